From an optimization exercise on the open Yosys and OpenROAD flow, aimed at small area; shortcuts taken in it are not production practice. Function was checked by simulation only, so behaviour that the tests miss may differ from the original. Order is by start time. A run may have started before the one above it ended, and the first run may already hold edits. Some runs may be left out. An edit can pass the tests and still lose a function that they never use. No driver is modelled on the clock port, so clocking that relies on it looks cheaper here than on a real chip.

==> design/flow/run.sh <==
#!/bin/bash
# synth_recipe.tcl (not shown) runs the flow's synth.tcl, then flattens the netlist and writes it again
# the make line also repeats each setting of config.mk as NAME=value (left out here)
make -C /OpenROAD-flow-scripts/flow DESIGN_CONFIG=/design/flow/config.mk WORK_HOME=/design/flow/orfs CLKGATE_MAP_FILE= SYNTH_SCRIPT=/design/flow/synth_recipe.tcl finish
==> design/flow/config.mk <==
export PLATFORM = sky130hd
export DESIGN_NAME = sorted_priority_queue_top
export DESIGN_NICKNAME = sorted_priority_queue_top
export VERILOG_FILES = /design/flow/design.v
export SDC_FILE = /design/flow/constraint.sdc
export NUM_CORES = 4
export LEC_CHECK = 0
export CAP_MARGIN = 20
export CORE_MARGIN = 2
export CORE_UTILIZATION = 45
export PLACE_DENSITY = 0.6
export SLEW_MARGIN = 20
==> design/flow/constraint.sdc <==
create_clock -name core_clock -period 4.0 [get_ports {clk}]
set_input_delay 0.8000 -clock core_clock [delete_from_list [all_inputs] [get_ports {clk}]]
set_output_delay 0.8000 -clock core_clock [all_outputs]
set_load 0.01 [all_outputs]
==> design/flow/design.v <==
`timescale 1ns / 1ps
package spq_pkg;
	localparam int DEPTH_DEFAULT = 16;
	localparam int ID_W = 6;
	localparam int PRI_W = 4;
	localparam int PAY_W = 32;
	localparam int FUNC_W = 2;
	localparam int OCC_W = 5;
	localparam logic [FUNC_W-1:0] FUNC_PUSH = 2'd0;
	localparam logic [FUNC_W-1:0] FUNC_POP = 2'd1;
	localparam logic [FUNC_W-1:0] FUNC_CLEAR = 2'd2;
	typedef enum logic {
		ST_IDLE,
		ST_HOLD
	} ctl_state_t;
	typedef struct packed {
		logic push;
		logic pop;
		logic clear;
		logic load;
	} ctl_cmd_t;
	typedef struct packed {
		logic full;
		logic empty;
	} dp_status_t;
endpackage
`timescale 1ns / 1ps
module spq_ctrl
(
	input  logic              clk,
	input  logic              arst_n,
	input  logic              req_valid,
	output logic              req_stall,
	output logic              rsp_valid,
	input  logic              rsp_stall,
	input  logic [spq_pkg::FUNC_W-1:0] func,
	input  spq_pkg::dp_status_t        status,
	output spq_pkg::ctl_cmd_t          cmd
);
	spq_pkg::ctl_state_t state_q;
	spq_pkg::ctl_state_t state_d;
	logic       accept;
	always_ff @(posedge clk or negedge arst_n) begin
		if (!arst_n) begin
			state_q <= spq_pkg::ST_IDLE;
		end else begin
			state_q <= state_d;
		end
	end
	always_comb begin
		req_stall = (state_q == spq_pkg::ST_HOLD) && rsp_stall;
		rsp_valid = (state_q == spq_pkg::ST_HOLD);
		accept = req_valid && !req_stall;
		cmd.load = accept;
		cmd.push = accept && (func == spq_pkg::FUNC_PUSH) && !status.full;
		cmd.pop = accept && (func == spq_pkg::FUNC_POP) && !status.empty;
		cmd.clear = accept && (func == spq_pkg::FUNC_CLEAR);
		state_d = state_q;
		case (state_q)
			spq_pkg::ST_IDLE: begin
				if (accept) begin
					state_d = spq_pkg::ST_HOLD;
				end
			end
			spq_pkg::ST_HOLD: begin
				if (!rsp_stall && !accept) begin
					state_d = spq_pkg::ST_IDLE;
				end
			end
			default: begin
				state_d = spq_pkg::ST_IDLE;
			end
		endcase
	end
endmodule
`timescale 1ns / 1ps
module spq_dp
#(
	parameter int DEPTH = spq_pkg::DEPTH_DEFAULT
) (
	input  logic             clk,
	input  logic             arst_n,
	input  spq_pkg::ctl_cmd_t         cmd,
	input  logic [spq_pkg::ID_W-1:0]  requester_id,
	input  logic [spq_pkg::PRI_W-1:0] priority_req,
	input  logic [spq_pkg::PAY_W-1:0] payload,
	output spq_pkg::dp_status_t       status,
	output logic             accepted,
	output logic [spq_pkg::ID_W-1:0]  popped_id,
	output logic [spq_pkg::PRI_W-1:0] popped_priority,
	output logic [spq_pkg::PAY_W-1:0] popped_payload,
	output logic [spq_pkg::OCC_W-1:0] occupancy,
	output logic [spq_pkg::ID_W-1:0]  head_id,
	output logic [spq_pkg::ID_W-1:0]  tail_id,
	output logic             is_empty
);
	localparam int CNT_W = $clog2(DEPTH + 1);
	logic [spq_pkg::ID_W-1:0]  id_q  [DEPTH];
	logic [spq_pkg::PRI_W-1:0] pri_q [DEPTH];
	logic [spq_pkg::PAY_W-1:0] pay_q [DEPTH];
	logic [DEPTH-1:0] vld_q;
	logic [DEPTH-1:0] ge;
	logic [CNT_W-1:0] count_q;
	logic [CNT_W-1:0] count_d;
	logic [spq_pkg::ID_W-1:0]  tail_q;
	logic [spq_pkg::ID_W-1:0]  tail_d;
	logic [spq_pkg::ID_W-1:0]  head_d;
	logic             empty_d;
	for (genvar g = 0; g < DEPTH; g++) begin : g_cell
		logic prev_ge;
		assign ge[g] = vld_q[g] && (pri_q[g] >= priority_req);
		if (g == 0) begin : g_first
			assign prev_ge = 1'b1;
		end else begin : g_rest
			assign prev_ge = ge[g-1];
		end
		always_ff @(posedge clk) begin
			if (cmd.push && !ge[g]) begin
				if (prev_ge) begin
					id_q[g] <= requester_id;
					pri_q[g] <= priority_req;
					pay_q[g] <= payload;
				end else begin
					id_q[g] <= id_q[(g == 0) ? 0 : g-1];
					pri_q[g] <= pri_q[(g == 0) ? 0 : g-1];
					pay_q[g] <= pay_q[(g == 0) ? 0 : g-1];
				end
			end else if (cmd.pop && (g < DEPTH - 1)) begin
				id_q[g] <= id_q[(g < DEPTH - 1) ? g+1 : g];
				pri_q[g] <= pri_q[(g < DEPTH - 1) ? g+1 : g];
				pay_q[g] <= pay_q[(g < DEPTH - 1) ? g+1 : g];
			end
		end
		always_ff @(posedge clk or negedge arst_n) begin
			if (!arst_n) begin
				vld_q[g] <= 1'b0;
			end else if (cmd.clear) begin
				vld_q[g] <= 1'b0;
			end else if (cmd.push) begin
				vld_q[g] <= vld_q[g] | ((g == 0) ? 1'b1 : vld_q[(g == 0) ? 0 : g-1]);
			end else if (cmd.pop) begin
				vld_q[g] <= (g == DEPTH - 1) ? 1'b0 : vld_q[(g < DEPTH - 1) ? g+1 : g];
			end
		end
	end
	assign status.full = vld_q[DEPTH-1];
	assign status.empty = !vld_q[0];
	always_comb begin
		count_d = count_q;
		tail_d = tail_q;
		head_d = vld_q[0] ? id_q[0] : '0;
		if (cmd.clear) begin
			count_d = '0;
			head_d = '0;
		end else if (cmd.push) begin
			count_d = count_q + CNT_W'(1);
			if (ge == vld_q) begin
				tail_d = requester_id;
			end
			if (!ge[0]) begin
				head_d = requester_id;
			end
		end else if (cmd.pop) begin
			count_d = count_q - CNT_W'(1);
			head_d = vld_q[1] ? id_q[1] : '0;
		end
		empty_d = (count_d == '0);
	end
	always_ff @(posedge clk or negedge arst_n) begin
		if (!arst_n) begin
			count_q <= '0;
			tail_q <= '0;
		end else begin
			count_q <= count_d;
			tail_q <= tail_d;
		end
	end
	always_ff @(posedge clk) begin
		if (cmd.load) begin
			accepted <= cmd.push | cmd.pop | cmd.clear;
			popped_id <= cmd.pop ? id_q[0] : '0;
			popped_priority <= cmd.pop ? pri_q[0] : '0;
			popped_payload <= cmd.pop ? pay_q[0] : '0;
			occupancy <= spq_pkg::OCC_W'(count_d);
			head_id <= head_d;
			tail_id <= empty_d ? '0 : tail_d;
			is_empty <= empty_d;
		end
	end
endmodule
`timescale 1ns / 1ps
module sorted_priority_queue_top
#(
	parameter int DEPTH = spq_pkg::DEPTH_DEFAULT
) (
	input  logic              clk,
	input  logic              arst_n,
	input  logic              req_valid,
	output logic              req_stall,
	input  logic [spq_pkg::FUNC_W-1:0] func,
	input  logic [spq_pkg::ID_W-1:0]   requester_id,
	input  logic [spq_pkg::PRI_W-1:0]  priority_req,
	input  logic [spq_pkg::PAY_W-1:0]  payload,
	output logic              rsp_valid,
	input  logic              rsp_stall,
	output logic              accepted,
	output logic [spq_pkg::ID_W-1:0]   popped_id,
	output logic [spq_pkg::PRI_W-1:0]  popped_priority,
	output logic [spq_pkg::PAY_W-1:0]  popped_payload,
	output logic [spq_pkg::OCC_W-1:0]  occupancy,
	output logic [spq_pkg::ID_W-1:0]   head_id,
	output logic [spq_pkg::ID_W-1:0]   tail_id,
	output logic              is_empty
);
	spq_pkg::ctl_cmd_t   cmd;
	spq_pkg::dp_status_t status;
	spq_ctrl u_ctrl (
		.clk       (clk),
		.arst_n    (arst_n),
		.req_valid (req_valid),
		.req_stall (req_stall),
		.rsp_valid (rsp_valid),
		.rsp_stall (rsp_stall),
		.func      (func),
		.status    (status),
		.cmd       (cmd)
	);
	spq_dp #(
		.DEPTH (DEPTH)
	) u_dp (
		.clk             (clk),
		.arst_n          (arst_n),
		.cmd             (cmd),
		.requester_id    (requester_id),
		.priority_req    (priority_req),
		.payload         (payload),
		.status          (status),
		.accepted        (accepted),
		.popped_id       (popped_id),
		.popped_priority (popped_priority),
		.popped_payload  (popped_payload),
		.occupancy       (occupancy),
		.head_id         (head_id),
		.tail_id         (tail_id),
		.is_empty        (is_empty)
	);
endmodule
==> flow_summary.yaml, run 1 <==
cts:
  cts_buffer_depth: 3
  post_cts_buffers: 0
  cts_resized: 0
  tritoncts: "built"
  cts_hold_buffers: 0
  numCtsBuffers: 81
  clock_latency_ns: 0.62
  htreeDepth: 3
  cts.sinks: 761
  clk_pin_slew_ns: 0.06
  root_buffer: "clkbuf_16"
place:
  dpl_cell_area_sq_um: 41150
  port_buffers: 110
  place.gp.congestion: 0.7940
  dp.cells: 4363
  hpwl_microns: 62010
cells_and_area:
  layout.cells.non_filler: 4510
  stdcell_area_sq_um: 43690
  syn2layout_area_growth_pct: 13.69
  n_antenna_cell: 0
  utilization_pct: 51.47
  layout.nets: 3412
  layout_commonest_cell: "edfxtp_1"
  mostFrequentLayoutCells: "edfxtp_1 (733), a21oi_1 (652), nor2_1 (643)"
  layout-drive-gt1-share_pct: 9.923
routing:
  first_pass_iters: 6
  wl_per_cell_microns: 19.73
  antenna_left: 0
  drt_iter0_drc: 2479
  drt_wl_total_microns: 88970
  drcViolationCount: 0
  vias_per_cell: 5.514
  vias: 24870
worst_setup_path:
  start_kind: "primary input"
  critPathArrivalTime_ns: 3.66
  critPathCaptureType: "register"
  worstPathMaxFanout: 31
  critPathRequiredTime_ns: 4.34
  path_class: "primary input to register"
yosys:
  ys_seq_elements: 761
  syn_nets: 3400
  synth_largest_area_cell: "edfxtp_1"
  ys_types: 47
  synth_cells: 3290
  synth_top_area_share_pct: 57.28
  yosys_warnings: 5
  synth_comb_area_leader: "multiplexers"
  synth-compound-area-share_pct: 10.52
  muxShareOfSynthArea_pct: 16.76
  synthXorXnorAreaFrac_pct: 0.02279
  synthSimpleGateAreaFrac_pct: 8.358
  synth.cell_area_sq_um: 38430
  synthAdderAreaFrac_pct: 2.019
  avgSynthCellArea_sq_um: 11.68
  ys_seq_area_share_pct: 59.10
  synth_area_leaders: "edfxtp_1 (57%), mux2i_1 (14%), a21oi_1 (8.5%)"
timing:
  finalMaxSlewViolations: 0
  fmax_mhz: 301.5
  clock_skew_ns: 0.02576
  min_period_over_period_pct: 82.91
  max_slew_margin_pct: 23.03
  fin_crit_ns: 3.317
  tightest_slew_ns: 1.151
  tns_ns: 0
  final_hold_viol_count: 0
  finalSetupViolations: 0
  rsz0062_at_grt: "no"
grt:
  grt_max_degree: 85
  grt_pass1_vias: 23674
  grt_first_pass_wirelength_microns: 140800
  grt_antenna_before_repair: 0
  grt_use_total_pct: 20.12
  overflow: 0
status:
  outcome: "finished clean"
floorplan:
  coreArea_sq_um: 84880
  die_h_microns: 296.2
  rows: 107
  die_w_microns: 296.2
  start_util_pct: 45.28
  ios: 111
  dieArea_sq_um: 87750
min_path:
  hold_path_class: "register to register"
run:
  drv_cap: 0
[cell families (layout without fill, tap and decap cells)]
group | after synthesis | count (layout)
fa+ha+maj | 62 | 62
xor+xnor | 1 | 1
compound gates | 763 | 763
flops | 761 | 761
mux | 633 | 633
buf+inv | 297 | 373
simple gates | 773 | 773
[path summary, 6_finish.rpt]
check                                                      to                        start  slack, ns  cells past startpoint
worst min register to register       u_dp.tail_q[3]$_DFF_PN0_     u_dp.tail_q[3]$_DFF_PN0_       0.50                      1
worst max-delay path            u_dp.tail_id[3]$_SDFFCE_PP0P_              priority_req[3]       0.68                     11
worst min-delay path                 u_dp.tail_q[3]$_DFF_PN0_     u_dp.tail_q[3]$_DFF_PN0_       0.50                      1
min in group asynchronous            u_dp.tail_q[0]$_DFF_PN0_                       arst_n       0.59                      2
max in group asynchronous           u_dp.count_q[1]$_DFF_PN0_                       arst_n       3.12                      2
worst max register to register  u_dp.tail_id[3]$_SDFFCE_PP0P_  u_dp.pri_q[12][3]$_DFFE_PP_       1.22                      8
[state kept, by name, summed over array words and instances (netlist names), 4 cells and up]
register and flops:
u_dp.count_q 5, u_dp.pay_q 512, u_dp.head_id 6, u_dp.popped_priority 4, u_dp.popped_id 6, u_dp.vld_q 16, u_dp.occupancy 5, u_dp.pri_q 64
u_dp.popped_payload 32, u_dp.tail_q 6, u_dp.tail_id 6, u_dp.id_q 96
[synth_stat cells, drive strengths merged]
cell type,count
a21bo,1
nor2b,6
nand2,28
o211ai,27
xnor2,1
clkbuf,142
and3,6
a211oi,6
a221oi,9
nor4,5
nand3b,1
o221a,1
mux2i,549
inv,30
o21a,1
nand3,4
edfxtp,733
a31oi,7
nor3b,16
a22oi,3
ha,62
o22ai,1
a21oi,666
nor2,643
mux2,84
o21ai,36
dfrtp,28
clkinv,3
a211o,1
buf,122
or2,16
nor3,3
and2,42
or3,3
o2111ai,4
[through the flow]
stage,hold slack [ns],worst slack (ns)
2_1_floorplan,0.4664,0.1475
3_3_place_gp,0.4780,0.1276
3_5_place_dp,0.4824,0.07811
4_1_cts,0.4948,0.7262
5_1_grt,0.5128,0.5611
6_report,0.4992,0.6834
[area by class of cell]
type,count,area [sq um]
Timing Repair Buffer,193,2250
Fill cell,7434,41190
Multi-Input combinational cell,2232,14630
Sequential cell,761,22710
Tap cell,1144,1431
Inverter,33,123.9
Clock inverter,41,336.6
Clock buffer,106,2205
[critical path, stage by stage]
cell	delay, ns
clkdlybuf4s50_1	0.46
clkinv_1	0.10
buf_12	0.18
ha_1	0.33
o211ai_1	0.10
o21ai_1	0.47
o2111ai_1	0.22
nor4_4	0.26
buf_4	0.21
mux2_2	0.35
nor2b_1	0.14
[per-layer routing]
layer	track usage, %	share of wire (%)	routed length, microns	vias up
li1	-	-	-	12082
met1	32.36	51	45800	12028
met2	28.68	42	37220	673
met3	2.331	5.2	4629	87
met4	4.780	1.5	1316	0
met5	0	0	0	-
Power of run 1 is not shown: the default activity estimate is doubtful for this run.
==> run 2, diff against run 1 <==
--- a/design/flow/design.v
+++ b/design/flow/design.v
@@ -97,2 +97,3 @@
 	localparam int CNT_W = $clog2(DEPTH + 1);
+	localparam int RK_W = $clog2(DEPTH);
 	logic [spq_pkg::ID_W-1:0]  id_q  [DEPTH];
@@ -100,33 +101,45 @@
 	logic [spq_pkg::PAY_W-1:0] pay_q [DEPTH];
+	logic [RK_W-1:0]  rank_q [DEPTH];
 	logic [DEPTH-1:0] vld_q;
+	logic [CNT_W-1:0] count_q;
+	logic [spq_pkg::ID_W-1:0] tail_q;
+	logic             acc_q;
+	logic             pop_q;
 	logic [DEPTH-1:0] ge;
-	logic [CNT_W-1:0] count_q;
-	logic [CNT_W-1:0] count_d;
-	logic [spq_pkg::ID_W-1:0]  tail_q;
-	logic [spq_pkg::ID_W-1:0]  tail_d;
-	logic [spq_pkg::ID_W-1:0]  head_d;
-	logic             empty_d;
-	for (genvar g = 0; g < DEPTH; g++) begin : g_cell
-		logic prev_ge;
-		assign ge[g] = vld_q[g] && (pri_q[g] >= priority_req);
-		if (g == 0) begin : g_first
-			assign prev_ge = 1'b1;
-		end else begin : g_rest
-			assign prev_ge = ge[g-1];
-		end
+	logic [DEPTH-1:0] lt;
+	logic [DEPTH-1:0] free_slot;
+	logic [DEPTH-1:0] sel_head;
+	logic [DEPTH-1:0] sel_pop;
+	logic [RK_W-1:0]  new_rank;
+	always_comb begin
+		logic all_vld;
+		all_vld = 1'b1;
+		new_rank = '0;
+		for (int s = 0; s < DEPTH; s++) begin
+			ge[s] = pri_q[s] >= priority_req;
+			lt[s] = vld_q[s] && !ge[s];
+			free_slot[s] = all_vld && !vld_q[s];
+			all_vld = all_vld && vld_q[s];
+			new_rank = new_rank + RK_W'(vld_q[s] && ge[s]);
+			sel_head[s] = vld_q[s] && (rank_q[s] == '0);
+			sel_pop[s] = pop_q && !vld_q[s] && (rank_q[s] == '1);
+		end
+	end
+	for (genvar g = 0; g < DEPTH; g++) begin : g_slot
 		always_ff @(posedge clk) begin
-			if (cmd.push && !ge[g]) begin
-				if (prev_ge) begin
-					id_q[g] <= requester_id;
-					pri_q[g] <= priority_req;
-					pay_q[g] <= payload;
-				end else begin
-					id_q[g] <= id_q[(g == 0) ? 0 : g-1];
-					pri_q[g] <= pri_q[(g == 0) ? 0 : g-1];
-					pay_q[g] <= pay_q[(g == 0) ? 0 : g-1];
+			if (cmd.push && free_slot[g]) begin
+				id_q[g] <= requester_id;
+				pri_q[g] <= priority_req;
+				pay_q[g] <= payload;
+			end
+		end
+		always_ff @(posedge clk) begin
+			if (cmd.push) begin
+				if (free_slot[g]) begin
+					rank_q[g] <= new_rank;
+				end else if (lt[g]) begin
+					rank_q[g] <= rank_q[g] + RK_W'(1);
 				end
-			end else if (cmd.pop && (g < DEPTH - 1)) begin
-				id_q[g] <= id_q[(g < DEPTH - 1) ? g+1 : g];
-				pri_q[g] <= pri_q[(g < DEPTH - 1) ? g+1 : g];
-				pay_q[g] <= pay_q[(g < DEPTH - 1) ? g+1 : g];
+			end else if (cmd.pop) begin
+				rank_q[g] <= vld_q[g] ? rank_q[g] - RK_W'(1) : '0;
 			end
@@ -138,32 +151,11 @@
 				vld_q[g] <= 1'b0;
-			end else if (cmd.push) begin
-				vld_q[g] <= vld_q[g] | ((g == 0) ? 1'b1 : vld_q[(g == 0) ? 0 : g-1]);
-			end else if (cmd.pop) begin
-				vld_q[g] <= (g == DEPTH - 1) ? 1'b0 : vld_q[(g < DEPTH - 1) ? g+1 : g];
-			end
-		end
-	end
-	assign status.full = vld_q[DEPTH-1];
-	assign status.empty = !vld_q[0];
-	always_comb begin
-		count_d = count_q;
-		tail_d = tail_q;
-		head_d = vld_q[0] ? id_q[0] : '0;
-		if (cmd.clear) begin
-			count_d = '0;
-			head_d = '0;
-		end else if (cmd.push) begin
-			count_d = count_q + CNT_W'(1);
-			if (ge == vld_q) begin
-				tail_d = requester_id;
-			end
-			if (!ge[0]) begin
-				head_d = requester_id;
-			end
-		end else if (cmd.pop) begin
-			count_d = count_q - CNT_W'(1);
-			head_d = vld_q[1] ? id_q[1] : '0;
-		end
-		empty_d = (count_d == '0);
-	end
+			end else if (cmd.push && free_slot[g]) begin
+				vld_q[g] <= 1'b1;
+			end else if (cmd.pop && sel_head[g]) begin
+				vld_q[g] <= 1'b0;
+			end
+		end
+	end
+	assign status.full = (count_q == CNT_W'(DEPTH));
+	assign status.empty = (count_q == '0);
 	always_ff @(posedge clk or negedge arst_n) begin
@@ -171,6 +163,13 @@
 			count_q <= '0;
-			tail_q <= '0;
-		end else begin
-			count_q <= count_d;
-			tail_q <= tail_d;
+		end else if (cmd.clear) begin
+			count_q <= '0;
+		end else if (cmd.push) begin
+			count_q <= count_q + CNT_W'(1);
+		end else if (cmd.pop) begin
+			count_q <= count_q - CNT_W'(1);
+		end
+	end
+	always_ff @(posedge clk) begin
+		if (cmd.push && !(|lt)) begin
+			tail_q <= requester_id;
 		end
@@ -179,12 +178,22 @@
 		if (cmd.load) begin
-			accepted <= cmd.push | cmd.pop | cmd.clear;
-			popped_id <= cmd.pop ? id_q[0] : '0;
-			popped_priority <= cmd.pop ? pri_q[0] : '0;
-			popped_payload <= cmd.pop ? pay_q[0] : '0;
-			occupancy <= spq_pkg::OCC_W'(count_d);
-			head_id <= head_d;
-			tail_id <= empty_d ? '0 : tail_d;
-			is_empty <= empty_d;
-		end
-	end
+			acc_q <= cmd.push | cmd.pop | cmd.clear;
+			pop_q <= cmd.pop;
+		end
+	end
+	always_comb begin
+		popped_id = '0;
+		popped_priority = '0;
+		popped_payload = '0;
+		head_id = '0;
+		for (int s = 0; s < DEPTH; s++) begin
+			popped_id = popped_id | ({spq_pkg::ID_W{sel_pop[s]}} & id_q[s]);
+			popped_priority = popped_priority | ({spq_pkg::PRI_W{sel_pop[s]}} & pri_q[s]);
+			popped_payload = popped_payload | ({spq_pkg::PAY_W{sel_pop[s]}} & pay_q[s]);
+			head_id = head_id | ({spq_pkg::ID_W{sel_head[s]}} & id_q[s]);
+		end
+	end
+	assign accepted = acc_q;
+	assign occupancy = spq_pkg::OCC_W'(count_q);
+	assign is_empty = (count_q == '0);
+	assign tail_id = is_empty ? '0 : tail_q;
 endmodule
==> run 2 against run 1 <==
  * The layout now fails its checks (setup timing)
  * Critical endpoint is now u_dp.rank_q[10][2]$_DFFE_PP_
  * Largest cell class unchanged
  * Die area down 14%
  * Sequential share of layout area increased by 4.6 points
  * Non-clock buffer count rose by 135
  * Global-route usage is 7.4 points higher
  * Wire length is 17% higher
  * Synthesized cell count is 34% lower
  * Final area is 7.3% lower
  * Clock skew increased by 0.0012 ns
  * Utilization rose by 4.3 points
  * Final cell count down 22%
  * Maximum frequency is 40% lower
==> flow_summary.yaml, run 2 <==
grt:
  overflow: 0
  grt_pass1_vias: 21916
  grt_first_pass_wirelength_microns: 149300
  grt_use_total_pct: 27.57
  grt_antenna_before_repair: 5
  grt_max_degree: 81
cts:
  numCtsBuffers: 82
  root_buffer: "clkbuf_16"
  clk_pin_slew_ns: 0.06
  clock_latency_ns: 0.64
  cts_buffer_depth: 3
  cts_hold_buffers: 0
  tritoncts: "built"
  cts.sinks: 766
  htreeDepth: 3
place:
  port_buffers: 110
  place.gp.congestion: 0.9025
  hpwl_microns: 59040
  dpl_cell_area_sq_um: 37200
  dp.cells: 3333
routing:
  drcViolationCount: 0
  first_pass_iters: 8
  drt_wl_total_microns: 104400
  met3_length_microns: 9326
  maxUsedRoutingLayer: "met5"
  vias_per_cell: 6.376
  drt_iter0_drc: 2794
  vias: 22323
  m1WireLength_microns: 41990
  wl_per_cell_microns: 29.83
  antenna_left: 0
  wl_met2_microns: 48740
yosys:
  ys_types: 61
  synthMostInstantiatedCell: "edfxtp_1"
  synth_cells: 2186
  ys_async_sr_fraction_pct: 2.872
  synth_area_leaders: "edfxtp_1 (68%), a22o_1 (5.2%), a221oi_1 (5.1%)"
  synth_edf_count: 744
  avgSynthCellArea_sq_um: 15.04
  syn_nets: 2349
  synth_largest_area_cell: "edfxtp_1"
  synth.cell_area_sq_um: 32870
  ys_seq_elements: 766
  yosys_warnings: 6
  synth_top_area_share_pct: 67.97
  ys.flop_type: "edfxtp_1"
  netlist_top_cells_count: "edfxtp_1 (744), a22o_1 (194), a221oi_1 (192)"
  ys_seq_area_share_pct: 69.64
cells_and_area:
  layout.cells.non_filler: 3501
  largest_reg_flops: 512
  n_antenna_cell: 0
  layout-drive-gt1-share_pct: 18.69
  multi_input_area_sq_um: 9920
  layout.nets: 2636
  reg_top3: "u_dp.pay_q x512, u_dp.id_q x96"
  syn2layout_area_growth_pct: 23.15
  stdcell_area_sq_um: 40480
  mostFrequentLayoutCells: "edfxtp_1 (744), a22o_1 (194), a221oi_1 (189)"
  top_register: "u_dp.pay_q"
  final.fill_count: 5803
  layout_commonest_cell: "edfxtp_1"
  utilization_pct: 55.77
  seq_area_sq_um: 22890
status:
  so_faults: "setup timing"
  outcome: "failed layout checks"
timing:
  finalMaxSlewViolations: 0
  tns_ns: -76.36
  min_period_over_period_pct: 138.2
  fin_ws_ns: -1.529
  final_hold_viol_count: 0
  max_slew_margin_pct: 29.50
  finalSetupViolations: 64
  tightest_slew_ns: 1.052
  fmax_mhz: 180.9
  rsz0062_at_grt: "yes"
  clock_skew_ns: 0.02693
  fin_crit_ns: 5.529
worst_setup_path:
  crit_path_start: "priority_req[3]"
  critPathCaptureType: "register"
  critical_path.endpoint: "u_dp.rank_q[10][2]$_DFFE_PP_"
  r2r_setup_slack_ns: -1.51
  critPathArrivalTime_ns: 5.91
  start_kind: "primary input"
  path_class: "primary input to register"
  critPathRequiredTime_ns: 4.38
  worst_r2r_path_depth: 20
  worstPathMaxFanout: 4
  rr_endpoint: "u_dp.rank_q[10][2]$_DFFE_PP_"
  worstReg2RegStart: "u_dp.pri_q[1][0]$_DFFE_PP_"
floorplan:
  die_w_microns: 274.3
  start_util_pct: 45.29
  coreArea_sq_um: 72590
  die_h_microns: 274.3
  dieArea_sq_um: 75230
  rows: 99
  ios: 111
run:
  drv_cap: 0
min_path:
  hold_path_class: "primary input to asynchronous set/reset pin"
-- run 2: cell types whose count changed in the layout (fill, tap and decap cells not counted), moves of 83 or more --
cell / previous run / this run
a21oi_1: 652 / 48
a221oi_1: 9 / 189
a22o_1: 0 / 194
buf_4: 41 / 152
mux2_2: 83 / 0
mux2i_1: 549 / 18
nor2_1: 643 / 47
-- run 2: cell families after synthesis --
| group | synth area share (%) |
|---|---|
| AO/OA/AOI/OAI | 14.26 |
| XOR/XNOR | 1.998 |
| adder cells (fa/ha/maj) | 4.629 |
| buffers and inverters | 2.505 |
| flip-flops | 69.64 |
| multiplexers | 0.5481 |
| AND/OR/NAND/NOR | 6.421 |
-- run 2: per-layer routing --
metal | vias up | global-route usage, %
met5 | - | 0
met4 | 10 | 11.21
met3 | 289 | 5.640
met2 | 1233 | 43.51
met1 | 11349 | 37.47
li1 | 9442 | -
-- run 2: worst min path at each step --
stage	cells after the start	slack (ns)	end
final	2	0.60	u_dp.vld_q[8]$_DFFE_PN0P_
after global routing	2	0.60	u_dp.vld_q[3]$_DFFE_PN0P_
after CTS	2	0.58	u_dp.vld_q[8]$_DFFE_PN0P_
after detailed placement	2	0.61	u_ctrl.state_q$_DFF_PN0_
after global placement	2	0.61	u_ctrl.state_q$_DFF_PN0_
after floorplan	0	0.50	u_ctrl.state_q$_DFF_PN0_
-- run 2: layout make-up --
type | count | area share, %
Clock buffer | 98 | 5.270
Multi-Input combinational cell | 1212 | 24.50
Tap cell | 959 | 2.964
Inverter | 83 | 0.8067
Timing Repair Buffer | 328 | 8.549
Clock inverter | 55 | 1.354
Sequential cell | 766 | 56.55
-- run 2: what timing repair did --
item,4_1_cts,5_1_grt
cloned,1,0
endpoints found under the setup margin,68,80
pin swaps,26,27
gates resized for setup,96,59
setup buffers,11,6
-- run 2: stage by stage --
step / hold WS [ns] / setup slack [ns]
2_1_floorplan: 0.5044 / -1.580
3_3_place_gp: 0.6086 / -2.427
3_5_place_dp: 0.6143 / -2.471
4_1_cts: 0.5774 / -1.449
5_1_grt: 0.6030 / -1.671
6_report: 0.5968 / -1.529
-- run 2: critical path, cell delays in order --
cell and delay [ns]:
clkdlybuf4s15_2 0.23, clkinvlp_4 0.18, ha_4 0.20, or3_1 0.38, o21ai_2 0.09, nor3b_2 0.07
ha_1 0.31, inv_2 0.04, fa_1 0.51, fa_1 0.44, fa_1 0.52, inv_2 0.04
fa_1 0.49, fa_2 0.38, fa_2 0.41, xor2_4 0.22, buf_12 0.15, buf_6 0.11
nand2_4 0.05, o21ai_2 0.04, a22o_1 0.22
Power of run 2 is not shown: the default activity estimate is doubtful for this run.
==> run 3, diff against run 2 <==
--- a/design/flow/design.v
+++ b/design/flow/design.v
@@ -97,8 +97,7 @@
 	localparam int CNT_W = $clog2(DEPTH + 1);
-	localparam int RK_W = $clog2(DEPTH);
+	localparam int SL_W = $clog2(DEPTH);
 	logic [spq_pkg::ID_W-1:0]  id_q  [DEPTH];
+	logic [spq_pkg::PAY_W-1:0] pay_q [DEPTH];
 	logic [spq_pkg::PRI_W-1:0] pri_q [DEPTH];
-	logic [spq_pkg::PAY_W-1:0] pay_q [DEPTH];
-	logic [RK_W-1:0]  rank_q [DEPTH];
-	logic [DEPTH-1:0] vld_q;
+	logic [SL_W-1:0]  slot_q [DEPTH];
 	logic [CNT_W-1:0] count_q;
@@ -107,39 +106,42 @@
 	logic             pop_q;
+	logic [DEPTH-1:0] vld;
 	logic [DEPTH-1:0] ge;
-	logic [DEPTH-1:0] lt;
-	logic [DEPTH-1:0] free_slot;
+	logic             lt_any;
+	logic [DEPTH-1:0] sel_new;
 	logic [DEPTH-1:0] sel_head;
 	logic [DEPTH-1:0] sel_pop;
-	logic [RK_W-1:0]  new_rank;
+	logic             empty;
+	assign empty = (count_q == '0);
+	function automatic logic pri_ge(input logic [spq_pkg::PRI_W-1:0] a,
+			input logic [spq_pkg::PRI_W-1:0] b);
+		logic r;
+		r = 1'b1;
+		for (int i = 0; i < spq_pkg::PRI_W; i++) begin
+			r = (a[i] & !b[i]) | ((a[i] | !b[i]) & r);
+		end
+		pri_ge = r;
+	endfunction
 	always_comb begin
-		logic all_vld;
-		all_vld = 1'b1;
-		new_rank = '0;
+		lt_any = 1'b0;
+		for (int r = 0; r < DEPTH; r++) begin
+			vld[r] = (count_q > CNT_W'(r));
+			ge[r] = vld[r] && pri_ge(pri_q[r], priority_req);
+			lt_any = lt_any | (vld[r] && !ge[r]);
+		end
 		for (int s = 0; s < DEPTH; s++) begin
-			ge[s] = pri_q[s] >= priority_req;
-			lt[s] = vld_q[s] && !ge[s];
-			free_slot[s] = all_vld && !vld_q[s];
-			all_vld = all_vld && vld_q[s];
-			new_rank = new_rank + RK_W'(vld_q[s] && ge[s]);
-			sel_head[s] = vld_q[s] && (rank_q[s] == '0);
-			sel_pop[s] = pop_q && !vld_q[s] && (rank_q[s] == '1);
-		end
-	end
-	for (genvar g = 0; g < DEPTH; g++) begin : g_slot
+			sel_new[s] = (slot_q[DEPTH-1] == SL_W'(s));
+			sel_head[s] = !empty && (slot_q[0] == SL_W'(s));
+			sel_pop[s] = pop_q && sel_new[s];
+		end
+	end
+	for (genvar r = 0; r < DEPTH; r++) begin : g_pos
+		localparam int PREV = (r == 0) ? 0 : r - 1;
+		localparam int NEXT = (r == DEPTH - 1) ? 0 : r + 1;
+		logic take_new;
+		assign take_new = (r == 0) ? 1'b1 : ge[PREV];
 		always_ff @(posedge clk) begin
-			if (cmd.push && free_slot[g]) begin
-				id_q[g] <= requester_id;
-				pri_q[g] <= priority_req;
-				pay_q[g] <= payload;
-			end
-		end
-		always_ff @(posedge clk) begin
-			if (cmd.push) begin
-				if (free_slot[g]) begin
-					rank_q[g] <= new_rank;
-				end else if (lt[g]) begin
-					rank_q[g] <= rank_q[g] + RK_W'(1);
-				end
+			if (cmd.push && !ge[r]) begin
+				pri_q[r] <= take_new ? priority_req : pri_q[PREV];
 			end else if (cmd.pop) begin
-				rank_q[g] <= vld_q[g] ? rank_q[g] - RK_W'(1) : '0;
+				pri_q[r] <= pri_q[NEXT];
 			end
@@ -148,9 +150,15 @@
 			if (!arst_n) begin
-				vld_q[g] <= 1'b0;
-			end else if (cmd.clear) begin
-				vld_q[g] <= 1'b0;
-			end else if (cmd.push && free_slot[g]) begin
-				vld_q[g] <= 1'b1;
-			end else if (cmd.pop && sel_head[g]) begin
-				vld_q[g] <= 1'b0;
+				slot_q[r] <= SL_W'(r);
+			end else if (cmd.push && !ge[r]) begin
+				slot_q[r] <= take_new ? slot_q[DEPTH-1] : slot_q[PREV];
+			end else if (cmd.pop) begin
+				slot_q[r] <= slot_q[NEXT];
+			end
+		end
+	end
+	for (genvar s = 0; s < DEPTH; s++) begin : g_slot
+		always_ff @(posedge clk) begin
+			if (cmd.push && sel_new[s]) begin
+				id_q[s] <= requester_id;
+				pay_q[s] <= payload;
 			end
@@ -159,3 +167,3 @@
 	assign status.full = (count_q == CNT_W'(DEPTH));
-	assign status.empty = (count_q == '0);
+	assign status.empty = empty;
 	always_ff @(posedge clk or negedge arst_n) begin
@@ -172,3 +180,3 @@
 	always_ff @(posedge clk) begin
-		if (cmd.push && !(|lt)) begin
+		if (cmd.push && !lt_any) begin
 			tail_q <= requester_id;
@@ -184,3 +192,2 @@
 		popped_id = '0;
-		popped_priority = '0;
 		popped_payload = '0;
@@ -189,3 +196,2 @@
 			popped_id = popped_id | ({spq_pkg::ID_W{sel_pop[s]}} & id_q[s]);
-			popped_priority = popped_priority | ({spq_pkg::PRI_W{sel_pop[s]}} & pri_q[s]);
 			popped_payload = popped_payload | ({spq_pkg::PAY_W{sel_pop[s]}} & pay_q[s]);
@@ -194,6 +200,7 @@
 	end
+	assign popped_priority = pop_q ? pri_q[DEPTH-1] : '0;
 	assign accepted = acc_q;
 	assign occupancy = spq_pkg::OCC_W'(count_q);
-	assign is_empty = (count_q == '0);
-	assign tail_id = is_empty ? '0 : tail_q;
+	assign is_empty = empty;
+	assign tail_id = empty ? '0 : tail_q;
 endmodule
--- a/design/flow/config.mk
+++ b/design/flow/config.mk
@@ -11,2 +11,3 @@
 export PLACE_DENSITY = 0.6
+export SETUP_SLACK_MARGIN = 0.1
 export SLEW_MARGIN = 20
==> run 3 against run 2 <==
  * The run now finishes clean
  * Count of clock-buffer cells in the layout rose by 1
  * First-iteration DRC count decreased by 13%
  * Synthesized cell count increased by 0.96%
==> flow_summary.yaml, run 3 <==
timing:
  tightest_slew_ns: 0.8952
  min_period_over_period_pct: 95.97
  finalSetupViolations: 0
  clock_skew_ns: 0.02689
  final_hold_viol_count: 0
  max_slew_margin_pct: 40.21
  rsz0062_at_grt: "no"
  fin_crit_ns: 3.839
  fmax_mhz: 260.5
  finalMaxSlewViolations: 0
  tns_ns: 0
yosys:
  netlist_top_cells_count: "edfxtp_1 (680), nand2_1 (163), a221oi_1 (156)"
  ys_types: 83
  ys.flop_type: "edfxtp_1"
  syn_nets: 2260
  synth_cells: 2207
  ys_async_sr_fraction_pct: 9.333
  synth_largest_area_cell: "edfxtp_1"
  synth_top_area_share_pct: 64.68
  synth_edf_count: 680
  synthMostInstantiatedCell: "edfxtp_1"
  synth.cell_area_sq_um: 31570
  ys_seq_elements: 750
  ys_seq_area_share_pct: 70.36
  synth_area_leaders: "edfxtp_1 (65%), a221oi_1 (4.3%), a22o_1 (4.1%)"
  yosys_warnings: 6
  avgSynthCellArea_sq_um: 14.30
routing:
  antenna_left: 0
  first_pass_iters: 5
  drt_wl_total_microns: 94670
  drcViolationCount: 0
  vias: 21487
  drt_iter0_drc: 2425
  wl_per_cell_microns: 27.53
  vias_per_cell: 6.248
cts:
  tritoncts: "built"
  cts_buffer_depth: 3
  htreeDepth: 3
  root_buffer: "clkbuf_16"
  clock_latency_ns: 0.65
  cts_hold_buffers: 0
  clk_pin_slew_ns: 0.06
  cts.sinks: 750
  numCtsBuffers: 79
cells_and_area:
  largest_reg_flops: 512
  reg_top3: "u_dp.pay_q x512, u_dp.id_q x96"
  top_register: "u_dp.pay_q"
  layout.nets: 2489
  mostFrequentLayoutCells: "edfxtp_1 (680), nand2_1 (157), a22o_1 (149)"
  layout_commonest_cell: "edfxtp_1"
  layout-drive-gt1-share_pct: 18.12
  syn2layout_area_growth_pct: 20.90
floorplan:
  start_util_pct: 45.24
  die_w_microns: 268.9
  coreArea_sq_um: 69790
  ios: 111
  die_h_microns: 268.9
  dieArea_sq_um: 72290
  rows: 97
place:
  port_buffers: 110
  hpwl_microns: 55350
  place.gp.congestion: 0.8860
worst_setup_path:
  critPathCaptureType: "primary output"
  critPathRequiredTime_ns: 3.20
  path_class: "register to primary output"
  start_kind: "register"
  worstPathMaxFanout: 29
  critPathArrivalTime_ns: 3.04
grt:
  grt_antenna_before_repair: 3
  overflow: 0
  grt_max_degree: 59
  grt_use_total_pct: 26.24
  grt_pass1_vias: 21180
  grt_first_pass_wirelength_microns: 139000
run:
  drv_cap: 0
status:
  outcome: "finished clean"
min_path:
  hold_path_class: "primary input to asynchronous set/reset pin"
-- run 3: stage by stage --
step                instance area, sq um  util [%]  hold slack, ns  setup slack, ns  instances
floorplan                          31600         -          0.4728          -0.8422       2207
global placement                   34850     49.95          0.4909           0.1532       3256
detailed placement                 34900     50.01          0.4957           0.1513       3258
CTS                                37970     54.41          0.2808          0.07805       3428
global route                       38160     54.69          0.3013           0.1021       3437
finish                             38170     54.69          0.2717           0.1610       3439
-- run 3: what timing repair did --
action,CTS,global route
endpoints found under the setup margin,44,39
gates resized for setup,86,39
pin swaps,23,13
cloned,2,0
setup buffers,28,7
-- run 3: cell type report --
cell class                 count  area, sq um
tap                          940         1176
inverter                      38        152.6
antenna                        4        10.01
clock buffer                  99         2073
fill                        5659        31620
clock inverter                41        546.8
sequential                   750        22220
multi-input combinational   1276         9138
timing repair buffer         291         2855
-- run 3: critical path, stage by stage (launching register included) --
cell and delay [ns]:
dfrtp_1 0.45, buf_4 0.28, nor2_1 0.35, a221oi_1 0.15
o21ai_0 0.24, o31ai_1 0.13, a21oi_2 0.23, clkdlybuf4s50_1 0.58
-- run 3: worst paths after layout --
path                                                     start                        endpoint  slack, ns  depth (start not counted)
worst max-delay path             u_dp.slot_q[0][2]$_DFFE_PN0P_                      head_id[3]       0.16                          7
worst min register to register  u_dp.slot_q[10][1]$_DFFE_PN1P_  u_dp.slot_q[10][1]$_DFFE_PN1P_       0.50                          2
worst min-delay path                                    arst_n        u_ctrl.state_q$_DFF_PN0_       0.27                          1
min in group core_clock         u_dp.slot_q[10][1]$_DFFE_PN1P_  u_dp.slot_q[10][1]$_DFFE_PN1P_       0.50                          2
worst max register to register     u_dp.count_q[1]$_DFFE_PN0P_        u_dp.tail_q[4]$_DFFE_PP_       0.59                          9
max in group asynchronous                               arst_n  u_dp.slot_q[13][3]$_DFFE_PN1P_       2.82                          2
-- run 3: kinds of logic (layout without fill, tap and decap cells) --
| logic type | Yosys count | count (layout) | share of synthesized area (%) |
|---|---|---|---|
| muxes | 113 | 113 | 3.916 |
| AOI/OAI and AO/OA | 665 | 665 | 15.59 |
| buffers and inverters | 182 | 469 | 2.263 |
| and+or+nand+nor | 473 | 474 | 7.074 |
| xor gates and xnor gates | 3 | 3 | 0.08324 |
| other | 0 | 4 | 0 |
| adders and majority gates | 21 | 21 | 0.7213 |
| DFF | 750 | 750 | 70.36 |
-- run 3: layer usage --
layer,share of wire [%],GRT usage (%),up-vias
li1,-,-,9311
met1,42,36.62,10891
met2,47,41.89,1086
met3,8.5,4.667,199
met4,2.9,8.574,0
met5,0,0,-
Power of run 3 is not shown: the default activity estimate is doubtful for this run.
==> run 4, diff against run 3 <==
--- a/design/flow/config.mk
+++ b/design/flow/config.mk
@@ -9,4 +9,4 @@
 export CORE_MARGIN = 2
-export CORE_UTILIZATION = 45
-export PLACE_DENSITY = 0.6
+export CORE_UTILIZATION = 60
+export PLACE_DENSITY = 0.7
 export SETUP_SLACK_MARGIN = 0.1
==> run 4 against run 3 <==
  * Global-route usage up 7.3 points
  * Critical endpoint is now popped_id[2]
  * Critical path type unchanged
  * Still clean on timing, DRC and antenna
  * Area after synthesis unchanged
  * Non-clock buffer count down 36
  * Sequential cell count unchanged
  * Clock skew down 0.0060 ns
  * Die area down 25%
  * Critical path depth up 3
  * Wire length down 4.4%
==> flow_summary.yaml, run 4 <==
grt:
  use_met3_pct: 6.384
  grt_pass1_vias: 21141
  grt_use_total_pct: 33.56
  grt_max_degree: 52
  met2_usage_pct: 52.96
  grt.busiest_layer: "met2"
  overflow: 0
  grt_antenna_before_repair: 3
  grt_first_pass_wirelength_microns: 133800
  met1_usage_pct: 46.94
cts:
  cts.sinks: 750
  htreeDepth: 3
  cts_hold_buffers: 0
  clock_latency_ns: 0.63
  root_buffer: "clkbuf_16"
  numCtsBuffers: 76
  cts_buffer_depth: 3
  clk_pin_slew_ns: 0.06
  tritoncts: "built"
worst_setup_path:
  path_class: "register to primary output"
  critPathArrivalTime_ns: 3.02
  start_kind: "register"
  cpMostUsedCell: "buf_4"
  crit_chain: "buf_6, nor2_1, nand2_2, buf_4, nor2_4, buf_4, a22o_1, a221oi_1, nand4_1, dlygate4sd2_1"
  worst_path_max_delay_cell: "dfstp_2"
  worstPathMaxFanout: 13
  critPathMaxStageDelay_ns: 0.55
  critPathCaptureType: "primary output"
  critPathRequiredTime_ns: 3.20
routing:
  first_pass_iters: 7
  vias_per_cell: 6.965
  drt_iter0_drc: 3120
  drcViolationCount: 0
  vias: 21940
  drt_wl_total_microns: 90550
  wl_per_cell_microns: 28.74
  antenna_left: 0
timing:
  finalSetupViolations: 0
  clock_skew_ns: 0.02089
  min_period_over_period_pct: 95.43
  fmax_mhz: 262.0
  fin_ws_ns: 0.1827
  fin_crit_ns: 3.817
  finalMaxSlewViolations: 0
  tightest_slew_ns: 1.052
  hold_slack_ns: 0.07333
  rsz0062_at_grt: "no"
  tns_ns: 0
  max_slew_margin_pct: 29.64
  final_hold_viol_count: 0
yosys:
  ys.flop_type: "edfxtp_1"
  synthMostInstantiatedCell: "edfxtp_1"
  synth_area_leaders: "edfxtp_1 (65%), a221oi_1 (4.3%), a22o_1 (4.1%)"
  yosys_warnings: 6
  syn_nets: 2260
  ys_types: 83
  synth_edf_count: 680
  netlist_top_cells_count: "edfxtp_1 (680), nand2_1 (163), a221oi_1 (156)"
  synth_largest_area_cell: "edfxtp_1"
  ys_seq_area_share_pct: 70.36
  avgSynthCellArea_sq_um: 14.30
  ys_seq_elements: 750
  synth_cells: 2207
  ys_async_sr_fraction_pct: 9.333
  synth.cell_area_sq_um: 31570
  synth_top_area_share_pct: 64.68
floorplan:
  rows: 84
  coreArea_sq_um: 52340
  die_h_microns: 233.4
  start_util_pct: 60.32
  ios: 111
  dieArea_sq_um: 54470
  die_w_microns: 233.4
place:
  place.gp.congestion: 0.9395
  pre_cts_slack_ns: -0.09645
  hpwl_microns: 51630
  port_buffers: 110
  dpl_cell_area_sq_um: 34400
cells_and_area:
  layout-drive-gt1-share_pct: 16.19
  reg_top3: "u_dp.pay_q x512, u_dp.id_q x96"
  largest_reg_flops: 512
  top_register: "u_dp.pay_q"
  stdcell_area_sq_um: 37140
  mostFrequentLayoutCells: "edfxtp_1 (680), nand2_1 (159), a22o_1 (149)"
  multi_input_area_sq_um: 9062
  layout.nets: 2451
  layout_commonest_cell: "edfxtp_1"
  syn2layout_area_growth_pct: 17.64
  seq_area_sq_um: 22210
  final.fill_count: 3426
status:
  outcome: "finished clean"
min_path:
  hold_path_class: "primary input to asynchronous set/reset pin"
run:
  drv_cap: 0
-- run 4: logic make-up after synthesis --
| family | Yosys count | share of synthesized area (%) |
|---|---|---|
| compound gates | 665 | 15.59 |
| xor+xnor | 3 | 0.08324 |
| fa+ha+maj | 21 | 0.7213 |
| buf+inv | 182 | 2.263 |
| flops | 750 | 70.36 |
| mux | 113 | 3.916 |
| simple gates | 473 | 7.074 |
-- run 4: routing by layer --
metal  wire length (microns)  vias up
li1                        -     9249
met1                   34990    10982
met2                   42780     1465
met3                    9490      242
met4                    3270        2
met5                      13        -
-- run 4: worst max-delay path: cells and delay by family (launching register included) --
family	cells	cell delay (ns)
AND/OR/NAND/NOR	4	0.46
buffers and inverters	4	0.87
AO/OA/AOI/OAI	2	0.50
flip-flops	1	0.55
-- run 4: timing repair --
item | CTS | global route
setup buffers | 15 | 4
gates resized for setup | 79 | 22
cloned | 2 | 0
hold endpoints to repair | 0 | 0
endpoints found under the setup margin | 39 | 49
pin swaps | 17 | 5
-- run 4: path summary, 6_finish.rpt --
check	start	end	cells past startpoint	slack [ns]
setup reg to reg	u_dp.count_q[0]$_DFFE_PN0P_	u_dp.tail_q[1]$_DFFE_PP_	9	0.41
min in group core_clock	u_dp.slot_q[10][1]$_DFFE_PN1P_	u_dp.slot_q[10][1]$_DFFE_PN1P_	2	0.51
hold reg to reg	u_dp.slot_q[10][1]$_DFFE_PN1P_	u_dp.slot_q[10][1]$_DFFE_PN1P_	2	0.51
hold / removal	arst_n	u_dp.count_q[3]$_DFFE_PN0P_	1	0.07
setup / recovery	u_dp.slot_q[15][2]$_DFFE_PN1P_	popped_id[2]	10	0.18
max in group asynchronous	arst_n	u_dp.slot_q[2][1]$_DFFE_PN1P_	2	3.12
-- run 4: per-stage QoR --
stage | utilization (%) | cells
3_3_place_gp | 65.73 | 2986
5_1_grt | 70.95 | 3149
3_5_place_dp | 65.73 | 2986
4_1_cts | 70.75 | 3142
6_report | 70.96 | 3150
2_1_floorplan | - | 2207
-- run 4: layout make-up --
class	instances	area share, %
antenna	3	0.02021
clock buffer	92	5.424
clock inverter	47	1.004
inverter	38	0.3975
multi-input combinational	1277	24.40
sequential	750	59.81
tap	688	2.318
timing repair buffer	255	6.620
Power of run 4 is not shown: the default activity estimate is doubtful for this run.
==> run 5, diff against run 4 <==
--- a/design/flow/design.v
+++ b/design/flow/design.v
@@ -140,9 +140,13 @@
 		logic take_new;
+		logic c_new, c_prev, c_next, c_hold;
 		assign take_new = (r == 0) ? 1'b1 : ge[PREV];
+		assign c_new = cmd.push && !ge[r] && take_new;
+		assign c_prev = cmd.push && !ge[r] && !take_new;
+		assign c_next = cmd.pop;
+		assign c_hold = !cmd.pop && !(cmd.push && !ge[r]);
 		always_ff @(posedge clk) begin
-			if (cmd.push && !ge[r]) begin
-				pri_q[r] <= take_new ? priority_req : pri_q[PREV];
-			end else if (cmd.pop) begin
-				pri_q[r] <= pri_q[NEXT];
-			end
+			pri_q[r] <= ({spq_pkg::PRI_W{c_hold}} & pri_q[r])
+				| ({spq_pkg::PRI_W{c_new}} & priority_req)
+				| ({spq_pkg::PRI_W{c_prev}} & pri_q[PREV])
+				| ({spq_pkg::PRI_W{c_next}} & pri_q[NEXT]);
 		end
@@ -151,6 +155,7 @@
 				slot_q[r] <= SL_W'(r);
-			end else if (cmd.push && !ge[r]) begin
-				slot_q[r] <= take_new ? slot_q[DEPTH-1] : slot_q[PREV];
-			end else if (cmd.pop) begin
-				slot_q[r] <= slot_q[NEXT];
+			end else begin
+				slot_q[r] <= ({SL_W{c_hold}} & slot_q[r])
+					| ({SL_W{c_new}} & slot_q[DEPTH-1])
+					| ({SL_W{c_prev}} & slot_q[PREV])
+					| ({SL_W{c_next}} & slot_q[NEXT]);
 			end
@@ -159,7 +164,7 @@
 	for (genvar s = 0; s < DEPTH; s++) begin : g_slot
+		logic we;
+		assign we = cmd.push && sel_new[s];
 		always_ff @(posedge clk) begin
-			if (cmd.push && sel_new[s]) begin
-				id_q[s] <= requester_id;
-				pay_q[s] <= payload;
-			end
+			id_q[s] <= ({spq_pkg::ID_W{!we}} & id_q[s]) | ({spq_pkg::ID_W{we}} & requester_id);
+			pay_q[s] <= ({spq_pkg::PAY_W{!we}} & pay_q[s]) | ({spq_pkg::PAY_W{we}} & payload);
 		end
==> design/flow/flow/run.sh (new file) <==
#!/bin/bash
# The standard ORFS flow (standard.sh) with three changes, all to how
# the layout is built, none to the design or its constraints:
#  - clock tree synthesis inserts no dummy loads,
#  - port buffers are the smallest buffer cell (buf_1) instead of a delay cell,
#  - after global routing, gates off the critical paths are downsized.
# Each make step writes its own log under orfs/logs; the whole make output is
# kept in flow_make.log.
set -uo pipefail
bash standard.sh finish \
	'CTS_ARGS=-sink_clustering_enable -repair_clock_nets -dont_use_dummy_load' \
	'BUFFER_PORTS_ARGS=-buffer_cell sky130_fd_sc_hd__buf_1' \
	RECOVER_POWER=100 > flow_make.log 2>&1
==> design/flow/standard.sh (new file) <==
#!/bin/bash
# synth_recipe.tcl (not shown) runs the flow's synth.tcl, then flattens the netlist and writes it again
# the make line also repeats each setting of config.mk as NAME=value (left out here)
make -C /OpenROAD-flow-scripts/flow DESIGN_CONFIG=/design/flow/config.mk WORK_HOME=/design/flow/orfs CLKGATE_MAP_FILE= SYNTH_SCRIPT=/design/flow/synth_recipe.tcl "${@:-finish}"
removed: design/flow/run.sh
==> run 5 against run 4 <==
  * The layout now fails its checks (capacitance limit, slew limit)
  * Count of clock-buffer cells in the layout down 15
  * Area after synthesis is 1.4% lower
  * Utilization fell by 2.7 points
  * Register-to-register slack got worse by 0.23 ns
  * Non-clock buffer count decreased by 33
  * Final area down 5.8%
  * Synthesized cell count down 0.59%
  * Die area decreased by 1.3%
  * Critical path type unchanged
  * Largest cell class unchanged
==> flow_summary.yaml, run 5 <==
status:
  outcome: "failed layout checks"
  so_faults: "capacitance limit, slew limit"
floorplan:
  die_h_microns: 231.8
  die_w_microns: 231.8
  ios: 111
  rows: 83
  dieArea_sq_um: 53740
  coreArea_sq_um: 51300
  start_util_pct: 60.70
worst_setup_path:
  path_class: "register to primary output"
  critPathRequiredTime_ns: 3.20
  worstPathMaxFanout: 13
  crit_chain: "inv_2, ha_1, or4b_4, inv_2, nor2_1, buf_4, a21oi_1, a2111oi_2, nor3_2, o221ai_2, clkbuf_2"
  critPathMaxStageDelay_ns: 0.55
  critPathArrivalTime_ns: 3.10
  cpMostUsedCell: "inv_2"
  worst_path_max_delay_cell: "or4b_4"
  critPathCaptureType: "primary output"
  start_kind: "register"
yosys:
  synth_cells: 2194
  netlist_top_cells_count: "edfxtp_1 (616), a221oi_1 (152), a22o_1 (145)"
  synth_edf_count: 616
  synth_largest_area_cell: "edfxtp_1"
  syn_nets: 2247
  synth_top_area_share_pct: 59.40
  yosys_warnings: 6
  ys_seq_area_share_pct: 69.27
  ys.flop_type: "edfxtp_1"
  synth.cell_area_sq_um: 31140
  avgSynthCellArea_sq_um: 14.19
  ys_seq_elements: 750
  synth_area_leaders: "edfxtp_1 (59%), a221oi_1 (4.3%), dfxtp_1 (4.1%)"
  ys_types: 98
  synthMostInstantiatedCell: "edfxtp_1"
  ys_async_sr_fraction_pct: 9.333
grt:
  grt_use_total_pct: 33.74
  grt_max_degree: 56
  grt_first_pass_wirelength_microns: 133700
  grt_pass1_vias: 21287
  overflow: 0
  grt_antenna_before_repair: 4
routing:
  first_pass_iters: 9
  drt_iter0_drc: 2877
  drcViolationCount: 0
  antenna_left: 0
  vias: 21935
  wl_per_cell_microns: 30.17
  drt_wl_total_microns: 91150
  vias_per_cell: 7.261
cts:
  cts_buffer_depth: 3
  clk_pin_slew_ns: 0.05
  cts.sinks: 750
  numCtsBuffers: 77
  clock_latency_ns: 0.63
  tritoncts: "built"
  htreeDepth: 3
  root_buffer: "clkbuf_16"
place:
  place.gp.congestion: 0.9332
  hpwl_microns: 49710
  port_buffers: 110
timing:
  rsz0062_at_grt: "yes"
  fin_crit_ns: 3.901
  clock_skew_ns: 0.06395
  max_slew_margin_pct: -38.38
  min_period_over_period_pct: 97.52
  finalSetupViolations: 0
  tightest_slew_ns: 2.076
  final_hold_viol_count: 0
  fmax_mhz: 256.4
  finalMaxSlewViolations: 36
  hold_slack_ns: 0.4370
cells_and_area:
  final.fill_count: 3564
  layout-drive-gt1-share_pct: 12.62
  layout.nets: 2393
  layout_commonest_cell: "edfxtp_1"
  utilization_pct: 68.21
  mostFrequentLayoutCells: "edfxtp_1 (616), a221oi_1 (149), a22o_1 (145)"
  syn2layout_area_growth_pct: 12.37
min_path:
  hold_path_class: "primary input to register"
run:
  drv_cap: 1
## run 5: changes by cell type in the layout (fill, tap and decap cells not counted), moves of 36 or more
cell,change
buf_4,-53
mux2i_1,-36
dfxtp_1,+64
buf_1,+67
a22oi_1,+61
a21oi_1,-54
edfxtp_1,-64
clkbuf_1,+38
a221o_1,+49
clkdlybuf4s50_1,-71
nand3_1,+52
## run 5: worst max-delay path: cells and delay by family, from the launching register on
kind,cells,cell delay (ns)
AND/OR/NAND/NOR,3,0.83
adder cells (fa/ha/maj),1,0.20
buffers and inverters,4,0.63
AO/OA/AOI/OAI,3,0.46
flip-flops,1,0.38
## run 5: path summary, 6_finish.rpt
| kind | startpoint | slack [ns] | end | cells past startpoint |
|---|---|---|---|---|
| max | u_dp.count_q[1]$_DFFE_PN0P_ | 0.1 | head_id[3] | 11 |
| min | req_valid | 0.44 | u_ctrl.state_q$_DFF_PN0_ | 2 |
| max reg2reg | u_dp.count_q[3]$_DFFE_PN0P_ | 0.18 | register | 7 |
| min reg2reg | u_dp.slot_q[4][2]$_DFF_PN1_ | 0.47 | u_dp.slot_q[5][2]$_DFF_PN1_ | 2 |
| max in group asynchronous | arst_n | 1.36 | u_dp.slot_q[0][0]$_DFF_PN0_ | 2 |
| min in group asynchronous | arst_n | 0.81 | u_dp.slot_q[13][1]$_DFF_PN0_ | 1 |
## run 5: cell type report
class | count | area, sq um | area share (%)
tap | 680 | 850.8 | 2.432
antenna | 3 | 7.507 | 0.02145
clock buffer | 77 | 1927 | 5.507
inverter | 24 | 90.09 | 0.2575
timing repair buffer | 222 | 1424 | 4.069
sequential | 750 | 21580 | 61.67
multi-input combinational | 1265 | 9114 | 26.05
## run 5: repair_timing
item | 4_1_cts | 5_1_grt
hold buffers | 0 | 0
pin swaps | 3 | 5
endpoints found under the setup margin | 41 | 21
setup buffers | 6 | 8
cloned | 1 | 1
resized for setup | 7 | 19
## run 5: logic make-up (layout without fill, tap and decap cells)
| logic type | count (synthesis) | in the layout | share of synthesized area (%) |
|---|---|---|---|
| DFF | 750 | 750 | 69.27 |
| AOI/OAI and AO/OA | 693 | 693 | 17.91 |
| and+or+nand+nor | 493 | 494 | 7.727 |
| buffers and inverters | 180 | 323 | 2.334 |
| muxes | 64 | 64 | 2.270 |
| adders and majority gates | 11 | 11 | 0.3978 |
| xor gates and xnor gates | 3 | 3 | 0.08440 |
| other | 0 | 3 | 0 |
## run 5: metrics by stage
stage	cell area [sq um]	instances	setup slack [ns]	TNS (ns)
floorplan	31150	2194	-0.3282	-123.69
global placement	33130	2925	0.3682	0
detailed placement	33130	2925	0.3112	0
CTS	35160	3009	0.1022	0
global route	34980	3018	-0.003935	-0.006367
finish	34990	3021	0.09929	0
## run 5: routing by layer
| metal | routed length (microns) | GRT usage [%] |
|---|---|---|
| met5 | 13 | 0 |
| met3 | 9431 | 6.790 |
| met1 | 34020 | 45.07 |
| met4 | 4127 | 15.95 |
| met2 | 43560 | 53.60 |
Power of run 5 is not shown: the default activity estimate is doubtful for this run.
==> run 6, diff against run 5 <==
==> design/flow/flow/run.sh (replaced) <==
#!/bin/bash
# The standard ORFS flow (standard.sh) with three changes, all to how
# the layout is built, none to the design or its constraints:
#  - clock tree synthesis inserts no dummy loads,
#  - port buffers are the smallest buffer cell (buf_1) instead of a delay cell,
#  - larger clock sink clusters.
# Each make step writes its own log under orfs/logs; the whole make output is
# kept in flow_make.log.
set -uo pipefail
bash standard.sh finish \
	'CTS_ARGS=-sink_clustering_enable -repair_clock_nets -dont_use_dummy_load -sink_clustering_size 30 -sink_clustering_max_diameter 100' \
	'BUFFER_PORTS_ARGS=-buffer_cell sky130_fd_sc_hd__buf_1' \
	> flow_make.log 2>&1
==> run 6 against run 5 <==
  * The run now finishes clean
  * Synthesized cell count stayed put
  * Via count is 1.4% lower
  * Area after synthesis stayed put
  * Maximum frequency is 2.1% higher
  * Worst hold slack lost 0.17 ns
  * Setup slack better by 0.080 ns
  * Utilization decreased by 1.6 points
  * Count of clock-buffer cells in the layout down 47
  * Critical path type unchanged
  * Highest routed layer unchanged
==> flow_summary.yaml, run 6 <==
worst_setup_path:
  path_buf_inv: 4
  r2r_setup_slack_ns: 0.68
  worstPathMaxFanout: 13
  critPathCaptureType: "primary output"
  start_kind: "register"
  critPathMaxStageDelay_ns: 0.55
  path_depth: 11
  critPathRequiredTime_ns: 3.20
  critPathTopFamily: "simple AND/OR/NAND/NOR gates"
  worst_r2r_path_depth: 9
  crit_chain: "inv_2, ha_4, or4b_4, inv_6, nor2_1, buf_4, a21oi_2, a2111oi_2, nor3_1, o221ai_2, clkbuf_2"
  crit_path_start: "u_dp.count_q[1]$_DFFE_PN0P_"
  path_class: "register to primary output"
  worstReg2RegStart: "u_dp.count_q[1]$_DFFE_PN0P_"
  critical_path.endpoint: "head_id[3]"
  rr_endpoint: "u_dp.slot_q[5][3]$_DFF_PN0_"
  critPathArrivalTime_ns: 3.02
  worst_path_max_delay_cell: "or4b_4"
yosys:
  synth_largest_area_cell: "edfxtp_1"
  synth_area_leaders: "edfxtp_1 (59%), a221oi_1 (4.3%), dfxtp_1 (4.1%)"
  ys_types: 98
  ys_async_sr_fraction_pct: 9.333
  netlist_top_cells_count: "edfxtp_1 (616), a221oi_1 (152), a22o_1 (145)"
  synth_cells: 2194
  ys_seq_elements: 750
  synth.cell_area_sq_um: 31140
  synth_edf_count: 616
  syn_nets: 2247
  avgSynthCellArea_sq_um: 14.19
  synthMostInstantiatedCell: "edfxtp_1"
  ys_seq_area_share_pct: 69.27
  yosys_warnings: 6
  ys.flop_type: "edfxtp_1"
  synth_top_area_share_pct: 59.40
floorplan:
  dieArea_sq_um: 53740
  start_util_pct: 60.70
  die_h_microns: 231.8
  die_w_microns: 231.8
  rows: 83
  ios: 111
  coreArea_sq_um: 51300
grt:
  grt_first_pass_wirelength_microns: 131700
  grt_max_degree: 56
  grt_antenna_before_repair: 4
  grt_pass1_vias: 20879
  grt_use_total_pct: 32.96
  overflow: 0
routing:
  drt_wl_total_microns: 89720
  drt_iter0_drc: 3022
  wl_per_cell_microns: 30.13
  drcViolationCount: 0
  antenna_left: 0
  vias: 21633
  first_pass_iters: 7
  vias_per_cell: 7.264
cells_and_area:
  mostFrequentLayoutCells: "edfxtp_1 (616), a221oi_1 (148), a22o_1 (145)"
  layout.nets: 2349
  layout_commonest_cell: "edfxtp_1"
  utilization_pct: 66.65
  syn2layout_area_growth_pct: 9.812
  layout-drive-gt1-share_pct: 12.16
  layout.cells.non_filler: 2978
cts:
  root_buffer: "clkbuf_16"
  clock_latency_ns: 0.63
  cts_buffer_depth: 3
  cts.sinks: 750
  cts_hold_buffers: 0
  numCtsBuffers: 30
  tritoncts: "built"
  clk_pin_slew_ns: 0.11
  htreeDepth: 1
place:
  port_buffers: 110
  place.gp.congestion: 0.9332
  hpwl_microns: 49710
  dp.cells: 2925
timing:
  finalSetupViolations: 0
  min_period_over_period_pct: 95.51
  rsz0062_at_grt: "no"
  fin_crit_ns: 3.820
  clock_skew_ns: 0.04179
  max_slew_margin_pct: 37.53
  finalMaxSlewViolations: 0
  final_hold_viol_count: 0
  tightest_slew_ns: 0.9293
  fmax_mhz: 261.8
min_path:
  hold_path_class: "primary input to asynchronous set/reset pin"
run:
  drv_cap: 0
status:
  outcome: "finished clean"
[run 6: through the flow]
step | hold WS [ns] | worst slack, ns | instance area, sq um | TNS, ns
global placement | 0.4576 | 0.3682 | 33130 | 0
detailed placement | 0.4662 | 0.3112 | 33130 | 0
finish | 0.2685 | 0.1798 | 34190 | 0
global route | 0.3174 | 0.07244 | 34190 | 0
CTS | 0.2876 | 0.1058 | 34050 | 0
floorplan | 0.4389 | -0.3282 | 31150 | -123.69
[run 6: cell families after synthesis]
family          count (synthesis)  share of synthesized area (%)
xor+xnor                        3                        0.08440
buf+inv                       180                          2.334
fa+ha+maj                      11                         0.3978
simple gates                  493                          7.727
flops                         750                          69.27
mux                            64                          2.270
compound gates                693                          17.91
[run 6: final cells by class]
cell class | instances | area, sq um
flip-flops and latches | 750 | 21580
fillers | 3652 | 17110
multi-input cells | 1265 | 9203
repair buffers | 225 | 1704
well taps | 680 | 850.8
clock buffers | 30 | 750.7
inverters | 24 | 97.59
diodes | 4 | 10.01
[run 6: timing repair]
| item | in CTS | in global routing |
|---|---|---|
| gates cloned | 1 | 0 |
| setup buffers | 12 | 6 |
| resized for setup | 8 | 21 |
| pin swaps | 5 | 4 |
| endpoints found under the setup margin | 43 | 28 |
[run 6: worst reg2reg max path, stage by stage, from the launching register on]
cell and delay (ns):
dfrtp_1 0.40, inv_2 0.10, ha_4 0.15, or4b_4 0.55, buf_4 0.28, nand4b_1 0.45, inv_4 0.36, buf_4 0.39
a222oi_1 0.43, nand2_1 0.10
[run 6: metal layers]
| layer | GRT usage [%] | vias up | share of wire (%) | wire, microns |
|---|---|---|---|---|
| met5 | 0 | - | 0.014 | 13 |
| met4 | 13.94 | 2 | 4.3 | 3872 |
| met3 | 5.108 | 286 | 10 | 9007 |
| met2 | 53.29 | 1321 | 48 | 42730 |
| met1 | 44.92 | 10911 | 38 | 34090 |
| li1 | - | 9113 | - | - |
[run 6: worst min-delay path by stage]
stage / start / endpoint / slack [ns] / cells past startpoint
3_3_place_gp: u_dp.slot_q[4][2]$_DFF_PN1_ / u_dp.slot_q[5][2]$_DFF_PN1_ / 0.46 / 2
6_report: arst_n / u_ctrl.state_q$_DFF_PN0_ / 0.27 / 1
4_1_cts: arst_n / u_dp.slot_q[11][2]$_DFF_PN0_ / 0.29 / 1
2_1_floorplan: u_dp.pri_q[7][0]$_DFF_P_ / u_dp.pri_q[8][0]$_DFF_P_ / 0.44 / 2
5_1_grt: arst_n / u_ctrl.state_q$_DFF_PN0_ / 0.32 / 1
3_5_place_dp: u_dp.slot_q[4][2]$_DFF_PN1_ / u_dp.slot_q[5][2]$_DFF_PN1_ / 0.47 / 2
Power of run 6 is not shown: the default activity estimate is doubtful for this run.
==> run 7, diff against run 6 <==
--- a/design/flow/config.mk
+++ b/design/flow/config.mk
@@ -7,3 +7,3 @@
 export LEC_CHECK = 0
-export CAP_MARGIN = 20
+export CAP_MARGIN = 0
 export CORE_MARGIN = 2
@@ -12,2 +12,2 @@
 export SETUP_SLACK_MARGIN = 0.1
-export SLEW_MARGIN = 20
+export SLEW_MARGIN = 0
==> run 7 against run 6 <==
  * Worst hold slack is the same
  * Clock skew unchanged
  * Register-to-register slack is essentially flat
  * Die area did not move
  * Maximum frequency unchanged
  * Via count did not move
  * Sequential cell count did not move
  * Utilization unchanged
  * Synthesized cell count did not move
  * Sequential share of layout area unchanged
  * Global-route usage is the same
  * Setup slack unchanged
  * Critical endpoint unchanged
  * Largest cell class unchanged
==> flow_summary.yaml, run 7 <==
status:
  outcome: "finished clean"
routing:
  drt_iter0_drc: 3022
  drcViolationCount: 0
  first_pass_iters: 7
  drt_wl_total_microns: 89720
  wl_per_cell_microns: 30.13
  antenna_left: 0
  vias: 21633
  vias_per_cell: 7.264
grt:
  grt_antenna_before_repair: 4
  grt_use_total_pct: 32.96
  overflow: 0
  grt_first_pass_wirelength_microns: 131700
  grt_pass1_vias: 20879
  grt_max_degree: 56
timing:
  tightest_slew_ns: 0.9293
  finalSetupViolations: 0
  fin_crit_ns: 3.820
  rsz0062_at_grt: "no"
  final_hold_viol_count: 0
  finalMaxSlewViolations: 0
  clock_skew_ns: 0.04179
  max_slew_margin_pct: 37.53
  fin_ws_ns: 0.1798
  min_period_over_period_pct: 95.51
  fmax_mhz: 261.8
floorplan:
  start_util_pct: 60.70
  die_w_microns: 231.8
  dieArea_sq_um: 53740
  coreArea_sq_um: 51300
  die_h_microns: 231.8
  ios: 111
  rows: 83
yosys:
  ys_async_sr_fraction_pct: 9.333
  yosys_warnings: 6
  ys.flop_type: "edfxtp_1"
  synth_edf_count: 616
  ys_seq_area_share_pct: 69.27
  synthMostInstantiatedCell: "edfxtp_1"
  synth_area_leaders: "edfxtp_1 (59%), a221oi_1 (4.3%), dfxtp_1 (4.1%)"
  synth_top_area_share_pct: 59.40
  syn_nets: 2247
  netlist_top_cells_count: "edfxtp_1 (616), a221oi_1 (152), a22o_1 (145)"
  avgSynthCellArea_sq_um: 14.19
  synth_largest_area_cell: "edfxtp_1"
  synth_cells: 2194
  ys_seq_elements: 750
  synth.cell_area_sq_um: 31140
  ys_types: 98
cells_and_area:
  layout_commonest_cell: "edfxtp_1"
  mostFrequentLayoutCells: "edfxtp_1 (616), a221oi_1 (148), a22o_1 (145)"
  final.fill_count: 3652
  utilization_pct: 66.65
  syn2layout_area_growth_pct: 9.812
  layout-drive-gt1-share_pct: 12.16
  multi_input_area_sq_um: 9203
  seq_area_sq_um: 21580
  layout.nets: 2349
run:
  drv_cap: 0
cts:
  numCtsBuffers: 30
  clk_pin_slew_ns: 0.11
  htreeDepth: 1
  clock_latency_ns: 0.63
  root_buffer: "clkbuf_16"
  cts_buffer_depth: 3
  tritoncts: "built"
  cts.sinks: 750
worst_setup_path:
  critPathArrivalTime_ns: 3.02
  crit_chain: "inv_2, ha_4, or4b_4, inv_6, nor2_1, buf_4, a21oi_2, a2111oi_2, nor3_1, o221ai_2, clkbuf_2"
  worst_r2r_path_depth: 9
  critPathCaptureType: "primary output"
  critPathMaxStageDelay_ns: 0.55
  worstReg2RegStart: "u_dp.count_q[1]$_DFFE_PN0P_"
  crit_path_start: "u_dp.count_q[1]$_DFFE_PN0P_"
  start_kind: "register"
  r2r_setup_slack_ns: 0.68
  critPathRequiredTime_ns: 3.20
  path_class: "register to primary output"
  worst_path_max_delay_cell: "or4b_4"
  rr_endpoint: "u_dp.slot_q[5][3]$_DFF_PN0_"
  worstPathMaxFanout: 13
min_path:
  hold_path_class: "primary input to asynchronous set/reset pin"
place:
  place.gp.congestion: 0.9332
  port_buffers: 110
  hpwl_microns: 49710
  pre_cts_slack_ns: 0.3112
-- run 7: how the worst max path moves through the flow --
stage / endpoint / slack (ns) / depth (start not counted)
2_1_floorplan: register / -0.33 / 9
3_3_place_gp: u_dp.tail_q[0]$_DFFE_PP_ / 0.37 / 8
3_5_place_dp: u_dp.tail_q[3]$_DFFE_PP_ / 0.31 / 8
4_1_cts: head_id[1] / 0.11 / 11
5_1_grt: head_id[1] / 0.07 / 11
6_report: head_id[3] / 0.18 / 11
-- run 7: worst max-delay path, delay by kind of cell (launching register included) --
kind / cells / cell delay (ns)
DFF: 1 / 0.40
buffers and inverters: 4 / 0.57
AOI/OAI and AO/OA: 3 / 0.43
adders and majority gates: 1 / 0.15
and+or+nand+nor: 3 / 0.85
-- run 7: logic make-up after synthesis --
| group | share of synthesized area [%] |
|---|---|
| xor+xnor | 0.08440 |
| fa+ha+maj | 0.3978 |
| flops | 69.27 |
| simple gates | 7.727 |
| compound gates | 17.91 |
| mux | 2.270 |
| buf+inv | 2.334 |
-- run 7: timing repair --
action / in CTS / in global routing
endpoints found under the setup margin: 43 / 28
setup buffers: 12 / 6
pin swaps: 5 / 4
hold buffers: 0 / 0
cloned: 1 / 0
gates resized for setup: 8 / 21
-- run 7: area by class of cell --
class | count | area share (%)
diodes | 4 | 0.02927
clock buffers | 30 | 2.195
repair buffers | 225 | 4.984
flip-flops and latches | 750 | 63.11
well taps | 680 | 2.488
multi-input cells | 1265 | 26.91
inverters | 24 | 0.2854
-- run 7: through the flow --
step	instances	hold WS [ns]	setup TNS [ns]	area (sq um)
4_1_cts	2968	0.2876	0	34050
6_report	2978	0.2685	0	34190
2_1_floorplan	2194	0.4389	-123.69	31150
3_3_place_gp	2925	0.4576	0	33130
3_5_place_dp	2925	0.4662	0	33130
5_1_grt	2975	0.3174	0	34190
-- run 7: layer usage --
metal | vias up | wire (microns) | global-route usage, %
met5 | - | 13 | 0
met4 | 2 | 3872 | 13.94
met3 | 286 | 9007 | 5.108
met2 | 1321 | 42730 | 53.29
met1 | 10911 | 34090 | 44.92
li1 | 9113 | - | -
Power of run 7 is not shown: the default activity estimate is doubtful for this run.
==> run 8, diff against run 7 <==
--- a/design/flow/config.mk
+++ b/design/flow/config.mk
@@ -7,7 +7,7 @@
 export LEC_CHECK = 0
-export CAP_MARGIN = 0
+export CAP_MARGIN = 20
 export CORE_MARGIN = 2
-export CORE_UTILIZATION = 60
-export PLACE_DENSITY = 0.7
+export CORE_UTILIZATION = 70
+export PLACE_DENSITY = 0.78
 export SETUP_SLACK_MARGIN = 0.1
-export SLEW_MARGIN = 0
+export SLEW_MARGIN = 20
==> run 8 against run 7 <==
  * Sequential share of layout area increased by 0.077 points
  * Register-to-register slack better by 0.09 ns
  * Global-route usage is 5.8 points higher
  * Clock skew rose by 0.0048 ns
  * Final area is 0.16% lower
  * First-iteration DRC count rose by 19%
  * Synthesized cell count stayed put
  * Via count grew 2.3%
  * Maximum frequency down 1.2%
  * Wire length rose by 0.73%
  * Die area is 14% lower
  * Critical endpoint is now popped_payload[26]
==> flow_summary.yaml, run 8 <==
status:
  outcome: "finished clean"
cells_and_area:
  layout_commonest_cell: "edfxtp_1"
  multi_input_area_sq_um: 9226
  syn2layout_area_growth_pct: 9.639
  layout.cells.non_filler: 2902
  seq_area_sq_um: 21570
  mostFrequentLayoutCells: "edfxtp_1 (616), a221oi_1 (150), a22o_1 (145)"
  stdcell_area_sq_um: 34140
  layout.nets: 2364
  layout-drive-gt1-share_pct: 12.60
  final.fill_count: 2582
yosys:
  ys_async_sr_fraction_pct: 9.333
  yosys_warnings: 6
  synth_edf_count: 616
  synth_cells: 2194
  netlist_top_cells_count: "edfxtp_1 (616), a221oi_1 (152), a22o_1 (145)"
  syn_nets: 2247
  synth_area_leaders: "edfxtp_1 (59%), a221oi_1 (4.3%), dfxtp_1 (4.1%)"
  ys.flop_type: "edfxtp_1"
  synth_top_area_share_pct: 59.40
  ys_seq_elements: 750
  ys_types: 98
  synth.cell_area_sq_um: 31140
  synthMostInstantiatedCell: "edfxtp_1"
  synth_largest_area_cell: "edfxtp_1"
  avgSynthCellArea_sq_um: 14.19
  ys_seq_area_share_pct: 69.27
cts:
  numCtsBuffers: 29
  cts.sinks: 750
  clock_latency_ns: 0.65
  cts_hold_buffers: 0
  clk_pin_slew_ns: 0.11
  root_buffer: "clkbuf_16"
  htreeDepth: 1
  tritoncts: "built"
  cts_buffer_depth: 3
timing:
  fmax_mhz: 258.7
  rsz0062_at_grt: "yes"
  fin_crit_ns: 3.865
  min_period_over_period_pct: 96.63
  clock_skew_ns: 0.04657
  hold_slack_ns: 0.2730
  max_slew_margin_pct: 36.50
  fin_ws_ns: 0.1347
  finalMaxSlewViolations: 0
  finalSetupViolations: 0
  tightest_slew_ns: 0.9461
  final_hold_viol_count: 0
worst_setup_path:
  critPathRequiredTime_ns: 3.20
  path_depth: 8
  worstReg2RegStart: "u_dp.count_q[0]$_DFFE_PN0P_"
  path_buf_inv: 3
  start_kind: "register"
  critPathCaptureType: "primary output"
  worstPathMaxFanout: 35
  r2r_setup_slack_ns: 0.77
  worst_path_max_delay_cell: "dfstp_2"
  critPathArrivalTime_ns: 3.07
  critPathTopFamily: "buffers and inverters"
  path_class: "register to primary output"
  critPathMaxStageDelay_ns: 0.57
  worst_r2r_path_depth: 10
  rr_endpoint: "u_dp.tail_q[0]$_DFFE_PP_"
  crit_chain: "buf_4, nand3_2, nor2_4, buf_12, a22o_1, a221oi_1, nand4_1, buf_1"
floorplan:
  start_util_pct: 70.72
  die_w_microns: 214.9
  coreArea_sq_um: 44030
  dieArea_sq_um: 46190
  rows: 77
  ios: 111
  die_h_microns: 214.9
grt:
  grt_antenna_before_repair: 0
  grt_max_degree: 66
  grt_first_pass_wirelength_microns: 133400
  grt_pass1_vias: 21534
  overflow: 0
  grt_use_total_pct: 38.72
routing:
  antenna_left: 0
  vias: 22138
  first_pass_iters: 9
  vias_per_cell: 7.629
  drt_wl_total_microns: 90370
  drt_iter0_drc: 3587
  wl_per_cell_microns: 31.14
  drcViolationCount: 0
run:
  drv_cap: 0
min_path:
  hold_path_class: "primary input to asynchronous set/reset pin"
place:
  hpwl_microns: 51620
  dpl_cell_area_sq_um: 32900
  place.gp.congestion: 0.9667
  pre_cts_slack_ns: 0.2965
  port_buffers: 110
  dp.cells: 2834
run 8: metrics by stage:
stage          setup TNS [ns]  util [%]
6_report                    0     77.54
2_1_floorplan         -123.69         -
3_3_place_gp                0     74.68
5_1_grt                     0     77.54
3_5_place_dp                0     74.72
4_1_cts                     0     77.01
run 8: routing by layer:
layer,global-route usage (%),vias up,wire length [microns]
met5,0,-,0
met4,18.36,0,4182
met3,6.752,321,10400
met2,62.78,1764,43810
met1,51.77,10903,31980
li1,-,9150,-
run 8: cell type report:
type	count	area share, %
flip-flops and latches	750	63.18
repair buffers	238	5.211
clock buffers	29	2.126
diodes	1	0.007330
well taps	592	2.170
inverters	24	0.2785
multi-input cells	1268	27.02
run 8: worst register-to-register path, delay by kind of cell, from the launching register on:
family	cells	cell delay, ns
AOI/OAI and AO/OA	3	1.07
buffers and inverters	3	0.56
DFF	1	0.41
and+or+nand+nor	4	0.91
run 8: what timing repair did:
| action | CTS | global route |
|---|---|---|
| gates cloned | 5 | 0 |
| resized for setup | 21 | 20 |
| pin swaps | 10 | 7 |
| setup buffers | 19 | 14 |
| setup endpoints to repair | 44 | 43 |
run 8: kinds of logic (layout without fill, tap and decap cells):
logic type      after synthesis  in the layout  synth area share, %
flops                       750            750                69.27
compound gates              693            693                17.91
simple gates                493            497                7.727
buf+inv                     180            291                2.334
mux                          64             64                2.270
fa+ha+maj                    11             11               0.3978
xor+xnor                      3              3              0.08440
other cells                   0              1                    0
run 8: how the worst max path moves through the flow:
stage,from,endpoint,slack (ns)
2_1_floorplan,u_dp.count_q[0]$_DFFE_PN0P_,register,-0.33
3_3_place_gp,priority_req[0],u_dp.tail_q[2]$_DFFE_PP_,0.28
3_5_place_dp,u_dp.count_q[0]$_DFFE_PN0P_,head_id[3],0.30
4_1_cts,u_dp.count_q[0]$_DFFE_PN0P_,head_id[3],0.07
5_1_grt,u_dp.count_q[0]$_DFFE_PN0P_,head_id[3],0.05
6_report,u_dp.slot_q[15][2]$_DFF_PN1_,popped_payload[26],0.13
Power of run 8 is not shown: the default activity estimate is doubtful for this run.
==> run 9, diff against run 8 <==
--- a/design/flow/design.v
+++ b/design/flow/design.v
@@ -83,2 +83,3 @@
 	input  spq_pkg::ctl_cmd_t         cmd,
+	input  logic             rsp_valid,
 	input  logic [spq_pkg::ID_W-1:0]  requester_id,
@@ -114,2 +115,4 @@
 	assign empty = (count_q == '0);
+	logic renumber;
+	assign renumber = empty && !cmd.push && !rsp_valid;
 	function automatic logic pri_ge(input logic [spq_pkg::PRI_W-1:0] a,
@@ -152,11 +155,8 @@
 		end
-		always_ff @(posedge clk or negedge arst_n) begin
-			if (!arst_n) begin
-				slot_q[r] <= SL_W'(r);
-			end else begin
-				slot_q[r] <= ({SL_W{c_hold}} & slot_q[r])
-					| ({SL_W{c_new}} & slot_q[DEPTH-1])
-					| ({SL_W{c_prev}} & slot_q[PREV])
-					| ({SL_W{c_next}} & slot_q[NEXT]);
-			end
+		always_ff @(posedge clk) begin
+			slot_q[r] <= ({SL_W{c_hold && !renumber}} & slot_q[r])
+				| ({SL_W{renumber}} & SL_W'(r))
+				| ({SL_W{c_new}} & slot_q[DEPTH-1])
+				| ({SL_W{c_prev}} & slot_q[PREV])
+				| ({SL_W{c_next}} & slot_q[NEXT]);
 		end
@@ -254,2 +254,3 @@
 		.cmd             (cmd),
+		.rsp_valid       (rsp_valid),
 		.requester_id    (requester_id),
--- a/design/flow/config.mk
+++ b/design/flow/config.mk
@@ -9,5 +9,4 @@
 export CORE_MARGIN = 2
-export CORE_UTILIZATION = 70
-export PLACE_DENSITY = 0.78
-export SETUP_SLACK_MARGIN = 0.1
+export CORE_UTILIZATION = 60
+export PLACE_DENSITY = 0.7
 export SLEW_MARGIN = 20
==> run 9 against run 8 <==
  * Wire length fell by 0.85%
  * Non-clock buffer count increased by 4
  * Final cell count grew 2.8%
  * Critical path type unchanged
  * Maximum frequency fell by 1.5%
  * Sequential cell count is the same
==> flow_summary.yaml, run 9 <==
floorplan:
  start_util_pct: 60.36
  coreArea_sq_um: 51090
  die_h_microns: 230.7
  die_w_microns: 230.7
  ios: 111
  dieArea_sq_um: 53230
  rows: 83
yosys:
  synth_cells: 2191
  avgSynthCellArea_sq_um: 14.08
  synth_area_leaders: "edfxtp_1 (60%), dfxtp_1 (8.3%), a221oi_1 (4.7%)"
  synth_top_area_share_pct: 59.98
  netlist_top_cells_count: "edfxtp_1 (616), a221oi_1 (166), a22o_1 (157)"
  synth_largest_area_cell: "edfxtp_1"
  ys_types: 82
  ys_seq_area_share_pct: 68.78
  ys_seq_elements: 750
  ys.flop_type: "edfxtp_1"
  ys_async_sr_fraction_pct: 0.8000
  yosys_warnings: 6
  synthMostInstantiatedCell: "edfxtp_1"
  synth.cell_area_sq_um: 30840
  synth_edf_count: 616
  syn_nets: 2244
cells_and_area:
  layout_commonest_cell: "edfxtp_1"
  final.fill_count: 3718
  layout.nets: 2357
  multi_input_area_sq_um: 9198
  seq_area_sq_um: 21210
  mostFrequentLayoutCells: "edfxtp_1 (616), a221oi_1 (166), a22o_1 (157)"
  layout-drive-gt1-share_pct: 11.21
  syn2layout_area_growth_pct: 9.831
worst_setup_path:
  r2r_setup_slack_ns: 0.62
  worst_r2r_path_depth: 8
  worst_path_max_delay_cell: "dfxtp_1"
  worstPathMaxFanout: 11
  worstReg2RegStart: "u_dp.count_q[0]$_DFFE_PN0P_"
  crit_chain: "inv_1, nand2_1, nor2_4, buf_4, a22o_1, a221oi_1, nand4_1, buf_1"
  start_kind: "register"
  path_buf_inv: 3
  path_class: "register to primary output"
  critPathMaxStageDelay_ns: 0.49
  critPathCaptureType: "primary output"
  path_depth: 8
  critPathArrivalTime_ns: 3.13
  rr_endpoint: "u_dp.tail_q[3]$_DFFE_PP_"
  critPathTopFamily: "simple AND/OR/NAND/NOR gates"
  critPathRequiredTime_ns: 3.20
timing:
  finalMaxSlewViolations: 0
  fmax_mhz: 254.7
  tns_ns: 0
  fin_crit_ns: 3.926
  finalSetupViolations: 0
  min_period_over_period_pct: 98.15
  final_hold_viol_count: 0
  tightest_slew_ns: 1.024
  max_slew_margin_pct: 31.68
  clock_skew_ns: 0.05111
grt:
  overflow: 0
  grt_use_total_pct: 33.32
  grt_max_degree: 47
  grt_antenna_before_repair: 3
  grt_pass1_vias: 20760
  grt_first_pass_wirelength_microns: 132400
cts:
  htreeDepth: 1
  clock_latency_ns: 0.63
  clk_pin_slew_ns: 0.11
  cts.sinks: 750
  cts_buffer_depth: 3
  numCtsBuffers: 30
  root_buffer: "clkbuf_16"
  tritoncts: "built"
routing:
  first_pass_iters: 6
  vias: 21437
  wl_per_cell_microns: 30.04
  drcViolationCount: 0
  drt_iter0_drc: 2627
  vias_per_cell: 7.186
  antenna_left: 0
  drt_wl_total_microns: 89610
status:
  outcome: "finished clean"
place:
  hpwl_microns: 53890
  port_buffers: 110
  place.gp.congestion: 0.9479
min_path:
  hold_path_class: "primary input to asynchronous set/reset pin"
run:
  drv_cap: 0
==> run 9: changes by cell type in the layout (fill, tap and decap cells not counted), moves of 37 or more <==
| cell | previous run | this run |
|---|---|---|
| a21oi_1 | 53 | 96 |
| dfxtp_1 | 64 | 126 |
| nand2_1 | 127 | 60 |
| o21ai_0 | 35 | 93 |
| a22oi_1 | 74 | 37 |
==> run 9: area by class of cell <==
cell class / count / share of cell area, %
flip-flops and latches: 750 / 62.63
multi-input cells: 1256 / 27.16
repair buffers: 242 / 5.190
well taps: 680 / 2.512
clock buffers: 30 / 2.216
inverters: 24 / 0.2881
diodes: 1 / 0.007388
==> run 9: how the worst max path moves through the flow <==
stage / end / start / slack, ns
2_1_floorplan: register / u_dp.count_q[0]$_DFFE_PN0P_ / -0.41
3_3_place_gp: u_dp.tail_q[0]$_DFFE_PP_ / priority_req[0] / 0.34
3_5_place_dp: u_dp.tail_q[1]$_DFFE_PP_ / priority_req[0] / 0.24
4_1_cts: popped_id[5] / u_dp.pop_q$_DFFE_PP_ / 0.008
5_1_grt: popped_id[3] / u_dp.slot_q[15][0]$_DFF_P_ / -0.003
6_report: popped_id[3] / u_dp.slot_q[15][0]$_DFF_P_ / 0.07
==> run 9: what timing repair did <==
item                       in CTS  in global routing
pin swaps                       5                  2
gates resized for setup         4                  4
hold buffers                    0                  0
setup endpoints to repair      38                 29
setup buffers                   4                  9
cloned                          2                  0
==> run 9: cell families after synthesis <==
logic type	Yosys count	synth area share [%]
muxes	82	2.877
and+or+nand+nor	404	6.544
AOI/OAI and AO/OA	745	18.58
buffers and inverters	187	2.410
adders and majority gates	20	0.7222
DFF	750	68.78
xor gates and xnor gates	3	0.08522
==> run 9: metal layers <==
| metal | track usage, % | up-vias | wire length [microns] |
|---|---|---|---|
| met5 | 0 | - | 39 |
| met4 | 12.10 | 6 | 3423 |
| met3 | 4.805 | 236 | 7929 |
| met2 | 55.05 | 1264 | 43160 |
| met1 | 45.52 | 10821 | 35050 |
| li1 | - | 9110 | - |
==> run 9: per-stage QoR <==
step | setup WS [ns] | hold slack, ns | util (%) | instance area [sq um] | cells
floorplan | -0.4143 | 0.4431 | - | 30870 | 2191
global placement | 0.3413 | 0.4752 | 64.42 | 32920 | 2937
detailed placement | 0.2365 | 0.4848 | 64.42 | 32920 | 2937
finish | 0.07409 | 0.03919 | 66.29 | 33870 | 2983
CTS | 0.008319 | 0.04594 | 66.06 | 33750 | 2973
global route | -0.003369 | 0.06463 | 66.28 | 33870 | 2982
Power of run 9 is not shown: the default activity estimate is doubtful for this run.
==> run 10, diff against run 9 <==
--- a/design/flow/flow/run.sh
+++ b/design/flow/flow/run.sh
@@ -10,3 +10,3 @@
 bash standard.sh finish \
-	'CTS_ARGS=-sink_clustering_enable -repair_clock_nets -dont_use_dummy_load -sink_clustering_size 30 -sink_clustering_max_diameter 100' \
+	'CTS_ARGS=-sink_clustering_enable -repair_clock_nets -dont_use_dummy_load -sink_clustering_size 24 -sink_clustering_max_diameter 100' \
 	'BUFFER_PORTS_ARGS=-buffer_cell sky130_fd_sc_hd__buf_1' \
--- a/design/flow/config.mk
+++ b/design/flow/config.mk
@@ -11,2 +11,3 @@
 export PLACE_DENSITY = 0.7
+export SETUP_SLACK_MARGIN = 0.1
 export SLEW_MARGIN = 20
==> run 10 against run 9 <==
  * First-iteration DRC count fell by 5.4%
  * Count of clock-buffer cells in the layout up 7
  * Setup slack improved by 0.055 ns
  * Sequential share of layout area decreased by 0.39 points
  * Maximum frequency rose by 1.4%
  * Via count is 0.30% higher
  * Sequential cell count unchanged
  * Synthesized cell count unchanged
  * Critical path type unchanged
  * Critical endpoint is now popped_payload[29]
==> flow_summary.yaml, run 10 <==
status:
  outcome: "finished clean"
worst_setup_path:
  r2r_setup_slack_ns: 0.58
  critPathArrivalTime_ns: 3.07
  rr_endpoint: "u_dp.tail_q[0]$_DFFE_PP_"
  crit_path_start: "u_dp.slot_q[15][3]$_DFF_P_"
  path_class: "register to primary output"
  worstReg2RegStart: "u_dp.count_q[0]$_DFFE_PN0P_"
  critPathRequiredTime_ns: 3.20
  worst_r2r_path_depth: 8
  start_kind: "register"
  critPathCaptureType: "primary output"
  worstPathMaxFanout: 27
yosys:
  synthSimpleGateAreaFrac_pct: 6.544
  muxShareOfSynthArea_pct: 2.877
  yosys_warnings: 6
  ys_seq_elements: 750
  ys_seq_area_share_pct: 68.78
  synthAdderAreaFrac_pct: 0.7222
  ys_types: 82
  avgSynthCellArea_sq_um: 14.08
  synthMostInstantiatedCell: "edfxtp_1"
  ys.flop_type: "edfxtp_1"
  ys_async_sr_fraction_pct: 0.8000
  netlist_top_cells_count: "edfxtp_1 (616), a221oi_1 (166), a22o_1 (157)"
  syn_nets: 2244
  synth-compound-area-share_pct: 18.58
  synth_cells: 2191
  synth_edf_count: 616
  synthXorXnorAreaFrac_pct: 0.08520
  synth.cell_area_sq_um: 30840
  synth_top_area_share_pct: 59.98
  synth_comb_area_leader: "compound AO/OA/AOI/OAI gates"
  synth_largest_area_cell: "edfxtp_1"
  synth_area_leaders: "edfxtp_1 (60%), dfxtp_1 (8.3%), a221oi_1 (4.7%)"
routing:
  drt_iter0_drc: 2484
  antenna_left: 0
  first_pass_iters: 6
  vias_per_cell: 7.186
  wl_per_cell_microns: 30.14
  drt_wl_total_microns: 90170
  vias: 21502
  drcViolationCount: 0
cells_and_area:
  layout-drive-gt1-share_pct: 11.63
  stdcell_area_sq_um: 34080
  layout.nets: 2367
  syn2layout_area_growth_pct: 10.52
  mostFrequentLayoutCells: "edfxtp_1 (616), a221oi_1 (166), a22o_1 (157)"
  layout_commonest_cell: "edfxtp_1"
  utilization_pct: 66.71
  n_antenna_cell: 0
  layout.cells.non_filler: 2992
grt:
  grt_antenna_before_repair: 3
  grt_pass1_vias: 20986
  grt_max_degree: 47
  grt_use_total_pct: 33.71
  grt_first_pass_wirelength_microns: 133200
  overflow: 0
floorplan:
  die_w_microns: 230.7
  ios: 111
  rows: 83
  die_h_microns: 230.7
  coreArea_sq_um: 51090
  dieArea_sq_um: 53230
  start_util_pct: 60.36
timing:
  finalSetupViolations: 0
  final_hold_viol_count: 0
  max_slew_margin_pct: 38.78
  finalMaxSlewViolations: 0
  fin_crit_ns: 3.871
  tightest_slew_ns: 0.9184
  fmax_mhz: 258.3
  min_period_over_period_pct: 96.78
  clock_skew_ns: 0.05156
  rsz0062_at_grt: "yes"
place:
  hpwl_microns: 53890
  place.gp.congestion: 0.9479
  dp.cells: 2937
  port_buffers: 110
  dpl_cell_area_sq_um: 32920
cts:
  tritoncts: "built"
  clock_latency_ns: 0.60
  cts_hold_buffers: 0
  htreeDepth: 2
  cts.sinks: 750
  clk_pin_slew_ns: 0.10
  root_buffer: "clkbuf_16"
  cts_buffer_depth: 3
  numCtsBuffers: 37
min_path:
  hold_path_class: "primary input to asynchronous set/reset pin"
run:
  drv_cap: 0
==> run 10: area by class of cell <==
class,count,area (sq um)
flip-flops and latches,750,21220
multi-input cells,1256,9205
inverters,24,97.59
well taps,680,850.8
repair buffers,245,1789
fillers,3680,17010
clock buffers,37,925.9
==> run 10: layer usage <==
layer  track usage [%]  share of wire, %  up-vias
li1                  -                 -     9136
met1             45.57                39    10773
met2             55.14                48     1334
met3             5.077               9.1      253
met4             14.17               4.3        6
met5                 0             0.049        -
==> run 10: kinds of logic (layout without fill, tap and decap cells) <==
group	count (synthesis)	count (layout)
DFF	750	750
adders and majority gates	20	20
xor gates and xnor gates	3	3
buffers and inverters	187	306
and+or+nand+nor	404	406
muxes	82	82
AOI/OAI and AO/OA	745	745
==> run 10: how the worst max path moves through the flow <==
stage | endpoint | cells past startpoint
after floorplan | register | 10
after global placement | u_dp.tail_q[0]$_DFFE_PP_ | 9
after detailed placement | u_dp.tail_q[1]$_DFFE_PP_ | 9
after CTS | popped_payload[29] | 8
after global routing | popped_payload[29] | 9
final | popped_payload[29] | 9
==> run 10: metrics by stage <==
stage	hold WS, ns	TNS, ns	setup slack, ns
5_1_grt	0.1403	0	0.07693
4_1_cts	0.1105	0	0.1054
6_report	0.1198	0	0.1288
3_5_place_dp	0.4848	0	0.2365
3_3_place_gp	0.4752	0	0.3413
2_1_floorplan	0.4431	-232.82	-0.4143
==> run 10: worst max-delay path, cell delays in order, from the launching register on <==
cell      delay, ns
dfxtp_1        0.34
inv_1          0.16
nand2_1        0.39
buf_4          0.22
nor2_4         0.05
buf_4          0.30
a22o_1         0.25
a221oi_1       0.27
nand4_1        0.31
buf_1          0.22
==> run 10: what timing repair did <==
| item | 4_1_cts | 5_1_grt |
|---|---|---|
| resized for setup | 4 | 6 |
| pin swaps | 2 | 3 |
| setup buffers | 9 | 7 |
| endpoints found under the setup margin | 38 | 34 |
| cloned | 1 | 1 |
Power of run 10 is not shown: the default activity estimate is doubtful for this run.
==> run 11, diff against run 10 <==
--- a/design/flow/flow/run.sh
+++ b/design/flow/flow/run.sh
@@ -10,3 +10,3 @@
 bash standard.sh finish \
-	'CTS_ARGS=-sink_clustering_enable -repair_clock_nets -dont_use_dummy_load -sink_clustering_size 24 -sink_clustering_max_diameter 100' \
+	'CTS_ARGS=-sink_clustering_enable -repair_clock_nets -dont_use_dummy_load -sink_clustering_size 30 -sink_clustering_max_diameter 100' \
 	'BUFFER_PORTS_ARGS=-buffer_cell sky130_fd_sc_hd__buf_1' \
==> run 11 against run 10 <==
  * Still clean
  * Count of clock-buffer cells in the layout decreased by 7
  * Critical path depth is the same
  * Area after synthesis is the same
  * Setup slack better by 0.015 ns
  * Critical endpoint is now popped_payload[22]
==> flow_summary.yaml, run 11 <==
yosys:
  syn_nets: 2244
  ys_seq_elements: 750
  synth_largest_area_cell: "edfxtp_1"
  synth_edf_count: 616
  ys.flop_type: "edfxtp_1"
  netlist_top_cells_count: "edfxtp_1 (616), a221oi_1 (166), a22o_1 (157)"
  synthMostInstantiatedCell: "edfxtp_1"
  ys_async_sr_fraction_pct: 0.8000
  synth.cell_area_sq_um: 30840
  ys_seq_area_share_pct: 68.78
  synth_area_leaders: "edfxtp_1 (60%), dfxtp_1 (8.3%), a221oi_1 (4.7%)"
  synth_top_area_share_pct: 59.98
  yosys_warnings: 6
  ys_types: 82
  synth_cells: 2191
  avgSynthCellArea_sq_um: 14.08
worst_setup_path:
  r2r_setup_slack_ns: 0.60
  crit_chain: "buf_4, nand3_1, buf_4, nor2_4, buf_4, a22o_1, a221oi_1, nand4_1, buf_1"
  critPathRequiredTime_ns: 3.20
  critPathCaptureType: "primary output"
  worst_path_max_delay_cell: "dfxtp_1"
  worstPathMaxFanout: 10
  crit_path_start: "u_dp.slot_q[15][1]$_DFF_P_"
  critical_path.endpoint: "popped_payload[22]"
  rr_endpoint: "u_dp.tail_q[2]$_DFFE_PP_"
  path_class: "register to primary output"
  cpMostUsedCell: "buf_4"
  start_kind: "register"
  critPathMaxStageDelay_ns: 0.40
  critPathArrivalTime_ns: 3.06
  worst_r2r_path_depth: 8
  worstReg2RegStart: "u_dp.count_q[0]$_DFFE_PN0P_"
cells_and_area:
  layout-drive-gt1-share_pct: 11.61
  syn2layout_area_growth_pct: 10.05
  multi_input_area_sq_um: 9210
  utilization_pct: 66.42
  final.fill_count: 3713
  seq_area_sq_um: 21220
  layout.cells.non_filler: 2989
  layout.nets: 2363
  layout_commonest_cell: "edfxtp_1"
  mostFrequentLayoutCells: "edfxtp_1 (616), a221oi_1 (166), a22o_1 (157)"
place:
  place.gp.congestion: 0.9479
  dp.cells: 2937
  hpwl_microns: 53890
  port_buffers: 110
run:
  drv_cap: 0
timing:
  finalSetupViolations: 0
  max_slew_margin_pct: 39.15
  final_hold_viol_count: 0
  tns_ns: 0
  fin_crit_ns: 3.856
  clock_skew_ns: 0.05147
  hold_slack_ns: 0.04735
  tightest_slew_ns: 0.9128
  fmax_mhz: 259.3
  min_period_over_period_pct: 96.40
  finalMaxSlewViolations: 0
  rsz0062_at_grt: "yes"
grt:
  met2_usage_pct: 54.98
  grt_pass1_vias: 20730
  grt_use_total_pct: 33.29
  met1_usage_pct: 45.68
  use_met3_pct: 4.632
  grt_max_degree: 47
  grt_antenna_before_repair: 3
  grt.busiest_layer: "met2"
  overflow: 0
  grt_first_pass_wirelength_microns: 132300
cts:
  cts_hold_buffers: 0
  tritoncts: "built"
  clk_pin_slew_ns: 0.12
  clock_latency_ns: 0.63
  htreeDepth: 1
  root_buffer: "clkbuf_16"
  numCtsBuffers: 30
  cts_buffer_depth: 3
  cts.sinks: 750
routing:
  drt_wl_total_microns: 89740
  wl_per_cell_microns: 30.02
  drt_iter0_drc: 2820
  vias: 21490
  vias_per_cell: 7.190
  first_pass_iters: 6
  antenna_left: 0
  drcViolationCount: 0
floorplan:
  coreArea_sq_um: 51090
  dieArea_sq_um: 53230
  rows: 83
  ios: 111
  die_h_microns: 230.7
  start_util_pct: 60.36
  die_w_microns: 230.7
min_path:
  hold_path_class: "primary input to asynchronous set/reset pin"
status:
  outcome: "finished clean"
run 11: cell counts after synthesis:
Identical to the previous run, type by type.
run 11: per-stage QoR:
stage | worst slack, ns | instance area [sq um]
floorplan | -0.4143 | 30870
global placement | 0.3413 | 32920
detailed placement | 0.2365 | 32920
CTS | 0.09318 | 33920
global route | 0.08394 | 33940
finish | 0.1439 | 33940
run 11: worst min-delay path by stage:
stage / to / slack, ns / cells after the start
2_1_floorplan: u_dp.slot_q[9][3]$_DFF_P_ / 0.44 / 1
3_3_place_gp: u_dp.slot_q[13][3]$_DFF_P_ / 0.48 / 1
3_5_place_dp: u_dp.slot_q[13][0]$_DFF_P_ / 0.48 / 1
4_1_cts: u_ctrl.state_q$_DFF_PN0_ / 0.05 / 1
5_1_grt: u_ctrl.state_q$_DFF_PN0_ / 0.06 / 1
6_report: u_ctrl.state_q$_DFF_PN0_ / 0.05 / 1
run 11: kinds of logic after synthesis:
group / after synthesis / share of synthesized area, %
flops: 750 / 68.78
compound gates: 745 / 18.58
simple gates: 404 / 6.544
buf+inv: 187 / 2.410
mux: 82 / 2.877
fa+ha+maj: 20 / 0.7222
xor+xnor: 3 / 0.08522
run 11: cell type report:
| type | instances | area share [%] |
|---|---|---|
| inverter | 24 | 0.2802 |
| antenna | 1 | 0.007374 |
| timing repair buffer | 248 | 5.338 |
| clock buffer | 30 | 2.212 |
| multi-input combinational | 1256 | 27.14 |
| sequential | 750 | 62.52 |
| tap | 680 | 2.507 |
run 11: worst max-delay path: cells and delay by family (launching register included):
family	cells	cell delay (ns)
buf+inv	4	0.95
simple gates	3	0.83
flops	1	0.40
compound gates	2	0.23
run 11: what timing repair did:
item,in CTS,in global routing
gates resized for setup,7,6
setup buffers,19,0
gates cloned,1,1
pin swaps,4,1
setup endpoints to repair,38,29
run 11: routing by layer:
layer	up-vias	routed length (microns)
met3	249	8564
met5	-	42
met2	1304	43140
li1	9122	-
met4	6	3510
met1	10809	34480
Power of run 11 is not shown: the default activity estimate is doubtful for this run.
==> run 12, diff against run 11 <==
--- a/design/flow/design.v
+++ b/design/flow/design.v
@@ -84,2 +84,3 @@
 	input  logic             rsp_valid,
+	input  logic             req_stall,
 	input  logic [spq_pkg::ID_W-1:0]  requester_id,
@@ -163,5 +164,7 @@
 	end
+	logic write_free;
+	assign write_free = !status.full && !(pop_q && req_stall);
 	for (genvar s = 0; s < DEPTH; s++) begin : g_slot
 		logic we;
-		assign we = cmd.push && sel_new[s];
+		assign we = write_free && sel_new[s];
 		always_ff @(posedge clk) begin
@@ -255,2 +258,3 @@
 		.rsp_valid       (rsp_valid),
+		.req_stall       (req_stall),
 		.requester_id    (requester_id),
==> run 12 against run 11 <==
  * Area after synthesis is 0.15% higher
  * Final area is 0.18% lower
  * Die area is 0.14% higher
  * Still clean on timing, DRC and antenna
  * Global-route usage is 0.081 points higher
  * Wire length is 0.27% higher
  * Register-to-register slack better by 0.06 ns
  * Worst hold slack worse by 0.011 ns
  * Count of clock-buffer cells in the layout is 1 lower
  * Setup slack worse by 0.0043 ns
  * Clock skew is 0.010 ns lower
  * Final cell count is 0.20% lower
==> flow_summary.yaml, run 12 <==
cells_and_area:
  n_antenna_cell: 0
  mostFrequentLayoutCells: "edfxtp_1 (616), a221oi_1 (167), a22o_1 (158)"
  layout-drive-gt1-share_pct: 11.42
  final.fill_count: 3722
  layout.nets: 2358
  syn2layout_area_growth_pct: 9.695
  layout_commonest_cell: "edfxtp_1"
yosys:
  synth_cells: 2188
  syn_nets: 2241
  ys_seq_area_share_pct: 68.68
  synth_largest_area_cell: "edfxtp_1"
  synth_edf_count: 616
  avgSynthCellArea_sq_um: 14.11
  yosys_warnings: 6
  ys_async_sr_fraction_pct: 0.8000
  synth.cell_area_sq_um: 30880
  ys_types: 86
  synth_area_leaders: "edfxtp_1 (60%), dfxtp_1 (8.3%), a221oi_1 (4.8%)"
  netlist_top_cells_count: "edfxtp_1 (616), a221oi_1 (169), a22o_1 (158)"
  ys_seq_elements: 750
  synth_top_area_share_pct: 59.90
  synthMostInstantiatedCell: "edfxtp_1"
  ys.flop_type: "edfxtp_1"
worst_setup_path:
  worst_r2r_path_depth: 13
  critPathArrivalTime_ns: 3.06
  worst_path_max_delay_cell: "edfxtp_1"
  path_depth: 9
  worstPathMaxFanout: 19
  path_buf_inv: 4
  start_kind: "register"
  critPathCaptureType: "primary output"
  path_class: "register to primary output"
  critPathRequiredTime_ns: 3.20
  critPathMaxStageDelay_ns: 0.61
  cpMostUsedCell: "buf_4"
  critPathTopFamily: "buffers and inverters"
  crit_chain: "buf_4, nand3b_1, buf_4, nor2_4, buf_6, a22o_1, a221oi_1, nand4_1, buf_1"
place:
  hpwl_microns: 53660
  place.gp.congestion: 1.011
  port_buffers: 110
run:
  drv_cap: 0
cts:
  clk_pin_slew_ns: 0.12
  root_buffer: "clkbuf_16"
  htreeDepth: 1
  clock_latency_ns: 0.64
  tritoncts: "built"
  cts.sinks: 750
  cts_buffer_depth: 3
  numCtsBuffers: 29
grt:
  overflow: 0
  grt_max_degree: 95
  grt_use_total_pct: 33.37
  grt_first_pass_wirelength_microns: 132100
  grt_antenna_before_repair: 3
  grt_pass1_vias: 20604
floorplan:
  die_w_microns: 230.9
  die_h_microns: 230.9
  ios: 111
  start_util_pct: 60.44
  rows: 83
  dieArea_sq_um: 53300
  coreArea_sq_um: 51090
routing:
  antenna_left: 0
  drt_iter0_drc: 2380
  wl_per_cell_microns: 30.17
  drcViolationCount: 0
  vias: 21336
  vias_per_cell: 7.153
  drt_wl_total_microns: 89990
  first_pass_iters: 6
timing:
  fmax_mhz: 259.0
  finalMaxSlewViolations: 0
  tightest_slew_ns: 0.9687
  min_period_over_period_pct: 96.51
  tns_ns: 0
  rsz0062_at_grt: "no"
  finalSetupViolations: 0
  max_slew_margin_pct: 35.42
  fin_crit_ns: 3.860
  clock_skew_ns: 0.04109
  hold_slack_ns: 0.03653
  final_hold_viol_count: 0
min_path:
  hold_path_class: "primary input to asynchronous set/reset pin"
status:
  outcome: "finished clean"
## run 12: cell count changes after synthesis, sizes merged, moves of 12 or more
cell | before | now
and2 | 24 | 8
mux2i | 65 | 78
nand2 | 62 | 79
a221o | 41 | 26
a211oi | 17 | 5
clkbuf | 120 | 105
a21oi | 103 | 83
## run 12: timing repair
action                                  in CTS  in global routing
resized for setup                           10                 15
gates cloned                                 1                  0
pin swaps                                    6                  3
setup buffers                               17                  8
endpoints found under the setup margin      42                 16
hold buffers                                 0                  0
## run 12: final timing paths
kind / slack, ns / endpoint / start
setup reg to reg: 0.66 / u_dp.slot_q[5][0]$_DFF_P_ / u_dp.count_q[0]$_DFFE_PN0P_
hold reg to reg: 0.51 / u_dp.pri_q[4][0]$_DFF_P_ / u_dp.pri_q[5][0]$_DFF_P_
setup / recovery: 0.14 / popped_payload[20] / u_dp.pop_q$_DFFE_PP_
hold / removal: 0.04 / u_dp.count_q[4]$_DFFE_PN0P_ / arst_n
min in group core_clock: 0.42 / u_ctrl.state_q$_DFF_PN0_ / req_valid
max in group asynchronous: 3.68 / u_dp.count_q[3]$_DFFE_PN0P_ / arst_n
## run 12: worst reg2reg max path, cell delays in order (launching register included)
cell        delay, ns
dfrtp_2          0.55
inv_1            0.12
ha_1             0.27
nand3_1          0.17
clkinvlp_4       0.13
buf_12           0.16
buf_4            0.13
nor3_2           0.18
nand2_1          0.13
inv_4            0.21
buf_12           0.33
a31oi_1          0.38
a221oi_1         0.35
o21ai_0          0.13
## run 12: cells by family after synthesis
kind of cell    count (synthesis)  share of synthesized area, %
fa+ha+maj                      31                         1.094
buf+inv                       187                         2.492
compound gates                731                         18.17
mux                            85                         2.929
simple gates                  401                         6.555
xor+xnor                        3                       0.08509
flops                         750                         68.68
## run 12: area by class of cell
type | instances | area, sq um | area share [%]
multi-input cells | 1252 | 9218 | 27.21
inverters | 30 | 126.4 | 0.3730
clock buffers | 29 | 725.7 | 2.142
repair buffers | 242 | 1738 | 5.130
flip-flops and latches | 750 | 21220 | 62.63
well taps | 680 | 850.8 | 2.511
## run 12: per-layer routing
| metal | track usage, % | vias to the layer above | share of wire, % |
|---|---|---|---|
| met2 | 54.43 | 1232 | 48 |
| met3 | 5.546 | 233 | 9.5 |
| met5 | 0 | - | 0.041 |
| met4 | 14.84 | 6 | 4.4 |
| met1 | 44.45 | 10764 | 38 |
| li1 | - | 9101 | - |
## run 12: stage by stage
stage	utilization (%)	area, sq um	std cells	worst slack, ns
6_report	66.30	33880	2983	0.1396
5_1_grt	66.30	33880	2983	0.1087
4_1_cts	66.06	33750	2975	0.09016
3_5_place_dp	64.25	32830	2928	0.4932
3_3_place_gp	64.25	32830	2928	0.4739
2_1_floorplan	-	30880	2188	0.3355
Power of run 12 is not shown: the default activity estimate is doubtful for this run.
==> run 13, diff against run 12 <==
--- a/design/flow/flow/run.sh
+++ b/design/flow/flow/run.sh
@@ -10,3 +10,3 @@
 bash standard.sh finish \
-	'CTS_ARGS=-sink_clustering_enable -repair_clock_nets -dont_use_dummy_load -sink_clustering_size 30 -sink_clustering_max_diameter 100' \
+	'CTS_ARGS=-sink_clustering_enable -repair_clock_nets -dont_use_dummy_load -sink_clustering_size 16 -sink_clustering_max_diameter 70 -sink_clustering_buffer sky130_fd_sc_hd__clkbuf_8' \
 	'BUFFER_PORTS_ARGS=-buffer_cell sky130_fd_sc_hd__buf_1' \
==> run 13 against run 12 <==
  * Sequential cell count is the same
  * Largest cell class unchanged
  * Utilization is essentially flat
  * Global-route usage grew 0.33 points
  * Critical endpoint unchanged
  * Sequential share of layout area is essentially flat
  * First-iteration DRC count grew 1.4%
  * Worst hold slack gained 0.078 ns
  * Synthesized cell count is the same
  * Final area is essentially flat
  * Register-to-register slack gained 0.12 ns
  * Still clean on timing, DRC and antenna
==> flow_summary.yaml, run 13 <==
cells_and_area:
  layout-drive-gt1-share_pct: 11.97
  mostFrequentLayoutCells: "edfxtp_1 (616), a221oi_1 (168), a22o_1 (158)"
  n_antenna_cell: 0
  final.fill_count: 3727
  layout_commonest_cell: "edfxtp_1"
  layout.nets: 2377
  syn2layout_area_growth_pct: 9.719
timing:
  final_hold_viol_count: 0
  min_period_over_period_pct: 96.91
  tightest_slew_ns: 0.9670
  finalMaxSlewViolations: 0
  finalSetupViolations: 0
  clock_skew_ns: 0.07643
  tns_ns: 0
  rsz0062_at_grt: "yes"
  max_slew_margin_pct: 35.54
  fmax_mhz: 258.0
  fin_crit_ns: 3.877
yosys:
  synth_area_leaders: "edfxtp_1 (60%), dfxtp_1 (8.3%), a221oi_1 (4.8%)"
  avgSynthCellArea_sq_um: 14.11
  netlist_top_cells_count: "edfxtp_1 (616), a221oi_1 (169), a22o_1 (158)"
  synth_edf_count: 616
  ys_types: 86
  ys.flop_type: "edfxtp_1"
  ys_seq_area_share_pct: 68.68
  synth_top_area_share_pct: 59.90
  synth_largest_area_cell: "edfxtp_1"
  synth_cells: 2188
  synthMostInstantiatedCell: "edfxtp_1"
  syn_nets: 2241
  ys_seq_elements: 750
  ys_async_sr_fraction_pct: 0.8000
  synth.cell_area_sq_um: 30880
  yosys_warnings: 6
worst_setup_path:
  rr_endpoint: "u_dp.tail_q[2]$_DFFE_PP_"
  path_class: "register to primary output"
  worstReg2RegStart: "u_dp.count_q[0]$_DFFE_PN0P_"
  r2r_setup_slack_ns: 0.78
  worst_r2r_path_depth: 10
  start_kind: "register"
  critPathArrivalTime_ns: 3.08
  worstPathMaxFanout: 19
  critPathRequiredTime_ns: 3.20
  critPathCaptureType: "primary output"
grt:
  grt_max_degree: 95
  grt_antenna_before_repair: 3
  overflow: 0
  grt_use_total_pct: 33.70
  grt_pass1_vias: 20782
  grt_first_pass_wirelength_microns: 132700
place:
  place.gp.congestion: 1.011
  hpwl_microns: 53660
  port_buffers: 110
routing:
  drcViolationCount: 0
  antenna_left: 0
  drt_wl_total_microns: 90260
  first_pass_iters: 5
  vias: 21411
  vias_per_cell: 7.132
  wl_per_cell_microns: 30.07
  drt_iter0_drc: 2413
floorplan:
  coreArea_sq_um: 51090
  dieArea_sq_um: 53300
  die_w_microns: 230.9
  rows: 83
  start_util_pct: 60.44
  die_h_microns: 230.9
  ios: 111
status:
  outcome: "finished clean"
cts:
  clk_pin_slew_ns: 0.09
  htreeDepth: 2
  cts.sinks: 750
  cts_hold_buffers: 0
  root_buffer: "clkbuf_16"
  tritoncts: "built"
  numCtsBuffers: 55
  clock_latency_ns: 0.60
  cts_buffer_depth: 3
min_path:
  hold_path_class: "primary input to asynchronous set/reset pin"
run:
  drv_cap: 0
==> run 13: cell counts after synthesis <==
Identical to the previous run, type by type.
==> run 13: cell families after synthesis <==
family / after synthesis / synth area share (%)
AOI/OAI and AO/OA: 731 / 18.17
adders and majority gates: 31 / 1.094
DFF: 750 / 68.68
and+or+nand+nor: 401 / 6.555
buffers and inverters: 187 / 2.492
xor gates and xnor gates: 3 / 0.08509
muxes: 85 / 2.929
==> run 13: final cells by class <==
| class | count | area, sq um | share of cell area (%) |
|---|---|---|---|
| clock buffers | 55 | 813.3 | 2.400 |
| inverters | 30 | 122.6 | 0.3619 |
| multi-input cells | 1252 | 9206 | 27.17 |
| flip-flops and latches | 750 | 21220 | 62.61 |
| well taps | 680 | 850.8 | 2.511 |
| repair buffers | 235 | 1677 | 4.948 |
==> run 13: worst max path at each step <==
stage | end | from | cells past startpoint | slack (ns)
floorplan | register | u_dp.count_q[0]$_DFFE_PN0P_ | 7 | 0.34
global placement | u_dp.tail_q[2]$_DFFE_PP_ | priority_req[1] | 9 | 0.47
detailed placement | u_dp.tail_q[5]$_DFFE_PP_ | priority_req[1] | 9 | 0.49
CTS | popped_payload[20] | u_dp.slot_q[15][1]$_DFF_P_ | 8 | 0.03
global route | popped_payload[20] | u_dp.pop_q$_DFFE_PP_ | 9 | 0.06
finish | popped_payload[20] | u_dp.pop_q$_DFFE_PP_ | 9 | 0.12
==> run 13: through the flow <==
stage                     setup slack [ns]  instance area [sq um]  utilization [%]  std cells  hold WS [ns]
final                               0.1235                  33890            66.32       3002        0.1141
after global routing               0.05825                  33890            66.32       3002        0.1254
after CTS                          0.03162                  33790            66.14       2998        0.1031
after detailed placement            0.4932                  32830            64.25       2928        0.4952
after global placement              0.4739                  32830            64.25       2928        0.4916
after floorplan                     0.3355                  30880                -       2188        0.4459
==> run 13: metal layers <==
metal  GRT usage (%)  up-vias  wire [microns]
met3           6.645      257            8180
li1                -     9139               -
met5               0        -              34
met2           54.40     1250           43280
met1           44.26    10759           34440
met4           15.93        6            4322
==> run 13: timing repair <==
item                       CTS  global route
setup buffers               14             4
pin swaps                    4             2
cloned                       1             0
gates resized for setup      4            12
setup endpoints to repair   41            25
==> run 13: critical path, cell delays in order (launching register included) <==
cell      delay [ns]
edfxtp_1        0.58
buf_4           0.24
nand3b_1        0.13
buf_4           0.14
nor2_4          0.03
buf_4           0.25
a22o_1          0.23
a221oi_1        0.36
nand4_1         0.33
buf_1           0.21
Power of run 13 is not shown: the default activity estimate is doubtful for this run.
==> run 14, diff against run 13 <==
--- a/design/flow/flow/run.sh
+++ b/design/flow/flow/run.sh
@@ -10,3 +10,3 @@
 bash standard.sh finish \
-	'CTS_ARGS=-sink_clustering_enable -repair_clock_nets -dont_use_dummy_load -sink_clustering_size 16 -sink_clustering_max_diameter 70 -sink_clustering_buffer sky130_fd_sc_hd__clkbuf_8' \
+	'CTS_ARGS=-sink_clustering_enable -repair_clock_nets -dont_use_dummy_load -sink_clustering_size 30 -sink_clustering_max_diameter 100' \
 	'BUFFER_PORTS_ARGS=-buffer_cell sky130_fd_sc_hd__buf_1' \
--- a/design/flow/config.mk
+++ b/design/flow/config.mk
@@ -10,3 +10,3 @@
 export CORE_UTILIZATION = 60
-export PLACE_DENSITY = 0.7
+export PLACE_DENSITY = 0.8
 export SETUP_SLACK_MARGIN = 0.1
==> run 14 against run 13 <==
  * Still clean on timing, DRC and antenna
  * Final cell count fell by 0.63%
  * Critical path depth did not move
  * Setup slack improved by 0.016 ns
  * Worst hold slack gained 0.0058 ns
  * Global-route usage fell by 1.0 points
  * Largest cell class unchanged
==> flow_summary.yaml, run 14 <==
status:
  outcome: "finished clean"
yosys:
  ys_seq_elements: 750
  synth_edf_count: 616
  synth.cell_area_sq_um: 30880
  ys_seq_area_share_pct: 68.68
  yosys_warnings: 6
  netlist_top_cells_count: "edfxtp_1 (616), a221oi_1 (169), a22o_1 (158)"
  ys_async_sr_fraction_pct: 0.8000
  synth_cells: 2188
  synth_largest_area_cell: "edfxtp_1"
  synthMostInstantiatedCell: "edfxtp_1"
  synth_area_leaders: "edfxtp_1 (60%), dfxtp_1 (8.3%), a221oi_1 (4.8%)"
  syn_nets: 2241
  avgSynthCellArea_sq_um: 14.11
  synth_top_area_share_pct: 59.90
  ys_types: 86
  ys.flop_type: "edfxtp_1"
cts:
  cts.sinks: 750
  root_buffer: "clkbuf_16"
  numCtsBuffers: 30
  clock_latency_ns: 0.67
  cts_buffer_depth: 3
  tritoncts: "built"
  cts_hold_buffers: 0
  htreeDepth: 1
  clk_pin_slew_ns: 0.10
timing:
  rsz0062_at_grt: "no"
  finalMaxSlewViolations: 0
  fmax_mhz: 259.1
  max_slew_margin_pct: 33.93
  clock_skew_ns: 0.1336
  finalSetupViolations: 0
  min_period_over_period_pct: 96.50
  fin_crit_ns: 3.860
  tightest_slew_ns: 0.9875
  hold_slack_ns: 0.1199
  final_hold_viol_count: 0
  tns_ns: 0
place:
  dp.cells: 2931
  place.gp.congestion: 0.9661
  port_buffers: 110
  hpwl_microns: 51120
floorplan:
  rows: 83
  coreArea_sq_um: 51090
  die_h_microns: 230.9
  start_util_pct: 60.44
  dieArea_sq_um: 53300
  ios: 111
  die_w_microns: 230.9
worst_setup_path:
  worstReg2RegStart: "u_dp.count_q[0]$_DFFE_PN0P_"
  path_class: "register to primary output"
  critPathCaptureType: "primary output"
  critPathArrivalTime_ns: 3.06
  critPathRequiredTime_ns: 3.20
  worstPathMaxFanout: 22
  start_kind: "register"
  critPathMaxStageDelay_ns: 0.35
  r2r_setup_slack_ns: 0.78
  worst_r2r_path_depth: 7
  worst_path_max_delay_cell: "dfxtp_1"
  critical_path.endpoint: "popped_payload[26]"
  crit_chain: "inv_1, nand2_1, buf_4, nor2_4, buf_12, a22o_1, a221oi_1, nand4_1, buf_1"
  crit_path_start: "u_dp.slot_q[15][1]$_DFF_P_"
cells_and_area:
  syn2layout_area_growth_pct: 9.521
  final.fill_count: 3568
  mostFrequentLayoutCells: "edfxtp_1 (616), a221oi_1 (169), a22o_1 (158)"
  layout-drive-gt1-share_pct: 10.86
  layout_commonest_cell: "edfxtp_1"
  layout.nets: 2357
  layout.cells.non_filler: 2983
routing:
  drt_iter0_drc: 3503
  wl_per_cell_microns: 29.83
  vias: 21832
  drt_wl_total_microns: 88990
  drcViolationCount: 0
  vias_per_cell: 7.319
  antenna_left: 0
  first_pass_iters: 7
grt:
  overflow: 0
  grt_antenna_before_repair: 3
  grt_pass1_vias: 20926
  grt_max_degree: 44
  grt_first_pass_wirelength_microns: 130600
  grt_use_total_pct: 32.70
min_path:
  hold_path_class: "primary input to asynchronous set/reset pin"
run:
  drv_cap: 0
[run 14: cell counts after synthesis]
No cell type changed its count.
[run 14: how the worst min path moves through the flow]
| stage | cells past startpoint | start | slack, ns | end |
|---|---|---|---|---|
| 3_3_place_gp | 1 | u_dp.slot_q[1][0]$_DFF_P_ | 0.48 | u_dp.slot_q[1][0]$_DFF_P_ |
| 3_5_place_dp | 1 | u_dp.slot_q[1][0]$_DFF_P_ | 0.48 | u_dp.slot_q[1][0]$_DFF_P_ |
| 2_1_floorplan | 2 | u_dp.slot_q[6][3]$_DFF_P_ | 0.45 | u_dp.slot_q[5][3]$_DFF_P_ |
| 4_1_cts | 1 | arst_n | 0.11 | u_dp.count_q[2]$_DFFE_PN0P_ |
| 5_1_grt | 1 | arst_n | 0.13 | u_dp.count_q[1]$_DFFE_PN0P_ |
| 6_report | 1 | arst_n | 0.12 | u_dp.count_q[3]$_DFFE_PN0P_ |
[run 14: cell families (layout without fill, tap and decap cells)]
| logic type | after synthesis | count (layout) | share of synthesized area (%) |
|---|---|---|---|
| AO/OA/AOI/OAI | 731 | 731 | 18.17 |
| other | 0 | 1 | 0 |
| buffers and inverters | 187 | 298 | 2.492 |
| multiplexers | 85 | 85 | 2.929 |
| adder cells (fa/ha/maj) | 31 | 31 | 1.094 |
| flip-flops | 750 | 750 | 68.68 |
| AND/OR/NAND/NOR | 401 | 404 | 6.555 |
| XOR/XNOR | 3 | 3 | 0.08509 |
[run 14: critical path, delay by kind of cell, from the launching register on]
family                 cells  cell delay (ns)
AND/OR/NAND/NOR            3             0.72
flip-flops                 1             0.35
buffers and inverters      4             0.82
AO/OA/AOI/OAI              2             0.54
[run 14: routing by layer]
| layer | global-route usage [%] | up-vias | routed length [microns] |
|---|---|---|---|
| met4 | 14.09 | 6 | 3798 |
| li1 | - | 9093 | - |
| met3 | 6.151 | 298 | 10350 |
| met2 | 52.52 | 1671 | 42160 |
| met1 | 43.97 | 10764 | 32640 |
| met5 | 0 | - | 44 |
[run 14: layout make-up]
class                           count  area [sq um]  share of cell area (%)
Tap cell                          680         850.8                   2.515
Antenna cell                        1         2.502                0.007398
Clock buffer                       30         750.7                   2.220
Multi-Input combinational cell   1254          9194                   27.18
Sequential cell                   750         21210                   62.71
Inverter                           30         115.1                  0.3403
Timing Repair Buffer              238          1699                   5.023
[run 14: repair_timing]
item                                    in CTS  in global routing
setup buffers                               11                  7
cloned                                       3                  0
endpoints found under the setup margin      37                 26
pin swaps                                    4                  0
resized for setup                            3                  3
[run 14: through the flow]
stage               util [%]  area [sq um]  worst slack [ns]
finish                 66.20         33820            0.1400
global route           66.19         33820           0.09141
CTS                    66.01         33730            0.1167
detailed placement     64.30         32850            0.3322
global placement       64.30         32850            0.4293
floorplan                  -         30880            0.3355
Power of run 14 is not shown: the default activity estimate is doubtful for this run.
==> run 15, diff against run 14 <==
--- a/design/flow/config.mk
+++ b/design/flow/config.mk
@@ -10,3 +10,3 @@
 export CORE_UTILIZATION = 60
-export PLACE_DENSITY = 0.8
+export PLACE_DENSITY = 0.86
 export SETUP_SLACK_MARGIN = 0.1
==> run 15 against run 14 <==
  * First-iteration DRC count increased by 14%
  * Area after synthesis unchanged
  * Maximum frequency decreased by 0.89%
  * Wire length increased by 0.67%
  * Utilization increased by 0.076 points
  * Critical path type unchanged
==> flow_summary.yaml, run 15 <==
place:
  hpwl_microns: 52260
  place.gp.congestion: 0.9700
  port_buffers: 110
timing:
  clock_skew_ns: 0.1044
  rsz0062_at_grt: "no"
  finalSetupViolations: 0
  min_period_over_period_pct: 97.36
  final_hold_viol_count: 0
  max_slew_margin_pct: 20.11
  tightest_slew_ns: 1.197
  finalMaxSlewViolations: 0
  tns_ns: 0
  fin_crit_ns: 3.895
  fmax_mhz: 256.8
worst_setup_path:
  r2r_setup_slack_ns: 0.55
  path_class: "register to primary output"
  critPathArrivalTime_ns: 3.09
  worstPathMaxFanout: 38
  start_kind: "register"
  critPathCaptureType: "primary output"
  critPathRequiredTime_ns: 3.20
routing:
  drcViolationCount: 0
  vias_per_cell: 7.501
  drt_wl_total_microns: 89590
  antenna_left: 0
  drt_iter0_drc: 4003
  m1WireLength_microns: 30750
  first_pass_iters: 7
  wl_per_cell_microns: 29.98
  met3_length_microns: 11760
  vias: 22414
  wl_met2_microns: 41980
  maxUsedRoutingLayer: "met4"
cells_and_area:
  layout-drive-gt1-share_pct: 11.20
  layout.nets: 2358
  utilization_pct: 66.27
  layout_commonest_cell: "edfxtp_1"
  mostFrequentLayoutCells: "edfxtp_1 (616), a221oi_1 (169), a22o_1 (158)"
  syn2layout_area_growth_pct: 9.646
cts:
  clock_latency_ns: 0.66
  cts_buffer_depth: 3
  tritoncts: "built"
  root_buffer: "clkbuf_16"
  clk_pin_slew_ns: 0.12
  htreeDepth: 1
  cts.sinks: 750
  cts_hold_buffers: 0
  numCtsBuffers: 31
yosys:
  synth_edf_count: 616
  synth_largest_area_cell: "edfxtp_1"
  synthMostInstantiatedCell: "edfxtp_1"
  ys.flop_type: "edfxtp_1"
  ys_types: 86
  ys_async_sr_fraction_pct: 0.8000
  synth_cells: 2188
  ys_seq_area_share_pct: 68.68
  synth.cell_area_sq_um: 30880
  synth_top_area_share_pct: 59.90
  netlist_top_cells_count: "edfxtp_1 (616), a221oi_1 (169), a22o_1 (158)"
  syn_nets: 2241
  synth_area_leaders: "edfxtp_1 (60%), dfxtp_1 (8.3%), a221oi_1 (4.8%)"
  ys_seq_elements: 750
  yosys_warnings: 6
  avgSynthCellArea_sq_um: 14.11
floorplan:
  dieArea_sq_um: 53300
  ios: 111
  die_w_microns: 230.9
  coreArea_sq_um: 51090
  die_h_microns: 230.9
  start_util_pct: 60.44
  rows: 83
run:
  drv_cap: 0
grt:
  grt_max_degree: 44
  grt_use_total_pct: 33.09
  grt_pass1_vias: 21529
  overflow: 0
  grt_first_pass_wirelength_microns: 132800
  grt_antenna_before_repair: 3
status:
  outcome: "finished clean"
min_path:
  hold_path_class: "primary input to asynchronous set/reset pin"
run 15: path summary, 6_finish.rpt:
path,start,cells after the start,to
worst max register to register,u_dp.count_q[1]$_DFFE_PN0P_,7,register
worst min-delay path,arst_n,1,u_ctrl.state_q$_DFF_PN0_
worst max-delay path,u_dp.slot_q[15][1]$_DFF_P_,9,popped_payload[19]
min in group core_clock,req_valid,2,u_ctrl.state_q$_DFF_PN0_
worst min register to register,u_dp.pri_q[0][0]$_DFF_P_,2,u_dp.pri_q[0][0]$_DFF_P_
max in group asynchronous,arst_n,1,u_dp.count_q[1]$_DFFE_PN0P_
run 15: area by class of cell:
cell class,instances,area (sq um)
clock buffer,31,775.7
antenna,5,12.51
multi-input combinational,1253,9195
tap,680,850.8
sequential,750,21220
inverter,30,120.1
timing repair buffer,239,1685
fill,3398,17230
run 15: metal layers:
layer | GRT usage [%] | up-vias
met5 | 0 | -
met4 | 16.27 | 0
met3 | 6.707 | 418
met2 | 53.50 | 1956
met1 | 42.98 | 10935
li1 | - | 9105
run 15: per-stage QoR:
| step | setup slack (ns) | area [sq um] | hold WS [ns] | instances |
|---|---|---|---|---|
| finish | 0.1055 | 33860 | 0.04726 | 2988 |
| global route | 0.1038 | 33850 | 0.06797 | 2983 |
| CTS | 0.05717 | 33800 | 0.04848 | 2979 |
| detailed placement | 0.2658 | 32820 | 0.5035 | 2929 |
| global placement | 0.3555 | 32820 | 0.4797 | 2929 |
| floorplan | 0.3355 | 30880 | 0.4459 | 2188 |
run 15: kinds of logic (layout without fill, tap and decap cells):
family / after synthesis / after routing / synth area share, %
adder cells (fa/ha/maj): 31 / 31 / 1.094
XOR/XNOR: 3 / 3 / 0.08509
buffers and inverters: 187 / 300 / 2.492
AO/OA/AOI/OAI: 731 / 731 / 18.17
other: 0 / 5 / 0
AND/OR/NAND/NOR: 401 / 403 / 6.555
multiplexers: 85 / 85 / 2.929
flip-flops: 750 / 750 / 68.68
run 15: critical path, cell delays in order (launching register included):
cell,delay [ns]
dfxtp_4,0.42
clkinvlp_4,0.16
nand2_2,0.20
buf_4,0.24
nor2_4,0.06
buf_12,0.21
a22o_1,0.22
a221oi_1,0.36
nand4_1,0.32
buf_1,0.21
run 15: timing repair:
item / 4_1_cts / 5_1_grt
endpoints found under the setup margin: 41 / 26
resized for setup: 16 / 3
setup buffers: 17 / 4
endpoints found under the hold margin: 0 / 0
pin swaps: 7 / 2
cloned: 2 / 0
Power of run 15 is not shown: the default activity estimate is doubtful for this run.
==> run 16, diff against run 15 <==
--- a/design/flow/config.mk
+++ b/design/flow/config.mk
@@ -9,4 +9,4 @@
 export CORE_MARGIN = 2
-export CORE_UTILIZATION = 60
-export PLACE_DENSITY = 0.86
+export CORE_UTILIZATION = 55
+export PLACE_DENSITY = 0.8
 export SETUP_SLACK_MARGIN = 0.1
==> run 16 against run 15 <==
  * Worst hold slack got worse by 0.024 ns
  * Register-to-register slack improved by 0.25 ns
  * Still clean on timing, DRC and antenna
  * Via count fell by 2.5%
  * Global-route usage decreased by 2.6 points
  * Clock skew shrank 0.013 ns
  * Highest routed layer is now met5
  * Synthesized cell count did not move
  * Maximum frequency grew 0.77%
  * First-iteration DRC count fell by 22%
==> flow_summary.yaml, run 16 <==
status:
  outcome: "finished clean"
yosys:
  synthXorXnorAreaFrac_pct: 0.08508
  ys_seq_area_share_pct: 68.68
  netlist_top_cells_count: "edfxtp_1 (616), a221oi_1 (169), a22o_1 (158)"
  synthAdderAreaFrac_pct: 1.094
  muxShareOfSynthArea_pct: 2.929
  synth_comb_area_leader: "compound AO/OA/AOI/OAI gates"
  syn_nets: 2241
  synth_cells: 2188
  ys.flop_type: "edfxtp_1"
  avgSynthCellArea_sq_um: 14.11
  ys_seq_elements: 750
  ys_types: 86
  synth_area_leaders: "edfxtp_1 (60%), dfxtp_1 (8.3%), a221oi_1 (4.8%)"
  synth_edf_count: 616
  ys_async_sr_fraction_pct: 0.8000
  synthSimpleGateAreaFrac_pct: 6.555
  yosys_warnings: 6
  synth-compound-area-share_pct: 18.17
  synth_largest_area_cell: "edfxtp_1"
  synth_top_area_share_pct: 59.90
  synthMostInstantiatedCell: "edfxtp_1"
  synth.cell_area_sq_um: 30880
floorplan:
  die_h_microns: 241.0
  coreArea_sq_um: 55310
  rows: 86
  ios: 111
  start_util_pct: 55.84
  dieArea_sq_um: 58060
  die_w_microns: 241.0
routing:
  drt_wl_total_microns: 89840
  vias: 21854
  wl_per_cell_microns: 29.25
  first_pass_iters: 6
  drcViolationCount: 0
  vias_per_cell: 7.116
  antenna_left: 0
  drt_iter0_drc: 3137
worst_setup_path:
  start_kind: "register"
  critPathTopFamily: "buffers and inverters"
  worstPathMaxFanout: 29
  critPathMaxStageDelay_ns: 0.45
  crit_chain: "clkinvlp_4, nand2_4, buf_4, nor2_4, buf_12, a22o_1, a221oi_1, nand4_1, buf_1"
  path_buf_inv: 4
  critPathArrivalTime_ns: 3.06
  path_class: "register to primary output"
  critPathCaptureType: "primary output"
  critPathRequiredTime_ns: 3.20
  worst_path_max_delay_cell: "dfxtp_4"
grt:
  grt_max_degree: 44
  grt_use_total_pct: 30.51
  grt_antenna_before_repair: 5
  overflow: 0
  grt_first_pass_wirelength_microns: 132100
  grt_pass1_vias: 21012
timing:
  tns_ns: 0
  finalMaxSlewViolations: 0
  clock_skew_ns: 0.09121
  finalSetupViolations: 0
  min_period_over_period_pct: 96.62
  fmax_mhz: 258.7
  max_slew_margin_pct: 26.73
  tightest_slew_ns: 1.099
  fin_crit_ns: 3.865
  rsz0062_at_grt: "no"
  final_hold_viol_count: 0
cts:
  numCtsBuffers: 31
  clock_latency_ns: 0.66
  root_buffer: "clkbuf_16"
  htreeDepth: 1
  tritoncts: "built"
  cts.sinks: 750
  clk_pin_slew_ns: 0.12
  cts_buffer_depth: 3
cells_and_area:
  layout_commonest_cell: "edfxtp_1"
  syn2layout_area_growth_pct: 10.37
  multi_input_area_sq_um: 9225
  mostFrequentLayoutCells: "edfxtp_1 (616), a221oi_1 (169), a22o_1 (158)"
  layout.nets: 2377
  seq_area_sq_um: 21220
  final.fill_count: 3976
  layout-drive-gt1-share_pct: 11.97
run:
  drv_cap: 0
min_path:
  hold_path_class: "primary input to asynchronous set/reset pin"
place:
  hpwl_microns: 52620
  place.gp.congestion: 0.9410
  port_buffers: 110
[run 16: changes by cell type in the layout (fill, tap and decap cells not counted), sizes merged]
cell	change
buf	+17
nor2	+2
diode	-4
[run 16: per-layer routing]
layer | vias to the layer above | routed length (microns) | track usage [%]
met5 | - | 38 | 0
met4 | 6 | 3948 | 12.20
met3 | 286 | 10490 | 5.856
met2 | 1560 | 42990 | 50.19
met1 | 10864 | 32370 | 40.20
li1 | 9138 | - | -
[run 16: cell type report]
class / instances / share of cell area (%)
clock buffers: 31 / 2.276
diodes: 1 / 0.007341
well taps: 748 / 2.746
repair buffers: 256 / 5.300
flip-flops and latches: 750 / 62.25
multi-input cells: 1255 / 27.06
inverters: 30 / 0.3524
[run 16: kinds of logic (layout without fill, tap and decap cells)]
logic type      Yosys count  in the layout
buf+inv                 187            317
mux                      85             85
compound gates          731            731
simple gates            401            405
flops                   750            750
fa+ha+maj                31             31
xor+xnor                  3              3
other cells               0              1
[run 16: path summary, 6_finish.rpt]
| check | cells past startpoint | slack (ns) | start | endpoint |
|---|---|---|---|---|
| worst max register to register | 7 | 0.80 | u_dp.count_q[1]$_DFFE_PN0P_ | register |
| worst min register to register | 2 | 0.45 | u_dp.slot_q[2][1]$_DFF_P_ | u_dp.slot_q[1][1]$_DFF_P_ |
| min in group core_clock | 2 | 0.45 | req_valid | u_ctrl.state_q$_DFF_PN0_ |
| worst min-delay path | 1 | 0.02 | arst_n | u_dp.count_q[2]$_DFFE_PN0P_ |
| max in group asynchronous | 1 | 3.67 | arst_n | u_dp.count_q[1]$_DFFE_PN0P_ |
| worst max-delay path | 9 | 0.14 | u_dp.slot_q[15][0]$_DFF_P_ | popped_payload[28] |
[run 16: stage by stage]
stage	utilization, %	hold WS, ns	setup WS, ns	std cells	area (sq um)
2_1_floorplan	-	0.4459	0.3355	2188	30880
3_3_place_gp	59.49	0.4848	0.2806	3003	32910
4_1_cts	61.37	0.01769	0.1100	3056	33940
5_1_grt	61.63	0.02616	0.09641	3070	34080
3_5_place_dp	59.54	0.4931	0.2680	3004	32930
6_report	61.63	0.02329	0.1352	3071	34090
[run 16: what timing repair did]
item                       4_1_cts  5_1_grt
hold buffers                     0        0
resized for setup               13       11
hold endpoints to repair         0        0
setup endpoints to repair       38       35
gates cloned                     4        0
setup buffers                   17       14
pin swaps                        9        5
Power of run 16 is not shown: the default activity estimate is doubtful for this run.
==> run 17, diff against run 16 <==
--- a/design/flow/config.mk
+++ b/design/flow/config.mk
@@ -9,3 +9,3 @@
 export CORE_MARGIN = 2
-export CORE_UTILIZATION = 55
+export CORE_UTILIZATION = 65
 export PLACE_DENSITY = 0.8
==> run 17 against run 16 <==
  * Sequential cell count unchanged
  * Die area shrank 15%
  * Register-to-register slack worse by 0.28 ns
  * Maximum frequency decreased by 0.25%
  * Clock skew down 0.025 ns
  * Wire length shrank 2.3%
  * Setup slack got worse by 0.0096 ns
  * Utilization grew 10 points
  * Largest cell class unchanged
==> flow_summary.yaml, run 17 <==
routing:
  drt_iter0_drc: 3321
  drt_wl_total_microns: 87810
  first_pass_iters: 8
  wl_per_cell_microns: 30.25
  drcViolationCount: 0
  antenna_left: 0
  vias: 21843
  vias_per_cell: 7.524
cts:
  tritoncts: "built"
  cts.sinks: 750
  root_buffer: "clkbuf_16"
  htreeDepth: 1
  numCtsBuffers: 29
  cts_buffer_depth: 3
  cts_hold_buffers: 0
  clk_pin_slew_ns: 0.07
  clock_latency_ns: 0.64
worst_setup_path:
  worstReg2RegStart: "u_dp.count_q[0]$_DFFE_PN0P_"
  start_kind: "register"
  critPathMaxStageDelay_ns: 0.63
  critPathRequiredTime_ns: 3.20
  worst_path_max_delay_cell: "edfxtp_1"
  critPathArrivalTime_ns: 3.07
  rr_endpoint: "u_dp.tail_q[4]$_DFFE_PP_"
  cpMostUsedCell: "buf_4"
  worstPathMaxFanout: 23
  critPathCaptureType: "primary output"
  worst_r2r_path_depth: 8
  r2r_setup_slack_ns: 0.52
  crit_chain: "nand3_1, buf_4, nor2_4, buf_4, a22o_1, a221oi_1, nand4_1, buf_1"
  path_class: "register to primary output"
yosys:
  synth_cells: 2188
  ys_seq_area_share_pct: 68.68
  ys_async_sr_fraction_pct: 0.8000
  synth_top_area_share_pct: 59.90
  synth_largest_area_cell: "edfxtp_1"
  ys_types: 86
  yosys_warnings: 6
  synth_edf_count: 616
  ys.flop_type: "edfxtp_1"
  synthMostInstantiatedCell: "edfxtp_1"
  netlist_top_cells_count: "edfxtp_1 (616), a221oi_1 (169), a22o_1 (158)"
  avgSynthCellArea_sq_um: 14.11
  ys_seq_elements: 750
  synth.cell_area_sq_um: 30880
  syn_nets: 2241
  synth_area_leaders: "edfxtp_1 (60%), dfxtp_1 (8.3%), a221oi_1 (4.8%)"
timing:
  max_slew_margin_pct: 24.93
  clock_skew_ns: 0.06609
  min_period_over_period_pct: 96.86
  rsz0062_at_grt: "no"
  final_hold_viol_count: 0
  fin_crit_ns: 3.874
  tns_ns: 0
  finalSetupViolations: 0
  finalMaxSlewViolations: 0
  fmax_mhz: 258.1
  tightest_slew_ns: 1.117
floorplan:
  ios: 111
  start_util_pct: 66.06
  die_h_microns: 222.0
  die_w_microns: 222.0
  coreArea_sq_um: 46750
  dieArea_sq_um: 49270
  rows: 79
grt:
  grt_first_pass_wirelength_microns: 129900
  grt_use_total_pct: 35.00
  overflow: 0
  grt_antenna_before_repair: 4
  grt_pass1_vias: 21106
  grt_max_degree: 73
cells_and_area:
  layout.nets: 2348
  final.fill_count: 2965
  layout.cells.non_filler: 2903
  syn2layout_area_growth_pct: 8.978
  utilization_pct: 71.99
  layout_commonest_cell: "edfxtp_1"
  layout-drive-gt1-share_pct: 10.68
  mostFrequentLayoutCells: "edfxtp_1 (616), a221oi_1 (169), a22o_1 (158)"
place:
  place.gp.congestion: 0.9868
  dp.cells: 2853
  port_buffers: 110
  hpwl_microns: 52150
min_path:
  hold_path_class: "primary input to asynchronous set/reset pin"
status:
  outcome: "finished clean"
run:
  drv_cap: 0
==> run 17: per-layer routing <==
metal	share of wire, %	track usage [%]	vias up
met5	0.034	0	-
met4	5.1	16.61	4
met3	11	6.308	334
met2	48	56.84	1610
met1	36	46.33	10807
li1	-	-	9088
==> run 17: worst max-delay path by stage <==
stage / startpoint / to / slack (ns) / depth (start not counted)
5_1_grt: u_dp.slot_q[15][0]$_DFF_P_ / popped_id[0] / 0.1 / 9
6_report: u_dp.pop_q$_DFFE_PP_ / popped_payload[12] / 0.13 / 8
2_1_floorplan: u_dp.count_q[0]$_DFFE_PN0P_ / register / 0.34 / 7
3_5_place_dp: priority_req[0] / u_dp.tail_q[5]$_DFFE_PP_ / 0.31 / 9
4_1_cts: u_dp.pop_q$_DFFE_PP_ / popped_payload[2] / 0.08 / 7
3_3_place_gp: priority_req[0] / u_dp.tail_q[1]$_DFFE_PP_ / 0.35 / 9
==> run 17: area by class of cell <==
class | count | area [sq um] | area share [%]
Antenna cell | 3 | 7.507 | 0.02231
Clock buffer | 29 | 725.7 | 2.156
Inverter | 30 | 118.9 | 0.3532
Multi-Input combinational cell | 1252 | 9184 | 27.29
Sequential cell | 750 | 21220 | 63.04
Tap cell | 607 | 759.5 | 2.257
Timing Repair Buffer | 232 | 1645 | 4.889
==> run 17: through the flow <==
stage | setup slack, ns | hold WS, ns | instance area (sq um)
after floorplan | 0.3355 | 0.4459 | 30880
after global placement | 0.3545 | 0.4710 | 32720
after detailed placement | 0.3091 | 0.4803 | 32720
after CTS | 0.08383 | 0.08197 | 33600
after global routing | 0.09531 | 0.1137 | 33650
final | 0.1256 | 0.08562 | 33660
==> run 17: cell families after synthesis <==
group,Yosys count,synth area share [%]
muxes,85,2.929
buffers and inverters,187,2.492
and+or+nand+nor,401,6.555
adders and majority gates,31,1.094
xor gates and xnor gates,3,0.08509
DFF,750,68.68
AOI/OAI and AO/OA,731,18.17
==> run 17: critical path, delay by kind of cell (launching register included) <==
kind / cells / cell delay [ns]
flip-flops: 1 / 0.63
AO/OA/AOI/OAI: 2 / 0.58
buffers and inverters: 3 / 0.70
AND/OR/NAND/NOR: 3 / 0.57
==> run 17: timing repair <==
action	CTS	global route
gates cloned	1	0
resized for setup	4	8
pin swaps	6	0
endpoints found under the setup margin	38	30
setup buffers	15	2
Power of run 17 is not shown: the default activity estimate is doubtful for this run.
==> run 18, diff against run 17 <==
--- a/design/flow/config.mk
+++ b/design/flow/config.mk
@@ -9,4 +9,4 @@
 export CORE_MARGIN = 2
-export CORE_UTILIZATION = 65
-export PLACE_DENSITY = 0.8
+export CORE_UTILIZATION = 68
+export PLACE_DENSITY = 0.82
 export SETUP_SLACK_MARGIN = 0.1
==> run 18 against run 17 <==
  * Maximum frequency up 0.71%
  * Setup slack better by 0.027 ns
  * Die area down 4.3%
  * Final area up 0.21%
  * Via count up 0.81%
  * Clock skew down 0.0055 ns
  * Non-clock buffer count up 11
  * Sequential share of layout area down 0.14 points
  * Final cell count up 0.10%
  * Critical path depth up 1
  * Critical path type unchanged
  * Highest routed layer unchanged
==> flow_summary.yaml, run 18 <==
grt:
  grt_max_degree: 44
  grt_first_pass_wirelength_microns: 129900
  overflow: 0
  grt_pass1_vias: 21395
  grt_antenna_before_repair: 1
  grt_use_total_pct: 37.10
timing:
  finalMaxSlewViolations: 0
  tightest_slew_ns: 1.006
  final_hold_viol_count: 0
  tns_ns: 0
  clock_skew_ns: 0.06059
  max_slew_margin_pct: 32.89
  rsz0062_at_grt: "yes"
  fin_crit_ns: 3.847
  fmax_mhz: 259.9
  min_period_over_period_pct: 96.17
  finalSetupViolations: 0
  hold_slack_ns: 0.08209
cts:
  root_buffer: "clkbuf_16"
  cts.sinks: 750
  clock_latency_ns: 0.64
  tritoncts: "built"
  cts_hold_buffers: 0
  htreeDepth: 1
  clk_pin_slew_ns: 0.11
  numCtsBuffers: 29
  cts_buffer_depth: 3
yosys:
  ys_seq_area_share_pct: 68.68
  synth_top_area_share_pct: 59.90
  synthSimpleGateAreaFrac_pct: 6.555
  synthMostInstantiatedCell: "edfxtp_1"
  muxShareOfSynthArea_pct: 2.929
  synth.cell_area_sq_um: 30880
  avgSynthCellArea_sq_um: 14.11
  netlist_top_cells_count: "edfxtp_1 (616), a221oi_1 (169), a22o_1 (158)"
  syn_nets: 2241
  synth_area_leaders: "edfxtp_1 (60%), dfxtp_1 (8.3%), a221oi_1 (4.8%)"
  ys_async_sr_fraction_pct: 0.8000
  synth_edf_count: 616
  synth_comb_area_leader: "compound AO/OA/AOI/OAI gates"
  synth_largest_area_cell: "edfxtp_1"
  ys_types: 86
  synth_cells: 2188
  synth-compound-area-share_pct: 18.17
  synthAdderAreaFrac_pct: 1.094
  yosys_warnings: 6
  ys.flop_type: "edfxtp_1"
  ys_seq_elements: 750
  synthXorXnorAreaFrac_pct: 0.08508
routing:
  vias: 22020
  vias_per_cell: 7.577
  first_pass_iters: 8
  wl_per_cell_microns: 30.57
  antenna_left: 0
  drt_wl_total_microns: 88830
  drcViolationCount: 0
  drt_iter0_drc: 3353
status:
  outcome: "finished clean"
worst_setup_path:
  critPathTopFamily: "buffers and inverters"
  r2r_setup_slack_ns: 0.44
  worst_r2r_path_depth: 12
  critPathMaxStageDelay_ns: 0.39
  worst_path_max_delay_cell: "dfxtp_1"
  crit_chain: "buf_4, nand3_2, buf_4, nor2_4, buf_4, a22o_1, a221oi_1, nand4_1, buf_1"
  cpMostUsedCell: "buf_4"
  rr_endpoint: "u_dp.slot_q[13][2]$_DFF_P_"
  path_class: "register to primary output"
  critPathArrivalTime_ns: 3.05
  start_kind: "register"
  worstReg2RegStart: "u_dp.count_q[1]$_DFFE_PN0P_"
  critPathRequiredTime_ns: 3.20
  worstPathMaxFanout: 16
  path_buf_inv: 4
  critPathCaptureType: "primary output"
run:
  drv_cap: 0
cells_and_area:
  n_antenna_cell: 0
  syn2layout_area_growth_pct: 9.209
  layout.nets: 2361
  mostFrequentLayoutCells: "edfxtp_1 (616), a221oi_1 (169), a22o_1 (158)"
  layout-drive-gt1-share_pct: 11.10
  seq_area_sq_um: 21210
  layout_commonest_cell: "edfxtp_1"
  multi_input_area_sq_um: 9193
  final.fill_count: 2680
  layout.cells.non_filler: 2906
min_path:
  hold_path_class: "primary input to asynchronous set/reset pin"
place:
  place.gp.congestion: 0.9230
  port_buffers: 110
  hpwl_microns: 51560
  dp.cells: 2837
floorplan:
  coreArea_sq_um: 45090
  dieArea_sq_um: 47140
  die_w_microns: 217.1
  rows: 78
  start_util_pct: 68.50
  die_h_microns: 217.1
  ios: 111
## run 18: kinds of logic after synthesis
| group | count (synthesis) |
|---|---|
| buffers and inverters | 187 |
| DFF | 750 |
| xor gates and xnor gates | 3 |
| muxes | 85 |
| and+or+nand+nor | 401 |
| AOI/OAI and AO/OA | 731 |
| adders and majority gates | 31 |
## run 18: worst max-delay path by stage
stage / from / endpoint / slack, ns / depth (start not counted)
3_5_place_dp: u_dp.pop_q$_DFFE_PP_ / popped_payload[26] / 0.36 / 7
5_1_grt: u_dp.slot_q[15][2]$_DFF_P_ / popped_payload[25] / 0.11 / 9
6_report: u_dp.slot_q[15][2]$_DFF_P_ / popped_payload[28] / 0.15 / 9
3_3_place_gp: u_dp.pop_q$_DFFE_PP_ / popped_payload[26] / 0.47 / 7
2_1_floorplan: u_dp.count_q[0]$_DFFE_PN0P_ / register / 0.34 / 7
4_1_cts: u_dp.count_q[1]$_DFFE_PN0P_ / head_id[0] / 0.10 / 10
## run 18: stage by stage
step	util, %	setup slack, ns	instance area, sq um
after floorplan	-	0.3355	30880
after global placement	72.38	0.4701	32630
after detailed placement	72.38	0.3577	32630
after CTS	74.51	0.1038	33590
after global routing	74.80	0.1132	33730
final	74.80	0.1530	33730
## run 18: area by class of cell
class                   count  area share, %
well taps                 600          2.226
clock buffers              29          2.152
multi-input cells        1254          27.26
inverters                  30         0.3524
repair buffers            243          5.116
flip-flops and latches    750          62.90
## run 18: timing repair
item	4_1_cts	5_1_grt
endpoints found under the hold margin	0	0
setup buffers	21	16
setup endpoints to repair	42	22
pin swaps	9	2
cloned	3	0
resized for setup	6	5
## run 18: per-layer routing
metal  GRT usage [%]  vias up  wire (microns)
met4           19.54        2            5277
met1           47.01    10770           30710
met5               0        -              12
li1                -     9092               -
met3           7.533      415           10260
met2           60.99     1741           42570
Power of run 18 is not shown: the default activity estimate is doubtful for this run.

[re-timing with driven ports]
The results above use ideal ports. As a check the final layouts listed here were re-extracted and re-timed, cells and wires unchanged.
Step 1 assumes that a clkbuf_16 drives the clock port and a buf_2 every other input.
Step 2, shift: input delay + t, output delay - t, t = (earliest + latest rising clock arrival at the registers) / 2. This alone moves slack from input paths to output paths.
a / b / c = ideal ports / drivers / drivers and shift; a / b = the first two.
run	t, ns	setup WS [ns]	hold slack, ns	worst setup path after step 2	worst slew at a driven data input, ns
run 1	0.671	0.683 / 0.718 / 0.047	0.499 / 0.499 / 0.499	input to register	0.08
run 2	0.694	-1.529 / -1.507 / -2.188	0.597 / 0.560 / 0.617	input to register	0.10
run 3	0.695	0.161 / 0.098 / 0.069	0.272 / 0.236 / 0.504	input to register	0.08
run 4	0.675	0.183 / 0.127 / -0.161	0.073 / 0.037 / 0.507	input to register	0.08
run 5	0.663	0.099 / 0.033 / -0.004	0.437 / 0.393 / 0.471	input to register	0.11
run 6	0.675	0.180 / 0.114 / 0.261	0.268 / 0.226 / 0.478	input to register	0.12
run 7	0.675	0.180 / 0.114 / 0.261	0.268 / 0.226 / 0.478	input to register	0.12
run 8	0.680	0.135 / 0.076 / 0.211	0.273 / 0.240 / 0.492	input to register	0.12
run 9	0.666	0.074 / 0.015 / 0.257	0.039 / 0.005 / 0.497	input to register	0.08
run 10	0.631	0.129 / 0.069 / 0.189	0.120 / 0.085 / 0.510	input to register	0.09
run 11	0.664	0.144 / 0.085 / 0.256	0.047 / 0.013 / 0.500	input to register	0.08
run 12	0.680	0.140 / 0.080 / 0.504	0.037 / 0.005 / 0.515	input to register	0.09
run 13	0.625	0.123 / 0.061 / 0.479	0.114 / 0.079 / 0.510	input to register	0.09
run 14	0.661	0.140 / 0.079 / 0.381	0.120 / 0.083 / 0.499	input to register	0.10
run 15	0.669	0.105 / 0.047 / 0.353	0.047 / 0.015 / 0.517	input to register	0.17
run 16	0.679	0.135 / 0.074 / 0.211	0.023 / -0.015 / 0.450	input to register	0.12
run 17	0.674	0.126 / 0.063 / 0.262	0.086 / 0.047 / 0.496	input to register	0.11
run 18	0.668	0.153 / 0.093 / 0.443	0.082 / 0.043 / 0.512	register to register	0.08
For run 2, which loses most, drivers alone change the setup slack by +0.022 ns; drivers and shift together by -0.659 ns.
